This is an optimization exercise on Yosys and OpenROAD, whose aim is small area, a short achievable clock period and few clock cycles, not a production implementation.
RTL that was checked went through simulation tests only; none was proved equivalent to the original.
The runs stand in the order in which they began. Some may have run side by side, so a run need not build on the results above it, and the first need not be the original design.
Not every run is shown, and edits may drop behaviour that the tests do not exercise.
The RTL of runs 4 to 7 was laid out without a check of its function.

==> design.v <==
`default_nettype none
package dss_pkg;
  localparam int unsigned CylW = 16;
  localparam int unsigned TotW = 21;
  localparam logic [TotW-1:0] TotMax = '1;
  localparam logic [1:0] PolFcfs  = 2'd0;
  localparam logic [1:0] PolScan  = 2'd1;
  localparam logic [1:0] PolCscan = 2'd2;
  localparam logic CfgPolicy = 1'b0;
  localparam logic CfgStart  = 1'b1;
  typedef struct packed {
    logic [CylW-1:0] request_cylinder;
    logic            last_request;
  } dss_in_t;
  typedef struct packed {
    logic [CylW-1:0] from_cylinder;
    logic [CylW-1:0] to_cylinder;
    logic [CylW-1:0] move_distance;
    logic [TotW-1:0] total_seek;
    logic            last_move;
  } dss_out_t;
  typedef enum logic [3:0] {
    OpNone,
    OpLoad,     
    OpBegin,    
    OpSortRd,   
    OpSwapLo,   
    OpSwapHi,   
    OpScanRd,   
    OpMove,     
    OpJump      
  } dss_op_e;
  typedef struct packed {
    dss_op_e     op;
    logic [5:0]  idx;
    logic        last;
  } dss_cmd_t;
  typedef struct packed {
    logic        swap;      
    logic        below;     
  } dss_sts_t;
endpackage
`default_nettype wire
`default_nettype none
module dss_datapath #(
  parameter int unsigned MaxReq = 16,
  parameter int unsigned IdxW   = 4
) (
  input  wire logic              clk_i,
  input  wire logic              rst_ni,
  input  wire logic [15:0]       cyl_i,
  input  wire logic [15:0]       start_i,
  input  wire dss_pkg::dss_cmd_t cmd_i,
  output dss_pkg::dss_sts_t      sts_o,
  output logic                   out_valid_o,
  output dss_pkg::dss_out_t      out_o
);
  logic [dss_pkg::CylW-1:0] mem_q [MaxReq];
  logic [dss_pkg::CylW-1:0] rda_q, rdb_q;
  logic [IdxW-1:0] ia, ib;
  logic [dss_pkg::CylW-1:0] head_q, head_d;
  logic [dss_pkg::TotW-1:0] tot_q, tot_d;
  logic [dss_pkg::CylW-1:0] mv_dist;
  logic [dss_pkg::TotW:0]   sum;
  logic            ov_q, ov_d;
  dss_pkg::dss_out_t        out_q, out_d;
  assign ia = cmd_i.idx[IdxW-1:0];
  assign ib = ia - IdxW'(1);
  always_ff @(posedge clk_i) begin
    unique case (cmd_i.op)
      dss_pkg::OpLoad:   mem_q[ia] <= cyl_i;
      dss_pkg::OpSwapLo: mem_q[ib] <= rdb_q;
      dss_pkg::OpSwapHi: mem_q[ia] <= rda_q;
      default: ;
    endcase
    if (cmd_i.op == dss_pkg::OpSortRd) begin
      rda_q <= mem_q[ib];
      rdb_q <= mem_q[ia];
    end else if (cmd_i.op == dss_pkg::OpScanRd) begin
      rda_q <= mem_q[ia];
    end
  end
  assign sts_o.swap  = rda_q > rdb_q;
  assign sts_o.below = rda_q < head_q;
  assign mv_dist = (head_q > rda_q) ? head_q - rda_q : rda_q - head_q;
  assign sum     = {1'b0, tot_q} + (dss_pkg::TotW+1)'(mv_dist);
  always_comb begin
    head_d = head_q;
    tot_d  = tot_q;
    ov_d   = 1'b0;
    out_d  = out_q;
    unique case (cmd_i.op)
      dss_pkg::OpLoad: begin
        if (cmd_i.last) begin
          head_d = start_i;
          tot_d  = '0;
        end
      end
      dss_pkg::OpBegin: begin
        head_d = start_i;
        tot_d  = '0;
      end
      dss_pkg::OpMove: begin
        tot_d  = sum[dss_pkg::TotW] ? dss_pkg::TotMax : sum[dss_pkg::TotW-1:0];
        head_d = rda_q;
        ov_d   = 1'b1;
        out_d  = {head_q, rda_q, mv_dist, tot_d, cmd_i.last};
      end
      dss_pkg::OpJump: begin
        head_d = '0;
        ov_d   = 1'b1;
        out_d  = {head_q, 16'd0, 16'd0, tot_q, cmd_i.last};
      end
      default: ;
    endcase
  end
  always_ff @(posedge clk_i or negedge rst_ni) begin
    if (!rst_ni) begin
      ov_q  <= 1'b0;
      tot_q <= '0;
    end else begin
      ov_q  <= ov_d;
      tot_q <= tot_d;
    end
  end
  always_ff @(posedge clk_i) begin
    head_q <= head_d;
    out_q  <= out_d;
  end
  assign out_valid_o = ov_q;
  assign out_o       = out_q;
endmodule
`default_nettype wire
`default_nettype none
module dss_controller #(
  parameter int unsigned MaxReq = 16
) (
  input  wire logic              clk_i,
  input  wire logic              rst_ni,
  input  wire logic              start_i,
  input  wire logic              last_i,
  input  wire logic [1:0]        policy_i,
  input  wire dss_pkg::dss_sts_t sts_i,
  output dss_pkg::dss_cmd_t      cmd_o,
  output logic                   busy_o
);
  localparam logic [2:0] SIdle    = 3'd0;
  localparam logic [2:0] SSortRd  = 3'd1;
  localparam logic [2:0] SSortCmp = 3'd2;
  localparam logic [2:0] SSwapHi  = 3'd3;
  localparam logic [2:0] SFind    = 3'd4;
  localparam logic [2:0] SRd      = 3'd5;
  localparam logic [2:0] SMv      = 3'd6;
  localparam logic [2:0] SJump    = 3'd7;
  localparam logic [1:0] PhUp   = 2'd0;
  localparam logic [1:0] PhDown = 2'd1;
  localparam logic [1:0] PhLow  = 2'd2;
  logic [2:0] st_q, st_d;
  logic [5:0] cnt_q, cnt_d;    
  logic [5:0] i_q, i_d;        
  logic [5:0] p_q, p_d;        
  logic [5:0] s_q, s_d;        
  logic [1:0] ph_q, ph_d;      
  logic       rd_q, rd_d;      
  logic [1:0] pol_q, pol_d;
  logic       mv_last;
  dss_pkg::dss_cmd_t   cmd;
  always_comb begin
    unique case (ph_q)
      PhDown:  mv_last = i_q == 6'd1;
      PhLow:   mv_last = i_q == s_q - 6'd1;
      default: mv_last = (i_q == cnt_q - 6'd1) &&
                         ((pol_q == dss_pkg::PolScan) ? (s_q == 6'd0) : (pol_q != dss_pkg::PolCscan));
    endcase
  end
  always_comb begin
    st_d = st_q; cnt_d = cnt_q; i_d = i_q; p_d = p_q; s_d = s_q;
    ph_d = ph_q; rd_d = 1'b0; pol_d = pol_q;
    cmd = {dss_pkg::OpNone, 6'd0, 1'b0};
    unique case (st_q)
      SIdle: begin
        if (start_i) begin
          if (cnt_q < 6'(MaxReq)) begin
            cmd = {dss_pkg::OpLoad, cnt_q, last_i};
            cnt_d = cnt_q + 6'd1;
          end else if (last_i) begin
            cmd = {dss_pkg::OpBegin, 6'd0, 1'b0};
          end
          if (last_i) begin
            pol_d = policy_i; ph_d = PhUp; s_d = 6'd0; i_d = 6'd0;
            if (policy_i == dss_pkg::PolScan || policy_i == dss_pkg::PolCscan) begin
              st_d = SSortRd; i_d = 6'd1; p_d = cnt_d - 6'd1;
            end else begin
              st_d = SRd;
            end
          end
        end
      end
      SSortRd: begin
        if (p_q == 6'd0) begin
          st_d = SFind; i_d = 6'd0;
        end else if (i_q > p_q) begin
          p_d = p_q - 6'd1; i_d = 6'd1;
        end else begin
          cmd = {dss_pkg::OpSortRd, i_q, 1'b0};
          st_d = SSortCmp;
        end
      end
      SSortCmp: begin
        if (sts_i.swap) begin
          cmd = {dss_pkg::OpSwapLo, i_q, 1'b0}; st_d = SSwapHi;
        end else begin
          i_d = i_q + 6'd1; st_d = SSortRd;
        end
      end
      SSwapHi: begin
        cmd = {dss_pkg::OpSwapHi, i_q, 1'b0}; i_d = i_q + 6'd1; st_d = SSortRd;
      end
      SFind: begin
        if (rd_q) begin
          if (!sts_i.below) begin
            s_d = i_q; st_d = SRd;
          end else begin
            i_d = i_q + 6'd1;
          end
        end else if (i_q >= cnt_q) begin
          s_d = cnt_q; st_d = SRd;
        end else begin
          cmd = {dss_pkg::OpScanRd, i_q, 1'b0}; rd_d = 1'b1;
        end
      end
      SRd: begin
        unique case (ph_q)
          PhDown: begin
            if (i_q == 6'd0) begin
              st_d = SIdle; cnt_d = 6'd0;
            end else begin
              cmd = {dss_pkg::OpScanRd, i_q - 6'd1, 1'b0}; st_d = SMv;
            end
          end
          PhLow: begin
            if (i_q >= s_q) begin
              st_d = SIdle; cnt_d = 6'd0;
            end else begin
              cmd = {dss_pkg::OpScanRd, i_q, 1'b0}; st_d = SMv;
            end
          end
          default: begin
            if (i_q < cnt_q) begin
              cmd = {dss_pkg::OpScanRd, i_q, 1'b0}; st_d = SMv;
            end else if (pol_q == dss_pkg::PolScan) begin
              ph_d = PhDown; i_d = s_q;
            end else if (pol_q == dss_pkg::PolCscan) begin
              st_d = SJump;
            end else begin
              st_d = SIdle; cnt_d = 6'd0;
            end
          end
        endcase
      end
      SMv: begin
        cmd = {dss_pkg::OpMove, 6'd0, mv_last};
        i_d = (ph_q == PhDown) ? i_q - 6'd1 : i_q + 6'd1;
        st_d = SRd;
        if (mv_last) begin
          st_d = SIdle; cnt_d = 6'd0;
        end
      end
      SJump: begin
        cmd = {dss_pkg::OpJump, 6'd0, s_q == 6'd0};
        ph_d = PhLow; i_d = 6'd0; st_d = SRd;
        if (s_q == 6'd0) begin
          st_d = SIdle; cnt_d = 6'd0;
        end
      end
      default: ;
    endcase
  end
  always_ff @(posedge clk_i or negedge rst_ni) begin
    if (!rst_ni) begin
      st_q <= SIdle; cnt_q <= '0; i_q <= '0; p_q <= '0; s_q <= '0;
      ph_q <= PhUp; rd_q <= 1'b0; pol_q <= dss_pkg::PolFcfs;
    end else begin
      st_q <= st_d; cnt_q <= cnt_d; i_q <= i_d; p_q <= p_d; s_q <= s_d;
      ph_q <= ph_d; rd_q <= rd_d; pol_q <= pol_d;
    end
  end
  assign cmd_o  = cmd;
  assign busy_o = st_q != SIdle;
endmodule
`default_nettype wire
`default_nettype none
module disk_seek_scheduler #(
  parameter int unsigned MAX_REQUESTS = 16
) (
  input  wire logic             clk_i,
  input  wire logic             rst_ni,
  input  wire logic             start_i,
  input  wire logic [16:0]      req_i,
  output logic                  busy_o,
  output logic                  move_valid_o,
  output logic [69:0]           move_o,
  input  wire logic             cfg_we_i,
  input  wire logic             cfg_idx_i,
  input  wire logic [15:0]      cfg_data_i
);
  localparam int unsigned IdxW = (MAX_REQUESTS > 1) ? $clog2(MAX_REQUESTS) : 1;
  logic [1:0]  pol_q;
  logic [15:0] start_q;
  dss_pkg::dss_cmd_t    cmd;
  dss_pkg::dss_sts_t    sts;
  dss_pkg::dss_in_t     req;
  dss_pkg::dss_out_t    move;
  assign req    = req_i;
  assign move_o = move;
  always_ff @(posedge clk_i or negedge rst_ni) begin
    if (!rst_ni) begin
      pol_q <= dss_pkg::PolFcfs; start_q <= '0;
    end else if (cfg_we_i) begin
      if (cfg_idx_i == dss_pkg::CfgPolicy) pol_q <= cfg_data_i[1:0];
      else start_q <= cfg_data_i;
    end
  end
  dss_controller #(.MaxReq(MAX_REQUESTS)) u_ctrl (
    .clk_i, .rst_ni, .start_i(start_i && !busy_o), .last_i(req.last_request),
    .policy_i(pol_q), .sts_i(sts), .cmd_o(cmd), .busy_o
  );
  dss_datapath #(.MaxReq(MAX_REQUESTS), .IdxW(IdxW)) u_dp (
    .clk_i, .rst_ni, .cyl_i(req.request_cylinder), .start_i(start_q),
    .cmd_i(cmd), .sts_o(sts), .out_valid_o(move_valid_o), .out_o(move)
  );
endmodule
`default_nettype wire
==> run.sh <==
#!/bin/bash
# synth_recipe.tcl (not shown) runs the flow's synth.tcl, then flattens the netlist and writes it again
# the make line also repeats each setting of config.mk as NAME=value (left out here)
make -C /OpenROAD-flow-scripts/flow DESIGN_CONFIG=/design/flow/config.mk WORK_HOME=/design/flow/orfs CLKGATE_MAP_FILE= SYNTH_SCRIPT=/design/flow/synth_recipe.tcl finish
==> config.mk <==
export PLATFORM = sky130hd
export DESIGN_NAME = disk_seek_scheduler
export DESIGN_NICKNAME = disk_seek_scheduler
export VERILOG_FILES = /design/flow/design.v
export SDC_FILE = /design/flow/constraint.sdc
export NUM_CORES = 4
export LEC_CHECK = 0
export CAP_MARGIN = 20
export CORE_MARGIN = 2
export CORE_UTILIZATION = 40
export SLEW_MARGIN = 20
==> constraint.sdc <==
create_clock -name core_clock -period 7.0 [get_ports {clk_i}]
set_input_delay 1.4000 -clock core_clock [delete_from_list [all_inputs] [get_ports {clk_i}]]
set_output_delay 1.4000 -clock core_clock [all_outputs]
set_load 0.01 [all_outputs]
==> results.cfg, run 1 <==
[worst_setup_path]
cp-startpoint = u_dp.rda_q[1]
start_kind = flop
critPathMaxFanout = 26
path_class = flop to flop
cpMaxStageDelayCell = nor2_2
worstPathRequired_ns = 7.21
reg2reg_from = u_dp.rda_q[1]
cp_cell_sequence = buf_4, ha_1, nor2b_1, o211ai_1, a2111oi_2, o31ai_4, a21oi_2, or2_1, inv_4, ha_2, a32oi_1, nor2_2
cp-end-kind = flop
ff2ff_path_depth = 12
worstPathArrival_ns = 5.96
slowest_delay_ns = 0.97

[clock_tree]
clockBufferDepth = 3
htree_levels = 2
cts.sinks = 446
root_buffer = clkbuf_16
cts_setup_buffers = 0
path_clk_slew_ns = 0.06
cts_hold_buffers = 0
cts_made_buffers = 48
cts_resized = 0
clk-insertion-delay-late_ns = 0.62
cts_tree = built

[yosys]
synth_top_cell_area_share_pct = 45.8
synth.avg_cell_area_um2 = 11.5
ys.flop_type = edfxtp_1
ys_top_cells_by_area = edfxtp_1 46%, dfrtp_1 7.4%, mux4_2 5.9%
synthCells = 2135
synth_warnings = 3
ys_ff_latch = 446
yosysTopAreaCell = edfxtp_1
syn_nets = 2269
synthArstFlopShare_pct = 16.1
netlist-cell-type-count = 91
ys_seq_area_share_pct = 53.2
synth_edf_count = 374
synthesis.area_mm2 = 0.0245

[sta]
final.setup.worst_slack_ns = 1.24
rsz0062_at_grt = no
fin_crit_ns = 5.76
hold_viol = 0
fmax_ghz = 0.174
setup_viol = 0
skew_ns = 0.0366
tightest_slew_ns = 1.11
drv_slew = 0
tns_ns = 0
fin_crit_sh_pct = 82.2
max-slew-margin-rel_pct = 25.7

[die]
dieArea_mm2 = 0.0633
coreArea_mm2 = 0.0605
rows = 90
dieHeight_um = 252
die_x_um = 252
num_io_pins = 110
start_util_pct = 40.5

[detailed_routing]
via_per_inst = 5.93
drtIter0Drc = 1555
wl_per_cell_um = 24.1
ant_nets = 0
routed_wl_mm = 73.0
dr_total_vias = 18000
dr.pass1.iters = 6
drc = 0

[worst_hold_path]
hold_start = u_dp.head_q[9]
hold-path-cell-count = 0
hp-class = flop to flop

[finish]
design_area_mm2 = 0.0281
multi_input_area_mm2 = 0.0106
drive_above_1_share_pct = 12.5
instances_no_fill = 3031
fillers = 5384
area_growth_pct = 14.6
fin_nets = 2342
ff_latch_area_mm2 = 0.0130

[placed_design]
gp_congestion = 0.905
dpl_worst_slack_ns = 0.972
dp_cells = 2940
post_dp_cell_area_mm2 = 0.0264
hpwl_mm = 50.4
port_buffers = 109

[global_route]
grt_antenna_before_repair = 3
grt-ovfl-total = 0
grt_pass1_vias = 17600
grt_max_degree = 85
grtUsageTotal_pct = 22.9
grt_pass1_wl_mm = 110

[run]
maxCapViolations = 0

[outcome]
status = finished clean
cells in the mapped netlist (28+ instances only):
library cell,instances
mux2i_1,83
inv_1,93
o21ai_0,68
mux4_2,64
ha_1,93
clkbuf_1,77
edfxtp_1,374
nand3_1,98
xnor2_1,36
nand4_1,28
nand2_1,338
nor2_1,141
a32oi_1,39
dfrtp_1,72
mux2_2,33
a21oi_1,99
buf_2,29
worst max-delay path, delay by kind of cell (launching register included):
family                   cells  cell delay, ns
AO/OA/AOI/OAI                5            2.06
AND/OR/NAND/NOR              3            1.50
adder cells (fa/ha/maj)      2            1.09
flip-flops                   1            0.37
buffers and inverters        2            0.29
routing by layer:
layer  up-vias  routed length (µm)  global-route usage [%]
li1       8124                   -                       -
met1      8963               30700                    30.9
met2       737               34800                    37.3
met3       129                5650                    4.70
met4         6                1720                    6.65
met5         -                  39                       0
per-stage QoR:
step                      utilization, %  hold slack, ns
after floorplan                        -           0.457
after global placement              43.7           0.476
after detailed placement            43.7           0.476
after CTS                           46.4           0.494
after global routing                46.4           0.511
final                               46.4           0.490
path summary, 6_finish.rpt:
kind,slack (ns),endpoint
worst max-delay path,1.24,u_dp.mem_q[13][2]
worst min-delay path,0.49,u_dp.out_q[63]
worst max register to register,1.24,u_dp.mem_q[13][2]
worst min register to register,0.49,u_dp.out_q[63]
max in group asynchronous,5.23,start_q[11]
min in group asynchronous,0.68,u_ctrl.i_q[4]
layout by cell type (no fill, tap or decap), drive strengths merged, types with 15 or more instances in the layout:
cell	Yosys	layout
a21o	23	23
a21oi	101	101
a22oi	17	17
a31oi	19	19
a32oi	39	39
and2	19	19
buf	52	44
clkbuf	77	62
clkdlybuf4s50	0	108
clkinv	1	19
dfrtp	72	72
edfxtp	374	374
ha	93	93
inv	96	99
mux2	33	33
mux2i	83	83
mux4	64	64
nand2	338	338
nand3	98	98
nand4	28	28
nor2	144	144
nor2b	15	15
nor3	25	25
o21ai	73	73
o221ai	19	19
o22a	17	17
o31ai	21	21
xnor2	37	37
logic make-up after synthesis:
| logic type | count (synthesis) | share of synthesized area (%) |
|---|---|---|
| AO/OA/AOI/OAI | 422 | 12.2 |
| XOR/XNOR | 47 | 1.71 |
| adder cells (fa/ha/maj) | 96 | 4.99 |
| buffers and inverters | 226 | 3.97 |
| flip-flops | 446 | 53.2 |
| multiplexers | 180 | 10.8 |
| AND/OR/NAND/NOR | 718 | 13.2 |
registers in the layout (all words and copies together) (netlist names):
signal        cells
u_dp.rda_q       16
u_ctrl.pol_q      2
u_ctrl.i_q        6
u_ctrl.st_q       3
start_q          16
u_ctrl.p_q        6
u_ctrl.ph_q       2
pol_q             2
u_dp.head_q      16
u_ctrl.s_q        6
u_ctrl.cnt_q      6
u_dp.tot_q       21
u_dp.rdb_q       16
u_dp.out_q       70
u_dp.mem_q      256
u_ctrl.rd_q       1
u_dp.ov_q         1
final cells by class:
cell class,instances,share of cell area [%]
sequential,446,46.4
multi-input combinational,1463,37.9
timing repair buffer,152,5.13
clock buffer,62,4.64
tap,782,3.48
inverter,97,1.31
clock inverter,28,1.15
antenna,1,0.00891
Testbench counts, summed over its fixed seeds: cycles 47,833.
Power of run 1 is not shown: the default activity estimate is doubtful for this run.
==> run 2: changes to the inputs <==
==> design.v (replaced) <==
`default_nettype none
package dss_pkg;
  localparam int NSlots = 16;   
  localparam int QDepth = 3;    
endpackage
`default_nettype wire
`default_nettype none
module disk_seek_scheduler #(
  parameter int unsigned MAX_REQUESTS = 16
) (
  input  wire logic             clk_i,
  input  wire logic             rst_ni,
  input  wire logic             start_i,
  input  wire logic [16:0]      req_i,
  output logic                  busy_o,
  output logic                  move_valid_o,
  output logic [69:0]           move_o,
  input  wire logic             cfg_we_i,
  input  wire logic             cfg_idx_i,
  input  wire logic [15:0]      cfg_data_i
);
  localparam int NS = dss_pkg::NSlots;    
  localparam int QD = dss_pkg::QDepth;    
  logic [1:0]  pol_q, pol_d;
  logic [15:0] st_q, st_d;
  always_comb begin
    pol_d = pol_q; st_d = st_q;
    if (cfg_we_i) begin
      if (!cfg_idx_i) pol_d = cfg_data_i[1:0];
      else            st_d  = cfg_data_i;
    end
  end
  always_ff @(posedge clk_i or negedge rst_ni) begin
    if (!rst_ni) begin pol_q <= 2'd0; st_q <= 16'd0; end
    else begin pol_q <= pol_d; st_q <= st_d; end
  end
  logic          s1v_q, s1l_q;
  logic [15:0]   s1w_q;
  logic          s2v_q, s2l_q, s2r_q;
  logic [15:0]   s2w_q;
  logic [3:0]    s2a_q;
  logic [NS-1:0]    av_q, acl_q, atg_q, aup_q;
  logic [NS*16-1:0] aval_q;
  logic [NS*4-1:0]  aar_q;     
  logic [4:0]  ocnt_q;
  logic        ltag_q, od_q, rs_q;
  logic [1:0]  kbp_q;
  logic [15:0] kbs_q;
  logic [QD-1:0]    qv_q, qdt_q;
  logic [QD*2-1:0]  qp_q;
  logic [QD*16-1:0] qs_q;
  logic        first_q, jd_q, etag_q;
  logic        ov_q, olast_q;
  logic [15:0] ofrom_q, oto_q, odist_q;
  logic [20:0] otot_q;
  logic        q0v, q0d, cscan_e;
  logic [15:0] q0s;
  logic        inb0, inb1, ready, do_jump, do_pop, emit, mlast;
  logic [15:0] s0val, from_sel, mdist;
  logic [21:0] tsum;
  logic [20:0] tot_new;
  assign q0v     = qv_q[0];
  assign q0d     = qdt_q[0];
  assign q0s     = qs_q[15:0];
  assign cscan_e = qp_q[1:0] == 2'd2;
  assign s0val   = aval_q[15:0];
  assign inb0  = av_q[0] & acl_q[0] & (first_q | (atg_q[0] == etag_q));
  assign inb1  = av_q[1] & acl_q[1] & (atg_q[1] == atg_q[0]);
  assign ready = q0v & !q0d & !rs_q & (!first_q | (av_q[0] & acl_q[0]));
  assign do_jump = ready & cscan_e & !jd_q & (!inb0 | !aup_q[0]);
  assign do_pop  = ready & !do_jump & inb0;
  assign emit    = do_jump | do_pop;
  assign mlast   = do_jump ? !inb0 : (!inb1 & !(cscan_e & !jd_q));
  assign from_sel = first_q ? q0s : oto_q;
  assign mdist     = (s0val > from_sel) ? s0val - from_sel : from_sel - s0val;
  assign tsum     = {1'b0, (first_q ? 21'd0 : otot_q)} + {6'd0, mdist};
  assign tot_new  = tsum[21] ? 21'h1fffff : tsum[20:0];
  logic rs_start, rs_pop, rs_end;
  assign rs_start = !rs_q & q0v & q0d & first_q & av_q[0] & acl_q[0] & !s2v_q;
  assign rs_pop   = rs_q & av_q[0] & acl_q[0];
  assign rs_end   = rs_q & !(av_q[0] & acl_q[0]) & !s2v_q;
  logic        pop, full, can_ins, needs_slot, ins, s2_go, close_evt, ins_norm;
  logic        upv, fcfs_k, scan_k;
  logic [3:0]  ar_new;
  logic [NS:0] ge;           
  logic [NS-1:0] bef;
  assign pop        = do_pop | rs_pop;
  assign full       = av_q[NS-1];
  assign can_ins    = !full | pop;
  assign needs_slot = s2v_q & (s2r_q | (ocnt_q != 5'd16));
  assign s2_go      = !needs_slot | can_ins;
  assign ins        = needs_slot & can_ins;
  assign close_evt  = s2v_q & s2l_q & !s2r_q & s2_go;
  assign ins_norm   = ins & !s2r_q & !s2l_q;
  assign upv    = s2w_q >= kbs_q;
  assign ar_new = s2r_q ? s2a_q : ocnt_q[3:0];
  assign fcfs_k = kbp_q[1] == kbp_q[0];
  assign scan_k = kbp_q == 2'd1;
  genvar gi;
  generate
    for (gi = 0; gi < NS; gi++) begin : g_key
      logic lt, alt;
      assign lt  = s2w_q < aval_q[gi*16 +: 16];
      assign alt = ar_new < aar_q[gi*4 +: 4];
      assign bef[gi] = fcfs_k ? alt
                                 : (upv ? (!aup_q[gi] | lt)
                                        : (!aup_q[gi] & (scan_k ? !lt : lt)));
      assign ge[gi] = !av_q[gi] | (!acl_q[gi] & !od_q & bef[gi]);
    end
  endgenerate
  assign ge[NS] = 1'b1;
  logic qfull, qdirty, cap, cap_close, s1_go, freeze, dirty_new;
  assign qfull  = qv_q[QD-1];
  assign qdirty = |qdt_q;
  assign s1_go  = !s1v_q | !s2v_q | s2_go;
  assign busy_o = qfull | qdirty | rs_q | !s1_go;
  assign cap       = start_i & !busy_o;
  assign cap_close = cap & req_i[0];
  assign freeze    = rs_q | cap_close | (s1v_q & s1l_q) | (s2v_q & s2l_q & !s2r_q & !s2_go);
  assign dirty_new = od_q | (kbp_q != pol_q) | (kbs_q != st_q);
  always_ff @(posedge clk_i or negedge rst_ni) begin
    if (!rst_ni) begin
      s1v_q <= 1'b0; s2v_q <= 1'b0; s1l_q <= 1'b0; s2l_q <= 1'b0; s2r_q <= 1'b0;
      ocnt_q <= 5'd0; ltag_q <= 1'b0; od_q <= 1'b0; rs_q <= 1'b0;
      kbp_q <= 2'd0; kbs_q <= 16'd0;
    end else begin
      if (cap) begin
        s1v_q <= 1'b1; s1l_q <= req_i[0];
      end else if (s1v_q & (!s2v_q | s2_go)) begin
        s1v_q <= 1'b0;
      end
      if (rs_pop) begin
        s2v_q <= 1'b1; s2l_q <= 1'b0; s2r_q <= 1'b1;
      end else if (!s2v_q | s2_go) begin
        s2v_q <= s1v_q; s2l_q <= s1l_q; s2r_q <= 1'b0;
      end
      if (close_evt | rs_end) begin
        ocnt_q <= 5'd0; ltag_q <= !ltag_q; od_q <= 1'b0;
      end else begin
        if (ins_norm) ocnt_q <= ocnt_q + 5'd1;
        if (!freeze & cfg_we_i & ((ocnt_q != 5'd0) | ins_norm)) od_q <= 1'b1;
      end
      if (rs_start) begin
        kbp_q <= qp_q[1:0]; kbs_q <= q0s;
      end else if (!freeze) begin
        kbp_q <= pol_d; kbs_q <= st_d;
      end
      if (rs_start) rs_q <= 1'b1;
      else if (rs_end) rs_q <= 1'b0;
    end
  end
  always_ff @(posedge clk_i) begin
    if (cap) s1w_q <= req_i[16:1];
    if (rs_pop) begin
      s2w_q <= s0val; s2a_q <= aar_q[3:0];
    end else if (!s2v_q | s2_go) begin
      s2w_q <= s1w_q;
    end
  end
  generate
    for (gi = 0; gi < NS; gi++) begin : g_slot
      logic sel_prev, sel_next, sel_new, sel_self;
      logic gprev, gnext;
      logic nv_prev, ncl_prev, ntg_prev, nup_prev;
      logic nv_next, ncl_next, ntg_next, nup_next;
      logic [15:0] nval_prev, nval_next;
      logic [3:0]  nar_prev, nar_next;
      if (gi == 0) begin : g_lo
        assign gprev = 1'b0;
        assign nv_prev = 1'b0; assign ncl_prev = 1'b0; assign ntg_prev = 1'b0;
        assign nup_prev = 1'b0; assign nval_prev = 16'd0; assign nar_prev = 4'd0;
      end else begin : g_lo
        assign gprev = ge[gi-1];
        assign nv_prev = av_q[gi-1]; assign ncl_prev = acl_q[gi-1];
        assign ntg_prev = atg_q[gi-1]; assign nup_prev = aup_q[gi-1];
        assign nval_prev = aval_q[(gi-1)*16 +: 16]; assign nar_prev = aar_q[(gi-1)*4 +: 4];
      end
      if (gi == NS-1) begin : g_hi
        assign nv_next = 1'b0; assign ncl_next = 1'b0; assign ntg_next = 1'b0;
        assign nup_next = 1'b0; assign nval_next = 16'd0; assign nar_next = 4'd0;
      end else begin : g_hi
        assign nv_next = av_q[gi+1]; assign ncl_next = acl_q[gi+1];
        assign ntg_next = atg_q[gi+1]; assign nup_next = aup_q[gi+1];
        assign nval_next = aval_q[(gi+1)*16 +: 16]; assign nar_next = aar_q[(gi+1)*4 +: 4];
      end
      assign gnext = ge[gi+1];
      always_comb begin
        sel_prev = 1'b0; sel_next = 1'b0; sel_new = 1'b0; sel_self = 1'b0;
        if (ins & !pop) begin
          sel_prev = ge[gi] & gprev; sel_new = ge[gi] & !gprev; sel_self = !ge[gi];
        end else if (ins & pop) begin
          sel_next = !gnext; sel_new = gnext & !ge[gi]; sel_self = ge[gi];
        end else if (pop) begin
          sel_next = 1'b1;
        end else begin
          sel_self = 1'b1;
        end
      end
      always_ff @(posedge clk_i or negedge rst_ni) begin
        if (!rst_ni) begin
          av_q[gi] <= 1'b0; acl_q[gi] <= 1'b0;
        end else begin
          if (sel_prev) begin
            av_q[gi] <= nv_prev; acl_q[gi] <= ncl_prev | close_evt | rs_end;
          end else if (sel_next) begin
            av_q[gi] <= nv_next; acl_q[gi] <= ncl_next | close_evt | rs_end;
          end else if (sel_new) begin
            av_q[gi] <= 1'b1; acl_q[gi] <= close_evt | rs_end;
          end else begin
            acl_q[gi] <= acl_q[gi] | close_evt | rs_end;
          end
        end
      end
      always_ff @(posedge clk_i) begin
        if (sel_prev) begin
          atg_q[gi] <= ntg_prev; aup_q[gi] <= nup_prev; aval_q[gi*16 +: 16] <= nval_prev; aar_q[gi*4 +: 4] <= nar_prev;
        end else if (sel_next) begin
          atg_q[gi] <= ntg_next; aup_q[gi] <= nup_next; aval_q[gi*16 +: 16] <= nval_next; aar_q[gi*4 +: 4] <= nar_next;
        end else if (sel_new) begin
          atg_q[gi] <= ltag_q; aup_q[gi] <= upv; aval_q[gi*16 +: 16] <= s2w_q; aar_q[gi*4 +: 4] <= ar_new;
        end
      end
    end
  endgenerate
  logic qpop;
  assign qpop = emit & mlast;
  generate
    for (gi = 0; gi < QD; gi++) begin : g_q
      logic pv, pd;
      logic [1:0]  pp;
      logic [15:0] ps;
      logic take_new, take_next;
      if (gi == QD-1) begin : g_n
        assign pv = 1'b0; assign pd = 1'b0; assign pp = 2'd0; assign ps = 16'd0;
      end else begin : g_n
        assign pv = qv_q[gi+1]; assign pd = qdt_q[gi+1];
        assign pp = qp_q[(gi+1)*2 +: 2]; assign ps = qs_q[(gi+1)*16 +: 16];
      end
      if (gi == 0) begin : g_t
        assign take_new = cap_close & (qpop ? !qv_q[1] : !qv_q[0]);
      end else if (gi == QD-1) begin : g_t
        assign take_new = cap_close & (qpop ? 1'b0 : (qv_q[gi-1] & !qv_q[gi]));
      end else begin : g_t
        assign take_new = cap_close & (qpop ? (qv_q[gi] & !qv_q[gi+1]) : (qv_q[gi-1] & !qv_q[gi]));
      end
      assign take_next = qpop & !take_new;
      always_ff @(posedge clk_i or negedge rst_ni) begin
        if (!rst_ni) begin
          qv_q[gi] <= 1'b0; qdt_q[gi] <= 1'b0;
        end else if (take_new) begin
          qv_q[gi] <= 1'b1; qdt_q[gi] <= dirty_new;
        end else if (take_next) begin
          qv_q[gi] <= pv; qdt_q[gi] <= pd;
        end else if (gi == 0 && rs_end) begin
          qdt_q[gi] <= 1'b0;
        end
      end
      always_ff @(posedge clk_i) begin
        if (take_new) begin
          qp_q[gi*2 +: 2] <= pol_q; qs_q[gi*16 +: 16] <= st_q;
        end else if (take_next) begin
          qp_q[gi*2 +: 2] <= pp; qs_q[gi*16 +: 16] <= ps;
        end
      end
    end
  endgenerate
  always_ff @(posedge clk_i or negedge rst_ni) begin
    if (!rst_ni) begin
      ov_q <= 1'b0; first_q <= 1'b1; jd_q <= 1'b0; etag_q <= 1'b0; otot_q <= 21'd0;
    end else begin
      ov_q <= emit;
      if (emit) begin
        first_q <= mlast;
        jd_q    <= mlast ? 1'b0 : (jd_q | do_jump);
        if (first_q) etag_q <= atg_q[0];
        otot_q  <= do_jump ? (first_q ? 21'd0 : otot_q) : tot_new;
      end
    end
  end
  always_ff @(posedge clk_i) begin
    if (emit) begin
      ofrom_q <= from_sel;
      oto_q   <= do_jump ? 16'd0 : s0val;
      odist_q <= do_jump ? 16'd0 : mdist;
      olast_q <= mlast;
    end
  end
  assign move_valid_o = ov_q;
  assign move_o = {ofrom_q, oto_q, odist_q, otot_q, olast_q};
endmodule
`default_nettype wire
==> results.cfg, run 2 <==
[finish]
drive_above_1_share_pct = 8.63
top_register = aval_q
largest_register_ffs = 256
layout_commonest_cell = edfxtp_1
area_growth_pct = 11.8
design_area_mm2 = 0.0442
mostFrequentLayoutCells = 491 x edfxtp_1, 418 x a21oi_1, 409 x nor2_1
num_antenna_cells = 0
fin_nets = 4418
top_regs = aval_q (256), aar_q (64), qs_q (48)

[clock_tree]
root_buffer = clkbuf_16
cts_made_buffers = 72
path_clk_slew_ns = 0.06
cts_resized = 0
cts_tree = built
htree_levels = 3
cts_setup_buffers = 0
cts_hold_buffers = 0
clockBufferDepth = 3
clk-insertion-delay-late_ns = 0.64
cts.sinks = 603

[worst_setup_path]
worstPathArrival_ns = 6.73
path_class = flop to flop
reg2reg_from = first_q
start_kind = flop
cp-end-kind = flop
critPathMaxFanout = 10
rrSetupSlack_ns = 0.77
r2r-end = otot_q[1]
worstPathRequired_ns = 7.50
ff2ff_path_depth = 23

[detailed_routing]
routed_wl_mm = 121
dr.pass1.iters = 5
drtIter0Drc = 2555
drc = 0
ant_nets = 0
wl_per_cell_um = 22.5
dr_total_vias = 30600
via_per_inst = 5.70

[die]
num_io_pins = 110
dieArea_mm2 = 0.101
start_util_pct = 40.3
die_x_um = 318
coreArea_mm2 = 0.0981
dieHeight_um = 318
rows = 115

[worst_hold_path]
hold_start = qp_q[0]
holdPathEnd = kbp_q[0]
hold-path-cell-count = 2
hp-class = flop to flop

[sta]
setup_viol = 0
drv_slew = 0
tns_ns = 0
hold_viol = 0
final.setup.worst_slack_ns = 0.769
fmax_ghz = 0.160
max-slew-margin-rel_pct = 23.4
fin_crit_sh_pct = 89.0
rsz0062_at_grt = no
tightest_slew_ns = 1.15
fin_crit_ns = 6.23
skew_ns = 0.0322

[placed_design]
port_buffers = 109
gp_congestion = 0.900
post_dp_cell_area_mm2 = 0.0419
hpwl_mm = 86.0
dpl_worst_slack_ns = 0.803

[yosys]
yosysTopAreaCell = edfxtp_1
ys_top_cells_by_area = edfxtp_1 37%, ha_1 11%, mux2i_1 7.1%
synth_fa_ha_area_share_pct = 11.4
synth_compound_area_share_pct = 16.2
netlist-cell-type-count = 100
synthMuxAreaShare_pct = 9.59
synthesis.area_mm2 = 0.0396
ys_seq_area_share_pct = 44.4
synthArstFlopShare_pct = 18.6
ys_ff_latch = 603
synth_top_cell_area_share_pct = 37.3
synth_xor_area_share_pct = 1.13
ys.flop_type = edfxtp_1
synthCells = 3969
synth_common_cells = 491 x edfxtp_1, 421 x a21oi_1, 410 x nor2_1
synth.most_common_cell = edfxtp_1
syn_nets = 4364
synth_edf_count = 491
yosys.area_share.simple_pct = 11.1
synth.avg_cell_area_um2 = 9.97
synth_warnings = 1
synth_comb_area_leader = compound AO/OA/AOI/OAI gates

[global_route]
use_met2_pct = 38.5
grtUsageMet1_pct = 32.4
grt_max_degree = 67
grt-ovfl-total = 0
grtUsageTotal_pct = 23.5
met3_usage_pct = 3.29
grt_pass1_wl_mm = 185
grt_pass1_vias = 30100
grt_antenna_before_repair = 0
grt.busiest_layer = met2

[outcome]
status = finished clean

[run]
maxCapViolations = 0
## run 2: worst max path at each step
stage | depth (start not counted) | from | end | slack, ns
6_report | 23 | first_q | otot_q[1] | 0.77
5_1_grt | 23 | first_q | otot_q[1] | 0.23
4_1_cts | 23 | first_q | otot_q[1] | 0.80
3_5_place_dp | 23 | first_q | otot_q[1] | 0.80
3_3_place_gp | 23 | first_q | etag_q | 0.91
2_1_floorplan | 24 | first_q | otot_q[20] | 0.56
## run 2: cells by family (layout without fill, tap and decap cells)
group	after synthesis	in the layout
AOI/OAI and AO/OA	1021	1021
muxes	368	368
xor gates and xnor gates	51	51
buffers and inverters	594	704
adders and majority gates	357	357
and+or+nand+nor	975	975
DFF	603	603
## run 2: area by class of cell
cell class	instances	area, µm²
sequential	603	17500
tap	1287	1610
inverter	384	1440
timing repair buffer	190	1720
fill	9472	53900
clock buffer	93	1960
multi-input combinational	2772	19600
clock inverter	37	317
## run 2: worst max-delay path: stages, from the launching register on
cell,delay (ns)
dfstp_2,0.73
buf_4,0.25
mux2i_1,0.30
inv_1,0.09
ha_1,0.39
a21o_1,0.21
a21o_1,0.18
a21oi_1,0.12
o21ai_0,0.17
a21oi_2,0.54
mux2i_1,0.39
a31oi_1,0.22
o21ai_0,0.23
xor2_1,0.26
ha_1,0.32
nand3_1,0.12
nor2_1,0.06
and4_1,0.19
o21a_1,0.22
nand3_1,0.09
nand2_1,0.10
a31oi_1,0.48
a21boi_0,0.33
a21oi_1,0.11
## run 2: through the flow
stage               hold slack (ns)  util, %  cells
finish                        0.488     45.1   5366
global route                  0.538     45.1   5366
CTS                           0.497     45.0   5364
detailed placement            0.479     42.7   5234
global placement              0.468     42.7   5234
floorplan                     0.443        -   3969
## run 2: layer usage
layer / routed length, µm / up-vias
li1: - / 14400
met1: 54500 / 15200
met2: 57100 / 806
met3: 6070 / 191
met4: 3010 / 0
met5: 0 / -
Testbench counts for the RTL of run 2, summed over its fixed seeds: cycles 3,915.
Power of run 2 is not shown: the default activity estimate is doubtful for this run.
==> run 3: changes to the inputs <==
--- a/design.v
+++ b/design.v
@@ -2,5 +2,5 @@
 package dss_pkg;
   localparam int NSlots = 16;   
-  localparam int QDepth = 3;    
+  localparam int QDepth = 4;    
 endpackage
 `default_nettype wire
@@ -22,4 +22,26 @@
   localparam int NS = dss_pkg::NSlots;    
   localparam int QD = dss_pkg::QDepth;    
+  function automatic logic lt16(input logic [15:0] a, input logic [15:0] b);
+    logic [15:0] g1, e1;
+    logic [7:0]  g2, e2;
+    logic [3:0]  g3, e3;
+    logic [1:0]  g4, e4;
+    g1 = ~a & b; e1 = ~(a ^ b);
+    for (int k = 0; k < 8; k++) begin
+      g2[k] = g1[2*k+1] | (e1[2*k+1] & g1[2*k]); e2[k] = e1[2*k+1] & e1[2*k];
+    end
+    for (int k = 0; k < 4; k++) begin
+      g3[k] = g2[2*k+1] | (e2[2*k+1] & g2[2*k]); e3[k] = e2[2*k+1] & e2[2*k];
+    end
+    for (int k = 0; k < 2; k++) begin
+      g4[k] = g3[2*k+1] | (e3[2*k+1] & g3[2*k]); e4[k] = e3[2*k+1] & e3[2*k];
+    end
+    lt16 = g4[1] | (e4[1] & g4[0]);
+  endfunction
+  function automatic logic lt4(input logic [3:0] a, input logic [3:0] b);
+    logic [3:0] g1, e1;
+    g1 = ~a & b; e1 = ~(a ^ b);
+    lt4 = g1[3] | (e1[3] & (g1[2] | (e1[2] & (g1[1] | (e1[1] & g1[0])))));
+  endfunction
   logic [1:0]  pol_q, pol_d;
   logic [15:0] st_q, st_d;
@@ -58,6 +80,4 @@
   logic        inb0, inb1, ready, do_jump, do_pop, emit, mlast;
   logic [15:0] s0val, from_sel, mdist;
-  logic [21:0] tsum;
-  logic [20:0] tot_new;
   assign q0v     = qv_q[0];
   assign q0d     = qdt_q[0];
@@ -72,8 +92,8 @@
   assign emit    = do_jump | do_pop;
   assign mlast   = do_jump ? !inb0 : (!inb1 & !(cscan_e & !jd_q));
-  assign from_sel = first_q ? q0s : oto_q;
-  assign mdist     = (s0val > from_sel) ? s0val - from_sel : from_sel - s0val;
-  assign tsum     = {1'b0, (first_q ? 21'd0 : otot_q)} + {6'd0, mdist};
-  assign tot_new  = tsum[21] ? 21'h1fffff : tsum[20:0];
+  logic [16:0] sdiff;
+  assign from_sel = first_q ? q0s : ato_q;
+  assign sdiff    = {1'b0, s0val} - {1'b0, from_sel};
+  assign mdist    = sdiff[16] ? 16'd0 - sdiff[15:0] : sdiff[15:0];
   logic rs_start, rs_pop, rs_end;
   assign rs_start = !rs_q & q0v & q0d & first_q & av_q[0] & acl_q[0] & !s2v_q;
@@ -93,5 +113,5 @@
   assign close_evt  = s2v_q & s2l_q & !s2r_q & s2_go;
   assign ins_norm   = ins & !s2r_q & !s2l_q;
-  assign upv    = s2w_q >= kbs_q;
+  assign upv    = !lt16(s2w_q, kbs_q);
   assign ar_new = s2r_q ? s2a_q : ocnt_q[3:0];
   assign fcfs_k = kbp_q[1] == kbp_q[0];
@@ -101,6 +121,6 @@
     for (gi = 0; gi < NS; gi++) begin : g_key
       logic lt, alt;
-      assign lt  = s2w_q < aval_q[gi*16 +: 16];
-      assign alt = ar_new < aar_q[gi*4 +: 4];
+      assign lt  = lt16(s2w_q, aval_q[gi*16 +: 16]);
+      assign alt = lt4(ar_new, aar_q[gi*4 +: 4]);
       assign bef[gi] = fcfs_k ? alt
                                  : (upv ? (!aup_q[gi] | lt)
@@ -265,24 +285,33 @@
     end
   endgenerate
+  logic        av1_q, alast_q, afirst_q;
+  logic [15:0] afrom_q, ato_q, adist_q;
+  logic [21:0] tsum;
   always_ff @(posedge clk_i or negedge rst_ni) begin
     if (!rst_ni) begin
-      ov_q <= 1'b0; first_q <= 1'b1; jd_q <= 1'b0; etag_q <= 1'b0; otot_q <= 21'd0;
+      av1_q <= 1'b0; ov_q <= 1'b0; first_q <= 1'b1; jd_q <= 1'b0; etag_q <= 1'b0;
+      otot_q <= 21'd0;
     end else begin
-      ov_q <= emit;
+      av1_q <= emit;
+      ov_q  <= av1_q;
       if (emit) begin
         first_q <= mlast;
         jd_q    <= mlast ? 1'b0 : (jd_q | do_jump);
         if (first_q) etag_q <= atg_q[0];
-        otot_q  <= do_jump ? (first_q ? 21'd0 : otot_q) : tot_new;
       end
+      if (av1_q) otot_q <= tsum[21] ? 21'h1fffff : tsum[20:0];
     end
   end
+  assign tsum = {1'b0, (afirst_q ? 21'd0 : otot_q)} + {6'd0, adist_q};
   always_ff @(posedge clk_i) begin
-    if (emit) begin
-      ofrom_q <= from_sel;
-      oto_q   <= do_jump ? 16'd0 : s0val;
-      odist_q <= do_jump ? 16'd0 : mdist;
-      olast_q <= mlast;
-    end
+    if (emit) ato_q <= do_jump ? 16'd0 : s0val;
+    afrom_q  <= from_sel;
+    adist_q  <= do_jump ? 16'd0 : mdist;
+    alast_q  <= mlast;
+    afirst_q <= first_q;
+    ofrom_q  <= afrom_q;
+    oto_q    <= ato_q;
+    odist_q  <= adist_q;
+    olast_q  <= alast_q;
   end
   assign move_valid_o = ov_q;
==> results.cfg, run 3 <==
[outcome]
status = finished clean

[finish]
layout_commonest_cell = edfxtp_1
area_growth_pct = 13.3
fillers = 9166
fin_nets = 4196
drive_above_1_share_pct = 10.3
mostFrequentLayoutCells = 476 x edfxtp_1, 423 x nand2_1, 339 x ha_1
top_register = aval_q
largest_register_ffs = 256
num_antenna_cells = 0
top_regs = aval_q (256), aar_q (64), qs_q (64)

[clock_tree]
path_clk_slew_ns = 0.07
cts_setup_buffers = 0
cts_tree = built
cts_made_buffers = 77
clockBufferDepth = 3
cts_hold_buffers = 0
cts_resized = 0
cts.sinks = 674
htree_levels = 3
root_buffer = clkbuf_16
clk-insertion-delay-late_ns = 0.67

[global_route]
grt_antenna_before_repair = 2
grtUsageTotal_pct = 24.3
grt_pass1_vias = 29000
grt-ovfl-total = 0
grt_pass1_wl_mm = 188
grt_max_degree = 61

[sta]
setup_viol = 0
rsz0062_at_grt = no
skew_ns = 0.0368
fin_crit_sh_pct = 83.0
hold_viol = 0
tns_ns = 0
max-slew-margin-rel_pct = 24.8
fin_crit_ns = 5.81
drv_slew = 0
tightest_slew_ns = 1.13
fmax_ghz = 0.172

[yosys]
synth.avg_cell_area_um2 = 10.6
ys.flop_type = edfxtp_1
yosysTopAreaCell = edfxtp_1
ys_top_cells_by_area = edfxtp_1 36%, ha_1 11%, dfrtp_1 7.2%
syn_nets = 4098
synthCells = 3719
ys_seq_area_share_pct = 47.7
netlist-cell-type-count = 102
synth.most_common_cell = edfxtp_1
synth_top_cell_area_share_pct = 36.2
synth_common_cells = 476 x edfxtp_1, 424 x nand2_1, 339 x ha_1
ys_ff_latch = 674
synthArstFlopShare_pct = 17.1
synth_warnings = 1
synth_edf_count = 476
synthesis.area_mm2 = 0.0395

[worst_setup_path]
cp-end-kind = flop
start_kind = flop
r2r-end = atg_q[13]
critPathMaxFanout = 22
ff2ff_path_depth = 10
path_class = flop to flop
worstPathArrival_ns = 5.87
reg2reg_from = s2w_q[3]
rrSetupSlack_ns = 1.19
worstPathRequired_ns = 7.06

[die]
num_io_pins = 110
rows = 115
dieArea_mm2 = 0.101
start_util_pct = 40.3
dieHeight_um = 318
die_x_um = 318
coreArea_mm2 = 0.0981

[detailed_routing]
routed_wl_mm = 126
dr.pass1.iters = 5
dr_total_vias = 30200
wl_per_cell_um = 24.3
drtIter0Drc = 2922
drc = 0
ant_nets = 0
via_per_inst = 5.85

[placed_design]
hpwl_mm = 89.6
port_buffers = 109
gp_congestion = 0.907

[worst_hold_path]
holdPathEnd = ofrom_q[4]
hold-path-cell-count = 0
hold_start = afrom_q[4]
hp-class = flop to flop

[run]
maxCapViolations = 0
[run 3: worst max path at each step]
stage	from	to	slack, ns
floorplan	s2w_q[2]	aar_q[44]	1.74
global placement	s2w_q[3]	atg_q[9]	1.82
detailed placement	s2w_q[3]	aval_q[221]	1.85
CTS	s2w_q[3]	aval_q[217]	1.84
global route	s2w_q[3]	aval_q[217]	1.05
finish	s2w_q[3]	atg_q[13]	1.19
[run 3: worst max-delay path: stages, from the launching register on]
cell and delay (ns):
edfxtp_1 0.86, inv_1 0.56, ha_1 0.41, a2111oi_4 0.23, o21ai_2 0.19, a221oi_4 0.60
nor2_1 0.30, a22oi_1 0.51, a311oi_1 0.19, nor3_1 0.38, clkinv_1 0.96
[run 3: layout make-up]
| type | count | area (µm²) | share of cell area [%] |
|---|---|---|---|
| Multi-Input combinational cell | 2726 | 19500 | 43.5 |
| Sequential cell | 674 | 18800 | 42.1 |
| Clock buffer | 97 | 2040 | 4.56 |
| Timing Repair Buffer | 216 | 1920 | 4.29 |
| Tap cell | 1287 | 1610 | 3.60 |
| Inverter | 122 | 458 | 1.02 |
| Clock inverter | 44 | 454 | 1.01 |
[run 3: per-layer routing]
layer	wire, µm	track usage [%]
met1	56100	34.2
met3	9680	4.45
met4	3730	7.81
met5	0	0
met2	56000	37.9
[run 3: cell families (layout without fill, tap and decap cells)]
kind of cell,count (synthesis),after routing,share of synthesized area (%)
mux,371,371,9.71
fa+ha+maj,341,341,10.8
compound gates,1001,1001,15.7
xor+xnor,62,62,1.37
simple gates,951,951,11.2
flops,674,674,47.7
buf+inv,319,479,3.56
[run 3: stage by stage]
stage	hold WS (ns)	std cells	utilization (%)	setup WS (ns)	instance area, µm²
finish	0.325	5166	45.6	1.19	44800
global route	0.337	5166	45.6	1.05	44800
CTS	0.329	5166	45.6	1.84	44800
detailed placement	0.313	5025	43.1	1.85	42300
global placement	0.311	5024	43.1	1.82	42300
floorplan	0.310	3719	-	1.74	39500
Testbench counts for the RTL of run 3, summed over its fixed seeds: cycles 3,688.
Power of run 3 is not shown: the default activity estimate is doubtful for this run.
==> run 4: changes to the inputs <==
--- a/design.v
+++ b/design.v
@@ -93,7 +93,9 @@
   assign mlast   = do_jump ? !inb0 : (!inb1 & !(cscan_e & !jd_q));
   logic [16:0] sdiff;
+  logic [15:0] rdiff;
   assign from_sel = first_q ? q0s : ato_q;
   assign sdiff    = {1'b0, s0val} - {1'b0, from_sel};
-  assign mdist    = sdiff[16] ? 16'd0 - sdiff[15:0] : sdiff[15:0];
+  assign rdiff    = from_sel - s0val;
+  assign mdist    = sdiff[16] ? rdiff : sdiff[15:0];
   logic rs_start, rs_pop, rs_end;
   assign rs_start = !rs_q & q0v & q0d & first_q & av_q[0] & acl_q[0] & !s2v_q;
@@ -114,4 +116,7 @@
   assign ins_norm   = ins & !s2r_q & !s2l_q;
   assign upv    = !lt16(s2w_q, kbs_q);
+  logic rs_skip, ins_acl;
+  assign rs_skip = s2r_q & (s2a_q != ocnt_q[3:0]);
+  assign ins_acl = close_evt | rs_end | (fcfs_k & rs_skip);
   assign ar_new = s2r_q ? s2a_q : ocnt_q[3:0];
   assign fcfs_k = kbp_q[1] == kbp_q[0];
@@ -120,8 +125,7 @@
   generate
     for (gi = 0; gi < NS; gi++) begin : g_key
-      logic lt, alt;
+      logic lt;
       assign lt  = lt16(s2w_q, aval_q[gi*16 +: 16]);
-      assign alt = lt4(ar_new, aar_q[gi*4 +: 4]);
-      assign bef[gi] = fcfs_k ? alt
+      assign bef[gi] = fcfs_k ? rs_skip
                                  : (upv ? (!aup_q[gi] | lt)
                                         : (!aup_q[gi] & (scan_k ? !lt : lt)));
@@ -158,5 +162,5 @@
         ocnt_q <= 5'd0; ltag_q <= !ltag_q; od_q <= 1'b0;
       end else begin
-        if (ins_norm) ocnt_q <= ocnt_q + 5'd1;
+        if (ins_norm | (ins & s2r_q & fcfs_k & !rs_skip)) ocnt_q <= ocnt_q + 5'd1;
         if (!freeze & cfg_we_i & ((ocnt_q != 5'd0) | ins_norm)) od_q <= 1'b1;
       end
@@ -226,5 +230,5 @@
             av_q[gi] <= nv_next; acl_q[gi] <= ncl_next | close_evt | rs_end;
           end else if (sel_new) begin
-            av_q[gi] <= 1'b1; acl_q[gi] <= close_evt | rs_end;
+            av_q[gi] <= 1'b1; acl_q[gi] <= ins_acl;
           end else begin
             acl_q[gi] <= acl_q[gi] | close_evt | rs_end;
--- a/config.mk
+++ b/config.mk
@@ -6,6 +6,8 @@
 export NUM_CORES = 4
 export LEC_CHECK = 0
+export ABC_CLOCK_PERIOD_IN_PS = 3500
 export CAP_MARGIN = 20
 export CORE_MARGIN = 2
 export CORE_UTILIZATION = 40
+export SETUP_SLACK_MARGIN = 3.5
 export SLEW_MARGIN = 20
==> results.cfg, run 4 <==
[finish]
area_growth_pct = 52.9
fillers = 6937
layout_commonest_cell = edfxtp_1
drive_above_1_share_pct = 39.6
fin_nets = 4831
largest_register_ffs = 256
mostFrequentLayoutCells = 476 x edfxtp_1, 332 x nand2_1, 280 x mux2i_1
final_core_util_pct = 61.6
instances_no_fill = 5854
top_register = aval_q
top_regs = aval_q (256), aar_q (64), qs_q (64)

[worst_hold_path]
holdPathEnd = ofrom_q[10]
hold_start = afrom_q[10]
hold-path-cell-count = 0
hp-class = flop to flop

[yosys]
synth_edf_count = 476
syn_nets = 4095
synthesis.area_mm2 = 0.0395
synth_warnings = 1
synth_top_cell_area_share_pct = 36.2
synthCells = 3749
ys_seq_area_share_pct = 47.7
ys_ff_latch = 674
ys_top_cells_by_area = edfxtp_1 36%, ha_1 9.7%, mux2i_1 9.0%
netlist-cell-type-count = 105
synth.avg_cell_area_um2 = 10.5
ys.flop_type = edfxtp_1
yosysTopAreaCell = edfxtp_1
synth_common_cells = 504 x nand2_1, 476 x edfxtp_1, 440 x o21ai_0
synthArstFlopShare_pct = 17.1
synth.most_common_cell = nand2_1

[clock_tree]
clockBufferDepth = 3
clk-insertion-delay-late_ns = 0.69
cts_tree = built
cts_hold_buffers = 0
htree_levels = 3
root_buffer = clkbuf_16
cts.sinks = 674
path_clk_slew_ns = 0.06
cts_made_buffers = 80

[worst_setup_path]
critical_path.top_delay_family = compound AO/OA/AOI/OAI gates
worstPathArrival_ns = 5.34
rrSetupSlack_ns = 2.17
cp_cell_sequence = buf_4, buf_4, and4b_1, a2111oi_4, o21ai_2, buf_4, a211oi_2, o32a_1, and2_4, buf_6, buf_6, nor3_4, buf_12, buf_12, o22ai_4, o21a_1
worstPathRequired_ns = 7.52
ff2ff_path_depth = 16
critPathMaxFanout = 15
crit_buf_inv = 7
cpMostUsedCell = buf_4
path_class = flop to flop
slowest_delay_ns = 0.76
cp-end-kind = flop
cpMaxStageDelayCell = edfxtp_1
reg2reg_from = s2w_q[0]
start_kind = flop
r2r-end = av_q[6]

[global_route]
grtUsageTotal_pct = 32.9
grt_pass1_vias = 36500
grt_max_degree = 67
grt-ovfl-total = 0
grt_pass1_wl_mm = 248
grt_antenna_before_repair = 17

[outcome]
violations = max-capacitance violations, max-slew violations
status = finished with violations

[detailed_routing]
via_per_inst = 6.87
ant_nets = 0
routed_wl_mm = 201
dr_total_vias = 40200
wl_per_cell_um = 34.3
drtIter0Drc = 6455
dr.pass1.iters = 9
drc = 0

[die]
dieHeight_um = 318
start_util_pct = 40.3
dieArea_mm2 = 0.101
num_io_pins = 110
die_x_um = 318
coreArea_mm2 = 0.0981
rows = 115

[sta]
setup_viol = 0
tightest_slew_ns = 1.57
fmax_ghz = 0.207
tns_ns = 0
skew_ns = 0.0526
drv_slew = 17
fin_crit_ns = 4.83
fin_crit_sh_pct = 69.0
max-slew-margin-rel_pct = -5.34
rsz0062_at_grt = yes
hold_viol = 0

[placed_design]
hpwl_mm = 91.1
gp_congestion = 0.908
port_buffers = 109
dp_cells = 5025

[run]
maxCapViolations = 1
run 4: layout make-up:
type	count	area, µm²	share of cell area (%)
repair inverters	1	7.51	0.0124
diodes	17	42.5	0.0704
well taps	1287	1610	2.66
clock inverters	50	484	0.801
inverters	85	375	0.621
multi-input cells	2807	25000	41.4
flip-flops and latches	674	18800	31.2
clock buffers	97	2130	3.52
repair buffers	836	11900	19.7
run 4: repair_timing:
item,CTS,global route
endpoints found under the setup margin,957,868
setup buffers,382,114
pin swaps,268,245
gates resized for setup,1004,754
gates cloned,116,52
run 4: through the flow:
| step | hold WS [ns] | instance area (µm²) | setup WS (ns) |
|---|---|---|---|
| after floorplan | 0.310 | 40100 | 3.29 |
| after global placement | 0.311 | 42600 | 1.96 |
| after detailed placement | 0.312 | 42600 | 1.89 |
| after CTS | 0.325 | 55400 | 2.97 |
| after global routing | 0.334 | 60400 | 2.34 |
| final | 0.325 | 60400 | 2.17 |
run 4: worst max-delay path by stage:
| stage | from | slack, ns | to | cells past startpoint |
|---|---|---|---|---|
| after global placement | s2w_q[15] | 1.96 | aval_q[31] | 13 |
| after CTS | rs_q | 2.97 | busy_o | 7 |
| after detailed placement | s2w_q[15] | 1.89 | aval_q[26] | 13 |
| final | s2w_q[0] | 2.17 | av_q[6] | 16 |
| after global routing | s2w_q[0] | 2.34 | av_q[6] | 16 |
| after floorplan | s2w_q[2] | 3.29 | av_q[9] | 11 |
run 4: layer usage:
layer	wire (µm)	GRT usage (%)	part of all wire (%)
met3	31500	10.4	16
met2	81900	49.3	41
met4	21300	22.4	11
met5	253	0.0946	0.13
met1	66000	40.4	33
run 4: logic make-up after synthesis:
group | synth area share, %
and+or+nand+nor | 11.5
AOI/OAI and AO/OA | 15.1
DFF | 47.7
muxes | 11.6
adders and majority gates | 9.81
buffers and inverters | 3.22
xor gates and xnor gates | 1.11
Power of run 4 is not shown: the default activity estimate is doubtful for this run.
==> run 5: changes to the inputs <==
==> design.v (replaced) <==
`default_nettype none
package dss_pkg;
  localparam int NSlots = 16;   
  localparam int QDepth = 4;    
endpackage
`default_nettype wire
`default_nettype none
module disk_seek_scheduler #(
  parameter int unsigned MAX_REQUESTS = 16
) (
  input  wire logic             clk_i,
  input  wire logic             rst_ni,
  input  wire logic             start_i,
  input  wire logic [16:0]      req_i,
  output logic                  busy_o,
  output logic                  move_valid_o,
  output logic [69:0]           move_o,
  input  wire logic             cfg_we_i,
  input  wire logic             cfg_idx_i,
  input  wire logic [15:0]      cfg_data_i
);
  localparam int NS = dss_pkg::NSlots;    
  localparam int QD = dss_pkg::QDepth;    
  function automatic logic lt16(input logic [15:0] a, input logic [15:0] b);
    logic [15:0] g1, p1;
    logic [7:0]  g2, p2;
    logic [3:0]  g3, p3;
    logic [1:0]  g4, p4;
    g1 = ~a & b; p1 = ~a | b;
    for (int k = 0; k < 8; k++) begin
      g2[k] = g1[2*k+1] | (p1[2*k+1] & g1[2*k]); p2[k] = p1[2*k+1] & p1[2*k];
    end
    for (int k = 0; k < 4; k++) begin
      g3[k] = g2[2*k+1] | (p2[2*k+1] & g2[2*k]); p3[k] = p2[2*k+1] & p2[2*k];
    end
    for (int k = 0; k < 2; k++) begin
      g4[k] = g3[2*k+1] | (p3[2*k+1] & g3[2*k]); p4[k] = p3[2*k+1] & p3[2*k];
    end
    lt16 = g4[1] | (p4[1] & g4[0]);
  endfunction
  logic [1:0]  pol_q, pol_d;
  logic [15:0] st_q, st_d;
  always_comb begin
    pol_d = pol_q; st_d = st_q;
    if (cfg_we_i) begin
      if (!cfg_idx_i) pol_d = cfg_data_i[1:0];
      else            st_d  = cfg_data_i;
    end
  end
  always_ff @(posedge clk_i or negedge rst_ni) begin
    if (!rst_ni) begin pol_q <= 2'd0; st_q <= 16'd0; end
    else begin pol_q <= pol_d; st_q <= st_d; end
  end
  logic          s1v_q, s1l_q, s1r_q;
  logic [15:0]   s1w_q;
  logic [3:0]    s1a_q;
  logic [NS-1:0] lt_q, xs, avd;      
  logic          s2v_q, s2l_q, s2r_q;
  logic [15:0]   s2w_q;
  logic [3:0]    s2a_q;
  localparam int SW = 22;               
  logic [NS-1:0]    av_q, acl_q, atg_q, aup_q;
  logic [NS*SW-1:0] sd_q;               
  logic [NS*16-1:0] aval_q;
  logic [NS*4-1:0]  aar_q;     
  logic [4:0]  ocnt_q;
  logic        ltag_q, od_q, rs_q, ofull_q;    
  logic [1:0]  kbp_q;
  logic [15:0] kbs_q;
  logic [QD-1:0]    qv_q, qdt_q;
  logic [QD*2-1:0]  qp_q;
  logic [QD*16-1:0] qs_q;
  logic        first_q, jd_q, etag_q;
  logic        ov_q, olast_q;
  logic [15:0] ofrom_q, oto_q, odist_q;
  logic [20:0] otot_q;
  logic        q0v, q0d, cscan_e;
  logic [15:0] q0s;
  logic        inb0, inb1, ready, do_jump, do_pop, emit, mlast;
  logic [15:0] s0val, from_sel, mdist;
  assign q0v     = qv_q[0];
  assign q0d     = qdt_q[0];
  assign q0s     = qs_q[15:0];
  assign cscan_e = qp_q[1:0] == 2'd2;
  assign s0val   = aval_q[15:0];
  assign inb0  = av_q[0] & acl_q[0] & (first_q | (atg_q[0] == etag_q));
  assign inb1  = av_q[1] & acl_q[1] & (atg_q[1] == atg_q[0]);
  assign ready = eok_q & (!first_q | (av_q[0] & acl_q[0]));
  assign do_jump = ready & jp_q & (!inb0 | !aup_q[0]);
  assign do_pop  = ready & !do_jump & inb0;
  assign emit    = do_jump | do_pop;
  assign mlast   = do_jump ? !inb0 : (!inb1 & !jp_q);
  logic [16:0] sdiff;
  logic [15:0] rdiff;
  assign from_sel = q0s;
  assign sdiff    = {1'b0, s0val} - {1'b0, from_sel};
  assign rdiff    = from_sel - s0val;
  assign mdist    = sdiff[16] ? rdiff : sdiff[15:0];
  logic rs_start, rs_pop, rs_end;
  logic xfer;
  assign rs_start = !rs_q & q0v & q0d & first_q & av_q[0] & acl_q[0] & !s1v_q & !s2v_q;
  assign rs_pop   = rs_q & av_q[0] & acl_q[0] & (!s1v_q | xfer);
  assign rs_end   = rs_q & !(av_q[0] & acl_q[0]) & !s1v_q & !s2v_q;
  logic        pop, full, can_ins, needs_slot, ins, s2_go, close_evt, ins_norm;
  logic        upv, fcfs_k, scan_k;
  logic [3:0]  ar_new;
  logic [NS:0] ge;           
  logic [NS-1:0] bef;
  assign pop        = do_pop | rs_pop;
  assign full       = av_q[NS-1];
  assign can_ins    = !full | pop;
  assign needs_slot = s2v_q & (s2r_q | !ofull_q);
  assign s2_go      = !needs_slot | can_ins;
  assign ins        = needs_slot & can_ins;
  assign close_evt  = s2v_q & s2l_q & !s2r_q & s2_go;
  assign ins_norm   = ins & !s2r_q & !s2l_q;
  logic s2up_q, up_kb, up_st, up_cd, up_next;
  assign upv    = s2up_q;
  assign up_kb  = !lt16(s1w_q, kbs_q);
  assign up_st  = !lt16(s1w_q, st_q);
  assign up_cd  = !lt16(s1w_q, cfg_data_i);
  assign up_next = freeze ? up_kb : ((cfg_we_i & cfg_idx_i) ? up_cd : up_st);
  logic c12;
  assign c12    = lt16(s1w_q, s2w_q);
  logic rs_skip, ins_acl, s2skip_q, ocnt_inc;
  logic [4:0] ocnt_d;
  assign rs_skip  = s2skip_q;
  assign ocnt_inc = ins_norm | (ins & s2r_q & fcfs_k & !rs_skip);
  assign ocnt_d   = (close_evt | rs_end) ? 5'd0 : ocnt_inc ? ocnt_q + 5'd1 : ocnt_q;
  assign ins_acl = close_evt | rs_end | (fcfs_k & rs_skip);
  assign ar_new = s2r_q ? s2a_q : ocnt_q[3:0];
  logic [1:0] pol_next;
  logic       s2fc_q, s2sc_q;    
  assign pol_next = freeze ? kbp_q : pol_d;
  assign fcfs_k = s2fc_q;
  assign scan_k = s2sc_q;
  genvar gi;
  generate
    for (gi = 0; gi < NS; gi++) begin : g_key
      logic lt, bup, bdn;
      assign lt  = lt_q[gi];
      assign bup = !aup_q[gi] | lt;
      assign bdn = !aup_q[gi] & (scan_k ? !lt : lt);
      assign bef[gi] = fcfs_k ? rs_skip : (upv ? bup : bdn);
      assign ge[gi] = !av_q[gi] | (!acl_q[gi] & !od_q & bef[gi]);
    end
  endgenerate
  assign ge[NS] = 1'b1;
  logic qfull, qdirty, cap, cap_close, s1_go, freeze, dirty_new;
  assign qfull  = qv_q[QD-1];
  assign qdirty = |(qdt_q & qv_q);
  assign s1_go  = !s1v_q | !s2v_q | s2_go;
  assign xfer   = s1v_q & (!s2v_q | s2_go);
  logic busy_q, busy_d, s1v_d, s2v_d, rs_d, qfull_d, qdirty_d;
  assign busy_o = busy_q;
  assign s1v_d  = cap | rs_pop | (s1v_q & !xfer);
  assign s2v_d  = (!s2v_q | s2_go) ? s1v_q : s2v_q;
  assign rs_d   = rs_start | (rs_q & !rs_end);
  assign busy_d = qfull_d | qdirty_d | rs_d | (s1v_d & s2v_d & avd[NS-1]);
  assign cap       = start_i & !busy_o;
  assign cap_close = cap & req_i[0];
  assign freeze    = rs_q | cap_close | (s1v_q & s1l_q);
  assign dirty_new = od_q | (kbp_q != pol_q) | (kbs_q != st_q);
  always_ff @(posedge clk_i or negedge rst_ni) begin
    if (!rst_ni) begin
      s1v_q <= 1'b0; s2v_q <= 1'b0; s1l_q <= 1'b0; s2l_q <= 1'b0; s2r_q <= 1'b0; s1r_q <= 1'b0;
      ocnt_q <= 5'd0; ltag_q <= 1'b0; od_q <= 1'b0; rs_q <= 1'b0; ofull_q <= 1'b0;
      kbp_q <= 2'd0; kbs_q <= 16'd0; busy_q <= 1'b1;
    end else begin
      busy_q <= busy_d;
      if (cap) begin
        s1v_q <= 1'b1; s1l_q <= req_i[0]; s1r_q <= 1'b0;
      end else if (rs_pop) begin
        s1v_q <= 1'b1; s1l_q <= 1'b0; s1r_q <= 1'b1;
      end else if (xfer) begin
        s1v_q <= 1'b0;
      end
      if (!s2v_q | s2_go) begin
        s2v_q <= s1v_q; s2l_q <= s1l_q; s2r_q <= s1r_q;
      end
      if (close_evt | rs_end) begin
        ocnt_q <= 5'd0; ltag_q <= !ltag_q; od_q <= 1'b0; ofull_q <= 1'b0;
      end else begin
        if (ocnt_inc) begin
          ocnt_q <= ocnt_q + 5'd1; ofull_q <= ocnt_q == 5'd15;
        end
        if (!freeze & cfg_we_i & !(s2v_q & s2l_q & !s2r_q) &
            ((ocnt_q != 5'd0) | (s2v_q & !s2l_q & !s2r_q))) od_q <= 1'b1;
      end
      if (rs_start) begin
        kbp_q <= qp_q[1:0]; kbs_q <= q0s;
      end else if (!freeze) begin
        kbp_q <= pol_d; kbs_q <= st_d;
      end
      if (rs_start) rs_q <= 1'b1;
      else if (rs_end) rs_q <= 1'b0;
    end
  end
  always_ff @(posedge clk_i) begin
    if (cap) s1w_q <= req_i[16:1];
    else if (rs_pop) begin
      s1w_q <= s0val; s1a_q <= aar_q[3:0];
    end
    if (!s2v_q | s2_go) begin
      s2w_q <= s1w_q; s2a_q <= s1a_q; s2up_q <= up_next;
      s2fc_q <= pol_next[1] == pol_next[0]; s2sc_q <= pol_next == 2'd1;
      s2skip_q <= s1r_q & (s1a_q != ocnt_d[3:0]);
    end
  end
  generate
    for (gi = 0; gi < NS; gi++) begin : g_slot
      logic sel_prev, sel_next, sel_new, sel_self;
      logic gprev, gnext;
      logic nv_prev, ncl_prev, nv_next, ncl_next;
      logic cmp_self, x_self, x_prev, x_next;
      logic [SW-1:0] sd_prev, sd_next, sd_new;
      if (gi == 0) begin : g_lo
        assign gprev = 1'b0;
        assign nv_prev = 1'b0; assign ncl_prev = 1'b0; assign sd_prev = '0;
      end else begin : g_lo
        assign gprev = ge[gi-1];
        assign nv_prev = av_q[gi-1]; assign ncl_prev = acl_q[gi-1];
        assign sd_prev = sd_q[(gi-1)*SW +: SW];
      end
      if (gi == NS-1) begin : g_hi
        assign nv_next = 1'b0; assign ncl_next = 1'b0; assign sd_next = '0;
      end else begin : g_hi
        assign nv_next = av_q[gi+1]; assign ncl_next = acl_q[gi+1];
        assign sd_next = sd_q[(gi+1)*SW +: SW];
      end
      if (gi == 0) begin : g_xl
        assign x_prev = 1'b0;
      end else begin : g_xl
        assign x_prev = xs[gi-1];
      end
      if (gi == NS-1) begin : g_xh
        assign x_next = 1'b0;
      end else begin : g_xh
        assign x_next = xs[gi+1];
      end
      assign gnext = ge[gi+1];
      assign sd_new = {ltag_q, upv, ar_new, s2w_q} ^ {SW{(gi % 2) == 0}};
      assign {atg_q[gi], aup_q[gi], aar_q[gi*4 +: 4], aval_q[gi*16 +: 16]} =
        sd_q[gi*SW +: SW] ^ {SW{(gi % 2) == 1}};
      always_comb begin
        sel_prev = 1'b0; sel_next = 1'b0; sel_new = 1'b0; sel_self = 1'b0;
        if (ins & !pop) begin
          sel_prev = ge[gi] & gprev; sel_new = ge[gi] & !gprev; sel_self = !ge[gi];
        end else if (ins & pop) begin
          sel_next = !gnext; sel_new = gnext & !ge[gi]; sel_self = ge[gi];
        end else if (pop) begin
          sel_next = 1'b1;
        end else begin
          sel_self = 1'b1;
        end
      end
      assign avd[gi] = sel_prev ? nv_prev : sel_next ? nv_next : sel_new ? 1'b1 : av_q[gi];
      always_ff @(posedge clk_i or negedge rst_ni) begin
        if (!rst_ni) begin
          av_q[gi] <= 1'b0; acl_q[gi] <= 1'b0;
        end else begin
          if (sel_prev) begin
            av_q[gi] <= nv_prev; acl_q[gi] <= ncl_prev | close_evt | rs_end;
          end else if (sel_next) begin
            av_q[gi] <= nv_next; acl_q[gi] <= ncl_next | close_evt | rs_end;
          end else if (sel_new) begin
            av_q[gi] <= 1'b1; acl_q[gi] <= ins_acl;
          end else begin
            acl_q[gi] <= acl_q[gi] | close_evt | rs_end;
          end
        end
      end
      assign cmp_self = lt16(s1w_q, aval_q[gi*16 +: 16]);
      assign x_self = xfer ? cmp_self : lt_q[gi];
      assign xs[gi] = x_self;
      always_ff @(posedge clk_i) begin
        lt_q[gi] <= sel_prev ? x_prev : sel_next ? x_next : sel_new ? c12 : x_self;
      end
      always_ff @(posedge clk_i) begin
        if (sel_prev | sel_next | sel_new)
          sd_q[gi*SW +: SW] <= ~(({SW{sel_prev}} & sd_prev) | ({SW{sel_next}} & sd_next) |
                                 ({SW{sel_new}} & sd_new));
      end
    end
  endgenerate
  logic qpop;
  logic [QD-1:0] qvd, qdd;
  logic [QD*2-1:0] qpd;
  assign qpop = emit & mlast;
  assign qfull_d  = qvd[QD-1];
  assign qdirty_d = |(qvd & qdd);
  generate
    for (gi = 0; gi < QD; gi++) begin : g_q
      logic pv, pd;
      logic [1:0]  pp;
      logic [15:0] ps;
      logic take_new, take_next;
      if (gi == QD-1) begin : g_n
        assign pv = 1'b0; assign pd = 1'b0; assign pp = 2'd0; assign ps = 16'd0;
      end else begin : g_n
        assign pv = qv_q[gi+1]; assign pd = qdt_q[gi+1];
        assign pp = qp_q[(gi+1)*2 +: 2]; assign ps = qs_q[(gi+1)*16 +: 16];
      end
      if (gi == 0) begin : g_t
        assign take_new = cap_close & (qpop ? !qv_q[1] : !qv_q[0]);
      end else if (gi == QD-1) begin : g_t
        assign take_new = cap_close & (qpop ? 1'b0 : (qv_q[gi-1] & !qv_q[gi]));
      end else begin : g_t
        assign take_new = cap_close & (qpop ? (qv_q[gi] & !qv_q[gi+1]) : (qv_q[gi-1] & !qv_q[gi]));
      end
      logic nv_after;
      assign nv_after = qpop ? pv : qv_q[gi];
      logic qv_n, qdt_n;
      assign qv_n  = nv_after | take_new;
      assign qdt_n = !nv_after ? dirty_new : qpop ? pd : (gi == 0 && rs_end) ? 1'b0 : qdt_q[gi];
      assign qvd[gi] = qv_n;
      assign qdd[gi] = qdt_n;
      always_ff @(posedge clk_i or negedge rst_ni) begin
        if (!rst_ni) begin
          qv_q[gi] <= 1'b0; qdt_q[gi] <= 1'b0;
        end else begin
          qv_q[gi] <= qv_n;
          qdt_q[gi] <= qdt_n;
        end
      end
      logic [1:0] qp_n;
      assign qp_n = !nv_after ? pol_q : qpop ? pp : qp_q[gi*2 +: 2];
      assign qpd[gi*2 +: 2] = qp_n;
      always_ff @(posedge clk_i) begin
        qp_q[gi*2 +: 2] <= qp_n;
        if (!nv_after) qs_q[gi*16 +: 16] <= st_q;
        else if (qpop) qs_q[gi*16 +: 16] <= ps;
        else if (gi == 0 && emit) qs_q[gi*16 +: 16] <= do_jump ? 16'd0 : s0val;
      end
    end
  endgenerate
  logic        av1_q, alast_q, afirst_q;
  logic eok_q, jp_q, jd_d;
  assign jd_d = emit ? (mlast ? 1'b0 : (jd_q | do_jump)) : jd_q;
  logic [15:0] afrom_q, ato_q, adist_q;
  logic [21:0] tsum;
  always_ff @(posedge clk_i or negedge rst_ni) begin
    if (!rst_ni) begin
      av1_q <= 1'b0; ov_q <= 1'b0; first_q <= 1'b1; jd_q <= 1'b0; etag_q <= 1'b0;
      eok_q <= 1'b0; jp_q <= 1'b0;
      otot_q <= 21'd0;
    end else begin
      av1_q <= emit;
      eok_q <= qvd[0] & !qdd[0] & !rs_d;
      jp_q  <= (qpd[1:0] == 2'd2) & !jd_d;
      ov_q  <= av1_q;
      if (emit) begin
        first_q <= mlast;
        jd_q    <= jd_d;
        if (first_q) etag_q <= atg_q[0];
      end
      if (av1_q) otot_q <= tsum[21] ? 21'h1fffff : tsum[20:0];
    end
  end
  assign tsum = {1'b0, (afirst_q ? 21'd0 : otot_q)} + {6'd0, adist_q};
  always_ff @(posedge clk_i) begin
    ato_q <= do_jump ? 16'd0 : s0val;
    afrom_q  <= from_sel;
    adist_q  <= do_jump ? 16'd0 : mdist;
    alast_q  <= mlast;
    afirst_q <= first_q;
    ofrom_q  <= afrom_q;
    oto_q    <= ato_q;
    odist_q  <= adist_q;
    olast_q  <= alast_q;
  end
  assign move_valid_o = ov_q;
  assign move_o = {ofrom_q, oto_q, odist_q, otot_q, olast_q};
endmodule
`default_nettype wire
--- a/config.mk
+++ b/config.mk
@@ -6,8 +6,8 @@
 export NUM_CORES = 4
 export LEC_CHECK = 0
-export ABC_CLOCK_PERIOD_IN_PS = 3500
 export CAP_MARGIN = 20
+export CELL_PAD_IN_SITES_DETAIL_PLACEMENT = 1
 export CORE_MARGIN = 2
 export CORE_UTILIZATION = 40
-export SETUP_SLACK_MARGIN = 3.5
+export SETUP_SLACK_MARGIN = 2.6
 export SLEW_MARGIN = 20
==> results.cfg, run 5 <==
[outcome]
status = finished clean

[worst_setup_path]
path_depth = 12
crit_buf_inv = 4
ff2ff_path_depth = 12
critical_path.top_delay_family = simple AND/OR/NAND/NOR gates
worstPathRequired_ns = 7.27
worstPathArrival_ns = 4.46
start_kind = flop
cpMostUsedCell = buf_4
cpMaxStageDelayCell = or3_2
cp_cell_sequence = inv_2, a21o_1, nor2_4, nand2_1, nand4_1, o21ai_1, buf_4, nand2_1, buf_4, o22ai_2, buf_4, or3_2
cp-end-kind = flop
slowest_delay_ns = 0.57
critPathMaxFanout = 27
path_class = flop to flop

[yosys]
yosysTopAreaCell = edfxtp_1
ys_top_cells_by_area = edfxtp_1 39%, a222oi_1 8.9%, dfrtp_1 8.1%
synthesis.area_mm2 = 0.0363
netlist-cell-type-count = 90
synth_top_cell_area_share_pct = 38.5
synthCells = 3353
synth_warnings = 3
synth.avg_cell_area_um2 = 10.8
ys_seq_area_share_pct = 53.3
synthArstFlopShare_pct = 17.1
synth_common_cells = 466 x edfxtp_1, 324 x a222oi_1, 253 x nor2_1
syn_nets = 3445
synth.most_common_cell = edfxtp_1
ys.flop_type = edfxtp_1
synth_edf_count = 466
ys_ff_latch = 703

[finish]
area_growth_pct = 14.2
top_regs = sd_q (352), qs_q (64), otot_q (21)
fin_nets = 3436
top_register = sd_q
layout_commonest_cell = edfxtp_1
fillers = 9651
mostFrequentLayoutCells = 466 x edfxtp_1, 324 x a222oi_1, 244 x nand2_1
largest_register_ffs = 352
drive_above_1_share_pct = 11.4

[sta]
setup_viol = 0
skew_ns = 0.0238
tightest_slew_ns = 1.24
fin_crit_ns = 4.19
fin_crit_sh_pct = 59.8
max-slew-margin-rel_pct = 17.0
rsz0062_at_grt = no
tns_ns = 0
hold_ws_ns = 0.317
hold_viol = 0
drv_slew = 0
fmax_ghz = 0.239

[worst_hold_path]
hold-path-cell-count = 0
hp-class = flop to flop

[placed_design]
hpwl_mm = 91.7
port_buffers = 109
gp_congestion = 0.893

[detailed_routing]
drc = 0
drtIter0Drc = 5091
via_per_inst = 6.74
dr.pass1.iters = 13
wl_per_cell_um = 28.0
dr_total_vias = 30900
routed_wl_mm = 128
ant_nets = 0

[die]
coreArea_mm2 = 0.0900
start_util_pct = 40.3
dieHeight_um = 305
dieArea_mm2 = 0.0932
rows = 110
die_x_um = 305
num_io_pins = 110

[clock_tree]
root_buffer = clkbuf_16
path_clk_slew_ns = 0.06
cts_made_buffers = 77
clockBufferDepth = 3
htree_levels = 3
cts.sinks = 703
clk-insertion-delay-late_ns = 0.65
cts_tree = built

[global_route]
grt_max_degree = 70
grt-ovfl-total = 0
grt_pass1_wl_mm = 193
grtUsageTotal_pct = 26.4
grt_antenna_before_repair = 3
grt_pass1_vias = 30800

[run]
maxCapViolations = 0
[run 5: cell count changes after synthesis, moves of 40 or more]
cell | before | now
mux2i_1 | 357 | 66
o21ai_0 | 440 | 215
inv_1 | 84 | 124
nor2_1 | 181 | 253
a21oi_1 | 209 | 165
a22oi_1 | 7 | 68
a222oi_1 | 0 | 324
maj3_1 | 0 | 42
o22ai_1 | 10 | 52
nand2_1 | 504 | 246
clkbuf_1 | 134 | 216
ha_1 | 305 | 51
[run 5: logic make-up after synthesis]
kind of cell	share of synthesized area, %
AO/OA/AOI/OAI	24.3
adder cells (fa/ha/maj)	3.21
flip-flops	53.3
AND/OR/NAND/NOR	9.48
multiplexers	3.84
XOR/XNOR	1.21
buffers and inverters	4.67
[run 5: per-stage QoR]
stage                     instance area (µm²)  setup slack [ns]  cells  util (%)
after global routing                    41400              2.67   4586      46.0
after global placement                  38600              2.41   4426      42.8
after floorplan                         36300              3.70   3353         -
after CTS                               41200              2.63   4570      45.8
after detailed placement                38600              2.11   4426      42.8
final                                   41400              2.81   4586      46.0
[run 5: final timing paths]
kind | from | to | slack [ns]
min reg2reg | afrom_q[8] | ofrom_q[8] | 0.32
max | s2r_q | sd_q[46] | 2.81
max in group asynchronous | rst_ni | av_q[14] | 4.95
min in group asynchronous | rst_ni | otot_q[8] | 0.76
max reg2reg | s2r_q | sd_q[46] | 2.81
min | afrom_q[8] | ofrom_q[8] | 0.32
[run 5: final cells by class]
cell class	instances	area, µm²	share of cell area [%]
inverter	142	554	1.34
multi-input combinational	2217	15600	37.7
antenna	1	2.50	0.00604
clock inverter	35	343	0.827
timing repair buffer	200	1810	4.36
tap	1176	1470	3.55
clock buffer	109	2270	5.47
timing repair inverter	3	22.5	0.0543
sequential	703	19300	46.7
[run 5: what timing repair did]
item | 4_1_cts | 5_1_grt
hold endpoints to repair | 0 | 0
pin swaps | 0 | 1
setup buffers | 0 | 10
gates resized for setup | 8 | 28
setup endpoints to repair | 79 | 486
hold buffers | 0 | 0
gates cloned | 0 | 4
[run 5: layer usage]
metal	vias to the layer above	global-route usage (%)	routed length (µm)
met3	261	4.11	11800
li1	13300	-	-
met1	15600	35.9	51300
met4	2	8.01	4180
met5	-	0	13
met2	1739	43.5	61000
Power of run 5 is not shown: the default activity estimate is doubtful for this run.
==> run 6: changes to the inputs <==
--- a/config.mk
+++ b/config.mk
@@ -10,4 +10,4 @@
 export CORE_MARGIN = 2
 export CORE_UTILIZATION = 40
-export SETUP_SLACK_MARGIN = 2.6
+export SETUP_SLACK_MARGIN = 3.2
 export SLEW_MARGIN = 20
==> results.cfg, run 6 <==
[sta]
hold_viol = 0
tns_ns = 0
skew_ns = 0.0233
setup_viol = 0
rsz0062_at_grt = yes
fin_crit_sh_pct = 52.9
fmax_ghz = 0.270
drv_slew = 0
fin_crit_ns = 3.70
tightest_slew_ns = 1.26
max-slew-margin-rel_pct = 16.0

[yosys]
synth.most_common_cell = edfxtp_1
synth_edf_count = 466
synthArstFlopShare_pct = 17.1
yosysTopAreaCell = edfxtp_1
synth_warnings = 3
synth.avg_cell_area_um2 = 10.8
syn_nets = 3445
synth_top_cell_area_share_pct = 38.5
synthCells = 3353
ys_ff_latch = 703
synth_common_cells = 466 x edfxtp_1, 324 x a222oi_1, 253 x nor2_1
synthesis.area_mm2 = 0.0363
ys_top_cells_by_area = edfxtp_1 39%, a222oi_1 8.9%, dfrtp_1 8.1%
ys.flop_type = edfxtp_1
ys_seq_area_share_pct = 53.3
netlist-cell-type-count = 90

[detailed_routing]
dr.pass1.iters = 13
drc = 0
via_per_inst = 6.74
routed_wl_mm = 130
ant_nets = 0
dr_total_vias = 31100
wl_per_cell_um = 28.2
drtIter0Drc = 5459

[worst_setup_path]
cpMaxStageDelayCell = edfxtp_1
cpMostUsedCell = a21oi_1
rrSetupSlack_ns = 3.30
worstPathRequired_ns = 7.52
worstPathArrival_ns = 4.22
start_kind = flop
cp-end-kind = flop
critPathMaxFanout = 15
slowest_delay_ns = 0.56
cp_cell_sequence = inv_1, ha_1, a21oi_1, o211ai_1, a31oi_2, o22ai_2, a31oi_1, buf_4, mux2_2, o31ai_1, a21o_1, a21oi_1
path_class = flop to flop

[die]
dieHeight_um = 305
start_util_pct = 40.3
dieArea_mm2 = 0.0932
num_io_pins = 110
coreArea_mm2 = 0.0900
rows = 110
die_x_um = 305

[worst_hold_path]
hp-class = flop to flop

[placed_design]
port_buffers = 109
post_dp_cell_area_mm2 = 0.0386
gp_congestion = 0.893
hpwl_mm = 91.7

[global_route]
grt_max_degree = 70
grt_pass1_vias = 30800
grtUsageTotal_pct = 26.7
grt_pass1_wl_mm = 194
grt_antenna_before_repair = 3
grt-ovfl-total = 0

[clock_tree]
clockBufferDepth = 3
cts_tree = built
root_buffer = clkbuf_16
cts_hold_buffers = 0
htree_levels = 3
cts_made_buffers = 77
path_clk_slew_ns = 0.06
cts.sinks = 703
clk-insertion-delay-late_ns = 0.65

[finish]
top_register = sd_q
largest_register_ffs = 352
top_regs = sd_q (352), qs_q (64), otot_q (21)
design_area_mm2 = 0.0418
drive_above_1_share_pct = 12.7
area_growth_pct = 15.2
layout_commonest_cell = edfxtp_1
fin_nets = 3468
mostFrequentLayoutCells = 466 x edfxtp_1, 324 x a222oi_1, 243 x nand2_1

[outcome]
status = finished clean

[run]
maxCapViolations = 0
## run 6: cell counts after synthesis
No cell type changed its count.
## run 6: per-stage QoR
step	hold WS, ns	setup WS, ns	util (%)	instances
final	0.318	3.30	46.5	4618
after global routing	0.335	3.15	46.5	4618
after CTS	0.319	3.10	46.0	4581
after detailed placement	0.313	2.11	42.8	4426
after global placement	0.310	2.41	42.8	4426
after floorplan	0.310	3.70	-	3353
## run 6: cell families after synthesis
| group | synth area share (%) |
|---|---|
| adders and majority gates | 3.21 |
| and+or+nand+nor | 9.48 |
| xor gates and xnor gates | 1.21 |
| muxes | 3.84 |
| AOI/OAI and AO/OA | 24.3 |
| DFF | 53.3 |
| buffers and inverters | 4.67 |
## run 6: timing repair
| action | CTS | global route |
|---|---|---|
| setup buffers | 7 | 30 |
| gates cloned | 4 | 5 |
| gates resized for setup | 41 | 40 |
| setup endpoints to repair | 373 | 761 |
| pin swaps | 1 | 9 |
## run 6: path summary, 6_finish.rpt
| path | from | to | cells after the start |
|---|---|---|---|
| worst max register to register | sd_q[5] | adist_q[3] | 12 |
| min in group asynchronous | rst_ni | otot_q[8] | 1 |
| worst min register to register | afrom_q[8] | ofrom_q[8] | 0 |
| max in group asynchronous | rst_ni | av_q[14] | 2 |
| worst max-delay path | sd_q[5] | adist_q[3] | 12 |
| worst min-delay path | afrom_q[8] | ofrom_q[8] | 0 |
## run 6: final cells by class
class                           count  area [µm²]
Sequential cell                   703       19300
Timing Repair inverter              4        28.8
Clock buffer                      109        2270
Inverter                          142         569
Tap cell                         1176        1470
Antenna cell                        1        2.50
Timing Repair Buffer              227        2050
Fill cell                        9648       48200
Multi-Input combinational cell   2221       15800
Clock inverter                     35         343
## run 6: worst max-delay path: cells and delay by family, from the launching register on
kind | cells | cell delay, ns
muxes | 1 | 0.36
adders and majority gates | 1 | 0.46
buffers and inverters | 2 | 0.52
AOI/OAI and AO/OA | 8 | 1.65
DFF | 1 | 0.56
## run 6: per-layer routing
| metal | track usage (%) | part of all wire [%] |
|---|---|---|
| met1 | 36.2 | 39 |
| met2 | 44.0 | 48 |
| met5 | 0 | 0.010 |
| met3 | 3.99 | 9.4 |
| met4 | 8.44 | 3.7 |
Power of run 6 is not shown: the default activity estimate is doubtful for this run.
==> run 7: changes to the inputs <==
--- a/config.mk
+++ b/config.mk
@@ -10,4 +10,4 @@
 export CORE_MARGIN = 2
 export CORE_UTILIZATION = 40
-export SETUP_SLACK_MARGIN = 3.2
+export SETUP_SLACK_MARGIN = 4.0
 export SLEW_MARGIN = 20
==> results.cfg, run 7 <==
[finish]
largest_register_ffs = 352
top_register = sd_q
fillers = 9399
drive_above_1_share_pct = 23.4
design_area_mm2 = 0.0456
ff_latch_area_mm2 = 0.0193
layout_commonest_cell = edfxtp_1
mostFrequentLayoutCells = 466 x edfxtp_1, 324 x a222oi_1, 231 x buf_4
area_growth_pct = 25.7
top_regs = sd_q (352), qs_q (64), otot_q (21)
fin_nets = 3703
multi_input_area_mm2 = 0.0172

[clock_tree]
clk-insertion-delay-late_ns = 0.66
cts_tree = built
cts.sinks = 703
htree_levels = 3
cts_made_buffers = 78
path_clk_slew_ns = 0.07
cts_hold_buffers = 0
clockBufferDepth = 3
root_buffer = clkbuf_16

[detailed_routing]
via_per_inst = 6.92
routed_wl_mm = 148
drc = 0
dr_total_vias = 33600
wl_per_cell_um = 30.5
dr.pass1.iters = 11
drtIter0Drc = 6038
ant_nets = 0

[sta]
max-slew-margin-rel_pct = 22.6
fin_crit_ns = 3.27
setup_viol = 0
drv_slew = 0
rsz0062_at_grt = yes
skew_ns = 0.0209
fin_crit_sh_pct = 46.8
tightest_slew_ns = 1.16
fmax_ghz = 0.305
hold_viol = 0
tns_ns = 0

[yosys]
synth.most_common_cell = edfxtp_1
synthesis.area_mm2 = 0.0363
synth_common_cells = 466 x edfxtp_1, 324 x a222oi_1, 253 x nor2_1
ys_seq_area_share_pct = 53.3
synth.avg_cell_area_um2 = 10.8
syn_nets = 3445
synthCells = 3353
netlist-cell-type-count = 90
synthArstFlopShare_pct = 17.1
ys_ff_latch = 703
ys.flop_type = edfxtp_1
synth_edf_count = 466
synth_warnings = 3
synth_top_cell_area_share_pct = 38.5
yosysTopAreaCell = edfxtp_1
ys_top_cells_by_area = edfxtp_1 39%, a222oi_1 8.9%, dfrtp_1 8.1%

[worst_setup_path]
r2r-end = adist_q[15]
reg2reg_from = qs_q[7]
worstPathRequired_ns = 7.52
cp-end-kind = flop
worstPathArrival_ns = 3.80
start_kind = flop
critPathMaxFanout = 7
path_class = flop to flop
ff2ff_path_depth = 11
rrSetupSlack_ns = 3.73

[global_route]
grt-ovfl-total = 0
grt_pass1_vias = 31800
grt_max_degree = 66
grt_antenna_before_repair = 4
grt_pass1_wl_mm = 203
grtUsageTotal_pct = 28.2

[die]
dieArea_mm2 = 0.0932
die_x_um = 305
num_io_pins = 110
coreArea_mm2 = 0.0900
rows = 110
start_util_pct = 40.3
dieHeight_um = 305

[placed_design]
gp_congestion = 0.897
hpwl_mm = 91.2
port_buffers = 109
post_dp_cell_area_mm2 = 0.0387

[worst_hold_path]
hold-path-cell-count = 0
holdPathEnd = oto_q[15]
hp-class = flop to flop
hold_start = ato_q[15]

[outcome]
status = finished clean

[run]
maxCapViolations = 0
## run 7: cell counts after synthesis
Identical to the previous run, type by type.
## run 7: cells by family (layout without fill, tap and decap cells)
group                      after synthesis  count (layout)  share of synthesized area, %
AOI/OAI and AO/OA                     1181            1181                          24.3
and+or+nand+nor                        754             780                          9.48
DFF                                    703             703                          53.3
buffers and inverters                  434             726                          4.67
muxes                                  131             134                          3.84
adders and majority gates              100             100                          3.21
xor gates and xnor gates                50              50                          1.21
other                                    0               1                             0
## run 7: critical path, cell delays in order (launching register included)
cell and delay (ns):
edfxtp_1 0.46, ha_1 0.53, and3_1 0.30, nor2_1 0.07, nand2_1 0.08, o21ai_0 0.11, a311oi_1 0.52, o31a_1 0.20
o21ai_1 0.12, a211oi_2 0.35, o21ai_0 0.20, nor3b_2 0.20
## run 7: repair_timing
| item | 4_1_cts | 5_1_grt |
|---|---|---|
| gates cloned | 25 | 25 |
| gates resized for setup | 226 | 284 |
| setup endpoints to repair | 895 | 680 |
| pin swaps | 49 | 121 |
| setup buffers | 97 | 127 |
## run 7: area by class of cell
| class | count | share of cell area (%) |
|---|---|---|
| clock inverter | 39 | 0.538 |
| sequential | 703 | 42.4 |
| tap | 1176 | 3.23 |
| timing repair inverter | 5 | 0.0740 |
| clock buffer | 104 | 4.85 |
| antenna | 1 | 0.00549 |
| inverter | 142 | 1.45 |
| multi-input combinational | 2245 | 37.7 |
| timing repair buffer | 436 | 9.73 |
## run 7: stage by stage
stage / setup WS (ns) / utilization (%) / hold WS, ns / std cells
finish: 3.73 / 50.7 / 0.327 / 4851
global route: 3.55 / 50.7 / 0.332 / 4851
CTS: 3.87 / 47.8 / 0.324 / 4697
detailed placement: 2.62 / 43.0 / 0.313 / 4432
global placement: 2.84 / 43.0 / 0.311 / 4432
floorplan: 3.97 / - / 0.310 / 3353
## run 7: per-layer routing
metal	vias up	share of wire (%)	global-route usage, %
met3	514	10	4.33
met5	-	0.030	0
li1	13900	-	-
met2	2295	47	46.4
met1	16900	37	37.4
met4	6	6.0	11.0
## run 7: how the worst max path moves through the flow
stage                              to  slack, ns  depth (start not counted)      from
final                     adist_q[15]       3.73                         11   qs_q[7]
after detailed placement      lt_q[7]       2.62                         17  sd_q[21]
after global routing      adist_q[15]       3.55                         12   sd_q[1]
after CTS                  otot_q[20]       3.87                         15  afirst_q
after floorplan               lt_q[7]       3.97                         16  sd_q[21]
after global placement        lt_q[7]       2.84                         17  sd_q[21]
Power of run 7 is not shown: the default activity estimate is doubtful for this run.
==> run 8: changes to the inputs <==
--- a/design.v
+++ b/design.v
@@ -100,5 +100,5 @@
   logic xfer;
   assign rs_start = !rs_q & q0v & q0d & first_q & av_q[0] & acl_q[0] & !s1v_q & !s2v_q;
-  assign rs_pop   = rs_q & av_q[0] & acl_q[0] & (!s1v_q | xfer);
+  assign rs_pop   = rs_q & av_q[0] & acl_q[0] & (!s1v_q | !s2v_q | !needs_slot | !full);
   assign rs_end   = rs_q & !(av_q[0] & acl_q[0]) & !s1v_q & !s2v_q;
   logic        pop, full, can_ins, needs_slot, ins, s2_go, close_evt, ins_norm;
--- a/config.mk
+++ b/config.mk
@@ -10,4 +10,4 @@
 export CORE_MARGIN = 2
 export CORE_UTILIZATION = 40
-export SETUP_SLACK_MARGIN = 4.0
+export SETUP_SLACK_MARGIN = 3.2
 export SLEW_MARGIN = 20
==> results.cfg, run 8 <==
[worst_setup_path]
slowest_delay_ns = 0.46
cp-end-kind = flop
path_class = primary input to flop
cpMaxStageDelayCell = clkdlybuf4s50_1
critical_path.top_delay_family = adder cells
worstPathRequired_ns = 7.50
rrSetupSlack_ns = 3.36
worstPathArrival_ns = 4.18
cpMostUsedCell = maj3_2
ff2ff_path_depth = 9
cp_cell_sequence = clkdlybuf4s50_1, nor2b_1, maj3_2, maj3_2, maj3_2, maj3_2, maj3_2, a221oi_2, o31ai_1, nand4b_1
crit_buf_inv = 1
start_kind = primary input
reg2reg_from = s1w_q[5]
critPathMaxFanout = 3
r2r-end = lt_q[4]

[sta]
tightest_slew_ns = 1.22
tns_ns = 0
setup_viol = 0
fin_crit_ns = 3.68
max-slew-margin-rel_pct = 18.4
skew_ns = 0.0512
fmax_ghz = 0.272
fin_crit_sh_pct = 52.6
drv_slew = 0
hold_viol = 0
rsz0062_at_grt = yes

[global_route]
grt_max_degree = 76
grt_pass1_wl_mm = 205
grt-ovfl-total = 0
grtUsageTotal_pct = 28.4
grt_antenna_before_repair = 2
grt_pass1_vias = 31300

[detailed_routing]
via_per_inst = 6.91
dr_total_vias = 31700
dr.pass1.iters = 12
drc = 0
routed_wl_mm = 138
wl_per_cell_um = 30.1
drtIter0Drc = 5290
ant_nets = 0

[die]
coreArea_mm2 = 0.0903
rows = 110
die_x_um = 306
dieHeight_um = 306
dieArea_mm2 = 0.0937
start_util_pct = 40.4
num_io_pins = 110

[worst_hold_path]
hold-path-cell-count = 0
holdPathEnd = ofrom_q[14]
hp-class = flop to flop
hold_start = afrom_q[14]

[yosys]
synthCells = 3317
synth_compound_area_share_pct = 25.8
synth_common_cells = 466 x edfxtp_1, 334 x a222oi_1, 237 x nand2_1
netlist-cell-type-count = 93
synth_warnings = 1
synthArstFlopShare_pct = 17.1
synth_comb_area_leader = compound AO/OA/AOI/OAI gates
ys.flop_type = edfxtp_1
ys_top_cells_by_area = edfxtp_1 38%, a222oi_1 9.2%, dfrtp_1 8.1%
ys_ff_latch = 703
syn_nets = 3409
synth.most_common_cell = edfxtp_1
yosys.area_share.simple_pct = 9.21
ys_seq_area_share_pct = 53.0
synth_top_cell_area_share_pct = 38.3
synth_xor_area_share_pct = 1.37
synth_edf_count = 466
synth.avg_cell_area_um2 = 11.0
synth_fa_ha_area_share_pct = 3.13
yosysTopAreaCell = edfxtp_1
synthesis.area_mm2 = 0.0365
synthMuxAreaShare_pct = 2.90

[placed_design]
port_buffers = 109
gp_congestion = 0.935
hpwl_mm = 99.2

[clock_tree]
cts_hold_buffers = 0
htree_levels = 3
path_clk_slew_ns = 0.06
root_buffer = clkbuf_16
clk-insertion-delay-late_ns = 0.67
cts_tree = built
clockBufferDepth = 3
cts_made_buffers = 78
cts.sinks = 703

[finish]
fin_nets = 3436
top_regs = sd_q (352), qs_q (64), otot_q (21)
area_growth_pct = 13.9
largest_register_ffs = 352
top_register = sd_q
mostFrequentLayoutCells = 466 x edfxtp_1, 334 x a222oi_1, 230 x nand2_1
layout_commonest_cell = edfxtp_1
drive_above_1_share_pct = 11.2
fillers = 9747

[run]
maxCapViolations = 0

[outcome]
status = finished clean
==> run 8: cell types whose count changed after synthesis, moves of 14 or more <==
| cell | delta |
|---|---|
| nor2_1 | -72 |
| buf_2 | +38 |
| clkbuf_1 | -35 |
| buf_1 | -25 |
| mux2_2 | -19 |
| o22ai_1 | +19 |
| o211ai_1 | -14 |
| xor2_1 | +14 |
==> run 8: final cells by class <==
type | count | area (µm²) | share of cell area, %
repair buffers | 214 | 1880 | 4.53
flip-flops and latches | 703 | 19300 | 46.5
inverters | 142 | 541 | 1.30
well taps | 1176 | 1470 | 3.54
multi-input cells | 2204 | 15800 | 37.9
repair inverters | 1 | 7.51 | 0.0181
clock buffers | 117 | 2220 | 5.34
clock inverters | 29 | 345 | 0.831
diodes | 3 | 7.51 | 0.0181
==> run 8: routing by layer <==
layer,share of wire (%),GRT usage [%],vias up
li1,-,-,13400
met1,39,38.4,16100
met2,47,46.0,1929
met3,9.9,4.39,300
met4,4.2,11.0,0
met5,0,0,-
==> run 8: logic make-up (layout without fill, tap and decap cells) <==
group                    Yosys count  count (layout)
adder cells (fa/ha/maj)           97              97
AND/OR/NAND/NOR                  713             714
buffers and inverters            414             503
multiplexers                     100             100
flip-flops                       703             703
AO/OA/AOI/OAI                   1233            1236
other                              0               3
XOR/XNOR                          57              57
==> run 8: worst max-delay path by stage <==
stage,from,to,slack [ns],cells past startpoint
floorplan,cfg_data_i[0],s2up_q,3.42,9
global placement,cfg_data_i[0],s2up_q,2.82,10
detailed placement,s2r_q,sd_q[112],2.62,8
CTS,s2r_q,sd_q[250],3.05,6
global route,afirst_q,otot_q[15],3.20,13
finish,cfg_data_i[0],s2up_q,3.32,10
==> run 8: what timing repair did <==
item	4_1_cts	5_1_grt
endpoints found under the hold margin	0	0
setup buffers	0	6
cloned	1	4
pin swaps	2	4
setup endpoints to repair	371	372
gates resized for setup	23	19
==> run 8: metrics by stage <==
stage / area, µm² / cells / hold slack, ns / setup WS (ns) / util (%)
floorplan: 36500 / 3317 / 0.310 / 3.42 / -
global placement: 38800 / 4429 / 0.312 / 2.82 / 42.9
detailed placement: 38800 / 4429 / 0.313 / 2.62 / 42.9
CTS: 41400 / 4576 / 0.327 / 3.05 / 45.9
global route: 41600 / 4586 / 0.334 / 3.20 / 46.0
finish: 41600 / 4589 / 0.324 / 3.32 / 46.0
Testbench counts for the RTL of run 8, summed over its fixed seeds: cycles 3,685.
Power of run 8 is not shown: the default activity estimate is doubtful for this run.
==> run 9: changes to the inputs <==
--- a/design.v
+++ b/design.v
@@ -55,5 +55,5 @@
   logic [15:0]   s1w_q;
   logic [3:0]    s1a_q;
-  logic [NS-1:0] lt_q, xs, avd;      
+  logic [NS-1:0] lt_q, xs, avd, acld, tgd;      
   logic          s2v_q, s2l_q, s2r_q;
   logic [15:0]   s2w_q;
@@ -84,6 +84,9 @@
   assign cscan_e = qp_q[1:0] == 2'd2;
   assign s0val   = aval_q[15:0];
-  assign inb0  = av_q[0] & acl_q[0] & (first_q | (atg_q[0] == etag_q));
-  assign inb1  = av_q[1] & acl_q[1] & (atg_q[1] == atg_q[0]);
+  logic fo0_q, fo1_q, first_d, etag_d;
+  assign inb0  = fo0_q;
+  assign inb1  = fo1_q;
+  assign first_d = emit ? mlast : first_q;
+  assign etag_d  = (emit & first_q) ? atg_q[0] : etag_q;
   assign ready = eok_q & (!first_q | (av_q[0] & acl_q[0]));
   assign do_jump = ready & jp_q & (!inb0 | !aup_q[0]);
@@ -255,18 +258,13 @@
         end
       end
-      assign avd[gi] = sel_prev ? nv_prev : sel_next ? nv_next : sel_new ? 1'b1 : av_q[gi];
+      assign avd[gi]  = sel_prev ? nv_prev : sel_next ? nv_next : sel_new ? 1'b1 : av_q[gi];
+      assign acld[gi] = sel_prev ? (ncl_prev | close_evt | rs_end) :
+                        sel_next ? (ncl_next | close_evt | rs_end) :
+                        sel_new  ? ins_acl : (acl_q[gi] | close_evt | rs_end);
       always_ff @(posedge clk_i or negedge rst_ni) begin
         if (!rst_ni) begin
           av_q[gi] <= 1'b0; acl_q[gi] <= 1'b0;
         end else begin
-          if (sel_prev) begin
-            av_q[gi] <= nv_prev; acl_q[gi] <= ncl_prev | close_evt | rs_end;
-          end else if (sel_next) begin
-            av_q[gi] <= nv_next; acl_q[gi] <= ncl_next | close_evt | rs_end;
-          end else if (sel_new) begin
-            av_q[gi] <= 1'b1; acl_q[gi] <= ins_acl;
-          end else begin
-            acl_q[gi] <= acl_q[gi] | close_evt | rs_end;
-          end
+          av_q[gi] <= avd[gi]; acl_q[gi] <= acld[gi];
         end
       end
@@ -277,8 +275,10 @@
         lt_q[gi] <= sel_prev ? x_prev : sel_next ? x_next : sel_new ? c12 : x_self;
       end
+      logic [SW-1:0] sd_n;
+      assign sd_n = ~(({SW{sel_prev}} & sd_prev) | ({SW{sel_next}} & sd_next) |
+                      ({SW{sel_new}} & sd_new));
+      assign tgd[gi] = ((sel_prev | sel_next | sel_new) ? sd_n[SW-1] : sd_q[gi*SW+SW-1]) ^ ((gi % 2) == 1);
       always_ff @(posedge clk_i) begin
-        if (sel_prev | sel_next | sel_new)
-          sd_q[gi*SW +: SW] <= ~(({SW{sel_prev}} & sd_prev) | ({SW{sel_next}} & sd_next) |
-                                 ({SW{sel_new}} & sd_new));
+        if (sel_prev | sel_next | sel_new) sd_q[gi*SW +: SW] <= sd_n;
       end
     end
@@ -343,9 +343,11 @@
     if (!rst_ni) begin
       av1_q <= 1'b0; ov_q <= 1'b0; first_q <= 1'b1; jd_q <= 1'b0; etag_q <= 1'b0;
-      eok_q <= 1'b0; jp_q <= 1'b0;
+      eok_q <= 1'b0; jp_q <= 1'b0; fo0_q <= 1'b0; fo1_q <= 1'b0;
       otot_q <= 21'd0;
     end else begin
       av1_q <= emit;
       eok_q <= qvd[0] & !qdd[0] & !rs_d;
+      fo0_q <= avd[0] & acld[0] & (first_d | (tgd[0] == etag_d));
+      fo1_q <= avd[1] & acld[1] & (tgd[1] == tgd[0]);
       jp_q  <= (qpd[1:0] == 2'd2) & !jd_d;
       ov_q  <= av1_q;
--- a/config.mk
+++ b/config.mk
@@ -10,4 +10,4 @@
 export CORE_MARGIN = 2
 export CORE_UTILIZATION = 40
-export SETUP_SLACK_MARGIN = 3.2
+export SETUP_SLACK_MARGIN = 4.0
 export SLEW_MARGIN = 20
==> results.cfg, run 9 <==
[worst_setup_path]
start_kind = flop
cp-startpoint = qs_q[0]
reg2reg_from = qs_q[0]
cp_cell_sequence = ha_2, fa_2, nor2b_2, o21ai_2, a2111o_1, nand4_4, a211o_4, a211oi_4, or4b_4, a21o_1, a21oi_2
cpMaxStageDelayCell = a2111o_1
worstPathArrival_ns = 3.83
critPathMaxFanout = 5
worstPathRequired_ns = 7.59
cp-end-kind = flop
slowest_delay_ns = 0.52
rrSetupSlack_ns = 3.76
path_class = flop to flop
ff2ff_path_depth = 11
r2r-end = adist_q[9]
crit_end = adist_q[9]

[detailed_routing]
dr_wl_met2_mm = 69.6
routed.top_layer = met4
ant_nets = 0
wl_per_cell_um = 31.1
dr_total_vias = 34900
routed_wl_mm = 156
dr.pass1.iters = 14
via_per_inst = 6.97
drc = 0
routed-wl-met3_mm = 19.4
wl_met1_mm = 60.9
drtIter0Drc = 6134

[clock_tree]
cts.sinks = 705
path_clk_slew_ns = 0.06
clockBufferDepth = 3
cts_tree = built
cts_made_buffers = 79
cts_hold_buffers = 0
root_buffer = clkbuf_16
clk-insertion-delay-late_ns = 0.66
htree_levels = 3

[yosys]
ys_top_cells_by_area = edfxtp_1 38%, dfrtp_1 8.1%, a222oi_1 6.3%
synthCells = 3467
synthesis.area_mm2 = 0.0371
synth_common_cells = 466 x edfxtp_1, 299 x nor2_1, 242 x nand2_1
ys_ff_latch = 705
synth.avg_cell_area_um2 = 10.7
ys_seq_area_share_pct = 52.3
syn_nets = 3559
yosysTopAreaCell = edfxtp_1
synth_edf_count = 466
ys.flop_type = edfxtp_1
netlist-cell-type-count = 103
synthArstFlopShare_pct = 17.3
synth_top_cell_area_share_pct = 37.7
synth.most_common_cell = edfxtp_1
synth_warnings = 1

[finish]
layout_commonest_cell = edfxtp_1
mostFrequentLayoutCells = 466 x edfxtp_1, 288 x nor2_1, 235 x a222oi_1
fin_nets = 3786
top_regs = sd_q (352), qs_q (64), otot_q (21)
drive_above_1_share_pct = 21.2
area_growth_pct = 24.1
top_register = sd_q
largest_register_ffs = 352

[die]
dieHeight_um = 308
die_x_um = 308
start_util_pct = 40.4
num_io_pins = 110
coreArea_mm2 = 0.0918
dieArea_mm2 = 0.0951
rows = 111

[placed_design]
port_buffers = 109
hpwl_mm = 96.8
gp_congestion = 0.936

[sta]
tightest_slew_ns = 0.991
fin_crit_sh_pct = 46.2
rsz0062_at_grt = yes
tns_ns = 0
fmax_ghz = 0.309
skew_ns = 0.0367
setup_viol = 0
fin_crit_ns = 3.24
hold_viol = 0
drv_slew = 0
max-slew-margin-rel_pct = 33.8

[global_route]
grt-ovfl-total = 0
grt_pass1_vias = 33200
grt_max_degree = 71
grt_antenna_before_repair = 1
grt_pass1_wl_mm = 219
grtUsageTotal_pct = 30.1

[worst_hold_path]
hp-class = flop to flop

[outcome]
status = finished clean

[run]
maxCapViolations = 0
## run 9: cell count changes in the layout (fill, tap and decap cells not counted), sizes merged, moves of 21 or more
cell / delta
nor2: +122
o22ai: -21
a222oi: -99
dlygate4sd2: +21
buf: +171
a221oi: +81
clkdlybuf4s50: -25
## run 9: worst max-delay path: cells and delay by family, from the launching register on
kind	cells	cell delay, ns
and+or+nand+nor	3	0.80
adders and majority gates	2	0.60
DFF	1	0.51
AOI/OAI and AO/OA	6	1.25
## run 9: worst min-delay path by stage
stage | from | endpoint | slack (ns) | cells after the start
global placement | afrom_q[4] | ofrom_q[4] | 0.31 | 0
floorplan | afrom_q[0] | ofrom_q[0] | 0.31 | 0
CTS | afrom_q[13] | ofrom_q[13] | 0.33 | 0
global route | ato_q[8] | oto_q[8] | 0.33 | 0
finish | afrom_q[13] | ofrom_q[13] | 0.32 | 0
detailed placement | afrom_q[11] | ofrom_q[11] | 0.31 | 0
## run 9: what timing repair did
action | in CTS | in global routing
pin swaps | 53 | 102
endpoints found under the setup margin | 827 | 409
gates resized for setup | 306 | 210
cloned | 22 | 19
setup buffers | 98 | 81
## run 9: metrics by stage
| step | worst slack, ns | instances | util (%) | hold WS, ns | instance area [µm²] |
|---|---|---|---|---|---|
| 2_1_floorplan | 3.54 | 3467 | - | 0.310 | 37100 |
| 3_3_place_gp | 2.59 | 4636 | 42.9 | 0.310 | 39400 |
| 3_5_place_dp | 2.45 | 4636 | 42.9 | 0.313 | 39400 |
| 4_1_cts | 3.86 | 4904 | 48.0 | 0.327 | 44000 |
| 5_1_grt | 3.69 | 5004 | 50.1 | 0.329 | 46000 |
| 6_report | 3.76 | 5005 | 50.1 | 0.323 | 46000 |
## run 9: logic make-up after synthesis
group	Yosys count	share of synthesized area [%]
xor+xnor	58	1.37
simple gates	854	10.7
mux	105	3.01
fa+ha+maj	106	3.30
flops	705	52.3
buf+inv	430	4.66
compound gates	1209	24.7
## run 9: final cells by class
type	count	area (µm²)
fill	9542	45800
sequential	705	19400
multi-input combinational	2356	17700
timing repair buffer	397	4030
clock buffer	108	2180
tap	1243	1560
inverter	154	677
clock inverter	40	433
timing repair inverter	1	7.51
antenna	1	2.50
## run 9: routing by layer
layer	vias up	track usage, %
li1	14200	-
met1	17700	42.6
met2	2618	46.3
met3	379	6.31
met4	0	9.03
met5	-	0
Testbench counts for the RTL of run 9, summed over its fixed seeds: cycles 3,685.
Power of run 9 is not shown: the default activity estimate is doubtful for this run.
==> run 10: changes to the inputs <==
--- a/config.mk
+++ b/config.mk
@@ -10,4 +10,4 @@
 export CORE_MARGIN = 2
 export CORE_UTILIZATION = 40
-export SETUP_SLACK_MARGIN = 4.0
+export SETUP_SLACK_MARGIN = 3.6
 export SLEW_MARGIN = 20
==> results.cfg, run 10 <==
[sta]
hold_viol = 0
rsz0062_at_grt = yes
max-slew-margin-rel_pct = 25.5
skew_ns = 0.0343
tns_ns = 0
fmax_ghz = 0.292
tightest_slew_ns = 1.11
setup_viol = 0
drv_slew = 0
fin_crit_sh_pct = 48.9
fin_crit_ns = 3.42
final.setup.worst_slack_ns = 3.58

[detailed_routing]
wl_per_cell_um = 29.0
ant_nets = 0
dr_total_vias = 32700
drtIter0Drc = 5651
dr.pass1.iters = 14
drc = 0
routed_wl_mm = 140
via_per_inst = 6.74

[worst_setup_path]
start_kind = flop
path_class = flop to flop
worstPathRequired_ns = 7.55
crit_buf_inv = 3
slowest_delay_ns = 0.50
cpMaxStageDelayCell = a211oi_1
cp_cell_sequence = clkbuf_8, clkinvlp_4, buf_4, a21oi_1, nor2_1, maj3_1, a211oi_1, o41ai_1, o22ai_1, o32ai_1, a21o_1
critPathMaxFanout = 32
worstPathArrival_ns = 3.97
critical_path.top_delay_family = compound AO/OA/AOI/OAI gates
cp-end-kind = flop

[placed_design]
dpl_worst_slack_ns = 2.36
hpwl_mm = 97.5
gp_congestion = 0.970
port_buffers = 109

[finish]
ff_latch_area_mm2 = 0.0194
multi_input_area_mm2 = 0.0165
area_growth_pct = 16.0
layout_commonest_cell = edfxtp_1
top_regs = sd_q (352), qs_q (64), otot_q (21)
fillers = 9866
top_register = sd_q
mostFrequentLayoutCells = 466 x edfxtp_1, 296 x nor2_1, 235 x a222oi_1
num_antenna_cells = 0
largest_register_ffs = 352
final_core_util_pct = 46.8
fin_nets = 3636
drive_above_1_share_pct = 13.8

[clock_tree]
htree_levels = 3
clk-insertion-delay-late_ns = 0.67
cts_made_buffers = 80
clockBufferDepth = 3
path_clk_slew_ns = 0.06
cts_hold_buffers = 0
root_buffer = clkbuf_16
cts_tree = built
cts.sinks = 705

[die]
rows = 111
coreArea_mm2 = 0.0918
dieHeight_um = 308
dieArea_mm2 = 0.0951
start_util_pct = 40.4
die_x_um = 308
num_io_pins = 110

[yosys]
ys_ff_latch = 705
synth_top_cell_area_share_pct = 37.7
yosysTopAreaCell = edfxtp_1
synthArstFlopShare_pct = 17.3
synthesis.area_mm2 = 0.0371
ys_seq_area_share_pct = 52.3
synth_edf_count = 466
ys.flop_type = edfxtp_1
ys_top_cells_by_area = edfxtp_1 38%, dfrtp_1 8.1%, a222oi_1 6.3%
syn_nets = 3559
synth_warnings = 1
synth_common_cells = 466 x edfxtp_1, 299 x nor2_1, 242 x nand2_1
synth.most_common_cell = edfxtp_1
netlist-cell-type-count = 103
synthCells = 3467
synth.avg_cell_area_um2 = 10.7

[global_route]
grt_antenna_before_repair = 1
met3_usage_pct = 4.86
grt-ovfl-total = 0
grtUsageMet1_pct = 40.9
grtUsageTotal_pct = 28.7
grt_pass1_wl_mm = 210
use_met2_pct = 44.0
grt.busiest_layer = met2
grt_pass1_vias = 32100
grt_max_degree = 76

[run]
maxCapViolations = 0

[worst_hold_path]
hp-class = flop to flop

[outcome]
status = finished clean
==> run 10: logic make-up (layout without fill, tap and decap cells) <==
kind of cell               Yosys count  after routing  synth area share [%]
xor gates and xnor gates            58             58                  1.37
buffers and inverters              430            565                  4.66
DFF                                705            705                  52.3
muxes                              105            107                  3.01
AOI/OAI and AO/OA                 1209           1212                  24.7
and+or+nand+nor                    854            856                  10.7
adders and majority gates          106            106                  3.30
==> run 10: repair_timing <==
action,CTS,global route
setup endpoints to repair,482,280
hold endpoints to repair,0,0
gates cloned,6,3
gates resized for setup,78,81
pin swaps,16,18
setup buffers,25,34
==> run 10: area by class of cell <==
class                   count  share of cell area, %
repair inverters            2                 0.0291
repair buffers            262                   5.37
clock buffers             109                   5.17
clock inverters            38                  0.788
inverters                 154                   1.47
well taps                1243                   3.62
multi-input cells        2339                   38.5
flip-flops and latches    705                   45.1
==> run 10: path summary, 6_finish.rpt <==
path	cells past startpoint	start	slack (ns)	to
max in group asynchronous	2	rst_ni	5.01	s2r_q
min	0	ato_q[10]	0.30	oto_q[10]
min reg2reg	0	ato_q[10]	0.30	oto_q[10]
max reg2reg	11	s1w_q[4]	3.58	lt_q[15]
min in group asynchronous	1	rst_ni	0.79	otot_q[18]
max	11	s1w_q[4]	3.58	lt_q[15]
==> run 10: per-layer routing <==
layer  up-vias  routed length (µm)
li1      13900                   -
met1     16600               57900
met2      2008               63300
met3       274               14400
met4         0                4790
met5         -                   0
==> run 10: stage by stage <==
| step | instances | hold slack [ns] | cell area [µm²] |
|---|---|---|---|
| final | 4852 | 0.304 | 43000 |
| after global routing | 4852 | 0.308 | 43000 |
| after CTS | 4815 | 0.302 | 42400 |
| after detailed placement | 4637 | 0.313 | 39400 |
| after global placement | 4637 | 0.311 | 39400 |
| after floorplan | 3467 | 0.310 | 37100 |
Power of run 10 is not shown: the default activity estimate is doubtful for this run.
==> run 11: changes to the inputs <==
--- a/config.mk
+++ b/config.mk
@@ -10,4 +10,7 @@
 export CORE_MARGIN = 2
 export CORE_UTILIZATION = 40
+export CTS_BUF_LIST = sky130_fd_sc_hd__clkbuf_8 sky130_fd_sc_hd__clkbuf_16
+export CTS_CLUSTER_DIAMETER = 100
+export CTS_CLUSTER_SIZE = 20
 export SETUP_SLACK_MARGIN = 3.6
 export SLEW_MARGIN = 20
==> results.cfg, run 11 <==
[outcome]
status = finished clean

[global_route]
grt_pass1_wl_mm = 206
grt_max_degree = 76
grt-ovfl-total = 0
grt_antenna_before_repair = 2
grtUsageTotal_pct = 28.2
grt_pass1_vias = 31600

[yosys]
syn_nets = 3559
synth_edf_count = 466
netlist-cell-type-count = 103
ys_top_cells_by_area = edfxtp_1 38%, dfrtp_1 8.1%, a222oi_1 6.3%
synth_top_cell_area_share_pct = 37.7
synth_xor_area_share_pct = 1.37
synth.avg_cell_area_um2 = 10.7
yosys.area_share.simple_pct = 10.7
synth_comb_area_leader = compound AO/OA/AOI/OAI gates
ys_seq_area_share_pct = 52.3
synth_common_cells = 466 x edfxtp_1, 299 x nor2_1, 242 x nand2_1
synthCells = 3467
synthMuxAreaShare_pct = 3.01
synthArstFlopShare_pct = 17.3
synthesis.area_mm2 = 0.0371
synth.most_common_cell = edfxtp_1
yosysTopAreaCell = edfxtp_1
synth_fa_ha_area_share_pct = 3.30
ys.flop_type = edfxtp_1
synth_compound_area_share_pct = 24.7
synth_warnings = 1
ys_ff_latch = 705

[finish]
fin_nets = 3589
design_area_mm2 = 0.0416
drive_above_1_share_pct = 12.0
ff_latch_area_mm2 = 0.0194
top_regs = sd_q (352), qs_q (64), otot_q (21)
top_register = sd_q
multi_input_area_mm2 = 0.0165
mostFrequentLayoutCells = 466 x edfxtp_1, 296 x nor2_1, 235 x a222oi_1
largest_register_ffs = 352
layout_commonest_cell = edfxtp_1
fillers = 9866
num_antenna_cells = 0
area_growth_pct = 12.2
instances_no_fill = 4767

[placed_design]
hpwl_mm = 97.5
dp_cells = 4637
port_buffers = 109
gp_congestion = 0.970
post_dp_cell_area_mm2 = 0.0394

[worst_setup_path]
cp_cell_sequence = buf_4, clkinvlp_4, nor2_1, a2111oi_2, a2111oi_1, nor3_1, maj3_1, maj3_1, o2111ai_1, and3_1
crit_buf_inv = 2
critical_path.top_delay_family = buffers and inverters
worstPathArrival_ns = 3.92
ff2ff_path_depth = 10
slowest_delay_ns = 0.50
cpMostUsedCell = maj3_1
critPathMaxFanout = 31
start_kind = flop
path_depth = 10
path_class = flop to flop
worstPathRequired_ns = 7.50
cpMaxStageDelayCell = a2111oi_1
cp-end-kind = flop

[sta]
fin_crit_sh_pct = 48.9
tightest_slew_ns = 1.08
setup_viol = 0
tns_ns = 0
fin_crit_ns = 3.42
drv_slew = 0
max-slew-margin-rel_pct = 28.0
hold_viol = 0
fmax_ghz = 0.292
rsz0062_at_grt = yes
skew_ns = 0.0337

[detailed_routing]
routed_wl_mm = 138
via_per_inst = 6.75
ant_nets = 0
wl_per_cell_um = 29.0
dr_total_vias = 32200
drtIter0Drc = 5522
dr.pass1.iters = 12
drc = 0

[worst_hold_path]
hold-path-cell-count = 0
hp-class = flop to flop

[die]
num_io_pins = 110
die_x_um = 308
start_util_pct = 40.4
rows = 111
coreArea_mm2 = 0.0918
dieArea_mm2 = 0.0951
dieHeight_um = 308

[clock_tree]
cts.sinks = 705
clockBufferDepth = 3
htree_levels = 2
path_clk_slew_ns = 0.09
cts_made_buffers = 42
cts_hold_buffers = 0
cts_tree = built
root_buffer = clkbuf_16
clk-insertion-delay-late_ns = 0.65

[run]
maxCapViolations = 0
==> run 11: cell count changes in the layout (fill, tap and decap cells not counted), sizes merged <==
cell	previous run	this run
a211o	16	15
and2	32	33
buf	153	147
bufinv	4	0
clkbuf	111	44
clkinv	29	4
clkinvlp	12	10
dlygate4sd2	1	2
dlymetal6s2s	1	0
inv	149	168
==> run 11: worst reg2reg max path, cell delays in order (launching register included) <==
cell        delay [ns]
edfxtp_1          0.33
buf_4             0.42
clkinvlp_4        0.49
nor2_1            0.24
a2111oi_2         0.13
a2111oi_1         0.51
nor3_1            0.14
maj3_1            0.38
maj3_1            0.39
o2111ai_1         0.11
and3_1            0.17
==> run 11: through the flow <==
stage,utilization [%],setup WS (ns),hold WS (ns)
after floorplan,-,3.54,0.310
after global placement,42.9,2.55,0.311
after detailed placement,42.9,2.36,0.313
after CTS,44.7,3.53,0.324
after global routing,45.3,3.49,0.338
final,45.3,3.58,0.325
==> run 11: metal layers <==
layer	wire [µm]	GRT usage (%)
met2	62400	43.4
met3	13900	4.77
met1	57400	40.3
met4	4420	8.89
met5	12	0
==> run 11: cell families after synthesis <==
logic type	count (synthesis)
compound gates	1209
simple gates	854
flops	705
buf+inv	430
fa+ha+maj	106
mux	105
xor+xnor	58
==> run 11: final cells by class <==
type / instances / area share (%)
clock buffer: 44 / 2.62
timing repair inverter: 1 / 0.0180
multi-input combinational: 2339 / 39.8
sequential: 705 / 46.6
inverter: 154 / 1.53
tap: 1243 / 3.74
timing repair buffer: 254 / 5.37
clock inverter: 27 / 0.319
==> run 11: final timing paths <==
kind / from / end / slack [ns]
worst max-delay path: s1w_q[3] / s2up_q / 3.58
worst min-delay path: ato_q[6] / oto_q[6] / 0.32
worst max register to register: s1w_q[3] / s2up_q / 3.58
worst min register to register: ato_q[6] / oto_q[6] / 0.32
max in group asynchronous: rst_ni / s2r_q / 4.99
min in group asynchronous: rst_ni / otot_q[19] / 0.82
==> run 11: repair_timing <==
| action | CTS | global route |
|---|---|---|
| pin swaps | 14 | 19 |
| cloned | 5 | 3 |
| setup buffers | 22 | 29 |
| resized for setup | 82 | 77 |
| setup endpoints to repair | 482 | 380 |
| endpoints found under the hold margin | 0 | 0 |
Power of run 11 is not shown: the default activity estimate is doubtful for this run.
==> run 12: changes to the inputs <==
==> design.v: back to that of run 8 <==
--- a/config.mk
+++ b/config.mk
@@ -10,7 +10,6 @@
 export CORE_MARGIN = 2
 export CORE_UTILIZATION = 40
-export CTS_BUF_LIST = sky130_fd_sc_hd__clkbuf_8 sky130_fd_sc_hd__clkbuf_16
-export CTS_CLUSTER_DIAMETER = 100
-export CTS_CLUSTER_SIZE = 20
+export CTS_BUF_LIST = sky130_fd_sc_hd__clkbuf_4 sky130_fd_sc_hd__clkbuf_8
+export CTS_CLUSTER_SIZE = 30
 export SETUP_SLACK_MARGIN = 3.6
 export SLEW_MARGIN = 20
==> results.cfg, run 12 <==
[worst_setup_path]
path_class = flop to flop
cp-end-kind = flop
worstPathRequired_ns = 7.68
critPathMaxFanout = 12
worstPathArrival_ns = 4.09
start_kind = flop

[yosys]
synth_common_cells = 466 x edfxtp_1, 334 x a222oi_1, 237 x nand2_1
syn_nets = 3409
synth_top_cell_area_share_pct = 38.3
ys_top_cells_by_area = edfxtp_1 38%, a222oi_1 9.2%, dfrtp_1 8.1%
yosysTopAreaCell = edfxtp_1
synthesis.area_mm2 = 0.0365
synth.avg_cell_area_um2 = 11.0
ys_ff_latch = 703
synth_warnings = 1
ys.flop_type = edfxtp_1
synthCells = 3317
ys_seq_area_share_pct = 53.0
synth_edf_count = 466
synth.most_common_cell = edfxtp_1
synthArstFlopShare_pct = 17.1
netlist-cell-type-count = 93

[finish]
design_area_mm2 = 0.0422
layout_commonest_cell = edfxtp_1
fillers = 9649
fin_nets = 3513
top_regs = sd_q (352), qs_q (64), otot_q (21)
final_core_util_pct = 46.7
mostFrequentLayoutCells = 466 x edfxtp_1, 334 x a222oi_1, 227 x nand2_1
top_register = sd_q
drive_above_1_share_pct = 15.7
largest_register_ffs = 352
area_growth_pct = 15.6

[sta]
setup_viol = 0
tightest_slew_ns = 1.17
rsz0062_at_grt = yes
tns_ns = 0
hold_viol = 0
max-slew-margin-rel_pct = 21.5
fin_crit_sh_pct = 48.8
drv_slew = 0
fmax_ghz = 0.293
skew_ns = 0.0414
fin_crit_ns = 3.41
final.setup.worst_slack_ns = 3.59

[placed_design]
port_buffers = 109
post_dp_cell_area_mm2 = 0.0388
hpwl_mm = 96.8
dpl_worst_slack_ns = 2.63
gp_congestion = 0.940

[clock_tree]
path_clk_slew_ns = 0.07
clockBufferDepth = 3
cts_hold_buffers = 0
clk-insertion-delay-late_ns = 0.79
cts_tree = built
htree_levels = 3
root_buffer = clkbuf_8
cts.sinks = 703
cts_made_buffers = 117

[run]
maxCapViolations = 0

[global_route]
grtUsageMet1_pct = 36.0
use_met2_pct = 45.9
met3_usage_pct = 4.48
grt_pass1_wl_mm = 201
grt-ovfl-total = 0
grt.busiest_layer = met2
grtUsageTotal_pct = 27.8
grt_pass1_vias = 31900
grt_antenna_before_repair = 3
grt_max_degree = 69

[detailed_routing]
drc = 0
via_per_inst = 6.75
wl_per_cell_um = 28.6
dr_total_vias = 31700
drtIter0Drc = 5012
ant_nets = 0
routed_wl_mm = 134
dr.pass1.iters = 13

[die]
dieHeight_um = 306
num_io_pins = 110
coreArea_mm2 = 0.0903
start_util_pct = 40.4
dieArea_mm2 = 0.0937
rows = 110
die_x_um = 306

[worst_hold_path]
hp-class = flop to flop

[outcome]
status = finished clean
[run 12: worst paths after layout]
| check | slack, ns | end | depth (start not counted) | start |
|---|---|---|---|---|
| max | 3.59 | lt_q[6] | 8 | s2w_q[3] |
| min reg2reg | 0.32 | oto_q[13] | 0 | ato_q[13] |
| max reg2reg | 3.59 | lt_q[6] | 8 | s2w_q[3] |
| min | 0.32 | oto_q[13] | 0 | ato_q[13] |
| min in group asynchronous | 0.66 | otot_q[7] | 1 | rst_ni |
| max in group asynchronous | 5.07 | av_q[13] | 2 | rst_ni |
[run 12: area by class of cell]
cell class	count	area (µm²)	share of cell area, %
inverter	142	561	1.33
clock buffer	170	2110	5.01
antenna	1	2.50	0.00593
sequential	703	19300	45.8
multi-input combinational	2206	16000	37.9
timing repair buffer	250	2230	5.28
timing repair inverter	1	7.51	0.0178
tap	1176	1470	3.49
clock inverter	48	469	1.11
[run 12: logic make-up after synthesis]
group / share of synthesized area, %
simple gates: 9.21
buf+inv: 4.57
mux: 2.90
compound gates: 25.8
fa+ha+maj: 3.13
flops: 53.0
xor+xnor: 1.37
[run 12: metrics by stage]
stage | hold WS [ns] | std cells
3_5_place_dp | 0.313 | 4429
2_1_floorplan | 0.310 | 3317
5_1_grt | 0.337 | 4697
6_report | 0.325 | 4697
4_1_cts | 0.328 | 4665
3_3_place_gp | 0.312 | 4428
[run 12: worst max-delay path, stage by stage (launching register included)]
cell and delay, ns:
edfxtp_1 0.73, clkinv_2 0.41, o2111ai_1 0.47, a221oi_1 0.17, o22ai_1 0.53, a22o_2 0.50, nand2b_1 0.16, a21oi_1 0.07
o31ai_1 0.25
[run 12: what timing repair did]
item,4_1_cts,5_1_grt
setup endpoints to repair,551,448
resized for setup,71,56
setup buffers,15,26
pin swaps,6,18
cloned,3,5
[run 12: metal layers]
metal,wire [µm],vias to the layer above
met4,6520,2
met1,51600,16000
met2,63500,1779
met3,12700,327
li1,-,13600
met5,13,-
Testbench counts for the RTL of run 12, summed over its fixed seeds: cycles 3,685.
Power of run 12 is not shown: the default activity estimate is doubtful for this run.
==> run 13: changes to the inputs <==
--- a/config.mk
+++ b/config.mk
@@ -10,6 +10,7 @@
 export CORE_MARGIN = 2
 export CORE_UTILIZATION = 40
-export CTS_BUF_LIST = sky130_fd_sc_hd__clkbuf_4 sky130_fd_sc_hd__clkbuf_8
-export CTS_CLUSTER_SIZE = 30
+export CTS_BUF_LIST = sky130_fd_sc_hd__clkbuf_8 sky130_fd_sc_hd__clkbuf_16
+export CTS_CLUSTER_DIAMETER = 100
+export CTS_CLUSTER_SIZE = 20
 export SETUP_SLACK_MARGIN = 3.6
 export SLEW_MARGIN = 20
==> results.cfg, run 13 <==
[outcome]
status = finished clean

[detailed_routing]
wl_per_cell_um = 28.9
via_per_inst = 6.80
routed_wl_mm = 131
drtIter0Drc = 5385
dr_total_vias = 30900
drc = 0
dr.pass1.iters = 11
ant_nets = 0

[clock_tree]
path_clk_slew_ns = 0.09
clk-insertion-delay-late_ns = 0.64
cts.sinks = 703
clockBufferDepth = 3
cts_made_buffers = 41
cts_tree = built
root_buffer = clkbuf_16
htree_levels = 2

[yosys]
syn_nets = 3409
ys_seq_area_share_pct = 53.0
ys.flop_type = edfxtp_1
synthesis.area_mm2 = 0.0365
synth_top_cell_area_share_pct = 38.3
ys_top_cells_by_area = edfxtp_1 38%, a222oi_1 9.2%, dfrtp_1 8.1%
yosysTopAreaCell = edfxtp_1
synthCells = 3317
synth_warnings = 1
synthArstFlopShare_pct = 17.1
synth.most_common_cell = edfxtp_1
ys_ff_latch = 703
synth_edf_count = 466
synth_common_cells = 466 x edfxtp_1, 334 x a222oi_1, 237 x nand2_1
synth.avg_cell_area_um2 = 11.0
netlist-cell-type-count = 93

[worst_setup_path]
slowest_delay_ns = 0.34
worstPathRequired_ns = 7.44
start_kind = primary input
r2r-end = lt_q[6]
rrSetupSlack_ns = 3.61
worstPathArrival_ns = 3.84
cpMaxStageDelayCell = maj3_2
critPathMaxFanout = 3
cpMostUsedCell = maj3_2
cp_cell_sequence = buf_6, nor2b_4, maj3_2, maj3_2, maj3_2, maj3_2, maj3_2, a221oi_2, o31ai_1, nand4b_1
ff2ff_path_depth = 8
reg2reg_from = s2w_q[4]
path_class = primary input to flop
cp-end-kind = flop

[die]
dieHeight_um = 306
die_x_um = 306
num_io_pins = 110
coreArea_mm2 = 0.0903
dieArea_mm2 = 0.0937
start_util_pct = 40.4
rows = 110

[global_route]
met3_usage_pct = 3.32
grt-ovfl-total = 0
grt_pass1_vias = 30800
grtUsageMet1_pct = 36.0
use_met2_pct = 45.4
grtUsageTotal_pct = 27.1
grt_pass1_wl_mm = 197
grt_antenna_before_repair = 2
grt_max_degree = 69
grt.busiest_layer = met2

[placed_design]
port_buffers = 109
hpwl_mm = 96.8
gp_congestion = 0.940

[finish]
top_regs = sd_q (352), qs_q (64), otot_q (21)
fillers = 9678
largest_register_ffs = 352
layout_commonest_cell = edfxtp_1
mostFrequentLayoutCells = 466 x edfxtp_1, 334 x a222oi_1, 227 x nand2_1
top_register = sd_q
fin_nets = 3429
area_growth_pct = 11.4
drive_above_1_share_pct = 11.4

[worst_hold_path]
hp-class = flop to flop
holdPathEnd = ofrom_q[10]
hold-path-cell-count = 0
hold_start = afrom_q[10]

[run]
maxCapViolations = 0

[sta]
drv_slew = 0
fmax_ghz = 0.294
skew_ns = 0.0236
setup_viol = 0
tightest_slew_ns = 1.22
rsz0062_at_grt = yes
hold_viol = 0
fin_crit_ns = 3.40
fin_crit_sh_pct = 48.6
tns_ns = 0
max-slew-margin-rel_pct = 18.4
## run 13: cell counts after synthesis
No cell type changed its count.
## run 13: critical path: cells and delay by family
kind	cells	cell delay, ns
AOI/OAI and AO/OA	2	0.38
buffers and inverters	1	0.10
adders and majority gates	5	1.61
and+or+nand+nor	2	0.35
## run 13: cell families after synthesis
group | synth area share, %
DFF | 53.0
AOI/OAI and AO/OA | 25.8
adders and majority gates | 3.13
xor gates and xnor gates | 1.37
muxes | 2.90
buffers and inverters | 4.57
and+or+nand+nor | 9.21
## run 13: per-stage QoR
step / util, % / setup WS [ns] / area (µm²) / hold WS, ns / instances
after global routing: 45.0 / 3.56 / 40700 / 0.341 / 4539
after global placement: 42.9 / 2.63 / 38800 / 0.312 / 4428
after detailed placement: 42.9 / 2.63 / 38800 / 0.313 / 4429
final: 45.0 / 3.60 / 40700 / 0.328 / 4540
after floorplan: - / 3.50 / 36500 / 0.310 / 3317
after CTS: 44.6 / 3.59 / 40300 / 0.332 / 4514
## run 13: area by class of cell
type / instances / area [µm²] / area share [%]
inverters: 142 / 552 / 1.36
diodes: 1 / 2.50 / 0.00615
well taps: 1176 / 1470 / 3.62
clock inverters: 28 / 170 / 0.418
clock buffers: 41 / 1030 / 2.52
multi-input cells: 2204 / 15900 / 39.2
repair buffers: 244 / 2160 / 5.32
repair inverters: 1 / 7.51 / 0.0185
flip-flops and latches: 703 / 19300 / 47.6
## run 13: how the worst max path moves through the flow
stage,start,end,cells past startpoint
finish,cfg_data_i[0],s2up_q,10
floorplan,cfg_data_i[0],s2up_q,9
global route,cfg_data_i[0],s2up_q,10
CTS,s2sc_q,sd_q[225],8
global placement,cfg_data_i[0],s2up_q,10
detailed placement,cfg_data_i[0],s2up_q,10
## run 13: metal layers
layer | up-vias | share of wire [%]
met5 | - | 0.026
li1 | 13300 | -
met3 | 219 | 8.7
met2 | 1603 | 48
met1 | 15700 | 39
met4 | 4 | 3.9
## run 13: what timing repair did
action                                  in CTS  in global routing
pin swaps                                   11                 14
resized for setup                           71                 47
endpoints found under the setup margin     540                483
setup buffers                               13                 22
cloned                                       3                  3
hold buffers                                 0                  0
Power of run 13 is not shown: the default activity estimate is doubtful for this run.
==> run 14: changes to the inputs <==
--- a/config.mk
+++ b/config.mk
@@ -13,4 +13,4 @@
 export CTS_CLUSTER_DIAMETER = 100
 export CTS_CLUSTER_SIZE = 20
-export SETUP_SLACK_MARGIN = 3.6
+export SETUP_SLACK_MARGIN = 3.4
 export SLEW_MARGIN = 20
==> results.cfg, run 14 <==
[clock_tree]
path_clk_slew_ns = 0.09
cts_tree = built
clockBufferDepth = 3
htree_levels = 2
clk-insertion-delay-late_ns = 0.64
cts_made_buffers = 41
root_buffer = clkbuf_16
cts_hold_buffers = 0
cts.sinks = 703

[detailed_routing]
drtIter0Drc = 5198
routed_wl_mm = 137
wl_per_cell_um = 30.1
ant_nets = 0
via_per_inst = 6.92
dr.pass1.iters = 10
drc = 0
dr_total_vias = 31400

[finish]
fin_nets = 3417
layout_commonest_cell = edfxtp_1
top_regs = sd_q (352), qs_q (64), otot_q (21)
largest_register_ffs = 352
mostFrequentLayoutCells = 466 x edfxtp_1, 334 x a222oi_1, 229 x nand2_1
area_growth_pct = 11.0
design_area_mm2 = 0.0405
instances_no_fill = 4535
top_register = sd_q
drive_above_1_share_pct = 10.5

[worst_setup_path]
worstPathRequired_ns = 7.56
start_kind = flop
critPathMaxFanout = 28
path_class = flop to flop
cp-end-kind = flop
worstPathArrival_ns = 4.09

[worst_hold_path]
hp-class = flop to flop

[global_route]
grt_max_degree = 76
grt-ovfl-total = 0
grt_antenna_before_repair = 2
grtUsageTotal_pct = 28.1
grt_pass1_vias = 30800
grt_pass1_wl_mm = 203

[placed_design]
gp_congestion = 0.935
post_dp_cell_area_mm2 = 0.0388
hpwl_mm = 99.2
dp_cells = 4429
port_buffers = 109

[sta]
tns_ns = 0
fin_crit_sh_pct = 50.4
setup_viol = 0
fmax_ghz = 0.283
skew_ns = 0.0332
tightest_slew_ns = 1.26
hold_viol = 0
hold_ws_ns = 0.327
rsz0062_at_grt = no
drv_slew = 0
fin_crit_ns = 3.53
max-slew-margin-rel_pct = 15.2

[die]
dieArea_mm2 = 0.0937
die_x_um = 306
rows = 110
num_io_pins = 110
start_util_pct = 40.4
dieHeight_um = 306
coreArea_mm2 = 0.0903

[yosys]
syn_nets = 3409
ys.flop_type = edfxtp_1
synth.avg_cell_area_um2 = 11.0
synth_warnings = 1
synthArstFlopShare_pct = 17.1
synth_common_cells = 466 x edfxtp_1, 334 x a222oi_1, 237 x nand2_1
ys_seq_area_share_pct = 53.0
ys_top_cells_by_area = edfxtp_1 38%, a222oi_1 9.2%, dfrtp_1 8.1%
yosysTopAreaCell = edfxtp_1
synth.most_common_cell = edfxtp_1
synthesis.area_mm2 = 0.0365
ys_ff_latch = 703
synthCells = 3317
netlist-cell-type-count = 93
synth_edf_count = 466
synth_top_cell_area_share_pct = 38.3

[run]
maxCapViolations = 0

[outcome]
status = finished clean
-- run 14: changes by cell type in the layout (fill, tap and decap cells not counted), moves of 4 or more --
cell      delta
buf_4        -6
nand2_2      -4
o21ai_0      +5
o21ai_1      -5
clkinv_1     +4
buf_6        -6
inv_1        +5
-- run 14: cell type report --
| class | instances | area (µm²) |
|---|---|---|
| tap | 1176 | 1470 |
| inverter | 142 | 549 |
| timing repair buffer | 230 | 2020 |
| timing repair inverter | 3 | 17.5 |
| multi-input combinational | 2204 | 15900 |
| sequential | 703 | 19300 |
| clock inverter | 33 | 180 |
| clock buffer | 43 | 1050 |
| fill | 9831 | 49800 |
| antenna | 1 | 2.50 |
-- run 14: per-layer routing --
metal,GRT usage [%],vias to the layer above,wire length [µm]
met1,38.2,15900,54100
met2,46.2,1899,64200
met3,4.13,254,13600
li1,-,13300,-
met4,9.45,0,4830
met5,0,-,0
-- run 14: what timing repair did --
action / 4_1_cts / 5_1_grt
setup buffers: 7 / 15
setup endpoints to repair: 435 / 474
resized for setup: 36 / 37
gates cloned: 4 / 3
pin swaps: 4 / 4
-- run 14: worst paths after layout --
check                           start    endpoint  slack [ns]  depth (start not counted)
min in group asynchronous      rst_ni  otot_q[10]        0.83                          1
max                         s1w_q[14]    lt_q[14]        3.47                          9
min                        afrom_q[0]  ofrom_q[0]        0.33                          0
max reg2reg                 s1w_q[14]    lt_q[14]        3.47                          9
max in group asynchronous      rst_ni       s2r_q        5.04                          2
min reg2reg                afrom_q[0]  ofrom_q[0]        0.33                          0
-- run 14: critical path: stages, from the launching register on --
cell and delay, ns:
edfxtp_1 0.59, buf_4 0.33, a221o_1 0.38, nor4_1 0.54, o221ai_1 0.26, a211oi_1 0.63, o22ai_1 0.28, a21oi_1 0.20
o21ai_0 0.10, o22ai_1 0.15
-- run 14: logic make-up (layout without fill, tap and decap cells) --
logic type / count (synthesis) / after routing / synth area share [%]
and+or+nand+nor: 713 / 714 / 9.21
adders and majority gates: 97 / 97 / 3.13
muxes: 100 / 100 / 2.90
other: 0 / 1 / 0
AOI/OAI and AO/OA: 1233 / 1236 / 25.8
DFF: 703 / 703 / 53.0
buffers and inverters: 414 / 451 / 4.57
xor gates and xnor gates: 57 / 57 / 1.37
-- run 14: stage by stage --
| stage | util [%] | setup WS (ns) |
|---|---|---|
| finish | 44.9 | 3.47 |
| global route | 44.9 | 3.39 |
| CTS | 44.5 | 3.28 |
| detailed placement | 42.9 | 2.62 |
| global placement | 42.9 | 2.82 |
| floorplan | - | 3.42 |
Power of run 14 is not shown: the default activity estimate is doubtful for this run.
==> run 15: changes to the inputs <==
--- a/config.mk
+++ b/config.mk
@@ -9,8 +9,8 @@
 export CELL_PAD_IN_SITES_DETAIL_PLACEMENT = 1
 export CORE_MARGIN = 2
-export CORE_UTILIZATION = 40
+export CORE_UTILIZATION = 50
 export CTS_BUF_LIST = sky130_fd_sc_hd__clkbuf_8 sky130_fd_sc_hd__clkbuf_16
 export CTS_CLUSTER_DIAMETER = 100
 export CTS_CLUSTER_SIZE = 20
-export SETUP_SLACK_MARGIN = 3.4
+export SETUP_SLACK_MARGIN = 3.6
 export SLEW_MARGIN = 20
==> results.cfg, run 15 <==
[worst_setup_path]
path_class = flop to flop
start_kind = flop
worstPathRequired_ns = 7.51
cp-end-kind = flop
worstPathArrival_ns = 3.90
critPathMaxFanout = 5

[finish]
fin_nets = 3467
top_register = sd_q
layout_commonest_cell = edfxtp_1
largest_register_ffs = 352
design_area_mm2 = 0.0410
multi_input_area_mm2 = 0.0162
area_growth_pct = 12.3
ff_latch_area_mm2 = 0.0193
drive_above_1_share_pct = 13.1
fillers = 7621
mostFrequentLayoutCells = 466 x edfxtp_1, 334 x a222oi_1, 229 x nand2_1
top_regs = sd_q (352), qs_q (64), otot_q (21)

[sta]
skew_ns = 0.0209
hold_ws_ns = 0.332
drv_slew = 0
fmax_ghz = 0.295
hold_viol = 0
tightest_slew_ns = 1.07
setup_viol = 0
fin_crit_sh_pct = 48.5
tns_ns = 0
rsz0062_at_grt = yes
fin_crit_ns = 3.39
max-slew-margin-rel_pct = 28.9

[die]
rows = 99
num_io_pins = 110
start_util_pct = 50.3
dieHeight_um = 274
coreArea_mm2 = 0.0726
dieArea_mm2 = 0.0752
die_x_um = 274

[yosys]
netlist-cell-type-count = 93
ys_ff_latch = 703
ys_seq_area_share_pct = 53.0
synth_top_cell_area_share_pct = 38.3
synthesis.area_mm2 = 0.0365
synth.avg_cell_area_um2 = 11.0
syn_nets = 3409
ys_top_cells_by_area = edfxtp_1 38%, a222oi_1 9.2%, dfrtp_1 8.1%
synth.most_common_cell = edfxtp_1
synth_edf_count = 466
ys.flop_type = edfxtp_1
synth_warnings = 1
synthCells = 3317
synthArstFlopShare_pct = 17.1
synth_common_cells = 466 x edfxtp_1, 334 x a222oi_1, 237 x nand2_1
yosysTopAreaCell = edfxtp_1

[detailed_routing]
drtIter0Drc = 6533
via_per_inst = 7.48
dr.pass1.iters = 14
drc = 0
ant_nets = 0
routed_wl_mm = 151
dr_total_vias = 32600
wl_per_cell_um = 34.6

[run]
maxCapViolations = 0

[global_route]
grt_pass1_wl_mm = 219
grt_max_degree = 62
grt_antenna_before_repair = 6
grtUsageTotal_pct = 38.9
grt_pass1_vias = 32300
grt-ovfl-total = 0

[clock_tree]
cts_hold_buffers = 0
cts.sinks = 703
cts_tree = built
path_clk_slew_ns = 0.09
clockBufferDepth = 3
htree_levels = 2
root_buffer = clkbuf_16
cts_made_buffers = 41
clk-insertion-delay-late_ns = 0.61

[placed_design]
port_buffers = 109
gp_congestion = 0.980
post_dp_cell_area_mm2 = 0.0385
hpwl_mm = 108

[worst_hold_path]
hp-class = flop to flop

[outcome]
status = finished clean
## run 15: cells by family (layout without fill, tap and decap cells)
| group | Yosys count | count (layout) | share of synthesized area (%) |
|---|---|---|---|
| compound gates | 1233 | 1234 | 25.8 |
| other cells | 0 | 3 | 0 |
| simple gates | 713 | 719 | 9.21 |
| mux | 100 | 102 | 2.90 |
| fa+ha+maj | 97 | 97 | 3.13 |
| xor+xnor | 57 | 57 | 1.37 |
| buf+inv | 414 | 486 | 4.57 |
| flops | 703 | 703 | 53.0 |
## run 15: worst max-delay path: stages, from the launching register on
cell      delay (ns)
edfxtp_1        0.59
inv_1           0.17
ha_1            0.42
nor2b_2         0.21
o31a_1          0.22
nand3_2         0.13
a31o_4          0.28
a21oi_4         0.22
mux2_4          0.35
o41ai_4         0.37
a21oi_1         0.11
nor3_1          0.22
## run 15: cell type report
| class | instances | share of cell area [%] |
|---|---|---|
| antenna | 3 | 0.0183 |
| tap | 959 | 2.93 |
| inverter | 142 | 1.39 |
| timing repair inverter | 3 | 0.0488 |
| multi-input combinational | 2209 | 39.5 |
| timing repair buffer | 275 | 5.99 |
| clock inverter | 25 | 0.430 |
| sequential | 703 | 47.2 |
| clock buffer | 41 | 2.50 |
## run 15: path summary, 6_finish.rpt
path                             start     endpoint  slack, ns  cells past startpoint
max                            sd_q[2]  adist_q[14]       3.61                     11
min                        afrom_q[14]  ofrom_q[14]       0.33                      0
max reg2reg                    sd_q[2]  adist_q[14]       3.61                     11
min reg2reg                afrom_q[14]  ofrom_q[14]       0.33                      0
max in group asynchronous       rst_ni      st_q[8]       4.79                      2
min in group asynchronous       rst_ni       ltag_q       0.79                      1
## run 15: routing by layer
metal  vias to the layer above  track usage [%]  part of all wire [%]
met5                         -                0                 0.022
met4                         6             16.2                   4.5
met3                       394             8.23                    12
met2                      2372             59.0                    44
met1                     16400             54.3                    39
li1                      13400                -                     -
## run 15: metrics by stage
step | util [%] | std cells | setup slack (ns)
final | 56.5 | 4360 | 3.61
after global routing | 56.5 | 4358 | 3.53
after CTS | 55.7 | 4317 | 3.60
after detailed placement | 53.1 | 4213 | 2.51
after global placement | 53.0 | 4212 | 2.50
after floorplan | - | 3317 | 3.50
## run 15: what timing repair did
| item | 4_1_cts | 5_1_grt |
|---|---|---|
| setup buffers | 31 | 34 |
| gates cloned | 7 | 6 |
| setup endpoints to repair | 677 | 380 |
| resized for setup | 97 | 71 |
| pin swaps | 11 | 29 |
Power of run 15 is not shown: the default activity estimate is doubtful for this run.
==> run 16: changes to the inputs <==
--- a/config.mk
+++ b/config.mk
@@ -9,8 +9,8 @@
 export CELL_PAD_IN_SITES_DETAIL_PLACEMENT = 1
 export CORE_MARGIN = 2
-export CORE_UTILIZATION = 50
+export CORE_UTILIZATION = 40
 export CTS_BUF_LIST = sky130_fd_sc_hd__clkbuf_8 sky130_fd_sc_hd__clkbuf_16
 export CTS_CLUSTER_DIAMETER = 100
 export CTS_CLUSTER_SIZE = 20
-export SETUP_SLACK_MARGIN = 3.6
+export SETUP_SLACK_MARGIN = 4.0
 export SLEW_MARGIN = 20
==> results.cfg, run 16 <==
[global_route]
grt_max_degree = 74
grt_pass1_vias = 31800
grt_antenna_before_repair = 6
grtUsageTotal_pct = 29.1
grt_pass1_wl_mm = 208
grt-ovfl-total = 0

[detailed_routing]
drtIter0Drc = 5349
ant_nets = 0
via_per_inst = 6.98
routed_wl_mm = 145
dr_total_vias = 32700
wl_per_cell_um = 31.0
dr.pass1.iters = 12
drc = 0

[yosys]
synth.most_common_cell = edfxtp_1
syn_nets = 3409
ys_top_cells_by_area = edfxtp_1 38%, a222oi_1 9.2%, dfrtp_1 8.1%
synthArstFlopShare_pct = 17.1
netlist-cell-type-count = 93
synth_comb_area_leader = compound AO/OA/AOI/OAI gates
synth_warnings = 1
synthCells = 3317
yosys.area_share.simple_pct = 9.21
yosysTopAreaCell = edfxtp_1
synthesis.area_mm2 = 0.0365
synth_edf_count = 466
ys_seq_area_share_pct = 53.0
synth_fa_ha_area_share_pct = 3.13
synth_common_cells = 466 x edfxtp_1, 334 x a222oi_1, 237 x nand2_1
ys_ff_latch = 703
synth.avg_cell_area_um2 = 11.0
synth_xor_area_share_pct = 1.37
ys.flop_type = edfxtp_1
synth_top_cell_area_share_pct = 38.3
synth_compound_area_share_pct = 25.8
synthMuxAreaShare_pct = 2.90

[clock_tree]
cts_hold_buffers = 0
htree_levels = 2
clockBufferDepth = 3
root_buffer = clkbuf_16
cts_made_buffers = 41
cts.sinks = 703
cts_tree = built
path_clk_slew_ns = 0.09
clk-insertion-delay-late_ns = 0.64

[die]
dieArea_mm2 = 0.0937
dieHeight_um = 306
num_io_pins = 110
start_util_pct = 40.4
rows = 110
die_x_um = 306
coreArea_mm2 = 0.0903

[finish]
mostFrequentLayoutCells = 466 x edfxtp_1, 334 x a222oi_1, 222 x nand2_1
largest_register_ffs = 352
fillers = 9586
fin_nets = 3564
drive_above_1_share_pct = 17.9
top_regs = sd_q (352), qs_q (64), otot_q (21)
top_register = sd_q
area_growth_pct = 17.6
layout_commonest_cell = edfxtp_1

[worst_setup_path]
start_kind = flop
cp-end-kind = flop
critPathMaxFanout = 6
worstPathRequired_ns = 7.49
path_class = flop to flop
worstPathArrival_ns = 3.72

[placed_design]
hpwl_mm = 98.4
port_buffers = 109
gp_congestion = 0.964

[sta]
setup_viol = 0
skew_ns = 0.0363
fin_crit_sh_pct = 46.2
tns_ns = 0
fin_crit_ns = 3.24
rsz0062_at_grt = yes
hold_viol = 0
max-slew-margin-rel_pct = 22.3
tightest_slew_ns = 1.16
drv_slew = 0
fmax_ghz = 0.309

[run]
maxCapViolations = 0

[outcome]
status = finished clean

[worst_hold_path]
hp-class = flop to flop
run 16: metrics by stage:
stage | hold WS [ns] | util [%] | cell area (µm²) | std cells | setup slack, ns
after floorplan | 0.310 | - | 36500 | 3317 | 3.50
after global placement | 0.311 | 42.9 | 38800 | 4425 | 2.32
after detailed placement | 0.313 | 42.9 | 38800 | 4426 | 2.14
after CTS | 0.327 | 46.2 | 41700 | 4602 | 3.72
after global routing | 0.337 | 47.5 | 42900 | 4681 | 3.69
final | 0.317 | 47.5 | 42900 | 4682 | 3.76
run 16: logic make-up after synthesis:
kind of cell / count (synthesis)
flip-flops: 703
AO/OA/AOI/OAI: 1233
multiplexers: 100
AND/OR/NAND/NOR: 713
XOR/XNOR: 57
buffers and inverters: 414
adder cells (fa/ha/maj): 97
run 16: final cells by class:
type / count / area [µm²] / area share (%)
clock inverter: 35 / 171 / 0.399
timing repair inverter: 1 / 7.51 / 0.0175
tap: 1176 / 1470 / 3.43
sequential: 703 / 19300 / 45.1
antenna: 1 / 2.50 / 0.00583
clock buffer: 41 / 1030 / 2.39
multi-input combinational: 2222 / 16900 / 39.4
inverter: 142 / 554 / 1.29
timing repair buffer: 361 / 3420 / 7.96
run 16: worst max-delay path, cell delays in order, from the launching register on:
cell and delay, ns:
edfxtp_1 0.53, inv_1 0.14, ha_1 0.28, a211oi_2 0.14
o21ai_0 0.22, o211ai_1 0.22, a31o_4 0.31, a21oi_4 0.15
buf_12 0.14, buf_6 0.10, buf_4 0.13, nand3_4 0.10
a311oi_4 0.39, o21a_1 0.19, nor3_2 0.04
run 16: per-layer routing:
layer	up-vias	routed length, µm	GRT usage (%)
met1	16500	54500	37.9
met5	-	62	0
met4	10	8390	13.1
met3	418	14200	4.38
li1	13700	-	-
met2	2067	68100	48.1
run 16: path summary, 6_finish.rpt:
path                          endpoint  startpoint  slack, ns  depth (start not counted)
max reg2reg                adist_q[15]     qs_q[4]       3.76                         14
max in group asynchronous        s2r_q      rst_ni       4.91                          2
max                        adist_q[15]     qs_q[4]       3.76                         14
min                          oto_q[13]   ato_q[13]       0.32                          0
min in group asynchronous    otot_q[7]      rst_ni       0.80                          1
min reg2reg                  oto_q[13]   ato_q[13]       0.32                          0
run 16: what timing repair did:
action	CTS	global route
setup buffers	79	71
pin swaps	43	68
gates resized for setup	216	160
cloned	21	8
endpoints found under the setup margin	907	462
Power of run 16 is not shown: the default activity estimate is doubtful for this run.
==> run 17: changes to the inputs <==
--- a/config.mk
+++ b/config.mk
@@ -13,4 +13,4 @@
 export CTS_CLUSTER_DIAMETER = 100
 export CTS_CLUSTER_SIZE = 20
-export SETUP_SLACK_MARGIN = 4.0
+export SETUP_SLACK_MARGIN = 3.8
 export SLEW_MARGIN = 20
==> results.cfg, run 17 <==
[clock_tree]
path_clk_slew_ns = 0.09
htree_levels = 2
cts_made_buffers = 41
root_buffer = clkbuf_16
clockBufferDepth = 3
clk-insertion-delay-late_ns = 0.65
cts.sinks = 703
cts_tree = built

[detailed_routing]
dr.pass1.iters = 13
routed-wl-met3_mm = 11.9
ant_nets = 0
drc = 0
routed_wl_mm = 134
wl_met1_mm = 51.9
routed.top_layer = met5
dr_wl_met2_mm = 64.1
via_per_inst = 6.84
dr_total_vias = 31300
drtIter0Drc = 5455
wl_per_cell_um = 29.2

[placed_design]
port_buffers = 109
hpwl_mm = 96.8
gp_congestion = 0.940

[die]
coreArea_mm2 = 0.0903
dieArea_mm2 = 0.0937
num_io_pins = 110
dieHeight_um = 306
rows = 110
start_util_pct = 40.4
die_x_um = 306

[finish]
fillers = 9633
area_growth_pct = 13.3
top_register = sd_q
layout_commonest_cell = edfxtp_1
top_regs = sd_q (352), qs_q (64), otot_q (21)
largest_register_ffs = 352
mostFrequentLayoutCells = 466 x edfxtp_1, 334 x a222oi_1, 226 x nand2_1
fin_nets = 3470
drive_above_1_share_pct = 13.5

[outcome]
status = finished clean

[worst_setup_path]
path_class = primary input to flop
ff2ff_path_depth = 10
r2r-end = s2up_q
critPathMaxFanout = 3
cp-end-kind = flop
worstPathArrival_ns = 3.81
reg2reg_from = s1w_q[2]
cp-startpoint = cfg_data_i[0]
worstPathRequired_ns = 7.46
rrSetupSlack_ns = 3.66
crit_end = s2up_q
start_kind = primary input

[sta]
hold_viol = 0
tns_ns = 0
skew_ns = 0.0279
fin_crit_ns = 3.35
setup_viol = 0
rsz0062_at_grt = yes
fmax_ghz = 0.299
tightest_slew_ns = 1.02
fin_crit_sh_pct = 47.8
drv_slew = 0
max-slew-margin-rel_pct = 31.7

[yosys]
ys_top_cells_by_area = edfxtp_1 38%, a222oi_1 9.2%, dfrtp_1 8.1%
synth_edf_count = 466
synth_compound_area_share_pct = 25.8
synthArstFlopShare_pct = 17.1
synth.avg_cell_area_um2 = 11.0
synthCells = 3317
synth.most_common_cell = edfxtp_1
synth_top_cell_area_share_pct = 38.3
yosysTopAreaCell = edfxtp_1
ys_ff_latch = 703
ys_seq_area_share_pct = 53.0
synth_fa_ha_area_share_pct = 3.13
ys.flop_type = edfxtp_1
synthMuxAreaShare_pct = 2.90
synth_xor_area_share_pct = 1.37
synthesis.area_mm2 = 0.0365
netlist-cell-type-count = 93
syn_nets = 3409
synth_common_cells = 466 x edfxtp_1, 334 x a222oi_1, 237 x nand2_1
synth_comb_area_leader = compound AO/OA/AOI/OAI gates
synth_warnings = 1
yosys.area_share.simple_pct = 9.21

[global_route]
grt-ovfl-total = 0
grt_max_degree = 69
grt_pass1_vias = 31000
grt_pass1_wl_mm = 199
grtUsageTotal_pct = 27.5
grt_antenna_before_repair = 2

[worst_hold_path]
hp-class = flop to flop

[run]
maxCapViolations = 0
run 17: cell counts after synthesis:
Identical to the previous run, type by type.
run 17: critical path, cell delays in order:
cell      delay (ns)
buf_6           0.10
nor2b_4         0.11
maj3_2          0.31
maj3_2          0.31
maj3_2          0.31
maj3_2          0.32
maj3_2          0.34
a221oi_2        0.27
o31ai_1         0.10
nand4b_1        0.22
run 17: area by class of cell:
| cell class | instances | area (µm²) | area share, % |
|---|---|---|---|
| Antenna cell | 1 | 2.50 | 0.00605 |
| Clock buffer | 41 | 1030 | 2.48 |
| Clock inverter | 28 | 170 | 0.411 |
| Inverter | 142 | 557 | 1.35 |
| Multi-Input combinational cell | 2211 | 16300 | 39.4 |
| Sequential cell | 703 | 19300 | 46.8 |
| Tap cell | 1176 | 1470 | 3.56 |
| Timing Repair Buffer | 278 | 2470 | 5.98 |
| Timing Repair inverter | 1 | 7.51 | 0.0181 |
run 17: metrics by stage:
stage	util, %	area [µm²]	hold WS [ns]	worst slack, ns	cells
2_1_floorplan	-	36500	0.310	3.50	3317
3_3_place_gp	42.9	38800	0.312	2.63	4428
3_5_place_dp	42.9	38800	0.313	2.63	4429
5_1_grt	45.8	41400	0.341	3.58	4580
4_1_cts	45.1	40700	0.332	3.62	4543
6_report	45.8	41400	0.330	3.65	4581
run 17: worst min path at each step:
stage | cells after the start | from | to
after floorplan | 0 | afrom_q[0] | ofrom_q[0]
after global placement | 0 | afrom_q[12] | ofrom_q[12]
after detailed placement | 0 | ato_q[15] | oto_q[15]
after CTS | 0 | alast_q | olast_q
after global routing | 0 | ato_q[6] | oto_q[6]
final | 0 | afrom_q[10] | ofrom_q[10]
run 17: kinds of logic after synthesis:
group | Yosys count
simple gates | 713
mux | 100
buf+inv | 414
compound gates | 1233
xor+xnor | 57
flops | 703
fa+ha+maj | 97
run 17: what timing repair did:
item,CTS,global route
cloned,7,6
resized for setup,115,88
hold buffers,0,0
setup endpoints to repair,665,462
setup buffers,38,30
pin swaps,23,33
run 17: per-layer routing:
metal  vias to the layer above  global-route usage (%)
li1                      13400                       -
met3                       255                    3.26
met2                      1715                    46.0
met5                         -                       0
met4                         2                    10.9
met1                     15900                    36.5
Power of run 17 is not shown: the default activity estimate is doubtful for this run.

[afterwards: timing with drivers on the ports]
The flow's constraints put no driver on any port. The routed layouts listed below were extracted and timed again, unchanged, in two steps. Step 1 (the two cells are an assumption about what drives the block):
set clk [get_ports {clk_i}]
set_driving_cell -lib_cell sky130_fd_sc_hd__clkbuf_16 $clk
set_driving_cell -lib_cell sky130_fd_sc_hd__buf_2 [delete_from_list [all_inputs] $clk]
Step 2, shift: input delay + t, output delay - t, t = (earliest + latest rising clock arrival at the registers) / 2. This alone moves slack from input paths to output paths. Three values: ideal, step 1, step 2; two values: the first two.
| run | t, ns | setup slack, ns | cell pins on the clock port's net |
|---|---|---|---|
| run 1 | 0.669 | 1.243 / 1.243 / 0.869 | 1 |
| run 2 | 0.691 | 0.769 / 0.769 / 0.769 | 1 |
| run 3 | 0.722 | 1.187 / 1.187 / 1.187 | 1 |
| run 4 | 0.746 | 2.171 / 2.171 / 2.171 | 1 |
| run 5 | 0.703 | 2.815 / 2.815 / 2.658 | 1 |
| run 6 | 0.707 | 3.299 / 3.299 / 2.863 | 1 |
| run 7 | 0.716 | 3.726 / 3.726 / 3.346 | 1 |
| run 8 | 0.713 | 3.320 / 3.355 / 2.652 | 1 |
| run 9 | 0.714 | 3.763 / 3.763 / 3.137 | 1 |
| run 10 | 0.718 | 3.578 / 3.578 / 3.004 | 1 |
| run 11 | 0.697 | 3.576 / 3.576 / 2.966 | 1 |
| run 12 | 0.834 | 3.586 / 3.586 / 2.903 | 1 |
| run 13 | 0.699 | 3.597 / 3.605 / 2.935 | 1 |
| run 14 | 0.693 | 3.470 / 3.470 / 2.844 | 1 |
| run 15 | 0.669 | 3.607 / 3.607 / 3.011 | 1 |
| run 16 | 0.686 | 3.765 / 3.765 / 3.193 | 1 |
| run 17 | 0.701 | 3.653 / 3.659 / 2.987 | 1 |
The setup slack of run 12, which loses most, moves by 0.000 ns with the drivers and by -0.683 ns with both steps.
